This is an optimization exercise on Yosys and OpenROAD, whose aim is small area, a short achievable clock period and few clock cycles per item, not a production implementation. Where RTL was checked, it was by simulation tests only, not by an equivalence proof against the original. Runs are listed by start time; runs that overlapped did not see each other's results, and the first one shown may already differ from the original design. The series may have gaps, and a smaller design here may also do less where the tests do not look. For runs 2 to 6, 10 and 11, only the layout was checked, not whether the RTL still works. No activity file was given, so power comes from the tool's default toggle rates.

==> design.v <==
`default_nettype none
package cpuTypesPkg;
  localparam int CPUS = 2;
  typedef logic [31:0] wordT;
  typedef logic [31:0] addrT;
  typedef enum logic [1:0] {
    FREE,
    BUSY,
    ACCESS,
    ERROR
  } ramStateT;
endpackage
`default_nettype wire
`timescale 1ns/1ps
`default_nettype none
module ramModel #(
  parameter int RAM_WORDS = 64
) (
  input  logic                          CLK,
  input  logic                          wen,
  input  logic [$clog2(RAM_WORDS)-1:0]  waddr,
  input  cpuTypesPkg::wordT             wdata,
  input  logic [$clog2(RAM_WORDS)-1:0]  raddr,
  output cpuTypesPkg::wordT             rdata
);
  cpuTypesPkg::wordT mem [RAM_WORDS];
  always_ff @(posedge CLK) begin
    if (wen) begin
      mem[waddr] <= wdata;
    end
  end
  assign rdata = mem[raddr];
endmodule
`default_nettype wire
`timescale 1ns/1ps
`default_nettype none
module memorySubsystem #(
  parameter int LATENCY   = 1,
  parameter int RAM_WORDS = 64
) (
  input  logic                                      CLK,
  input  logic                                      reset,
  input  logic              [cpuTypesPkg::CPUS-1:0] iREN,
  input  cpuTypesPkg::addrT [cpuTypesPkg::CPUS-1:0] iaddr,
  output cpuTypesPkg::wordT [cpuTypesPkg::CPUS-1:0] iload,
  output logic              [cpuTypesPkg::CPUS-1:0] iwait,
  input  logic              [cpuTypesPkg::CPUS-1:0] dREN,
  input  logic              [cpuTypesPkg::CPUS-1:0] dWEN,
  input  cpuTypesPkg::addrT [cpuTypesPkg::CPUS-1:0] daddr,
  input  cpuTypesPkg::wordT [cpuTypesPkg::CPUS-1:0] dstore,
  output cpuTypesPkg::wordT [cpuTypesPkg::CPUS-1:0] dload,
  output logic              [cpuTypesPkg::CPUS-1:0] dwait,
  input  logic              [cpuTypesPkg::CPUS-1:0] ccwrite,
  output logic              [cpuTypesPkg::CPUS-1:0] ccwait,
  output logic              [cpuTypesPkg::CPUS-1:0] ccinv,
  output cpuTypesPkg::addrT [cpuTypesPkg::CPUS-1:0] ccsnoopaddr
);
  localparam int AW = $clog2(RAM_WORDS);
  logic [3:0]    req;
  logic [3:0]    act;
  logic [3:0]    rd;
  logic [3:0]    done;
  logic [3:0]    allow;
  logic [3:0]    pick;
  logic [1:0]    rr;
  logic [1:0]    hold;
  logic [1:0]    dblock;
  logic          conflict;
  logic          wen;
  logic [AW-1:0] waddr;
  logic [AW-1:0] raddr;
  cpuTypesPkg::wordT wdata;
  cpuTypesPkg::wordT rdata;
  assign req = {dREN | dWEN, iREN};
  assign dblock[0] = hold[0] | (hold[1] & dREN[0]);
  assign dblock[1] = hold[1] | (hold[0] & dREN[1]);
  assign act = req & allow & {~dblock, 2'b11};
  assign rd  = act & {dREN, 2'b11};
  assign conflict = (act[2] & act[3])
                  | (rd[0] & (rd[1] | rd[2] | rd[3]))
                  | (rd[1] & (rd[2] | rd[3]))
                  | (rd[2] & rd[3]);
  assign done = conflict ? 4'b0000 : act;
  always_comb begin
    raddr = '0;
    waddr = '0;
    for (int c = 0; c < 2; c++) begin
      raddr = raddr | (iaddr[c][AW+1:2] & {AW{rd[c]}});
      raddr = raddr | (daddr[c][AW+1:2] & {AW{rd[2+c]}});
      waddr = waddr | (daddr[c][AW+1:2] & {AW{act[2+c]}});
    end
  end
  ramModel #(
    .RAM_WORDS (RAM_WORDS)
  ) ram (
    .CLK   (CLK),
    .wen   (wen),
    .waddr (waddr),
    .wdata (wdata),
    .raddr (raddr),
    .rdata (rdata)
  );
  always_comb begin
    for (int c = 0; c < 2; c++) begin
      iwait[c] = ~done[c];
      dwait[c] = ~done[2+c];
      ccwait[1-c] = done[2+c] & dREN[c];
      ccinv[1-c]  = done[2+c] & dREN[c] & ccwrite[c];
      ccsnoopaddr[1-c] = {24'd0, daddr[c][7:0]};
      iload[c] = rdata;
      dload[c] = ccwrite[1-c] ? dstore[1-c] : rdata;
    end
  end
  assign wen = (done[2] & (dWEN[0] | ccwrite[1])) | (done[3] & (dWEN[1] | ccwrite[0]));
  assign wdata = (done[2] & dWEN[0]) | (done[3] & dREN[1]) ? dstore[0] : dstore[1];
  always_comb begin
    pick = 4'b0000;
    for (int k = 3; k >= 0; k--) begin
      if (act[(rr + 2'(k)) & 2'd3]) begin
        pick = 4'b0001 << ((rr + 2'(k)) & 2'd3);
      end
    end
  end
  always_ff @(posedge CLK) begin
    if (reset) begin
      allow <= 4'b1111;
      rr    <= 2'd0;
      hold  <= 2'b00;
    end else begin
      hold <= ccwait & ccwrite;
      if (conflict) begin
        allow <= pick;
        rr    <= rr + 2'd1;
      end else begin
        allow <= 4'b1111;
      end
    end
  end
endmodule
`default_nettype wire
==> run.sh <==
#!/bin/bash
# synth_recipe.tcl (not shown) runs the flow's synth.tcl, then flattens the netlist and writes it again
# the make line also repeats each setting of config.mk as NAME=value (left out here)
make -C /OpenROAD-flow-scripts/flow DESIGN_CONFIG=/design/flow/config.mk WORK_HOME=/design/flow/orfs CLKGATE_MAP_FILE= SYNTH_SCRIPT=/design/flow/synth_recipe.tcl finish
==> config.mk <==
export PLATFORM = sky130hd
export DESIGN_NAME = memorySubsystem
export DESIGN_NICKNAME = memorySubsystem
export VERILOG_FILES = /design/flow/design.v
export SDC_FILE = /design/flow/constraint.sdc
export NUM_CORES = 4
export LEC_CHECK = 0
export CAP_MARGIN = 20
export CORE_MARGIN = 2
export CORE_UTILIZATION = 30
export PLACE_DENSITY = 0.45
export SLEW_MARGIN = 20
==> constraint.sdc <==
create_clock -name core_clock -period 11.0 [get_ports {CLK}]
set_input_delay 2.2000 -clock core_clock [delete_from_list [all_inputs] [get_ports {CLK}]]
set_output_delay 2.2000 -clock core_clock [all_outputs]
set_load 0.01 [all_outputs]
==> results of run 1 <==
## sequential cells by signal, indices dropped and copies added, names as in the netlist
| signal | flops |
|---|---|
| ram.mem | 2048 |
| allow | 4 |
| hold | 2 |
| rr | 2 |
## cell usage after synthesis, types with 77 or more instances
library cell,count
sky130_fd_sc_hd__clkbuf_1,508
sky130_fd_sc_hd__a41oi_1,136
sky130_fd_sc_hd__buf_2,81
sky130_fd_sc_hd__buf_4,100
sky130_fd_sc_hd__a21oi_1,195
sky130_fd_sc_hd__a31oi_1,123
sky130_fd_sc_hd__o21ai_0,863
sky130_fd_sc_hd__edfxtp_1,2048
sky130_fd_sc_hd__nand3_1,978
sky130_fd_sc_hd__nand4_1,360
sky130_fd_sc_hd__mux2_2,139
sky130_fd_sc_hd__nor2_1,77
sky130_fd_sc_hd__o2111ai_1,107
sky130_fd_sc_hd__nor3_1,195
## power by group
group,internal [W],total (W),switching [W]
clock network,0.00424,0.00739,0.00314
logic,0.00242,0.00878,0.00635
registers,0.00951,0.00955,0.0000362
total,0.0162,0.0257,0.00953
## worst paths after layout
check                     start                 endpoint  slack, ns  cells after the start
min          rr[1]$_SDFFE_PP0P_       rr[1]$_SDFFE_PP0P_       0.60                      2
max reg2reg  hold[1]$_SDFF_PP0_  ram.mem[7][9]$_DFFE_PP_       5.79                      8
min reg2reg  rr[1]$_SDFFE_PP0P_       rr[1]$_SDFFE_PP0P_       0.60                      2
max                     dREN[1]                iload[17]       1.45                     11
## cells by family (layout without fill, tap and decap cells)
| family | count (synthesis) | after routing | synth area share [%] |
|---|---|---|---|
| muxes | 180 | 180 | 2.32 |
| buffers and inverters | 742 | 881 | 3.77 |
| and+or+nand+nor | 1800 | 1800 | 11.2 |
| DFF | 2056 | 2056 | 71.3 |
| other | 1 | 50 | 0.00434 |
| AOI/OAI and AO/OA | 1596 | 1596 | 11.3 |
| xor gates and xnor gates | 1 | 1 | 0.0101 |
| adders and majority gates | 4 | 4 | 0.0579 |
## through the flow
step / hold slack [ns] / power (W) / utilization [%] / cells / area [sq um]
after global routing: 0.632 / 0.0266 / 34.9 / 10300 / 100000
after floorplan: 0.540 / 0.0143 / - / 6427 / 86600
after CTS: 0.607 / 0.0258 / 34.9 / 10300 / 100000
after global placement: 0.585 / 0.0184 / 32.5 / 9934 / 93300
after detailed placement: 0.596 / 0.0185 / 32.5 / 9937 / 93400
final: 0.596 / 0.0257 / 34.9 / 10300 / 100000
## per-layer routing
metal | up-vias | share of wire [%] | track usage (%)
met1 | 31200 | 43 | 29.4
met5 | - | 0.0040 | 0
met3 | 471 | 6.2 | 2.73
met4 | 2 | 3.0 | 6.95
li1 | 25400 | - | -
met2 | 2467 | 48 | 35.6
## area by class of cell
type	count	area [sq um]	share of cell area, %
Antenna cell	2	5.00	0.00498
Clock buffer	269	5820	5.79
Clock inverter	141	1230	1.22
Inverter	8	30.0	0.0299
Multi-Input combinational cell	3629	22400	22.3
Sequential cell	2056	61700	61.4
Tap cell	3781	4730	4.71
Timing Repair Buffer	463	4600	4.58
## worst max-delay path, delay by kind of cell
kind | cells | cell delay, ns
mux | 2 | 0.93
buf+inv | 4 | 1.93
simple gates | 4 | 2.05
compound gates | 1 | 0.14
==> run_results.csv, run 1 <==
group,metric,value,unit
cts,h-tree-depth,4,
placement,number_of_buffers_inserted_by_port_buffering,245,
floorplan,core_region_area,287000,sq um
yosys,synth.distinct_cells,53,
timing,final_period_minus_worst_setup_slack,9.55,ns
global_routing,grt_remaining_overflow,0,
power_and_ir_drop,power_density,256,nW/um^2
run_status,status,"finished clean",
timing,clock_skew,0.0244,ns
cts,hold_fix_buffer_count_after_cts,0,
detailed_routing,total_routed_wirelength,326000,um
power_and_ir_drop,ir_worst_vdd,0.230,mV
layout,final_nets,6587,
floorplan,floorplan.die_area,292000,sq um
timing,total_negative_slack,0,ns
power_and_ir_drop,static-leakage-power,29.9,nW
timing,number_of_pins_with_negative_max_slew_slack_in_the_final_report,0,
yosys,syn-instance-count,6380,
detailed_routing,routed-via-count,59600,
yosys,synthesis.yosys.warnings,2,
layout,final.fill_count,27600,
setup_path,crit_path_max_incr_delay,0.85,ns
timing,final_critical_path_setup_slack,1.45,ns
timing,fmax,0.105,GHz
setup_path,cp_capture_type,"output pin",
setup_path,arrival_time_at_the_worst_endpoint,7.35,ns
yosys,share_of_the_synthesized_area_in_the_top_cell_type,71.2,%
yosys,synth.yosys.seq_area_share,71.3,%
yosys,ys_dominant_reg_cell,"sky130_fd_sc_hd__edfxtp_1",
yosys,syn-cell-area,86400,sq um
detailed_routing,drt.antenna.violating_nets,0,
yosys,async_s_r_ff_share_synth,0,%
run,max_cap_viol_count,0,
cts,postCtsSetupBuffers,0,
global_routing,antenna_found_initial,15,
placement,pre_cts_slack,1.40,ns
timing,report.final.hold_viol_count,0,
cts,tritoncts,"done",
setup_path,crit_path_cells,"clkdlybuf4s50_1 -> nor4bb_2 -> buf_4 -> nand2_4 -> nand2_8 -> buf_4 -> mux2_2 -> o2111ai_1 -> and4_1 -> mux2i_1 -> clkdlybuf4s50_1",
yosys,synth.avg_cell_area,13.5,sq um
detailed_routing,remaining_drc_errors,0,
layout,layout.cells.most_common,"sky130_fd_sc_hd__edfxtp_1",
cts,clk_root_buffer_cell,"sky130_fd_sc_hd__clkbuf_16",
timing,grt_setup_unrepaired,"no",
detailed_routing,detail_route.iter0.violations,7245,
global_routing,grt.total_usage,21.6,%
setup_path,worstPathMaxFanout,58,
timing,setup_viol,0,
yosys,post_synth_main_area_contributors,"sky130_fd_sc_hd__edfxtp_1, sky130_fd_sc_hd__nand3_1, sky130_fd_sc_hd__o21ai_0",
cts,clock_latency,0.86,ns
floorplan,initial_core_util,30.1,%
global_routing,grt_pass1_vias,57600,
layout,final_cell_mix,"sky130_fd_sc_hd__edfxtp_1, sky130_fd_sc_hd__nand3_1, sky130_fd_sc_hd__o21ai_0",
detailed_routing,dr_wl_cell,31.5,um
global_routing,grt_first_pass_wirelength,456000,um
placement,globalplace.congestion,0.762,
setup_path,crit_path_top_delay_cell,"sky130_fd_sc_hd__nand2_8",
cts,cts_sinks,2056,
layout,drive_above_1_share,11.9,%
timing,layout_worst_path_cycle_share,86.8,%
yosys,synth.largest_area_cell,"sky130_fd_sc_hd__edfxtp_1",
setup_path,critical_path_class,"in -> out",
cts,post_cts_resized,0,
timing,max-slew-margin-rel,23.8,%
floorplan,die-height,541,um
floorplan,die_width,541,um
setup_path,start_kind,"input pin",
floorplan,row_count,197,
layout,area_growth_syn_to_layout,16.2,%
global_routing,grt_max_degree,182,
yosys,synth.ff_latch_count,2056,
cts,cts.path.max_buffers,3,
placement,post_dp_hpwl,163000,um
worst_hold_path,hp-class,"reg -> reg",
cts,path_clk_slew,0.06,ns
detailed_routing,detailedRoute.firstPassIterationCount,5,
yosys,edff_count_synth,2048,
timing,worst-slew-pin-transition,1.14,ns
floorplan,pin_count,402,
setup_path,critPathRequiredTime,8.80,ns
detailed_routing,post_drt_via_cell_ratio,5.76,
cts,cts_made_buffers,223,
Testbench counts, summed over its fixed seeds: cycles 4,416, items 4,316.
==> run 2: changes to the inputs <==
--- a/design.v
+++ b/design.v
@@ -15,2 +15,20 @@
 `default_nettype none
+module ramReadSlice3 (
+  input  cpuTypesPkg::wordT a,
+  input  cpuTypesPkg::wordT b,
+  input  cpuTypesPkg::wordT c,
+  input  logic              sa,
+  input  logic              sb,
+  input  logic              sc,
+  output cpuTypesPkg::wordT yn
+);
+  assign yn = ~((a & {32{sa}}) | (b & {32{sb}}) | (c & {32{sc}}));
+endmodule
+module ramReadSlice1 (
+  input  cpuTypesPkg::wordT a,
+  input  logic              sa,
+  output cpuTypesPkg::wordT yn
+);
+  assign yn = ~(a & {32{sa}});
+endmodule
 module ramModel #(
@@ -25,3 +43,7 @@
 );
+  localparam int AW = $clog2(RAM_WORDS);
+  localparam int NS = RAM_WORDS / 3;
   cpuTypesPkg::wordT mem [RAM_WORDS];
+  logic [RAM_WORDS-1:0] rsel;
+  cpuTypesPkg::wordT    part [NS+1];
   always_ff @(posedge CLK) begin
@@ -31,3 +53,29 @@
   end
-  assign rdata = mem[raddr];
+  always_comb begin
+    for (int w = 0; w < RAM_WORDS; w++) begin
+      rsel[w] = (raddr == AW'(w));
+    end
+  end
+  for (genvar s = 0; s < NS; s++) begin : g_slice
+    ramReadSlice3 slice (
+      .a  (mem[3*s]),
+      .b  (mem[3*s+1]),
+      .c  (mem[3*s+2]),
+      .sa (rsel[3*s]),
+      .sb (rsel[3*s+1]),
+      .sc (rsel[3*s+2]),
+      .yn (part[s])
+    );
+  end
+  ramReadSlice1 lastSlice (
+    .a  (mem[RAM_WORDS-1]),
+    .sa (rsel[RAM_WORDS-1]),
+    .yn (part[NS])
+  );
+  always_comb begin
+    rdata = '0;
+    for (int s = 0; s <= NS; s++) begin
+      rdata = rdata | ~part[s];
+    end
+  end
 endmodule
--- a/config.mk
+++ b/config.mk
@@ -12 +12,2 @@
 export SLEW_MARGIN = 20
+export SYNTH_HIERARCHICAL = 1
==> run 2 against run 1 <==
- count of clock-buffer cells in the layout fell by 17
- still clean on timing, DRC and antenna
- setup slack got worse by 1.1 ns
- non-clock buffer count rose by 29
- first-iteration DRC count fell by 9.2%
- register-to-register slack improved by 0.79 ns
- die area fell by 13%
==> run_results.csv, run 2 <==
group,metric,value,unit
timing,total_negative_slack,0,ns
global_routing,antenna_found_initial,4,
timing,layout_worst_path_cycle_share,96.7,%
cts,hold_fix_buffer_count_after_cts,0,
yosys,synth.largest_area_cell,"sky130_fd_sc_hd__edfxtp_1",
placement,placed_cells,7257,
layout,layout.cells.non_filler,7642,
timing,final_period_minus_worst_setup_slack,10.64,ns
yosys,ys_dominant_reg_cell,"sky130_fd_sc_hd__edfxtp_1",
cts,clock_latency,0.85,ns
floorplan,floorplan.die_area,255000,sq um
setup_path,start_kind,"input pin",
timing,setup_viol,0,
timing,worst-slew-pin-transition,1.11,ns
timing,max-slew-margin-rel,25.7,%
yosys,edff_count_synth,2048,
layout,top_register,"ram.mem",
setup_path,worstPathMaxFanout,22,
yosys,synth_comb_area_leader,"compound AO/OA/AOI/OAI gates",
setup_path,critical_path_class,"in -> out",
cts,clk_root_buffer_cell,"sky130_fd_sc_hd__clkbuf_16",
detailed_routing,detail_route.iter0.violations,6577,
yosys,synthesis.yosys.warnings,9,
yosys,synth.avg_cell_area,20.4,sq um
worst_hold_path,hp-class,"reg -> reg",
timing,number_of_pins_with_negative_max_slew_slack_in_the_final_report,0,
placement,number_of_buffers_inserted_by_port_buffering,245,
yosys,synth_common_cells,"sky130_fd_sc_hd__edfxtp_1, sky130_fd_sc_hd__a222oi_1, sky130_fd_sc_hd__nand4_1, sky130_fd_sc_hd__buf_6, sky130_fd_sc_hd__nor2_1",
yosys,post-synth-top-count-cell,"sky130_fd_sc_hd__edfxtp_1",
setup_path,cp_capture_type,"output pin",
layout,area_growth_syn_to_layout,18.1,%
global_routing,grt_max_degree,65,
yosys,post_synth_main_area_contributors,"sky130_fd_sc_hd__edfxtp_1, sky130_fd_sc_hd__a222oi_1, sky130_fd_sc_hd__buf_6",
yosys,share_of_the_synthesized_area_in_the_top_cell_type,81.6,%
floorplan,row_count,184,
detailed_routing,post_drt_via_cell_ratio,5.42,
global_routing,grt_pass1_vias,40800,
yosys,synth-adder-area-share,0.0664,%
layout,final_nets,4322,
timing,grt_setup_unrepaired,"no",
timing,final_critical_path_setup_slack,0.361,ns
placement,post_dp_hpwl,143000,um
layout,drive_above_1_share,18.0,%
power_and_ir_drop,ir_worst_vdd,0.205,mV
cts,path_clk_slew,0.06,ns
placement,globalplace.congestion,0.827,
detailed_routing,routed-via-count,41400,
timing,fmax,0.0940,GHz
detailed_routing,drt.antenna.violating_nets,0,
layout,layout.cells.most_common,"sky130_fd_sc_hd__edfxtp_1",
placement,pre_cts_slack,0.439,ns
yosys,syn-cell-area,75400,sq um
cts,cts_made_buffers,203,
layout,largestRegisters,"ram.mem: 2048 flops, allow: 4 flops",
detailed_routing,detailedRoute.firstPassIterationCount,10,
timing,report.final.hold_viol_count,0,
layout,final_cell_mix,"sky130_fd_sc_hd__edfxtp_1, sky130_fd_sc_hd__a222oi_1, sky130_fd_sc_hd__clkdlybuf4s50_1",
setup_path,arrival_time_at_the_worst_endpoint,8.44,ns
cts,post_cts_resized,0,
floorplan,die-height,505,um
placement,placedInstanceArea,82500,sq um
timing,clock_skew,0.0334,ns
run_status,status,"finished clean",
global_routing,grt_remaining_overflow,0,
layout,largest_reg_flops,2048,
yosys,synth.distinct_cells,49,
detailed_routing,dr_wl_cell,31.9,um
global_routing,grt_first_pass_wirelength,332000,um
cts,cts_sinks,2056,
cts,postCtsSetupBuffers,0,
yosys,synth.yosys.seq_area_share,81.8,%
floorplan,pin_count,402,
yosys,syn-instance-count,3693,
yosys,synth-xor-area-share,0.0116,%
setup_path,critPathRequiredTime,8.80,ns
yosys,synth.ff_latch_count,2056,
yosys,async_s_r_ff_share_synth,0,%
power_and_ir_drop,power_density,229,nW/um^2
power_and_ir_drop,static-leakage-power,27.1,nW
floorplan,initial_core_util,30.1,%
detailed_routing,total_routed_wirelength,244000,um
cts,tritoncts,"done",
floorplan,core_region_area,251000,sq um
yosys,muxShareOfSynthArea,1.60,%
cts,h-tree-depth,4,
floorplan,die_width,505,um
yosys,synth-compound-area-share,9.38,%
cts,cts.path.max_buffers,3,
layout,final_area,89100,sq um
yosys,yosys.area_share.simple,3.57,%
detailed_routing,remaining_drc_errors,0,
run,max_cap_viol_count,0,
global_routing,grt.total_usage,18.5,%
## run 2: cell types whose count changed after synthesis, sizes merged, moves of 185 or more
| cell | change |
|---|---|
| a222oi | +677 |
| nand4 | -197 |
| nand3 | -965 |
| nor3 | -185 |
| a21oi | -193 |
| o21ai | -865 |
| clkbuf | -497 |
## run 2: cells by family (layout without fill, tap and decap cells)
family,count (synthesis),after routing
AO/OA/AOI/OAI,711,711
XOR/XNOR,1,1
adder cells (fa/ha/maj),4,4
buffers and inverters,328,873
flip-flops,2056,2056
multiplexers,97,97
other,1,57
AND/OR/NAND/NOR,495,495
## run 2: layer usage
metal	vias to the layer above	GRT usage, %	part of all wire [%]
li1	17300	-	-
met1	22100	24.1	41
met2	1751	31.7	50
met3	271	2.58	6.5
met4	0	5.79	3.0
met5	-	0	0
## run 2: worst max-delay path, stage by stage
cell and delay [ns]:
sky130_fd_sc_hd__clkdlybuf4s50_1 0.49, sky130_fd_sc_hd__and2_1 0.83, sky130_fd_sc_hd__a222oi_1 0.22, sky130_fd_sc_hd__nand2_1 0.40
sky130_fd_sc_hd__and2b_1 0.29, sky130_fd_sc_hd__nand3_1 0.51, sky130_fd_sc_hd__nor2_4 0.21, sky130_fd_sc_hd__buf_12 0.24
sky130_fd_sc_hd__a222oi_1 0.36, sky130_fd_sc_hd__nand4_1 0.58, sky130_fd_sc_hd__nor4_1 0.73, sky130_fd_sc_hd__buf_4 0.23
sky130_fd_sc_hd__nand4_1 0.27, sky130_fd_sc_hd__mux2_2 0.37, sky130_fd_sc_hd__clkdlybuf4s50_1 0.48
## run 2: final timing paths
| check | startpoint | end | slack [ns] | cells past startpoint |
|---|---|---|---|---|
| min | rr[1]$_SDFFE_PP0P_ | rr[1]$_SDFFE_PP0P_ | 0.61 | 2 |
| max | iREN[1] | dload[13] | 0.36 | 15 |
| min reg2reg | rr[1]$_SDFFE_PP0P_ | rr[1]$_SDFFE_PP0P_ | 0.61 | 2 |
| max reg2reg | hold[1]$_SDFF_PP0_ | ram.mem[15][4]$_DFFE_PP_ | 6.58 | 9 |
## run 2: per-module statistics from Yosys (local to each module, per instance), a selection
module / times used / cells / flip-flops and latches / area (sq um)
ramReadSlice3: 21 / 41 / 0 / 403
ramReadSlice1: 1 / 35 / 0 / 154
memorySubsystem: 1 / 324 / 8 / 2890
## run 2: stage by stage
| step | util (%) | power (W) | hold WS, ns |
|---|---|---|---|
| final | 35.5 | 0.0204 | 0.609 |
| after global routing | 35.5 | 0.0210 | 0.663 |
| after CTS | 35.5 | 0.0206 | 0.612 |
| after detailed placement | 32.9 | 0.0137 | 0.599 |
| after global placement | 32.9 | 0.0137 | 0.622 |
| after floorplan | - | 0.0112 | 0.547 |
## run 2: layout make-up
cell class              count  area (sq um)
inverters                   7          26.3
repair buffers            492          4440
well taps                3348          4190
diodes                      9          22.5
multi-input cells        1356         12200
flip-flops and latches   2056         61700
clock inverters           122          1200
fillers                 23200        162000
clock buffers             252          5330
## run 2: report_power, final
| part | internal, W | switching (W) | total [W] |
|---|---|---|---|
| Sequential | 0.00924 | 0.0000342 | 0.00928 |
| Clock | 0.00390 | 0.00295 | 0.00686 |
| Combinational | 0.00147 | 0.00279 | 0.00425 |
==> run 3: changes to the inputs <==
--- a/config.mk
+++ b/config.mk
@@ -9,4 +9,6 @@
 export CORE_MARGIN = 2
-export CORE_UTILIZATION = 30
-export PLACE_DENSITY = 0.45
+export CORE_UTILIZATION = 50
+export CTS_BUF_LIST = sky130_fd_sc_hd__clkbuf_4 sky130_fd_sc_hd__clkbuf_8
+export PLACE_DENSITY = 0.6
+export SETUP_SLACK_MARGIN = 3
 export SLEW_MARGIN = 20
==> run 3 against run 2 <==
- clock power decreased by 9.8%
- cell area up 2.7%
- largest power group unchanged
- count of clock-buffer cells in the layout up 211
- critical path type unchanged
- sequential power about the same
- global-route usage rose by 13 points
- clock skew is 0.043 ns higher
- still clean on timing, DRC and antenna
==> run_results.csv, run 3 <==
group,metric,value,unit
yosys,syn-instance-count,3693,
yosys,synth.largest_area_cell,"sky130_fd_sc_hd__edfxtp_1",
detailed_routing,total_routed_wirelength,245000,um
yosys,synth.yosys.seq_area_share,81.8,%
detailed_routing,detailedRoute.firstPassIterationCount,10,
floorplan,core_region_area,150000,sq um
cts,path_clk_slew,0.06,ns
cts,cts_made_buffers,337,
layout,final_cell_mix,"sky130_fd_sc_hd__edfxtp_1, sky130_fd_sc_hd__a222oi_1, sky130_fd_sc_hd__clkbuf_8",
cts,hold_fix_buffer_count_after_cts,0,
timing,report.final.hold_viol_count,0,
floorplan,pin_count,402,
run,max_cap_viol_count,0,
layout,final.fill_count,10600,
setup_path,cp_capture_type,"output pin",
timing,grt_setup_unrepaired,"yes",
layout,final_area,91500,sq um
detailed_routing,drt.antenna.violating_nets,0,
yosys,share_of_the_synthesized_area_in_the_top_cell_type,81.6,%
setup_path,critPathRequiredTime,8.80,ns
yosys,syn-cell-area,75400,sq um
floorplan,row_count,142,
yosys,synth.distinct_cells,49,
detailed_routing,routed-wl-met2,112000,um
yosys,ys_dominant_reg_cell,"sky130_fd_sc_hd__edfxtp_1",
cts,clock_latency,1.05,ns
power_and_ir_drop,power_density,231,nW/um^2
placement,globalplace.congestion,0.882,
timing,layout_worst_path_cycle_share,80.3,%
worst_hold_path,min_path_cells,2,
power_and_ir_drop,ir_worst_vdd,0.252,mV
timing,total_negative_slack,0,ns
layout,layout.cells.non_filler,6782,
timing,setup_viol,0,
global_routing,grt.total_usage,31.2,%
detailed_routing,routed-via-count,45300,
setup_path,worst_path_buf_inv,7,
placement,placedInstanceArea,80300,sq um
cts,h-tree-depth,5,
yosys,post-synth-top-count-cell,"sky130_fd_sc_hd__edfxtp_1",
yosys,edff_count_synth,2048,
setup_path,crit_path_top_delay_cell,"sky130_fd_sc_hd__nand4_1",
layout,drive_above_1_share,30.7,%
power_and_ir_drop,static-leakage-power,29.6,nW
floorplan,die-height,392,um
timing,max-slew-margin-rel,17.9,%
placement,number_of_buffers_inserted_by_port_buffering,245,
yosys,post_synth_main_area_contributors,"sky130_fd_sc_hd__edfxtp_1, sky130_fd_sc_hd__a222oi_1, sky130_fd_sc_hd__buf_6",
cts,clk_root_buffer_cell,"sky130_fd_sc_hd__clkbuf_8",
detailed_routing,detailroute.wirelength.met3,33300,um
layout,area_growth_syn_to_layout,21.3,%
setup_path,crit_path_cells,"buf_8 -> nor4bb_4 -> buf_12 -> a222oi_1 -> nand2_4 -> and2b_2 -> nand2_2 -> buf_8 -> nor2_4 -> clkbuf_16 -> a222oi_1 -> nand4_1 -> nor4_2 -> buf_4 -> nand4_1 -> buf_4 -> mux2_4 -> buf_2",
yosys,synthesis.yosys.warnings,9,
global_routing,grt_remaining_overflow,0,
worst_hold_path,hp-class,"reg -> reg",
layout,largest_reg_flops,2048,
setup_path,worstRegToRegCells,12,
global_routing,grt_max_degree,65,
detailed_routing,dr.max_layer_used,"met5",
detailed_routing,post_drt_via_cell_ratio,6.69,
timing,clock_skew,0.0763,ns
cts,cts.path.max_buffers,4,
yosys,synth.ff_latch_count,2056,
yosys,synth_common_cells,"sky130_fd_sc_hd__edfxtp_1, sky130_fd_sc_hd__a222oi_1, sky130_fd_sc_hd__nand4_1, sky130_fd_sc_hd__buf_6, sky130_fd_sc_hd__nor2_1",
layout,layout.cells.most_common,"sky130_fd_sc_hd__edfxtp_1",
timing,fmax,0.113,GHz
floorplan,initial_core_util,50.3,%
detailed_routing,detail_route.iter0.violations,10000,
setup_path,critical_path_class,"in -> out",
run_status,status,"finished clean",
cts,tritoncts,"done",
timing,number_of_pins_with_negative_max_slew_slack_in_the_final_report,0,
layout,top_register,"ram.mem",
setup_path,critical_path.top_delay_family,"simple AND/OR/NAND/NOR gates",
setup_path,arrival_time_at_the_worst_endpoint,6.64,ns
timing,worst-slew-pin-transition,1.23,ns
setup_path,crit_path_max_incr_delay,0.70,ns
layout,largestRegisters,"ram.mem: 2048 flops, allow: 4 flops",
floorplan,die_width,392,um
global_routing,antenna_found_initial,10,
timing,final_period_minus_worst_setup_slack,8.84,ns
cts,cts_sinks,2056,
setup_path,start_kind,"input pin",
layout,final_nets,4757,
detailed_routing,dr_wl_cell,36.1,um
detailed_routing,remaining_drc_errors,0,
detailed_routing,m1WireLength,89800,um
yosys,synth.avg_cell_area,20.4,sq um
setup_path,worstPathMaxFanout,7,
global_routing,grt_first_pass_wirelength,330000,um
yosys,async_s_r_ff_share_synth,0,%
placement,post_dp_hpwl,127000,um
global_routing,grt_pass1_vias,42800,
floorplan,floorplan.die_area,154000,sq um
setup_path,worst-path-stages,18,
placement,placed_cells,5874,
-- run 3: cell counts after synthesis --
No cell type changed its count.
-- run 3: area by class of cell --
cell class	instances	area (sq um)	share of cell area, %
multi-input combinational	1384	13000	14.2
clock buffer	463	5600	6.12
antenna	3	7.51	0.00821
timing repair buffer	765	8220	8.98
sequential	2056	61700	67.4
clock inverter	88	479	0.524
tap	2016	2520	2.76
inverter	7	26.3	0.0287
-- run 3: report_power, final --
part           leakage (nW)  internal [W]  total, W  switching (W)
combinational          7.92       0.00233   0.00562        0.00328
clock                  3.20       0.00333   0.00619        0.00286
sequential             18.5       0.00925   0.00928      0.0000365
total                  29.6        0.0149    0.0211        0.00618
-- run 3: cell families after synthesis --
kind of cell	count (synthesis)	synth area share, %
mux	97	1.60
flops	2056	81.8
other cells	1	0.00497
simple gates	495	3.57
buf+inv	328	3.60
xor+xnor	1	0.0116
compound gates	711	9.38
fa+ha+maj	4	0.0664
-- run 3: stage by stage --
| stage | hold slack, ns | util (%) | worst slack [ns] | power, W |
|---|---|---|---|---|
| 2_1_floorplan | 0.547 | - | 3.85 | 0.0112 |
| 3_3_place_gp | 0.620 | 53.5 | 0.533 | 0.0135 |
| 3_5_place_dp | 0.621 | 53.6 | 0.491 | 0.0135 |
| 4_1_cts | 0.627 | 60.1 | 2.33 | 0.0206 |
| 5_1_grt | 0.669 | 61.1 | 2.00 | 0.0216 |
| 6_report | 0.639 | 61.1 | 2.16 | 0.0211 |
-- run 3: layer usage --
metal  GRT usage (%)  vias to the layer above
met3            8.90                      486
met1            42.6                    23200
met4            13.8                        2
met2            46.9                     3466
li1                -                    18200
met5               0                        -
-- run 3: what timing repair did --
action                                  4_1_cts  5_1_grt
gates cloned                                 35        3
gates resized for setup                     820      214
pin swaps                                   234      110
endpoints found under the setup margin      128      128
setup buffers                               226       90
-- run 3: per-module statistics from Yosys (local to each module, per instance), excerpt --
module	times used	flops+latches	cells inside
memorySubsystem	1	8	324
ramReadSlice3	21	0	41
ramReadSlice1	1	0	35
-- run 3: worst paths after layout --
kind | from | to | slack [ns]
max | dREN[1] | dload[59] | 2.16
min reg2reg | rr[1]$_SDFFE_PP0P_ | rr[1]$_SDFFE_PP0P_ | 0.64
max reg2reg | hold[0]$_SDFF_PP0_ | ram.mem[3][16]$_DFFE_PP_ | 6.56
min | rr[1]$_SDFFE_PP0P_ | rr[1]$_SDFFE_PP0P_ | 0.64
-- run 3: worst reg2reg max path: cells and delay by family, from the launching register on --
| kind | cells | cell delay [ns] |
|---|---|---|
| AND/OR/NAND/NOR | 4 | 1.79 |
| buffers and inverters | 5 | 0.95 |
| AO/OA/AOI/OAI | 3 | 0.94 |
| flip-flops | 1 | 0.42 |
==> run 4: changes to the inputs <==
--- a/design.v
+++ b/design.v
@@ -33,2 +33,11 @@
 endmodule
+module ramBitNext (
+  input  logic q,
+  input  logic keep,
+  input  logic d,
+  input  logic take,
+  output logic next
+);
+  assign next = (q & keep) | (d & take);
+endmodule
 module ramModel #(
@@ -48,5 +57,25 @@
   cpuTypesPkg::wordT    part [NS+1];
+  logic [RAM_WORDS-1:0] take;
+  logic [RAM_WORDS-1:0] keep;
+  cpuTypesPkg::wordT    next [RAM_WORDS];
+  always_comb begin
+    for (int w = 0; w < RAM_WORDS; w++) begin
+      take[w] = wen & (waddr == AW'(w));
+      keep[w] = ~take[w];
+    end
+  end
+  for (genvar w = 0; w < RAM_WORDS; w++) begin : g_word
+    for (genvar b = 0; b < 32; b++) begin : g_bit
+      ramBitNext bitNext (
+        .q    (mem[w][b]),
+        .keep (keep[w]),
+        .d    (wdata[b]),
+        .take (take[w]),
+        .next (next[w][b])
+      );
+    end
+  end
   always_ff @(posedge CLK) begin
-    if (wen) begin
-      mem[waddr] <= wdata;
+    for (int w = 0; w < RAM_WORDS; w++) begin
+      mem[w] <= next[w];
     end
==> flow/run.sh (new file) <==
#!/bin/bash
# Own flow: the standard layout, with smaller port buffers, sizing not
# limited to same-footprint cells, and no clock-tree dummy loads.
set -euo pipefail
export BUFFER_PORTS_ARGS="-buffer_cell sky130_fd_sc_hd__buf_2"
export MATCH_CELL_FOOTPRINT=0
export CTS_ARGS="-sink_clustering_enable -repair_clock_nets -dont_use_dummy_load -sink_clustering_size 16 -sink_clustering_max_diameter 60 -buf_list sky130_fd_sc_hd__clkbuf_8"
bash standard.sh > standard.log 2>&1
==> standard.sh (new file) <==
#!/bin/bash
# synth_recipe.tcl (not shown) runs the flow's synth.tcl, then flattens the netlist and writes it again
# the make line also repeats each setting of config.mk as NAME=value (left out here)
make -C /OpenROAD-flow-scripts/flow DESIGN_CONFIG=/design/flow/config.mk WORK_HOME=/design/flow/orfs CLKGATE_MAP_FILE= SYNTH_SCRIPT=/design/flow/synth_recipe.tcl "${@:-finish}"
--- a/config.mk
+++ b/config.mk
@@ -10,3 +10,2 @@
 export CORE_UTILIZATION = 50
-export CTS_BUF_LIST = sky130_fd_sc_hd__clkbuf_4 sky130_fd_sc_hd__clkbuf_8
 export PLACE_DENSITY = 0.6
removed: run.sh
==> run 4 against run 3 <==
- clock power decreased by 41%
- routed wire length is 19% higher
- flip-flop and latch count is the same
- total power is 5.5% higher
- synthesized area down 3.0%
- global-route usage grew 5.8 points
- critical path type unchanged
- largest power group unchanged
- highest routed layer unchanged
==> run_results.csv, run 4 <==
group,metric,value,unit
run_status,status,"finished clean",
global_routing,grt_first_pass_wirelength,409000,um
placement,post_dp_hpwl,166000,um
floorplan,die_width,386,um
placement,pre_cts_slack,0.751,ns
setup_path,critical_path.top_delay_family,"simple AND/OR/NAND/NOR gates",
timing,fmax,0.111,GHz
cts,cts.path.max_buffers,3,
floorplan,core_region_area,145000,sq um
global_routing,grt_max_degree,65,
run,max_cap_viol_count,0,
yosys,synth.yosys.seq_area_share,56.3,%
timing,final_period_minus_worst_setup_slack,9.05,ns
timing,grt_setup_unrepaired,"yes",
yosys,synth_common_cells,"sky130_fd_sc_hd__dfxtp_1, sky130_fd_sc_hd__a22o_1, sky130_fd_sc_hd__a222oi_1, sky130_fd_sc_hd__nand4_1, sky130_fd_sc_hd__nor2_1",
layout,final_area,81800,sq um
worst_hold_path,hold_worst_path_end,"ram.mem[14][1]$_DFF_P_",
power_and_ir_drop,static-leakage-power,31.2,nW
detailed_routing,post_drt_via_cell_ratio,7.43,
setup_path,crit_path_max_incr_delay,0.79,ns
yosys,async_s_r_ff_share_synth,0,%
worst_hold_path,min_path_cells,1,
detailed_routing,remaining_drc_errors,0,
setup_path,reg2reg_from,"hold[1]$_SDFF_PP0_",
yosys,synth.largest_area_cell,"sky130_fd_sc_hd__dfxtp_1",
setup_path,worst-r2r-setup-slack,5.41,ns
yosys,share_of_the_synthesized_area_in_the_top_cell_type,56.3,%
layout,final_cell_mix,"sky130_fd_sc_hd__dfxtp_1, sky130_fd_sc_hd__a22o_1, sky130_fd_sc_hd__a222oi_1",
power_and_ir_drop,ir_worst_vdd,0.287,mV
placement,placedInstanceArea,76400,sq um
layout,drive_above_1_share,17.1,%
setup_path,cp_capture_type,"output pin",
yosys,synth.ff_latch_count,2056,
detailed_routing,detail_route.iter0.violations,11700,
yosys,syn-instance-count,5836,
global_routing,grt.total_usage,37.0,%
setup_path,arrival_time_at_the_worst_endpoint,6.85,ns
yosys,synth.avg_cell_area,12.5,sq um
cts,h-tree-depth,4,
layout,final.fill_count,12200,
yosys,synth.distinct_cells,50,
setup_path,crit_path_cells,"buf_6 -> and4bb_4 -> a222oi_1 -> nand2_2 -> nor2b_4 -> nand2_2 -> buf_6 -> buf_4 -> nor2_4 -> buf_12 -> a222oi_1 -> nand4_1 -> nor4_4 -> nand4_1 -> mux2_2 -> buf_2",
timing,worst-slew-pin-transition,1.24,ns
detailed_routing,dr_wl_cell,35.3,um
floorplan,floorplan.die_area,149000,sq um
timing,total_negative_slack,0,ns
layout,layout.cells.most_common,"sky130_fd_sc_hd__dfxtp_1",
placement,globalplace.congestion,1.02,
yosys,ys_dominant_reg_cell,"sky130_fd_sc_hd__dfxtp_1",
timing,report.final.hold_viol_count,0,
detailed_routing,detailedRoute.firstPassIterationCount,10,
detailed_routing,drt.antenna.violating_nets,0,
placement,number_of_buffers_inserted_by_port_buffering,245,
layout,top_register,"ram.mem",
cts,cts_sinks,2056,
setup_path,reg2reg_to,"ram.mem[63][13]$_DFF_P_",
power_and_ir_drop,post-layout-total-power,0.0223,W
timing,setup_viol,0,
layout,final_nets,6537,
setup_path,critical_path_class,"in -> out",
cts,path_clk_slew,0.08,ns
global_routing,grt_pass1_vias,56200,
detailed_routing,total_routed_wirelength,291000,um
cts,cts_made_buffers,154,
timing,max-slew-margin-rel,17.2,%
timing,clock_skew,0.0545,ns
timing,layout_worst_path_cycle_share,82.2,%
setup_path,worstRegToRegCells,11,
floorplan,die-height,386,um
setup_path,critPathRequiredTime,8.80,ns
yosys,edff_count_synth,0,
yosys,post-synth-top-count-cell,"sky130_fd_sc_hd__dfxtp_1",
cts,tritoncts,"done",
global_routing,antenna_found_initial,4,
cts,clock_latency,0.90,ns
worst_hold_path,min_from,"ram.mem[14][1]$_DFF_P_",
layout,largestRegisters,"ram.mem: 2048 flops, allow: 4 flops",
setup_path,worst_path_buf_inv,5,
power_and_ir_drop,power_density,272,nW/um^2
detailed_routing,routed-via-count,61300,
timing,final_critical_path_setup_slack,1.95,ns
layout,area_growth_syn_to_layout,11.9,%
floorplan,initial_core_util,50.3,%
yosys,synthesis.yosys.warnings,12,
cts,clk_root_buffer_cell,"sky130_fd_sc_hd__clkbuf_8",
setup_path,crit_path_top_delay_cell,"sky130_fd_sc_hd__a222oi_1",
timing,final.hold.worst_slack,0.486,ns
timing,number_of_pins_with_negative_max_slew_slack_in_the_final_report,0,
floorplan,row_count,140,
worst_hold_path,hp-class,"reg -> reg",
setup_path,worstPathMaxFanout,8,
yosys,syn-cell-area,73100,sq um
floorplan,pin_count,402,
yosys,post_synth_main_area_contributors,"sky130_fd_sc_hd__dfxtp_1, sky130_fd_sc_hd__a22o_1, sky130_fd_sc_hd__a222oi_1",
layout,largest_reg_flops,2048,
setup_path,start_kind,"input pin",
global_routing,grt_remaining_overflow,0,
-- run 4: cell count changes after synthesis, moves of 7 or more --
| cell | change |
|---|---|
| sky130_fd_sc_hd__mux2_4 | -30 |
| sky130_fd_sc_hd__a22o_1 | +2048 |
| sky130_fd_sc_hd__nor2_2 | +10 |
| sky130_fd_sc_hd__nand2_1 | +67 |
| sky130_fd_sc_hd__mux2_1 | +32 |
| sky130_fd_sc_hd__nor2b_1 | +11 |
| sky130_fd_sc_hd__edfxtp_1 | -2048 |
| sky130_fd_sc_hd__dfxtp_1 | +2048 |
| sky130_fd_sc_hd__buf_6 | -7 |
-- run 4: layout make-up --
type / count / area, sq um / area share, %
multi-input cells: 3487 / 30600 / 37.4
diodes: 2 / 5.00 / 0.00612
repair buffers: 619 / 5450 / 6.66
well taps: 1917 / 2400 / 2.93
inverters: 13 / 48.8 / 0.0596
clock buffers: 154 / 2120 / 2.59
flip-flops and latches: 2056 / 41200 / 50.3
-- run 4: cells by family (layout without fill, tap and decap cells) --
| kind of cell | Yosys count | after routing | synth area share (%) |
|---|---|---|---|
| and+or+nand+nor | 576 | 578 | 4.12 |
| other | 1 | 50 | 0.00513 |
| DFF | 2056 | 2056 | 56.3 |
| xor gates and xnor gates | 1 | 1 | 0.0120 |
| adders and majority gates | 4 | 4 | 0.0685 |
| buffers and inverters | 342 | 786 | 3.81 |
| AOI/OAI and AO/OA | 2759 | 2759 | 34.2 |
| muxes | 97 | 97 | 1.49 |
-- run 4: power breakdown --
group | internal, W | leakage (nW) | switching, W | total [W]
sequential | 0.0104 | 16.8 | 0.00159 | 0.0120
clock | 0.00126 | 1.11 | 0.00238 | 0.00364
combinational | 0.00351 | 13.3 | 0.00312 | 0.00663
total | 0.0152 | 31.2 | 0.00709 | 0.0223
-- run 4: metal layers --
metal | wire length (um) | vias up | GRT usage, %
met4 | 11900 | 4 | 14.6
li1 | - | 25700 | -
met5 | 24 | - | 0
met3 | 34500 | 488 | 10.1
met1 | 121000 | 31100 | 52.4
met2 | 124000 | 3954 | 53.2
-- run 4: what timing repair did --
item / CTS / global route
hold buffers: 0 / 0
gates cloned: 12 / 3
setup buffers: 94 / 45
setup endpoints to repair: 128 / 128
resized for setup: 264 / 87
pin swaps: 183 / 78
-- run 4: worst max path at each step --
stage          startpoint   endpoint  depth (start not counted)
2_1_floorplan     dREN[1]  dload[10]                         13
4_1_cts           dREN[1]  dload[20]                         17
5_1_grt           dREN[1]  dload[21]                         16
3_5_place_dp      dREN[1]  dload[35]                         14
6_report          dREN[1]  dload[56]                         16
3_3_place_gp      dREN[1]   dload[3]                         14
-- run 4: stage by stage --
stage / utilization [%] / std cells
after global placement: 52.5 / 7931
after floorplan: - / 5883
after global routing: 56.3 / 8247
after detailed placement: 52.5 / 7933
after CTS: 55.6 / 8193
final: 56.3 / 8248
-- run 4: worst reg2reg max path, cell delays in order, from the launching register on --
cell and delay [ns]:
sky130_fd_sc_hd__dfxtp_1 0.37, sky130_fd_sc_hd__and4bb_4 0.33, sky130_fd_sc_hd__buf_4 0.19, sky130_fd_sc_hd__a211oi_2 0.21
sky130_fd_sc_hd__a2bb2oi_2 0.46, sky130_fd_sc_hd__nand2_1 0.18, sky130_fd_sc_hd__o22ai_1 0.79, sky130_fd_sc_hd__nand3_1 1.00
sky130_fd_sc_hd__nor2_2 0.83, sky130_fd_sc_hd__inv_1 0.46, sky130_fd_sc_hd__buf_4 0.40, sky130_fd_sc_hd__a22o_1 0.26
-- run 4: Yosys stat by module (local to each module, per instance), excerpt --
module	flip-flops and latches	times used
ramReadSlice1	0	1
ramReadSlice3	0	21
ramBitNext	0	2048
memorySubsystem	8	1
==> run 5: changes to the inputs <==
--- a/design.v
+++ b/design.v
@@ -49,3 +49,3 @@
   input  cpuTypesPkg::wordT             wdata,
-  input  logic [$clog2(RAM_WORDS)-1:0]  raddr,
+  input  logic [RAM_WORDS-1:0]          rsel,
   output cpuTypesPkg::wordT             rdata
@@ -55,3 +55,2 @@
   cpuTypesPkg::wordT mem [RAM_WORDS];
-  logic [RAM_WORDS-1:0] rsel;
   cpuTypesPkg::wordT    part [NS+1];
@@ -80,7 +79,2 @@
       mem[w] <= next[w];
-    end
-  end
-  always_comb begin
-    for (int w = 0; w < RAM_WORDS; w++) begin
-      rsel[w] = (raddr == AW'(w));
     end
@@ -147,3 +141,6 @@
   logic [AW-1:0] waddr;
-  logic [AW-1:0] raddr;
+  logic [RAM_WORDS-1:0] rsel;
+  logic [3:0][7:0] rlo;
+  logic [3:0][7:0] rhi;
+  logic [3:0][AW-1:0] paddr;
   cpuTypesPkg::wordT wdata;
@@ -161,8 +158,20 @@
   always_comb begin
-    raddr = '0;
     waddr = '0;
     for (int c = 0; c < 2; c++) begin
-      raddr = raddr | (iaddr[c][AW+1:2] & {AW{rd[c]}});
-      raddr = raddr | (daddr[c][AW+1:2] & {AW{rd[2+c]}});
       waddr = waddr | (daddr[c][AW+1:2] & {AW{act[2+c]}});
+    end
+  end
+  assign paddr = {daddr[1][AW+1:2], daddr[0][AW+1:2], iaddr[1][AW+1:2], iaddr[0][AW+1:2]};
+  always_comb begin
+    for (int p = 0; p < 4; p++) begin
+      for (int i = 0; i < 8; i++) begin
+        rlo[p][i] = rd[p] & (paddr[p][2:0] == 3'(i));
+        rhi[p][i] = (paddr[p][5:3] == 3'(i));
+      end
+    end
+    for (int w = 0; w < RAM_WORDS; w++) begin
+      rsel[w] = 1'b0;
+      for (int p = 0; p < 4; p++) begin
+        rsel[w] = rsel[w] | (rlo[p][w % 8] & rhi[p][w / 8]);
+      end
     end
@@ -176,3 +185,3 @@
     .wdata (wdata),
-    .raddr (raddr),
+    .rsel  (rsel),
     .rdata (rdata)
==> run 5 against run 4 <==
- setup slack improved by 0.37 ns
- sequential share of layout area decreased by 1.4 points
- routed wire length is 7.3% higher
- hold slack got worse by 0.0040 ns
- via count increased by 4.4%
- still clean
- non-clock buffer count rose by 72
- largest power group unchanged
==> run_results.csv, run 5 <==
group,metric,value,unit
yosys,synth_common_cells,"sky130_fd_sc_hd__dfxtp_1, sky130_fd_sc_hd__a22o_1, sky130_fd_sc_hd__a222oi_1, sky130_fd_sc_hd__nand4_1, sky130_fd_sc_hd__nand2_1",
yosys,synth-xor-area-share,0.0118,%
yosys,syn-cell-area,74100,sq um
run_status,status,"finished clean",
cts,cts_sinks,2056,
worst_hold_path,hp-class,"reg -> reg",
detailed_routing,total_routed_wirelength,313000,um
global_routing,antenna_found_initial,24,
floorplan,die_width,389,um
layout,area_growth_syn_to_layout,13.6,%
placement,number_of_buffers_inserted_by_port_buffering,245,
cts,clock_latency,0.93,ns
timing,number_of_pins_with_negative_max_slew_slack_in_the_final_report,0,
setup_path,worstPathMaxFanout,5,
timing,max-slew-margin-rel,22.8,%
detailed_routing,dr_wl_cell,37.0,um
yosys,muxShareOfSynthArea,1.46,%
setup_path,critical_path_class,"in -> out",
timing,setup_viol,0,
yosys,synth-compound-area-share,35.1,%
layout,top_register,"ram.mem",
layout,layout.cells.most_common,"sky130_fd_sc_hd__dfxtp_1",
setup_path,crit_path_max_incr_delay,0.71,ns
global_routing,grt_remaining_overflow,0,
yosys,edff_count_synth,0,
setup_path,critical-path-top-cell-by-count,"sky130_fd_sc_hd__buf_6",
layout,largestRegisters,"ram.mem: 2048 flops, allow: 4 flops",
setup_path,crit_path_cells,"buf_8 -> and2_4 -> nand2_4 -> nor2_2 -> buf_6 -> a22oi_2 -> o221ai_4 -> buf_6 -> buf_4 -> a222oi_1 -> nand4_1 -> nor4_2 -> buf_4 -> nand4_1 -> buf_6 -> mux2_2 -> buf_6",
cts,h-tree-depth,4,
setup_path,start_kind,"input pin",
yosys,share_of_the_synthesized_area_in_the_top_cell_type,55.5,%
placement,pre_cts_slack,1.33,ns
yosys,yosys.area_share.simple,4.10,%
placement,post_dp_hpwl,176000,um
floorplan,floorplan.die_area,151000,sq um
layout,final_cell_mix,"sky130_fd_sc_hd__dfxtp_1, sky130_fd_sc_hd__a22o_1, sky130_fd_sc_hd__a222oi_1",
global_routing,grt_first_pass_wirelength,434000,um
detailed_routing,detail_route.iter0.violations,12100,
yosys,post-synth-top-count-cell,"sky130_fd_sc_hd__dfxtp_1",
floorplan,pin_count,402,
placement,globalplace.congestion,0.990,
timing,report.final.hold_viol_count,0,
global_routing,grt.total_usage,38.9,%
power_and_ir_drop,power_density,267,nW/um^2
setup_path,worst_path_buf_inv,7,
floorplan,initial_core_util,50.3,%
detailed_routing,detailedRoute.firstPassIterationCount,10,
layout,final_nets,6711,
global_routing,grt_pass1_vias,58300,
timing,fmax,0.115,GHz
cts,clk_root_buffer_cell,"sky130_fd_sc_hd__clkbuf_8",
timing,grt_setup_unrepaired,"yes",
yosys,synth_comb_area_leader,"compound AO/OA/AOI/OAI gates",
cts,cts_made_buffers,156,
global_routing,grt_max_degree,65,
timing,final_critical_path_setup_slack,2.33,ns
detailed_routing,post_drt_via_cell_ratio,7.57,
cts,cts.path.max_buffers,3,
yosys,syn-instance-count,5949,
floorplan,row_count,141,
cts,path_clk_slew,0.06,ns
yosys,synth.distinct_cells,57,
yosys,synth-adder-area-share,0.0675,%
yosys,async_s_r_ff_share_synth,0,%
run,max_cap_viol_count,0,
detailed_routing,routed-via-count,64000,
cts,tritoncts,"done",
timing,layout_worst_path_cycle_share,78.8,%
yosys,post_synth_main_area_contributors,"sky130_fd_sc_hd__dfxtp_1, sky130_fd_sc_hd__a22o_1, sky130_fd_sc_hd__a222oi_1",
timing,worst-slew-pin-transition,1.16,ns
yosys,synth.avg_cell_area,12.5,sq um
detailed_routing,remaining_drc_errors,0,
power_and_ir_drop,ir_worst_vdd,0.267,mV
floorplan,core_region_area,147000,sq um
yosys,ys_dominant_reg_cell,"sky130_fd_sc_hd__dfxtp_1",
setup_path,cp_capture_type,"output pin",
setup_path,arrival_time_at_the_worst_endpoint,6.47,ns
layout,drive_above_1_share,18.8,%
yosys,synth.yosys.seq_area_share,55.5,%
setup_path,critPathRequiredTime,8.80,ns
detailed_routing,drt.antenna.violating_nets,0,
yosys,synth.ff_latch_count,2056,
setup_path,critical_path.top_delay_family,"simple AND/OR/NAND/NOR gates",
timing,final_period_minus_worst_setup_slack,8.67,ns
floorplan,die-height,389,um
cts,hold_fix_buffer_count_after_cts,0,
timing,clock_skew,0.0679,ns
timing,total_negative_slack,0,ns
setup_path,crit_path_top_delay_cell,"sky130_fd_sc_hd__a222oi_1",
layout,largest_reg_flops,2048,
yosys,synth.largest_area_cell,"sky130_fd_sc_hd__dfxtp_1",
yosys,synthesis.yosys.warnings,12,
power_and_ir_drop,static-leakage-power,31.8,nW
-- run 5: final cells by class --
cell class                      instances  area, sq um
Timing Repair Buffer                  691         6160
Fill cell                           12400        63300
Clock buffer                          156         2150
Multi-Input combinational cell       3591        32300
Inverter                                9         33.8
Antenna cell                           15         37.5
Sequential cell                      2056        41200
Tap cell                             1930         2410
-- run 5: metal layers --
layer | vias up | track usage, % | part of all wire, %
met5 | - | 0.0957 | 0.086
met4 | 20 | 19.8 | 5.6
met3 | 689 | 11.4 | 12
met2 | 4452 | 55.8 | 42
met1 | 32300 | 52.9 | 40
li1 | 26500 | - | -
-- run 5: worst paths after layout --
check                               from                      to  slack [ns]  cells past startpoint
setup reg to reg      hold[0]$_SDFF_PP0_  ram.mem[63][6]$_DFF_P_        5.79                     12
hold reg to reg   ram.mem[26][8]$_DFF_P_  ram.mem[26][8]$_DFF_P_        0.48                      1
setup / recovery                 iREN[1]               dload[55]        2.33                     17
hold / removal    ram.mem[26][8]$_DFF_P_  ram.mem[26][8]$_DFF_P_        0.48                      1
-- run 5: modules after synthesis (local to each module, per instance), a selection --
module / flops+latches / cell area [sq um]
ramReadSlice1: 0 / 154
ramBitNext: 0 / 8.76
ramReadSlice3: 0 / 403
memorySubsystem: 8 / 4220
-- run 5: timing repair --
action | CTS | global route
gates resized for setup | 266 | 164
pin swaps | 119 | 97
gates cloned | 6 | 6
setup buffers | 139 | 60
setup endpoints to repair | 128 | 124
-- run 5: logic make-up (layout without fill, tap and decap cells) --
group,count (synthesis),count (layout)
xor+xnor,1,1
mux,96,96
compound gates,2885,2885
simple gates,557,557
buf+inv,349,856
other cells,1,63
flops,2056,2056
fa+ha+maj,4,4
-- run 5: power by group --
part / switching, W / leakage, nW / internal [W] / total, W
Clock: 0.00240 / 1.12 / 0.00127 / 0.00367
Sequential: 0.00167 / 16.8 / 0.0105 / 0.0122
Combinational: 0.00304 / 13.9 / 0.00358 / 0.00662
-- run 5: through the flow --
stage	power, W	std cells	util (%)	cell area [sq um]	hold slack [ns]
global placement	0.0178	8063	52.8	77900	0.465
floorplan	0.0160	5996	-	74300	0.455
CTS	0.0220	8365	56.1	82700	0.482
finish	0.0225	8448	57.1	84200	0.482
detailed placement	0.0180	8064	52.9	77900	0.470
global route	0.0234	8438	57.1	84200	0.492
==> run 6: changes to the inputs <==
--- a/config.mk
+++ b/config.mk
@@ -9,4 +9,4 @@
 export CORE_MARGIN = 2
-export CORE_UTILIZATION = 50
-export PLACE_DENSITY = 0.6
+export CORE_UTILIZATION = 70
+export PLACE_DENSITY = 0.8
 export SETUP_SLACK_MARGIN = 3
==> run 6 against run 5 <==
- still clean on timing, DRC and antenna
- clock power shrank 4%
- combinational power is essentially flat
- cell count shrank 7.5%
==> run_results.csv, run 6 <==
group,metric,value,unit
yosys,share_of_the_synthesized_area_in_the_top_cell_type,55.5,%
detailed_routing,post_drt_via_cell_ratio,8.50,
cts,cts_made_buffers,149,
yosys,syn-cell-area,74100,sq um
placement,globalplace.congestion,1.09,
floorplan,die-height,329,um
run,max_cap_viol_count,0,
setup_path,crit_path_cells,"buf_2 -> nor2_1 -> nand2_8 -> o221ai_4 -> buf_12 -> buf_16 -> buf_6 -> a222oi_1 -> nand4_1 -> nor4_2 -> buf_4 -> nand4_1 -> buf_6 -> mux2_2 -> buf_6",
detailed_routing,detailedRoute.firstPassIterationCount,14,
setup_path,start_kind,"input pin",
cts,h-tree-depth,4,
timing,max-slew-margin-rel,10.1,%
setup_path,arrival_time_at_the_worst_endpoint,6.37,ns
layout,multiInputGateArea,31900,sq um
setup_path,worstRegToRegCells,13,
setup_path,reg2reg_from,"hold[0]$_SDFF_PP0_",
setup_path,critical_path.top_delay_family,"simple AND/OR/NAND/NOR gates",
timing,report.final.hold_viol_count,0,
setup_path,worst-r2r-setup-slack,5.62,ns
setup_path,reg2reg_to,"ram.mem[15][25]$_DFF_P_",
timing,worst-slew-pin-transition,1.34,ns
detailed_routing,routed-via-count,66400,
floorplan,pin_count,402,
layout,largest_reg_flops,2048,
cts,tritoncts,"done",
cts,path_clk_slew,0.05,ns
yosys,synth.avg_cell_area,12.5,sq um
yosys,syn-instance-count,5949,
timing,setup_viol,0,
cts,cts.path.max_buffers,3,
floorplan,floorplan.die_area,109000,sq um
yosys,synth.yosys.seq_area_share,55.5,%
global_routing,grt_max_degree,65,
setup_path,worst_path_buf_inv,7,
setup_path,critical-path-top-cell-by-count,"sky130_fd_sc_hd__buf_6",
worst_hold_path,hold_worst_path_end,"ram.mem[32][9]$_DFF_P_",
setup_path,critical_path_class,"in -> out",
layout,final_nets,6621,
cts,clock_latency,0.92,ns
layout,area_growth_syn_to_layout,10.5,%
floorplan,core_region_area,105000,sq um
timing,clock_skew,0.0474,ns
yosys,synth_common_cells,"sky130_fd_sc_hd__dfxtp_1, sky130_fd_sc_hd__a22o_1, sky130_fd_sc_hd__a222oi_1, sky130_fd_sc_hd__nand4_1, sky130_fd_sc_hd__nand2_1",
global_routing,antenna_found_initial,25,
layout,final_cell_mix,"sky130_fd_sc_hd__dfxtp_1, sky130_fd_sc_hd__a22o_1, sky130_fd_sc_hd__a222oi_1",
layout,largestRegisters,"ram.mem: 2048 flops, allow: 4 flops",
cts,clk_root_buffer_cell,"sky130_fd_sc_hd__clkbuf_8",
global_routing,grt_remaining_overflow,0,
timing,layout_worst_path_cycle_share,77.9,%
power_and_ir_drop,post-layout-total-power,0.0225,W
detailed_routing,detail_route.iter0.violations,16000,
detailed_routing,drt.antenna.violating_nets,0,
cts,hold_fix_buffer_count_after_cts,0,
timing,final_period_minus_worst_setup_slack,8.57,ns
setup_path,worstPathMaxFanout,7,
placement,number_of_buffers_inserted_by_port_buffering,245,
worst_hold_path,min_path_cells,1,
global_routing,grt_first_pass_wirelength,408000,um
layout,final.fill_count,6557,
power_and_ir_drop,static-leakage-power,31.1,nW
global_routing,grt_pass1_vias,60300,
yosys,async_s_r_ff_share_synth,0,%
floorplan,row_count,119,
worst_hold_path,min_from,"ram.mem[32][9]$_DFF_P_",
yosys,edff_count_synth,0,
layout,top_register,"ram.mem",
setup_path,critPathRequiredTime,8.80,ns
timing,total_negative_slack,0,ns
cts,cts_sinks,2056,
yosys,synth.largest_area_cell,"sky130_fd_sc_hd__dfxtp_1",
detailed_routing,remaining_drc_errors,0,
detailed_routing,dr_wl_cell,37.6,um
yosys,synthesis.yosys.warnings,12,
layout,sequential_cell_area,41200,sq um
yosys,synth.distinct_cells,57,
timing,grt_setup_unrepaired,"yes",
placement,post_dp_hpwl,168000,um
layout,fin_util,78.0,%
floorplan,die_width,329,um
setup_path,crit_path_max_incr_delay,0.77,ns
setup_path,cp_capture_type,"output pin",
yosys,synth.ff_latch_count,2056,
yosys,ys_dominant_reg_cell,"sky130_fd_sc_hd__dfxtp_1",
timing,fmax,0.117,GHz
run_status,status,"finished clean",
layout,drive_above_1_share,17.1,%
setup_path,crit_path_top_delay_cell,"sky130_fd_sc_hd__a222oi_1",
detailed_routing,total_routed_wirelength,294000,um
layout,layout.cells.most_common,"sky130_fd_sc_hd__dfxtp_1",
yosys,post_synth_main_area_contributors,"sky130_fd_sc_hd__dfxtp_1, sky130_fd_sc_hd__a22o_1, sky130_fd_sc_hd__a222oi_1",
power_and_ir_drop,power_density,274,nW/um^2
power_and_ir_drop,ir_worst_vdd,0.312,mV
worst_hold_path,hp-class,"reg -> reg",
yosys,post-synth-top-count-cell,"sky130_fd_sc_hd__dfxtp_1",
floorplan,initial_core_util,70.5,%
global_routing,grt.total_usage,50.3,%
timing,number_of_pins_with_negative_max_slew_slack_in_the_final_report,0,
run 6: layout make-up:
cell class,instances,area share (%)
repair buffers,608,6.17
flip-flops and latches,2056,50.2
well taps,1391,2.12
diodes,14,0.0428
clock buffers,149,2.50
multi-input cells,3591,38.9
inverters,9,0.0412
run 6: worst reg2reg max path, delay by kind of cell (launching register included):
family / cells / cell delay, ns
compound gates: 3 / 1.73
buf+inv: 5 / 1.42
flops: 1 / 0.37
simple gates: 5 / 1.77
run 6: metal layers:
metal,routed length [um],GRT usage [%],vias up,part of all wire (%)
met5,426,1.09,-,0.14
met4,21400,30.9,22,7.3
met3,50300,20.6,1241,17
met2,119000,69.8,6495,41
met1,103000,65.1,32400,35
li1,-,-,26300,-
run 6: timing repair:
| action | in CTS | in global routing |
|---|---|---|
| setup buffers | 81 | 33 |
| setup endpoints to repair | 128 | 124 |
| gates cloned | 5 | 5 |
| pin swaps | 127 | 68 |
| gates resized for setup | 193 | 132 |
run 6: modules after synthesis (local to each module, per instance), excerpt:
module,cells,cell area (sq um),flops+latches,copies in the design
memorySubsystem,536,4220,8,1
ramBitNext,1,8.76,0,2048
ramReadSlice1,35,154,0,1
ramReadSlice3,41,403,0,21
run 6: cell families (layout without fill, tap and decap cells):
kind of cell               Yosys count  after routing  share of synthesized area [%]
xor gates and xnor gates             1              1                         0.0118
AOI/OAI and AO/OA                 2885           2885                           35.1
and+or+nand+nor                    557            557                           4.10
DFF                               2056           2056                           55.5
adders and majority gates            4              4                         0.0675
buffers and inverters              349            766                           3.75
other                                1             62                        0.00506
muxes                               96             96                           1.46
run 6: power breakdown:
group,internal [W],switching (W)
logic,0.00351,0.00310
clock network,0.00122,0.00233
registers,0.0105,0.00178
run 6: worst max-delay path by stage:
stage	startpoint	end	slack, ns	cells past startpoint
finish	daddr[35]	dload[56]	2.43	15
global route	dREN[0]	dload[40]	2.57	16
CTS	dREN[0]	dload[15]	2.81	18
detailed placement	dWEN[0]	dload[53]	1.45	14
global placement	dWEN[0]	dload[53]	1.47	14
floorplan	dWEN[0]	dload[10]	4.01	12
run 6: through the flow:
stage	cells	instance area, sq um	hold WS (ns)	setup WS (ns)
finish	7818	81900	0.487	2.43
global route	7813	81900	0.501	2.57
CTS	7766	80800	0.485	2.81
detailed placement	7531	77000	0.470	1.45
global placement	7529	77000	0.465	1.47
floorplan	5996	74300	0.455	4.01
==> run 7: changes to the inputs <==
--- a/design.v
+++ b/design.v
@@ -33,2 +33,34 @@
 endmodule
+module ramNand3 (
+  input  cpuTypesPkg::wordT a,
+  input  cpuTypesPkg::wordT b,
+  input  cpuTypesPkg::wordT c,
+  output cpuTypesPkg::wordT y
+);
+  assign y = ~(a & b & c);
+endmodule
+module ramNand4 (
+  input  cpuTypesPkg::wordT a,
+  input  cpuTypesPkg::wordT b,
+  input  cpuTypesPkg::wordT c,
+  input  cpuTypesPkg::wordT d,
+  output cpuTypesPkg::wordT y
+);
+  assign y = ~(a & b & c & d);
+endmodule
+module ramNor2 (
+  input  cpuTypesPkg::wordT a,
+  input  cpuTypesPkg::wordT b,
+  output cpuTypesPkg::wordT y
+);
+  assign y = ~(a | b);
+endmodule
+module ramNor3 (
+  input  cpuTypesPkg::wordT a,
+  input  cpuTypesPkg::wordT b,
+  input  cpuTypesPkg::wordT c,
+  output cpuTypesPkg::wordT y
+);
+  assign y = ~(a | b | c);
+endmodule
 module ramBitNext (
@@ -97,8 +129,41 @@
   );
-  always_comb begin
-    rdata = '0;
-    for (int s = 0; s <= NS; s++) begin
-      rdata = rdata | ~part[s];
-    end
-  end
+  cpuTypesPkg::wordT any [7];
+  cpuTypesPkg::wordT none [3];
+  for (genvar g = 0; g < 6; g++) begin : g_any
+    ramNand3 anyGate (
+      .a (part[3*g]),
+      .b (part[3*g+1]),
+      .c (part[3*g+2]),
+      .y (any[g])
+    );
+  end
+  ramNand4 anyLast (
+    .a (part[18]),
+    .b (part[19]),
+    .c (part[20]),
+    .d (part[21]),
+    .y (any[6])
+  );
+  ramNor2 none0 (
+    .a (any[0]),
+    .b (any[1]),
+    .y (none[0])
+  );
+  ramNor2 none1 (
+    .a (any[2]),
+    .b (any[3]),
+    .y (none[1])
+  );
+  ramNor3 none2 (
+    .a (any[4]),
+    .b (any[5]),
+    .c (any[6]),
+    .y (none[2])
+  );
+  ramNand3 merge (
+    .a (none[0]),
+    .b (none[1]),
+    .c (none[2]),
+    .y (rdata)
+  );
 endmodule
--- a/config.mk
+++ b/config.mk
@@ -9,4 +9,4 @@
 export CORE_MARGIN = 2
-export CORE_UTILIZATION = 70
-export PLACE_DENSITY = 0.8
+export CORE_UTILIZATION = 50
+export PLACE_DENSITY = 0.6
 export SETUP_SLACK_MARGIN = 3
==> run 7 against run 6 <==
- still clean on timing, DRC and antenna
- register-to-register slack gained 0.14 ns
- cell count grew 7.5%
- flip-flop and latch count is the same
- core utilization shrank 22 points
- fmax grew 6.5%
- critical path depth is the same
- global-route usage shrank 12 points
- die area grew 41%
- sequential share of layout area shrank 0.34 points
- synthesized cell count grew 2.1%
- largest power group unchanged
==> run_results.csv, run 7 <==
group,metric,value,unit
yosys,async_s_r_ff_share_synth,0,%
yosys,synth.avg_cell_area,12.3,sq um
detailed_routing,post_drt_via_cell_ratio,7.53,
setup_path,worstPathMaxFanout,5,
yosys,synth.yosys.seq_area_share,55.1,%
global_routing,grt_pass1_vias,57700,
timing,grt_setup_unrepaired,"yes",
layout,area_growth_syn_to_layout,10.4,%
timing,number_of_pins_with_negative_max_slew_slack_in_the_final_report,0,
detailed_routing,total_routed_wirelength,309000,um
cts,h-tree-depth,4,
timing,total_negative_slack,0,ns
detailed_routing,remaining_drc_errors,0,
timing,report.final.hold_viol_count,0,
yosys,synthesis.yosys.warnings,14,
detailed_routing,drt.antenna.violating_nets,0,
global_routing,grt_max_degree,65,
setup_path,critPathRequiredTime,8.80,ns
layout,final_cell_mix,"sky130_fd_sc_hd__dfxtp_1, sky130_fd_sc_hd__a22o_1, sky130_fd_sc_hd__a222oi_1",
worst_hold_path,hp-class,"reg -> reg",
setup_path,arrival_time_at_the_worst_endpoint,5.85,ns
placement,globalplace.congestion,0.980,
global_routing,grt_remaining_overflow,0,
global_routing,grt.total_usage,38.2,%
cts,clock_latency,0.94,ns
timing,final_period_minus_worst_setup_slack,8.05,ns
yosys,synth_common_cells,"sky130_fd_sc_hd__dfxtp_1, sky130_fd_sc_hd__a22o_1, sky130_fd_sc_hd__a222oi_1, sky130_fd_sc_hd__nand3_1, sky130_fd_sc_hd__nor2_1",
floorplan,pin_count,402,
placement,post_dp_hpwl,173000,um
setup_path,cp_capture_type,"output pin",
yosys,synth.distinct_cells,59,
timing,fmax,0.124,GHz
timing,max-slew-margin-rel,19.7,%
cts,clk_root_buffer_cell,"sky130_fd_sc_hd__clkbuf_8",
placement,number_of_buffers_inserted_by_port_buffering,245,
cts,tritoncts,"done",
yosys,synth.largest_area_cell,"sky130_fd_sc_hd__dfxtp_1",
global_routing,antenna_found_initial,26,
timing,worst-slew-pin-transition,1.20,ns
yosys,syn-instance-count,6075,
timing,layout_worst_path_cycle_share,73.2,%
detailed_routing,detail_route.iter0.violations,12100,
cts,cts_made_buffers,155,
setup_path,start_kind,"input pin",
floorplan,core_region_area,148000,sq um
layout,largestRegisters,"ram.mem: 2048 flops, allow: 4 flops",
timing,setup_viol,0,
run,max_cap_viol_count,0,
setup_path,critical_path_class,"in -> out",
layout,drive_above_1_share,17.1,%
cts,cts.path.max_buffers,3,
power_and_ir_drop,post-layout-total-power,0.0220,W
cts,path_clk_slew,0.04,ns
yosys,post_synth_main_area_contributors,"sky130_fd_sc_hd__dfxtp_1, sky130_fd_sc_hd__a22o_1, sky130_fd_sc_hd__a222oi_1",
layout,largest_reg_flops,2048,
layout,layout.cells.most_common,"sky130_fd_sc_hd__dfxtp_1",
yosys,post-synth-top-count-cell,"sky130_fd_sc_hd__dfxtp_1",
power_and_ir_drop,ir_worst_vdd,0.154,mV
yosys,share_of_the_synthesized_area_in_the_top_cell_type,55.1,%
yosys,syn-cell-area,74700,sq um
floorplan,floorplan.die_area,153000,sq um
floorplan,die_width,391,um
floorplan,row_count,141,
power_and_ir_drop,static-leakage-power,31.7,nW
placement,placedInstanceArea,78300,sq um
floorplan,initial_core_util,50.5,%
power_and_ir_drop,power_density,266,nW/um^2
floorplan,die-height,391,um
layout,final_area,82500,sq um
cts,hold_fix_buffer_count_after_cts,0,
detailed_routing,dr_wl_cell,36.8,um
layout,top_register,"ram.mem",
layout,layout.cells.non_filler,8402,
yosys,synth.ff_latch_count,2056,
yosys,edff_count_synth,0,
timing,clock_skew,0.0970,ns
run_status,status,"finished clean",
cts,cts_sinks,2056,
yosys,ys_dominant_reg_cell,"sky130_fd_sc_hd__dfxtp_1",
global_routing,grt_first_pass_wirelength,430000,um
layout,final_nets,6667,
placement,placed_cells,8143,
detailed_routing,routed-via-count,63300,
detailed_routing,detailedRoute.firstPassIterationCount,10,
[run 7: cell types whose count changed after synthesis, moves of 7 or more]
cell,delta
sky130_fd_sc_hd__clkbuf_1,+7
sky130_fd_sc_hd__and4_1,-31
sky130_fd_sc_hd__nor2_1,+58
sky130_fd_sc_hd__nand3_1,+218
sky130_fd_sc_hd__nor3_2,+32
sky130_fd_sc_hd__nor4_1,-32
sky130_fd_sc_hd__nand2_1,-9
sky130_fd_sc_hd__nand4_1,-128
[run 7: final cells by class]
type	count	area, sq um
Tap cell	1930	2410
Inverter	3	11.3
Antenna cell	13	32.5
Multi-Input combinational cell	3714	32900
Fill cell	12600	65500
Timing Repair Buffer	531	3820
Clock buffer	155	2130
Sequential cell	2056	41200
[run 7: what timing repair did]
item | CTS | global route
gates cloned | 3 | 2
endpoints found under the setup margin | 128 | 70
setup buffers | 38 | 47
pin swaps | 67 | 43
gates resized for setup | 157 | 82
[run 7: logic make-up (layout without fill, tap and decap cells)]
family / after synthesis / in the layout / share of synthesized area [%]
buffers and inverters: 354 / 689 / 3.76
AND/OR/NAND/NOR: 678 / 678 / 4.84
other: 1 / 61 / 0.00502
adder cells (fa/ha/maj): 4 / 4 / 0.0670
XOR/XNOR: 1 / 1 / 0.0117
flip-flops: 2056 / 2056 / 55.1
multiplexers: 96 / 96 / 1.45
AO/OA/AOI/OAI: 2885 / 2887 / 34.8
[run 7: modules after synthesis, one instance, submodules excluded, excerpt]
module | cells inside | area, sq um
ramNand3 | 32 | 160
ramNand4 | 32 | 200
ramReadSlice1 | 35 | 154
ramNor3 | 32 | 320
ramReadSlice3 | 41 | 403
memorySubsystem | 536 | 4220
[run 7: critical path, stage by stage]
cell and delay, ns:
sky130_fd_sc_hd__buf_8 0.10, sky130_fd_sc_hd__and2_4 0.18, sky130_fd_sc_hd__nand2_4 0.10, sky130_fd_sc_hd__nor3_4 0.06, sky130_fd_sc_hd__buf_6 0.13, sky130_fd_sc_hd__a22oi_2 0.21
sky130_fd_sc_hd__o221ai_4 0.19, sky130_fd_sc_hd__buf_12 0.17, sky130_fd_sc_hd__buf_12 0.13, sky130_fd_sc_hd__a222oi_1 0.40, sky130_fd_sc_hd__nand4_1 0.65, sky130_fd_sc_hd__nor3_4 0.62
sky130_fd_sc_hd__nand3_2 0.22, sky130_fd_sc_hd__mux2_4 0.34, sky130_fd_sc_hd__buf_6 0.12
[run 7: final timing paths]
| path | start | endpoint | slack, ns | depth (start not counted) |
|---|---|---|---|---|
| worst max-delay path | iREN[0] | dload[55] | 2.95 | 15 |
| worst max register to register | hold[0]$_SDFF_PP0_ | ram.mem[2][11]$_DFF_P_ | 5.76 | 10 |
| worst min-delay path | ram.mem[63][8]$_DFF_P_ | ram.mem[63][8]$_DFF_P_ | 0.48 | 1 |
| worst min register to register | ram.mem[63][8]$_DFF_P_ | ram.mem[63][8]$_DFF_P_ | 0.48 | 1 |
[run 7: layer usage]
layer  vias to the layer above  track usage, %  wire length (um)
met5                         -               0                81
met4                        14            19.9             17100
met3                       639            11.8             37900
met2                      4172            54.1            129000
met1                     32000            52.2            125000
li1                      26500               -                 -
[run 7: report_power, final]
| part | switching (W) | total (W) | internal [W] |
|---|---|---|---|
| registers | 0.00166 | 0.0122 | 0.0105 |
| clock network | 0.00239 | 0.00365 | 0.00126 |
| logic | 0.00296 | 0.00613 | 0.00317 |
[run 7: stage by stage]
step / hold slack [ns] / util [%] / setup slack, ns
global placement: 0.465 / 52.9 / 1.81
floorplan: 0.455 / - / 4.18
finish: 0.484 / 55.7 / 2.95
detailed placement: 0.470 / 52.9 / 1.80
global route: 0.495 / 55.7 / 2.93
CTS: 0.484 / 55.2 / 3.00
Testbench counts for the RTL of run 7, summed over its fixed seeds: cycles 4,416, items 4,316.
==> run 8: changes to the inputs <==
--- a/config.mk
+++ b/config.mk
@@ -9,5 +9,5 @@
 export CORE_MARGIN = 2
-export CORE_UTILIZATION = 50
-export PLACE_DENSITY = 0.6
-export SETUP_SLACK_MARGIN = 3
+export CORE_UTILIZATION = 60
+export PLACE_DENSITY = 0.7
+export SETUP_SLACK_MARGIN = 4.5
 export SLEW_MARGIN = 20
==> run 8 against run 7 <==
- count of clock-buffer cells in the layout fell by 5
- combinational power is 8.5% higher
- sequential power barely moved
- die area fell by 17%
- non-clock buffer count is 164 higher
- cell area grew 3.8%
- total power up 2.2%
- core utilization grew 14 points
- critical endpoint is now dload[49]
==> run_results.csv, run 8 <==
group,metric,value,unit
run_status,status,"finished clean",
timing,final_critical_path_setup_slack,3.07,ns
cts,cts_sinks,2056,
placement,post_dp_hpwl,164000,um
worst_hold_path,hp-class,"reg -> reg",
setup_path,crit_path_cells,"buf_2 -> or3_4 -> o221ai_4 -> buf_6 -> a222oi_1 -> nand3_1 -> nor2_1 -> nand3_2 -> mux2_2 -> buf_2",
setup_path,crit_path_max_incr_delay,0.52,ns
setup_path,critical-path-top-cell-by-count,"sky130_fd_sc_hd__buf_2",
yosys,synth-adder-area-share,0.0670,%
yosys,muxShareOfSynthArea,1.45,%
cts,cts.path.max_buffers,3,
yosys,share_of_the_synthesized_area_in_the_top_cell_type,55.1,%
layout,largestRegisters,"ram.mem: 2048 flops, allow: 4 flops",
cts,h-tree-depth,4,
timing,setup_viol,0,
setup_path,crit_path_top_delay_cell,"sky130_fd_sc_hd__nor2_1",
yosys,synth_comb_area_leader,"compound AO/OA/AOI/OAI gates",
layout,layout.cells.most_common,"sky130_fd_sc_hd__dfxtp_1",
floorplan,initial_core_util,60.4,%
cts,tritoncts,"done",
global_routing,antenna_found_initial,12,
timing,worst-slew-pin-transition,1.19,ns
layout,area_growth_syn_to_layout,14.6,%
cts,clk_root_buffer_cell,"sky130_fd_sc_hd__clkbuf_8",
timing,fmax,0.126,GHz
cts,cts_made_buffers,150,
timing,grt_setup_unrepaired,"yes",
placement,pre_cts_slack,2.29,ns
timing,layout_worst_path_cycle_share,72.1,%
yosys,syn-cell-area,74700,sq um
floorplan,row_count,129,
setup_path,arrival_time_at_the_worst_endpoint,5.73,ns
run,max_cap_viol_count,0,
timing,number_of_pins_with_negative_max_slew_slack_in_the_final_report,0,
yosys,edff_count_synth,0,
timing,max-slew-margin-rel,21.0,%
detailed_routing,routed-via-count,65100,
yosys,synth.ff_latch_count,2056,
layout,largest_reg_flops,2048,
setup_path,worstPathMaxFanout,14,
floorplan,core_region_area,124000,sq um
global_routing,grt_max_degree,65,
layout,top_register,"ram.mem",
floorplan,die-height,357,um
yosys,post_synth_main_area_contributors,"sky130_fd_sc_hd__dfxtp_1, sky130_fd_sc_hd__a22o_1, sky130_fd_sc_hd__a222oi_1",
yosys,synth_common_cells,"sky130_fd_sc_hd__dfxtp_1, sky130_fd_sc_hd__a22o_1, sky130_fd_sc_hd__a222oi_1, sky130_fd_sc_hd__nand3_1, sky130_fd_sc_hd__nor2_1",
timing,report.final.hold_viol_count,0,
layout,final_cell_mix,"sky130_fd_sc_hd__dfxtp_1, sky130_fd_sc_hd__a22o_1, sky130_fd_sc_hd__a222oi_1",
power_and_ir_drop,power_density,262,nW/um^2
yosys,syn-instance-count,6075,
yosys,async_s_r_ff_share_synth,0,%
detailed_routing,post_drt_via_cell_ratio,7.88,
global_routing,grt_remaining_overflow,0,
yosys,post-synth-top-count-cell,"sky130_fd_sc_hd__dfxtp_1",
yosys,synthesis.yosys.warnings,14,
yosys,synth.yosys.seq_area_share,55.1,%
power_and_ir_drop,ir_worst_vdd,0.284,mV
yosys,synth-compound-area-share,34.8,%
timing,clock_skew,0.0772,ns
detailed_routing,dr_wl_cell,35.9,um
setup_path,critPathRequiredTime,8.80,ns
setup_path,critical_path.top_delay_family,"simple AND/OR/NAND/NOR gates",
detailed_routing,remaining_drc_errors,0,
global_routing,grt_pass1_vias,60400,
floorplan,floorplan.die_area,127000,sq um
layout,final_nets,6825,
timing,final_period_minus_worst_setup_slack,7.93,ns
detailed_routing,detail_route.iter0.violations,13300,
yosys,synth.avg_cell_area,12.3,sq um
setup_path,worst_path_buf_inv,3,
cts,clock_latency,0.91,ns
cts,hold_fix_buffer_count_after_cts,0,
setup_path,critical_path_class,"in -> out",
timing,total_negative_slack,0,ns
yosys,synth.distinct_cells,59,
global_routing,grt_first_pass_wirelength,417000,um
floorplan,die_width,357,um
placement,globalplace.congestion,1.03,
detailed_routing,drt.antenna.violating_nets,0,
yosys,yosys.area_share.simple,4.84,%
detailed_routing,total_routed_wirelength,296000,um
yosys,synth-xor-area-share,0.0117,%
placement,number_of_buffers_inserted_by_port_buffering,245,
power_and_ir_drop,static-leakage-power,33.4,nW
yosys,ys_dominant_reg_cell,"sky130_fd_sc_hd__dfxtp_1",
layout,drive_above_1_share,20.5,%
global_routing,grt.total_usage,43.9,%
yosys,synth.largest_area_cell,"sky130_fd_sc_hd__dfxtp_1",
setup_path,cp_capture_type,"output pin",
cts,path_clk_slew,0.04,ns
setup_path,start_kind,"input pin",
floorplan,pin_count,402,
detailed_routing,detailedRoute.firstPassIterationCount,13,
==> run 8: cell types whose count changed in the layout (fill, tap and decap cells not counted), sizes merged <==
| cell | change |
|---|---|
| clkbuf | -1 |
| bufbuf | +2 |
| buf | +158 |
| diode | -3 |
| o221ai | -1 |
==> run 8: logic make-up (layout without fill, tap and decap cells) <==
| logic type | count (synthesis) | count (layout) |
|---|---|---|
| XOR/XNOR | 1 | 1 |
| flip-flops | 2056 | 2056 |
| other | 1 | 58 |
| adder cells (fa/ha/maj) | 4 | 4 |
| AO/OA/AOI/OAI | 2885 | 2886 |
| multiplexers | 96 | 96 |
| buffers and inverters | 354 | 848 |
| AND/OR/NAND/NOR | 678 | 678 |
==> run 8: cell type report <==
type                       instances  area, sq um
antenna                           10         25.0
timing repair buffer             695         6480
inverter                           3         11.3
multi-input combinational       3713        33800
sequential                      2056        41200
clock buffer                     150         2060
fill                            8978        38000
tap                             1637         2050
==> run 8: per-module statistics from Yosys, one instance, submodules excluded, excerpt <==
module,area (sq um),flops+latches,cells inside,copies in the design
memorySubsystem,4220,8,536,1
ramReadSlice3,403,0,41,21
ramNor3,320,0,32,1
ramNand4,200,0,32,1
ramNand3,160,0,32,7
ramReadSlice1,154,0,35,1
ramNor2,120,0,32,2
ramBitNext,8.76,0,1,2048
==> run 8: path summary, 6_finish.rpt <==
kind              cells past startpoint               startpoint                      end  slack, ns
setup / recovery                     10                daddr[38]                dload[49]       3.07
hold / removal                        1  ram.mem[62][28]$_DFF_P_  ram.mem[62][28]$_DFF_P_       0.48
setup reg to reg                     10       hold[0]$_SDFF_PP0_   ram.mem[47][1]$_DFF_P_       6.27
hold reg to reg                       1  ram.mem[62][28]$_DFF_P_  ram.mem[62][28]$_DFF_P_       0.48
==> run 8: per-stage QoR <==
step / utilization (%) / power, W / cell area [sq um] / instances / hold WS, ns
6_report: 69.3 / 0.0225 / 85600 / 8264 / 0.481
4_1_cts: 67.9 / 0.0218 / 84000 / 8183 / 0.482
3_3_place_gp: 63.4 / 0.0177 / 78300 / 7870 / 0.465
3_5_place_dp: 63.4 / 0.0180 / 78300 / 7870 / 0.470
2_1_floorplan: - / 0.0161 / 75600 / 6122 / 0.455
5_1_grt: 69.2 / 0.0233 / 85600 / 8256 / 0.501
==> run 8: power by group <==
group / total (W) / switching, W / internal (W)
clock: 0.00357 / 0.00235 / 0.00123
sequential: 0.0122 / 0.00169 / 0.0105
combinational: 0.00665 / 0.00304 / 0.00361
==> run 8: metal layers <==
layer  global-route usage (%)  share of wire, %
met3                     17.1                15
met1                     57.3                37
met4                     27.2               6.8
met5                    0.444             0.014
met2                     60.7                41
==> run 8: what timing repair did <==
| action | in CTS | in global routing |
|---|---|---|
| pin swaps | 168 | 125 |
| gates resized for setup | 395 | 202 |
| setup buffers | 150 | 63 |
| endpoints found under the setup margin | 128 | 128 |
| gates cloned | 13 | 7 |
==> run 9: changes to the inputs <==
--- a/design.v
+++ b/design.v
@@ -65,2 +65,35 @@
 endmodule
+module ramLoadBit (
+  input  logic a,
+  input  logic b,
+  input  logic c,
+  input  logic d,
+  input  logic e,
+  output logic y
+);
+  assign y = ~((a & b & c & d) | e);
+endmodule
+module ramLoadMerge (
+  input  cpuTypesPkg::wordT a,
+  input  cpuTypesPkg::wordT b,
+  input  cpuTypesPkg::wordT c,
+  input  logic              fwd,
+  input  cpuTypesPkg::wordT fwdData,
+  output cpuTypesPkg::wordT y
+);
+  logic              nfwd;
+  cpuTypesPkg::wordT fwdZero;
+  assign nfwd    = ~fwd;
+  assign fwdZero = ~fwdData & {32{fwd}};
+  for (genvar k = 0; k < 32; k++) begin : g_bit
+    ramLoadBit loadBit (
+      .a (a[k]),
+      .b (b[k]),
+      .c (c[k]),
+      .d (nfwd),
+      .e (fwdZero[k]),
+      .y (y[k])
+    );
+  end
+endmodule
 module ramBitNext (
@@ -82,3 +115,4 @@
   input  logic [RAM_WORDS-1:0]          rsel,
-  output cpuTypesPkg::wordT             rdata
+  output cpuTypesPkg::wordT             rdata,
+  output logic [2:0][31:0]              rnone
 );
@@ -162,2 +196,3 @@
   );
+  assign rnone = {none[2], none[1], none[0]};
   ramNand3 merge (
@@ -212,2 +247,3 @@
   cpuTypesPkg::wordT rdata;
+  logic [2:0][31:0]  rnone;
   assign req = {dREN | dWEN, iREN};
@@ -251,3 +287,4 @@
     .rsel  (rsel),
-    .rdata (rdata)
+    .rdata (rdata),
+    .rnone (rnone)
   );
@@ -261,5 +298,14 @@
       iload[c] = rdata;
-      dload[c] = ccwrite[1-c] ? dstore[1-c] : rdata;
     end
   end
+  for (genvar c = 0; c < 2; c++) begin : g_load
+    ramLoadMerge loadMerge (
+      .a       (rnone[0]),
+      .b       (rnone[1]),
+      .c       (rnone[2]),
+      .fwd     (ccwrite[1-c]),
+      .fwdData (dstore[1-c]),
+      .y       (dload[c])
+    );
+  end
   assign wen = (done[2] & (dWEN[0] | ccwrite[1])) | (done[3] & (dWEN[1] | ccwrite[0]));
--- a/config.mk
+++ b/config.mk
@@ -9,5 +9,5 @@
 export CORE_MARGIN = 2
-export CORE_UTILIZATION = 60
-export PLACE_DENSITY = 0.7
-export SETUP_SLACK_MARGIN = 4.5
+export CORE_UTILIZATION = 50
+export PLACE_DENSITY = 0.6
+export SETUP_SLACK_MARGIN = 3
 export SLEW_MARGIN = 20
==> run 9 against run 8 <==
- core utilization decreased by 14 points
- synthesized area increased by 1.1%
- sequential share of layout area increased by 1.6 points
- clock skew increased by 0.0054 ns
- die area increased by 21%
- setup slack got worse by 0.17 ns
- cell count increased by 3.3%
- largest cell class unchanged
- largest power group unchanged
==> run_results.csv, run 9 <==
group,metric,value,unit
timing,worst-slew-pin-transition,1.21,ns
yosys,post-synth-top-count-cell,"sky130_fd_sc_hd__dfxtp_1",
cts,tritoncts,"done",
global_routing,grt.met2_usage,54.1,%
power_and_ir_drop,net-switching-power,0.00694,W
cts,clock_latency,0.94,ns
detailed_routing,post_drt_via_cell_ratio,7.51,
cts,cts_sinks,2056,
power_and_ir_drop,p_comb_share,27.5,%
floorplan,die_width,393,um
timing,max-slew-margin-rel,19.7,%
detailed_routing,dr_wl_cell,36.0,um
layout,final_nets,6725,
detailed_routing,total_routed_wirelength,307000,um
floorplan,initial_core_util,50.4,%
run_status,status,"finished clean",
layout,area_growth_syn_to_layout,9.67,%
power_and_ir_drop,static-leakage-power,31.6,nW
layout,drive_above_1_share,16.1,%
floorplan,row_count,142,
global_routing,antenna_found_initial,13,
cts,cts.path.max_buffers,3,
power_and_ir_drop,p_int,0.0150,W
floorplan,floorplan.die_area,154000,sq um
layout,largestRegisters,"ram.mem: 2048 flops, allow: 4 flops",
power_and_ir_drop,post-layout-total-power,0.0219,W
power_and_ir_drop,ir_worst_vdd,0.241,mV
yosys,synth.largest_area_cell,"sky130_fd_sc_hd__dfxtp_1",
yosys,syn-cell-area,75600,sq um
timing,fmax,0.123,GHz
placement,number_of_buffers_inserted_by_port_buffering,245,
timing,final.hold.worst_slack,0.486,ns
global_routing,grt_pass1_vias,59600,
setup_path,arrival_time_at_the_worst_endpoint,5.90,ns
cts,hold_fix_buffer_count_after_cts,0,
timing,grt_setup_unrepaired,"yes",
worst_hold_path,hp-class,"reg -> reg",
setup_path,cp_capture_type,"output pin",
yosys,share_of_the_synthesized_area_in_the_top_cell_type,54.5,%
placement,post_dp_hpwl,178000,um
timing,number_of_pins_with_negative_max_slew_slack_in_the_final_report,0,
timing,clock_skew,0.0825,ns
power_and_ir_drop,switching_share,31.6,%
floorplan,core_region_area,150000,sq um
yosys,synth.distinct_cells,62,
cts,cts_made_buffers,159,
floorplan,pin_count,402,
global_routing,grt.total_usage,38.1,%
floorplan,die-height,393,um
setup_path,critPathRequiredTime,8.80,ns
power_and_ir_drop,pwr-share-clk,16.8,%
power_and_ir_drop,power_density,265,nW/um^2
cts,h-tree-depth,4,
layout,layout.cells.most_common,"sky130_fd_sc_hd__dfxtp_1",
cts,path_clk_slew,0.06,ns
global_routing,grt_busiest_layer,"met2",
yosys,synth_common_cells,"sky130_fd_sc_hd__dfxtp_1, sky130_fd_sc_hd__a22o_1, sky130_fd_sc_hd__a222oi_1, sky130_fd_sc_hd__nand3_1, sky130_fd_sc_hd__nor2_1",
yosys,synth.ff_latch_count,2056,
placement,globalplace.congestion,0.972,
yosys,synth.avg_cell_area,12.3,sq um
timing,setup_viol,0,
yosys,syn-instance-count,6149,
layout,top_register,"ram.mem",
timing,total_negative_slack,0,ns
global_routing,global_routing_met1_resource_utilization,52.6,%
yosys,edff_count_synth,0,
placement,pre_cts_slack,2.05,ns
setup_path,critical_path_class,"in -> out",
layout,largest_reg_flops,2048,
yosys,ys_dominant_reg_cell,"sky130_fd_sc_hd__dfxtp_1",
timing,final_period_minus_worst_setup_slack,8.10,ns
global_routing,grt_remaining_overflow,0,
detailed_routing,routed-via-count,64100,
timing,layout_worst_path_cycle_share,73.6,%
detailed_routing,drt.antenna.violating_nets,0,
setup_path,worstPathMaxFanout,15,
detailed_routing,detailedRoute.firstPassIterationCount,11,
run,max_cap_viol_count,0,
cts,clk_root_buffer_cell,"sky130_fd_sc_hd__clkbuf_8",
detailed_routing,remaining_drc_errors,0,
setup_path,start_kind,"input pin",
timing,report.final.hold_viol_count,0,
global_routing,grt_first_pass_wirelength,432000,um
global_routing,grt_max_degree,65,
detailed_routing,detail_route.iter0.violations,12100,
yosys,synth.yosys.seq_area_share,54.5,%
yosys,synthesis.yosys.warnings,14,
yosys,post_synth_main_area_contributors,"sky130_fd_sc_hd__dfxtp_1, sky130_fd_sc_hd__a22o_1, sky130_fd_sc_hd__a222oi_1",
timing,final_critical_path_setup_slack,2.90,ns
layout,final_cell_mix,"sky130_fd_sc_hd__dfxtp_1, sky130_fd_sc_hd__a22o_1, sky130_fd_sc_hd__a222oi_1",
yosys,async_s_r_ff_share_synth,0,%
global_routing,routing_usage_on_met3,11.0,%
power_and_ir_drop,seq_power_share,55.6,%
[run 9: worst paths after layout]
| path | cells after the start | start | end | slack [ns] |
|---|---|---|---|---|
| min | 1 | ram.mem[34][23]$_DFF_P_ | ram.mem[34][23]$_DFF_P_ | 0.49 |
| min reg2reg | 1 | ram.mem[34][23]$_DFF_P_ | ram.mem[34][23]$_DFF_P_ | 0.49 |
| max | 12 | iREN[0] | iload[53] | 2.90 |
| max reg2reg | 10 | allow[2]$_SDFF_PP1_ | ram.mem[50][21]$_DFF_P_ | 6.50 |
[run 9: worst max-delay path, stage by stage]
cell                       delay, ns
sky130_fd_sc_hd__buf_2          0.11
sky130_fd_sc_hd__and2_1         0.28
sky130_fd_sc_hd__nand2_1        0.22
sky130_fd_sc_hd__nor2_1         0.06
sky130_fd_sc_hd__buf_4          0.19
sky130_fd_sc_hd__a22oi_1        0.25
sky130_fd_sc_hd__o221ai_4       0.35
sky130_fd_sc_hd__a222oi_1       1.14
sky130_fd_sc_hd__nand3_1        0.31
sky130_fd_sc_hd__nor2_1         0.33
sky130_fd_sc_hd__nand3_1        0.22
sky130_fd_sc_hd__buf_2          0.20
[run 9: cell type report]
class / instances / area [sq um]
Multi-Input combinational cell: 3784 / 33400
Antenna cell: 3 / 7.51
Inverter: 5 / 18.8
Fill cell: 12900 / 67100
Sequential cell: 2056 / 41200
Timing Repair Buffer: 513 / 3580
Clock buffer: 159 / 2190
Tap cell: 2016 / 2520
[run 9: repair_timing]
item,4_1_cts,5_1_grt
setup endpoints to repair,128,127
setup buffers,31,20
hold endpoints to repair,0,0
cloned,0,0
resized for setup,85,37
pin swaps,24,13
[run 9: logic make-up after synthesis]
kind of cell | share of synthesized area, %
other | 0.00496
flip-flops | 54.5
XOR/XNOR | 0.0116
buffers and inverters | 3.73
AND/OR/NAND/NOR | 5.50
AO/OA/AOI/OAI | 35.8
adder cells (fa/ha/maj) | 0.0662
multiplexers | 0.477
[run 9: Yosys stat by module, one instance, submodules excluded, a selection]
module           cells  copies in the design
ramNor2             32                     2
ramBitNext           1                  2048
memorySubsystem    474                     1
ramLoadMerge        36                     2
ramNand3            32                     7
ramReadSlice1       35                     1
ramNand4            32                     1
ramLoadBit           1                    64
ramNor3             32                     1
ramReadSlice3       41                    21
[run 9: power by group through the flow]
stage / sequential [W] / clock [W] / combinational (W)
final: 0.0122 / 0.00369 / 0.00604
after global routing: 0.0125 / 0.00400 / 0.00635
after CTS: 0.0121 / 0.00373 / 0.00590
after detailed placement: 0.0122 / 0 / 0.00576
after global placement: 0.0122 / 0 / 0.00562
after floorplan: 0.0118 / 0 / 0.00427
[run 9: stage by stage]
stage / utilization (%) / instance area, sq um / instances
finish: 55.3 / 82900 / 8536
global route: 55.3 / 82900 / 8535
CTS: 55.0 / 82500 / 8512
detailed placement: 53.0 / 79400 / 8322
global placement: 53.0 / 79400 / 8322
floorplan: - / 75800 / 6196
[run 9: per-layer routing]
metal / routed length (um) / vias to the layer above
li1: - / 26800
met1: 126000 / 32400
met2: 128000 / 4326
met3: 38000 / 638
met4: 15100 / 10
met5: 70 / -
Testbench counts for the RTL of run 9, summed over its fixed seeds: cycles 4,416, items 4,316.
==> run 10: changes to the inputs <==
--- a/design.v
+++ b/design.v
@@ -15,19 +15,10 @@
 `default_nettype none
-module ramReadSlice3 (
+module ramReadSlice2 (
   input  cpuTypesPkg::wordT a,
   input  cpuTypesPkg::wordT b,
-  input  cpuTypesPkg::wordT c,
   input  logic              sa,
   input  logic              sb,
-  input  logic              sc,
-  output cpuTypesPkg::wordT yn
-);
-  assign yn = ~((a & {32{sa}}) | (b & {32{sb}}) | (c & {32{sc}}));
-endmodule
-module ramReadSlice1 (
-  input  cpuTypesPkg::wordT a,
-  input  logic              sa,
   output cpuTypesPkg::wordT yn
 );
-  assign yn = ~(a & {32{sa}});
+  assign yn = ~((a & {32{sa}}) | (b & {32{sb}}));
 endmodule
@@ -119,5 +110,5 @@
   localparam int AW = $clog2(RAM_WORDS);
-  localparam int NS = RAM_WORDS / 3;
+  localparam int NS = RAM_WORDS / 2;
   cpuTypesPkg::wordT mem [RAM_WORDS];
-  cpuTypesPkg::wordT    part [NS+1];
+  cpuTypesPkg::wordT part [NS];
   logic [RAM_WORDS-1:0] take;
@@ -148,9 +139,7 @@
   for (genvar s = 0; s < NS; s++) begin : g_slice
-    ramReadSlice3 slice (
-      .a  (mem[3*s]),
-      .b  (mem[3*s+1]),
-      .c  (mem[3*s+2]),
-      .sa (rsel[3*s]),
-      .sb (rsel[3*s+1]),
-      .sc (rsel[3*s+2]),
+    ramReadSlice2 slice (
+      .a  (mem[2*s]),
+      .b  (mem[2*s+1]),
+      .sa (rsel[2*s]),
+      .sb (rsel[2*s+1]),
       .yn (part[s])
@@ -158,14 +147,10 @@
   end
-  ramReadSlice1 lastSlice (
-    .a  (mem[RAM_WORDS-1]),
-    .sa (rsel[RAM_WORDS-1]),
-    .yn (part[NS])
-  );
-  cpuTypesPkg::wordT any [7];
+  cpuTypesPkg::wordT any [8];
   cpuTypesPkg::wordT none [3];
-  for (genvar g = 0; g < 6; g++) begin : g_any
-    ramNand3 anyGate (
-      .a (part[3*g]),
-      .b (part[3*g+1]),
-      .c (part[3*g+2]),
+  for (genvar g = 0; g < 8; g++) begin : g_any
+    ramNand4 anyGate (
+      .a (part[4*g]),
+      .b (part[4*g+1]),
+      .c (part[4*g+2]),
+      .d (part[4*g+3]),
       .y (any[g])
@@ -173,23 +158,17 @@
   end
-  ramNand4 anyLast (
-    .a (part[18]),
-    .b (part[19]),
-    .c (part[20]),
-    .d (part[21]),
-    .y (any[6])
-  );
-  ramNor2 none0 (
+  ramNor3 none0 (
     .a (any[0]),
     .b (any[1]),
+    .c (any[2]),
     .y (none[0])
   );
-  ramNor2 none1 (
-    .a (any[2]),
-    .b (any[3]),
+  ramNor3 none1 (
+    .a (any[3]),
+    .b (any[4]),
+    .c (any[5]),
     .y (none[1])
   );
-  ramNor3 none2 (
-    .a (any[4]),
-    .b (any[5]),
-    .c (any[6]),
+  ramNor2 none2 (
+    .a (any[6]),
+    .b (any[7]),
     .y (none[2])
--- a/config.mk
+++ b/config.mk
@@ -9,5 +9,5 @@
 export CORE_MARGIN = 2
-export CORE_UTILIZATION = 50
-export PLACE_DENSITY = 0.6
-export SETUP_SLACK_MARGIN = 3
+export CORE_UTILIZATION = 60
+export PLACE_DENSITY = 0.7
+export SETUP_SLACK_MARGIN = 4.5
 export SLEW_MARGIN = 20
==> run 10 against run 9 <==
- first-iteration DRC count increased by 0.65%
- routed wire length rose by 4.3%
- synthesized cell count rose by 5.7%
- register-to-register slack lost 0.22 ns
- flip-flop and latch count unchanged
- synthesized area increased by 1.7%
- sequential share of layout area decreased by 3.7 points
- clock power is 2% lower
- global-route usage grew 8.0 points
==> run_results.csv, run 10 <==
group,metric,value,unit
timing,max-slew-margin-rel,16.7,%
global_routing,antenna_found_initial,8,
setup_path,worstPathMaxFanout,6,
yosys,synth-adder-area-share,0.0651,%
cts,h-tree-depth,4,
yosys,synth_comb_area_leader,"compound AO/OA/AOI/OAI gates",
global_routing,grt_max_degree,65,
yosys,synth.distinct_cells,62,
yosys,synth.largest_area_cell,"sky130_fd_sc_hd__dfxtp_1",
cts,cts_sinks,2056,
floorplan,core_region_area,127000,sq um
timing,layout_worst_path_cycle_share,68.1,%
placement,post_dp_hpwl,167000,um
cts,clock_latency,0.96,ns
yosys,syn-instance-count,6501,
layout,final_cell_mix,"sky130_fd_sc_hd__dfxtp_1, sky130_fd_sc_hd__a22o_1, sky130_fd_sc_hd__a22oi_1",
yosys,edff_count_synth,0,
detailed_routing,total_routed_wirelength,320000,um
run,max_cap_viol_count,0,
global_routing,global_routing_met1_resource_utilization,59.0,%
placement,globalplace.congestion,0.994,
timing,setup_viol,0,
setup_path,critical_path.top_delay_family,"simple AND/OR/NAND/NOR gates",
yosys,ys_dominant_reg_cell,"sky130_fd_sc_hd__dfxtp_1",
setup_path,crit_path_top_delay_cell,"sky130_fd_sc_hd__nand4_1",
detailed_routing,detail_route.iter0.violations,12200,
placement,number_of_buffers_inserted_by_port_buffering,245,
layout,final_nets,7329,
global_routing,grt_pass1_vias,64500,
floorplan,die-height,362,um
run_status,status,"finished clean",
global_routing,routing_usage_on_met3,18.4,%
cts,clk_root_buffer_cell,"sky130_fd_sc_hd__clkbuf_8",
layout,final.fill_count,9311,
timing,total_negative_slack,0,ns
timing,final_critical_path_setup_slack,3.51,ns
layout,largestRegisters,"ram.mem: 2048 flops, allow: 4 flops",
cts,cts_made_buffers,152,
timing,worst-slew-pin-transition,1.25,ns
yosys,synth-xor-area-share,0.0114,%
setup_path,arrival_time_at_the_worst_endpoint,5.29,ns
floorplan,floorplan.die_area,131000,sq um
floorplan,row_count,131,
yosys,synth.ff_latch_count,2056,
yosys,synth-compound-area-share,36.4,%
layout,area_growth_syn_to_layout,16.5,%
timing,fmax,0.133,GHz
detailed_routing,routed-via-count,69100,
power_and_ir_drop,static-leakage-power,33.7,nW
yosys,synth_common_cells,"sky130_fd_sc_hd__dfxtp_1, sky130_fd_sc_hd__a22o_1, sky130_fd_sc_hd__a22oi_1, sky130_fd_sc_hd__nand4_1, sky130_fd_sc_hd__nor2_1",
yosys,syn-cell-area,76900,sq um
floorplan,initial_core_util,60.4,%
yosys,synth.avg_cell_area,11.8,sq um
global_routing,grt.total_usage,46.1,%
yosys,post-synth-top-count-cell,"sky130_fd_sc_hd__dfxtp_1",
detailed_routing,remaining_drc_errors,0,
global_routing,grt_first_pass_wirelength,448000,um
cts,tritoncts,"done",
global_routing,grt_remaining_overflow,0,
setup_path,start_kind,"input pin",
yosys,share_of_the_synthesized_area_in_the_top_cell_type,53.6,%
power_and_ir_drop,ir_worst_vdd,0.240,mV
floorplan,die_width,362,um
detailed_routing,drt.antenna.violating_nets,0,
worst_hold_path,min_path_cells,1,
setup_path,crit_path_max_incr_delay,0.59,ns
setup_path,critical_path_class,"in -> out",
cts,path_clk_slew,0.05,ns
detailed_routing,detailedRoute.firstPassIterationCount,12,
yosys,muxShareOfSynthArea,0.469,%
worst_hold_path,hp-class,"reg -> reg",
setup_path,worst-path-stages,15,
timing,report.final.hold_viol_count,0,
yosys,post_synth_main_area_contributors,"sky130_fd_sc_hd__dfxtp_1, sky130_fd_sc_hd__a22o_1, sky130_fd_sc_hd__a22oi_1",
detailed_routing,post_drt_via_cell_ratio,7.86,
yosys,synthesis.yosys.warnings,14,
yosys,async_s_r_ff_share_synth,0,%
timing,clock_skew,0.108,ns
setup_path,worstRegToRegCells,11,
setup_path,critPathRequiredTime,8.80,ns
cts,cts.path.max_buffers,3,
global_routing,grt_busiest_layer,"met2",
yosys,yosys.area_share.simple,6.09,%
layout,layout.cells.most_common,"sky130_fd_sc_hd__dfxtp_1",
timing,grt_setup_unrepaired,"yes",
cts,hold_fix_buffer_count_after_cts,0,
timing,final_period_minus_worst_setup_slack,7.49,ns
floorplan,pin_count,402,
setup_path,critical-path-top-cell-by-count,"sky130_fd_sc_hd__buf_6",
timing,number_of_pins_with_negative_max_slew_slack_in_the_final_report,0,
layout,top_register,"ram.mem",
setup_path,worst_path_buf_inv,6,
placement,pre_cts_slack,1.96,ns
detailed_routing,dr_wl_cell,36.5,um
yosys,synth.yosys.seq_area_share,53.6,%
setup_path,crit_path_cells,"buf_6 -> and2_4 -> nand2_4 -> nor3_4 -> buf_6 -> a222oi_1 -> o21ai_4 -> buf_6 -> a22oi_2 -> nand4_1 -> nor3_4 -> buf_12 -> buf_8 -> a41oi_2 -> buf_2",
global_routing,grt.met2_usage,63.5,%
layout,drive_above_1_share,20.8,%
layout,largest_reg_flops,2048,
setup_path,cp_capture_type,"output pin",
power_and_ir_drop,power_density,252,nW/um^2
==> run 10: cell types whose count changed after synthesis, sizes merged <==
cell    delta
a222oi   -672
a22oi   +1024
nand2     -32
nand3    -192
nand4    +224
nor2      -32
nor3      +32
==> run 10: layout make-up <==
class | count | area, sq um | area share, %
Sequential cell | 2056 | 41200 | 46.0
Multi-Input combinational cell | 4153 | 36800 | 41.1
Timing Repair Buffer | 755 | 7380 | 8.24
Clock buffer | 152 | 2090 | 2.34
Tap cell | 1662 | 2080 | 2.32
Inverter | 5 | 18.8 | 0.0210
Antenna cell | 6 | 15.0 | 0.0168
==> run 10: what timing repair did <==
action | 4_1_cts | 5_1_grt
gates resized for setup | 335 | 195
endpoints found under the setup margin | 128 | 128
setup buffers | 225 | 64
cloned | 23 | 8
pin swaps | 177 | 157
==> run 10: cell families after synthesis <==
kind of cell / Yosys count
buffers and inverters: 356
and+or+nand+nor: 750
other: 1
DFF: 2056
AOI/OAI and AO/OA: 3301
adders and majority gates: 4
xor gates and xnor gates: 1
muxes: 32
==> run 10: final timing paths <==
| check | start | slack (ns) | to |
|---|---|---|---|
| hold / removal | ram.mem[59][22]$_DFF_P_ | 0.49 | ram.mem[59][22]$_DFF_P_ |
| setup / recovery | iREN[1] | 3.51 | dload[15] |
| setup reg to reg | hold[0]$_SDFF_PP0_ | 6.28 | ram.mem[28][18]$_DFF_P_ |
| hold reg to reg | ram.mem[59][22]$_DFF_P_ | 0.49 | ram.mem[59][22]$_DFF_P_ |
==> run 10: worst reg2reg max path, cell delays in order (launching register included) <==
cell	delay, ns
sky130_fd_sc_hd__dfxtp_1	0.38
sky130_fd_sc_hd__nand2b_1	0.24
sky130_fd_sc_hd__nor3_4	0.08
sky130_fd_sc_hd__buf_4	0.14
sky130_fd_sc_hd__buf_4	0.19
sky130_fd_sc_hd__a221oi_2	0.26
sky130_fd_sc_hd__buf_4	0.23
sky130_fd_sc_hd__nand2_1	0.10
sky130_fd_sc_hd__o22ai_2	0.70
sky130_fd_sc_hd__nand3b_1	0.88
sky130_fd_sc_hd__nor2_4	1.18
sky130_fd_sc_hd__a22o_1	0.29
==> run 10: per-module statistics from Yosys (local to each module, per instance), a selection <==
module,cell area [sq um],flops+latches,copies in the design
ramReadSlice2,289,0,32
ramNand4,200,0,8
ramNor2,120,0,1
memorySubsystem,3520,8,1
ramLoadMerge,255,0,2
ramLoadBit,16.3,0,64
ramNor3,320,0,2
ramNand3,160,0,1
ramBitNext,8.76,0,2048
==> run 10: layer usage <==
metal / vias to the layer above / routed length, um
li1: 28100 / -
met4: 8 / 23400
met3: 1008 / 46600
met5: - / 150
met2: 5342 / 131000
met1: 34600 / 120000
==> run 10: where the power goes <==
| part | leakage, nW | switching, W | internal [W] |
|---|---|---|---|
| sequential | 16.8 | 0.00175 | 0.0105 |
| clock | 1.09 | 0.00237 | 0.00124 |
| combinational | 15.8 | 0.00311 | 0.00354 |
==> run 10: stage by stage <==
step	area [sq um]	std cells	power, W	hold slack [ns]	utilization (%)
after floorplan	77400	6548	0.0162	0.456	-
after global placement	80800	8311	0.0177	0.466	63.4
after detailed placement	80800	8311	0.0180	0.471	63.5
after CTS	87700	8711	0.0219	0.482	68.9
after global routing	89500	8784	0.0233	0.499	70.3
final	89500	8789	0.0226	0.487	70.3
==> run 11: changes to the inputs <==
--- a/design.v
+++ b/design.v
@@ -15,10 +15,19 @@
 `default_nettype none
-module ramReadSlice2 (
+module ramReadSlice3 (
   input  cpuTypesPkg::wordT a,
   input  cpuTypesPkg::wordT b,
+  input  cpuTypesPkg::wordT c,
   input  logic              sa,
   input  logic              sb,
+  input  logic              sc,
+  output cpuTypesPkg::wordT yn
+);
+  assign yn = ~((a & {32{sa}}) | (b & {32{sb}}) | (c & {32{sc}}));
+endmodule
+module ramReadSlice1 (
+  input  cpuTypesPkg::wordT a,
+  input  logic              sa,
   output cpuTypesPkg::wordT yn
 );
-  assign yn = ~((a & {32{sa}}) | (b & {32{sb}}));
+  assign yn = ~(a & {32{sa}});
 endmodule
@@ -110,5 +119,5 @@
   localparam int AW = $clog2(RAM_WORDS);
-  localparam int NS = RAM_WORDS / 2;
+  localparam int NS = RAM_WORDS / 3;
   cpuTypesPkg::wordT mem [RAM_WORDS];
-  cpuTypesPkg::wordT part [NS];
+  cpuTypesPkg::wordT    part [NS+1];
   logic [RAM_WORDS-1:0] take;
@@ -139,7 +148,9 @@
   for (genvar s = 0; s < NS; s++) begin : g_slice
-    ramReadSlice2 slice (
-      .a  (mem[2*s]),
-      .b  (mem[2*s+1]),
-      .sa (rsel[2*s]),
-      .sb (rsel[2*s+1]),
+    ramReadSlice3 slice (
+      .a  (mem[3*s]),
+      .b  (mem[3*s+1]),
+      .c  (mem[3*s+2]),
+      .sa (rsel[3*s]),
+      .sb (rsel[3*s+1]),
+      .sc (rsel[3*s+2]),
       .yn (part[s])
@@ -147,10 +158,14 @@
   end
-  cpuTypesPkg::wordT any [8];
+  ramReadSlice1 lastSlice (
+    .a  (mem[RAM_WORDS-1]),
+    .sa (rsel[RAM_WORDS-1]),
+    .yn (part[NS])
+  );
+  cpuTypesPkg::wordT any [7];
   cpuTypesPkg::wordT none [3];
-  for (genvar g = 0; g < 8; g++) begin : g_any
-    ramNand4 anyGate (
-      .a (part[4*g]),
-      .b (part[4*g+1]),
-      .c (part[4*g+2]),
-      .d (part[4*g+3]),
+  for (genvar g = 0; g < 6; g++) begin : g_any
+    ramNand3 anyGate (
+      .a (part[3*g]),
+      .b (part[3*g+1]),
+      .c (part[3*g+2]),
       .y (any[g])
@@ -158,17 +173,23 @@
   end
-  ramNor3 none0 (
+  ramNand4 anyLast (
+    .a (part[18]),
+    .b (part[19]),
+    .c (part[20]),
+    .d (part[21]),
+    .y (any[6])
+  );
+  ramNor2 none0 (
     .a (any[0]),
     .b (any[1]),
-    .c (any[2]),
     .y (none[0])
   );
-  ramNor3 none1 (
-    .a (any[3]),
-    .b (any[4]),
-    .c (any[5]),
+  ramNor2 none1 (
+    .a (any[2]),
+    .b (any[3]),
     .y (none[1])
   );
-  ramNor2 none2 (
-    .a (any[6]),
-    .b (any[7]),
+  ramNor3 none2 (
+    .a (any[4]),
+    .b (any[5]),
+    .c (any[6]),
     .y (none[2])
@@ -186,2 +207,12 @@
 `default_nettype none
+module readSelGate (
+  input  logic [3:0] lo,
+  input  logic [3:0] hi,
+  output logic       sel
+);
+  logic [1:0] none;
+  assign none[0] = ~((lo[0] & hi[0]) | (lo[1] & hi[1]));
+  assign none[1] = ~((lo[2] & hi[2]) | (lo[3] & hi[3]));
+  assign sel     = ~(none[0] & none[1]);
+endmodule
 module memorySubsystem #(
@@ -251,8 +282,9 @@
     end
-    for (int w = 0; w < RAM_WORDS; w++) begin
-      rsel[w] = 1'b0;
-      for (int p = 0; p < 4; p++) begin
-        rsel[w] = rsel[w] | (rlo[p][w % 8] & rhi[p][w / 8]);
-      end
-    end
+  end
+  for (genvar w = 0; w < RAM_WORDS; w++) begin : g_rsel
+    readSelGate selGate (
+      .lo  ({rlo[3][w % 8], rlo[2][w % 8], rlo[1][w % 8], rlo[0][w % 8]}),
+      .hi  ({rhi[3][w / 8], rhi[2][w / 8], rhi[1][w / 8], rhi[0][w / 8]}),
+      .sel (rsel[w])
+    );
   end
==> run 11 against run 10 <==
- sequential share of layout area up 2.5 points
- setup slack worse by 0.15 ns
- cell area down 5.1%
- core utilization down 2.6 points
- die area down 1.4%
- cell count down 5.5%
- clock skew down 0.037 ns
- total power down 5.4%
- largest cell class unchanged
- global-route usage down 1.8 points
- combinational power down about 10%
- highest routed layer unchanged
- first-iteration DRC count up 13%
- routed wire length down 5.5%
==> run_results.csv, run 11 <==
group,metric,value,unit
run_status,status,"finished clean",
setup_path,crit_path_cells,"buf_2 -> nor2_1 -> a22oi_2 -> buf_6 -> nand2_8 -> a222oi_1 -> nand4_1 -> nor3_4 -> buf_6 -> a41oi_2 -> buf_2",
global_routing,grt.total_usage,44.3,%
global_routing,antenna_found_initial,8,
setup_path,worstPathMaxFanout,10,
detailed_routing,routed-via-count,66200,
setup_path,critical_path_class,"in -> out",
layout,final.fill_count,9497,
yosys,share_of_the_synthesized_area_in_the_top_cell_type,54.3,%
detailed_routing,post_drt_via_cell_ratio,7.97,
yosys,synth_common_cells,"sky130_fd_sc_hd__dfxtp_1, sky130_fd_sc_hd__a22o_1, sky130_fd_sc_hd__a222oi_1, sky130_fd_sc_hd__nand3_1, sky130_fd_sc_hd__nand2_1",
layout,top_register,"ram.mem",
layout,area_growth_syn_to_layout,12.1,%
setup_path,arrival_time_at_the_worst_endpoint,5.45,ns
detailed_routing,remaining_drc_errors,0,
layout,largestRegisters,"ram.mem: 2048 flops, allow: 4 flops",
layout,final_cell_mix,"sky130_fd_sc_hd__dfxtp_1, sky130_fd_sc_hd__a22o_1, sky130_fd_sc_hd__a222oi_1",
detailed_routing,drt.antenna.violating_nets,0,
cts,cts_sinks,2056,
yosys,syn-instance-count,6186,
cts,cts.path.max_buffers,3,
timing,number_of_pins_with_negative_max_slew_slack_in_the_final_report,0,
floorplan,die_width,359,um
placement,number_of_buffers_inserted_by_port_buffering,245,
yosys,post-synth-top-count-cell,"sky130_fd_sc_hd__dfxtp_1",
setup_path,start_kind,"input pin",
cts,tritoncts,"done",
power_and_ir_drop,static-leakage-power,33.1,nW
floorplan,floorplan.die_area,129000,sq um
setup_path,cp_capture_type,"output pin",
placement,globalplace.congestion,0.987,
timing,clock_skew,0.0718,ns
detailed_routing,detailedRoute.firstPassIterationCount,13,
cts,clock_latency,0.95,ns
layout,final_nets,6866,
layout,final_area,84900,sq um
detailed_routing,detail_route.iter0.violations,13800,
timing,report.final.hold_viol_count,0,
yosys,post_synth_main_area_contributors,"sky130_fd_sc_hd__dfxtp_1, sky130_fd_sc_hd__a22o_1, sky130_fd_sc_hd__a222oi_1",
setup_path,crit_path_max_incr_delay,0.76,ns
layout,fin_util,67.7,%
cts,path_clk_slew,0.04,ns
layout,drive_above_1_share,18.6,%
layout,multiInputGateArea,34200,sq um
setup_path,crit_path_top_delay_cell,"sky130_fd_sc_hd__nand4_1",
global_routing,grt_remaining_overflow,0,
yosys,synth.distinct_cells,59,
layout,layout.cells.most_common,"sky130_fd_sc_hd__dfxtp_1",
global_routing,grt_pass1_vias,61800,
yosys,synth.ff_latch_count,2056,
timing,worst-slew-pin-transition,1.20,ns
layout,largest_reg_flops,2048,
power_and_ir_drop,ir_worst_vdd,0.274,mV
timing,layout_worst_path_cycle_share,69.5,%
detailed_routing,dr_wl_cell,36.5,um
floorplan,core_region_area,125000,sq um
timing,grt_setup_unrepaired,"yes",
timing,final.hold.worst_slack,0.482,ns
setup_path,worst-r2r-setup-slack,6.05,ns
setup_path,critPathRequiredTime,8.80,ns
timing,setup_viol,0,
detailed_routing,total_routed_wirelength,303000,um
yosys,async_s_r_ff_share_synth,0,%
yosys,synth.largest_area_cell,"sky130_fd_sc_hd__dfxtp_1",
yosys,synth.yosys.seq_area_share,54.3,%
global_routing,grt_first_pass_wirelength,429000,um
yosys,synthesis.yosys.warnings,14,
layout,sequential_cell_area,41200,sq um
cts,h-tree-depth,4,
cts,hold_fix_buffer_count_after_cts,0,
placement,placedInstanceArea,78100,sq um
cts,clk_root_buffer_cell,"sky130_fd_sc_hd__clkbuf_8",
power_and_ir_drop,post-layout-total-power,0.0213,W
floorplan,die-height,359,um
floorplan,pin_count,402,
cts,cts_made_buffers,153,
power_and_ir_drop,power_density,251,nW/um^2
run,max_cap_viol_count,0,
yosys,synth.avg_cell_area,12.3,sq um
timing,final_period_minus_worst_setup_slack,7.65,ns
timing,max-slew-margin-rel,19.9,%
yosys,syn-cell-area,75800,sq um
floorplan,initial_core_util,60.4,%
yosys,ys_dominant_reg_cell,"sky130_fd_sc_hd__dfxtp_1",
timing,total_negative_slack,0,ns
floorplan,row_count,130,
yosys,edff_count_synth,0,
worst_hold_path,hp-class,"reg -> reg",
placement,post_dp_hpwl,162000,um
timing,fmax,0.131,GHz
global_routing,grt_max_degree,65,
[run 11: changes by cell type after synthesis, sizes merged, moves of 5 or more]
cell / delta
a222oi: +656
a22oi: -945
buf: -5
clkbuf: -11
nand2: +85
nand2b: +7
nand3: +186
nand3b: -6
nand4: -224
nor2: +38
nor3: -28
nor3b: +5
o21ai: -16
o221ai: -48
[run 11: repair_timing]
action / 4_1_cts / 5_1_grt
cloned: 27 / 4
setup buffers: 116 / 40
gates resized for setup: 383 / 107
endpoints found under the setup margin: 132 / 132
pin swaps: 193 / 93
[run 11: layout make-up]
class / count / area share, %
Multi-Input combinational cell: 3856 / 40.3
Clock buffer: 153 / 2.48
Inverter: 4 / 0.0206
Sequential cell: 2056 / 48.5
Timing Repair Buffer: 589 / 6.29
Antenna cell: 1 / 0.00295
Tap cell: 1650 / 2.43
[run 11: cells by family after synthesis]
kind of cell / synth area share (%)
multiplexers: 0.650
buffers and inverters: 3.67
AO/OA/AOI/OAI: 35.6
AND/OR/NAND/NOR: 5.70
other: 0.00495
XOR/XNOR: 0.0116
adder cells (fa/ha/maj): 0.0660
flip-flops: 54.3
[run 11: where the power goes]
group	leakage (nW)	switching (W)	internal (W)
clock network	1.10	0.00238	0.00125
logic	15.2	0.00278	0.00317
registers	16.8	0.00152	0.0102
[run 11: metrics by stage]
step                setup slack [ns]  std cells
floorplan                       4.48       6233
global placement                2.39       7967
detailed placement              2.31       7967
CTS                             3.63       8263
global route                    3.41       8309
finish                          3.35       8309
[run 11: path summary, 6_finish.rpt]
| path | startpoint | to | depth (start not counted) |
|---|---|---|---|
| worst max-delay path | daddr[5] | dload[8] | 11 |
| worst min-delay path | ram.mem[8][23]$_DFF_P_ | ram.mem[8][23]$_DFF_P_ | 1 |
| worst max register to register | hold[0]$_SDFF_PP0_ | ram.mem[21][1]$_DFF_P_ | 11 |
| worst min register to register | ram.mem[8][23]$_DFF_P_ | ram.mem[8][23]$_DFF_P_ | 1 |
[run 11: worst max-delay path: cells and delay by family]
| family | cells | cell delay [ns] |
|---|---|---|
| AOI/OAI and AO/OA | 3 | 0.78 |
| and+or+nand+nor | 4 | 1.59 |
| buffers and inverters | 4 | 0.84 |
[run 11: per-module statistics from Yosys, one instance, submodules excluded, excerpt]
| module | cells | times used |
|---|---|---|
| ramReadSlice1 | 35 | 1 |
| readSelGate | 3 | 64 |
| ramNor3 | 32 | 1 |
| ramLoadMerge | 36 | 2 |
| ramNor2 | 32 | 2 |
| ramNand4 | 32 | 1 |
| ramLoadBit | 1 | 64 |
| memorySubsystem | 319 | 1 |
| ramReadSlice3 | 41 | 21 |
| ramBitNext | 1 | 2048 |
| ramNand3 | 32 | 7 |
[run 11: routing by layer]
metal	vias up	part of all wire, %	routed length, um	global-route usage (%)
met5	-	0.028	84	0
met2	5368	41	123000	61.7
met3	788	16	47900	17.7
met4	14	4.9	14800	21.0
li1	27000	-	-	-
met1	33000	39	117000	59.5
==> run 12: changes to the inputs <==
--- a/design.v
+++ b/design.v
@@ -207,12 +207,2 @@
 `default_nettype none
-module readSelGate (
-  input  logic [3:0] lo,
-  input  logic [3:0] hi,
-  output logic       sel
-);
-  logic [1:0] none;
-  assign none[0] = ~((lo[0] & hi[0]) | (lo[1] & hi[1]));
-  assign none[1] = ~((lo[2] & hi[2]) | (lo[3] & hi[3]));
-  assign sel     = ~(none[0] & none[1]);
-endmodule
 module memorySubsystem #(
@@ -282,9 +272,8 @@
     end
-  end
-  for (genvar w = 0; w < RAM_WORDS; w++) begin : g_rsel
-    readSelGate selGate (
-      .lo  ({rlo[3][w % 8], rlo[2][w % 8], rlo[1][w % 8], rlo[0][w % 8]}),
-      .hi  ({rhi[3][w / 8], rhi[2][w / 8], rhi[1][w / 8], rhi[0][w / 8]}),
-      .sel (rsel[w])
-    );
+    for (int w = 0; w < RAM_WORDS; w++) begin
+      rsel[w] = 1'b0;
+      for (int p = 0; p < 4; p++) begin
+        rsel[w] = rsel[w] | (rlo[p][w % 8] & rhi[p][w / 8]);
+      end
+    end
   end
==> run 12 against run 11 <==
- largest cell class unchanged
- routed wire length decreased by 0.40%
- cell count fell by 0.47%
- count of clock-buffer cells in the layout stayed put
- still clean
==> run_results.csv, run 12 <==
group,metric,value,unit
layout,largestRegisters,"ram.mem: 2048 flops, allow: 4 flops",
floorplan,pin_count,402,
power_and_ir_drop,ir_worst_vdd,0.273,mV
cts,cts_made_buffers,153,
layout,final_nets,6818,
run,max_cap_viol_count,0,
timing,worst-slew-pin-transition,1.26,ns
timing,fmax,0.133,GHz
setup_path,crit_path_top_delay_cell,"sky130_fd_sc_hd__a222oi_1",
timing,grt_setup_unrepaired,"yes",
cts,path_clk_slew,0.06,ns
detailed_routing,dr_wl_cell,36.5,um
detailed_routing,post_drt_via_cell_ratio,7.95,
yosys,async_s_r_ff_share_synth,0,%
run_status,status,"finished clean",
timing,clock_skew,0.0710,ns
cts,clock_latency,0.98,ns
detailed_routing,drt.antenna.violating_nets,0,
timing,setup_viol,0,
power_and_ir_drop,static-leakage-power,32.9,nW
detailed_routing,detailedRoute.firstPassIterationCount,12,
yosys,synthesis.yosys.warnings,14,
power_and_ir_drop,power_density,262,nW/um^2
timing,layout_worst_path_cycle_share,68.5,%
timing,final_period_minus_worst_setup_slack,7.53,ns
layout,top_register,"ram.mem",
yosys,synth.distinct_cells,62,
setup_path,critical_path_class,"in -> out",
timing,total_negative_slack,0,ns
setup_path,arrival_time_at_the_worst_endpoint,5.33,ns
placement,number_of_buffers_inserted_by_port_buffering,245,
setup_path,worstPathMaxFanout,16,
floorplan,floorplan.die_area,129000,sq um
setup_path,crit_path_max_incr_delay,0.51,ns
detailed_routing,routed-via-count,65800,
cts,cts.path.max_buffers,3,
global_routing,grt_max_degree,65,
layout,layout.cells.most_common,"sky130_fd_sc_hd__dfxtp_1",
worst_hold_path,hp-class,"reg -> reg",
yosys,syn-instance-count,6149,
placement,post_dp_hpwl,167000,um
layout,final_cell_mix,"sky130_fd_sc_hd__dfxtp_1, sky130_fd_sc_hd__a22o_1, sky130_fd_sc_hd__a222oi_1",
yosys,post-synth-top-count-cell,"sky130_fd_sc_hd__dfxtp_1",
yosys,synth.largest_area_cell,"sky130_fd_sc_hd__dfxtp_1",
global_routing,grt_first_pass_wirelength,426000,um
placement,placed_cells,7939,
cts,clk_root_buffer_cell,"sky130_fd_sc_hd__clkbuf_8",
detailed_routing,total_routed_wirelength,302000,um
timing,number_of_pins_with_negative_max_slew_slack_in_the_final_report,0,
placement,globalplace.congestion,0.945,
global_routing,antenna_found_initial,14,
floorplan,die-height,359,um
setup_path,worst_path_buf_inv,5,
setup_path,critical_path.top_delay_family,"compound AO/OA/AOI/OAI gates",
cts,h-tree-depth,4,
layout,largest_reg_flops,2048,
yosys,ys_dominant_reg_cell,"sky130_fd_sc_hd__dfxtp_1",
layout,layout.cells.non_filler,8270,
cts,tritoncts,"done",
yosys,synth_common_cells,"sky130_fd_sc_hd__dfxtp_1, sky130_fd_sc_hd__a22o_1, sky130_fd_sc_hd__a222oi_1, sky130_fd_sc_hd__nand3_1, sky130_fd_sc_hd__nor2_1",
global_routing,grt.total_usage,44.1,%
yosys,synth.avg_cell_area,12.3,sq um
timing,report.final.hold_viol_count,0,
yosys,post_synth_main_area_contributors,"sky130_fd_sc_hd__dfxtp_1, sky130_fd_sc_hd__a22o_1, sky130_fd_sc_hd__a222oi_1",
timing,max-slew-margin-rel,15.6,%
layout,area_growth_syn_to_layout,13.0,%
cts,hold_fix_buffer_count_after_cts,0,
setup_path,crit_path_cells,"buf_8 -> and3_4 -> a222oi_1 -> o21ai_4 -> clkbuf_16 -> buf_6 -> a222oi_1 -> nand4_1 -> nor3_4 -> buf_12 -> a41oi_2 -> buf_2",
floorplan,die_width,359,um
global_routing,grt_pass1_vias,61400,
floorplan,core_region_area,125000,sq um
setup_path,critical-path-top-cell-by-count,"sky130_fd_sc_hd__a222oi_1",
floorplan,initial_core_util,60.3,%
layout,drive_above_1_share,19.0,%
yosys,synth.yosys.seq_area_share,54.5,%
yosys,syn-cell-area,75600,sq um
setup_path,critPathRequiredTime,8.80,ns
detailed_routing,remaining_drc_errors,0,
global_routing,grt_remaining_overflow,0,
floorplan,row_count,130,
yosys,edff_count_synth,0,
setup_path,cp_capture_type,"output pin",
yosys,synth.ff_latch_count,2056,
yosys,share_of_the_synthesized_area_in_the_top_cell_type,54.5,%
cts,cts_sinks,2056,
setup_path,start_kind,"input pin",
detailed_routing,detail_route.iter0.violations,14200,
## run 12: changes by cell type in the layout (fill, tap and decap cells not counted), moves of 12 or more
cell                       previous run  this run
sky130_fd_sc_hd__a222oi_1           672       688
sky130_fd_sc_hd__o221ai_4             0        29
sky130_fd_sc_hd__a22oi_2             40        10
sky130_fd_sc_hd__a22oi_1             88        39
sky130_fd_sc_hd__o21ai_2              0        12
sky130_fd_sc_hd__nand2_2             48        33
sky130_fd_sc_hd__o221ai_2             0        21
sky130_fd_sc_hd__nand2_1             98        82
sky130_fd_sc_hd__nand2_4             41         4
## run 12: Yosys stat by module, one instance, submodules excluded, a selection
module	cells inside	area [sq um]	flops+latches
ramNand3	32	160	0
ramReadSlice3	41	403	0
ramLoadBit	1	16.3	0
ramBitNext	1	8.76	0
ramNor2	32	120	0
ramNor3	32	320	0
memorySubsystem	474	3520	8
ramReadSlice1	35	154	0
ramNand4	32	200	0
ramLoadMerge	36	255	0
## run 12: what timing repair did
item / CTS / global route
endpoints found under the setup margin: 128 / 128
cloned: 9 / 3
gates resized for setup: 358 / 117
setup buffers: 117 / 39
pin swaps: 173 / 127
hold endpoints to repair: 0 / 0
## run 12: cells by family (layout without fill, tap and decap cells)
group,Yosys count,in the layout,synth area share (%)
multiplexers,32,32,0.477
XOR/XNOR,1,1,0.0116
AO/OA/AOI/OAI,2949,2951,35.8
buffers and inverters,356,768,3.73
other,1,58,0.00496
adder cells (fa/ha/maj),4,4,0.0662
AND/OR/NAND/NOR,750,750,5.50
flip-flops,2056,2056,54.5
## run 12: cell type report
type | instances | area, sq um
Fill cell | 9317 | 39900
Timing Repair Buffer | 610 | 5650
Tap cell | 1650 | 2060
Multi-Input combinational cell | 3786 | 34400
Sequential cell | 2056 | 41200
Antenna cell | 10 | 25.0
Inverter | 5 | 18.8
Clock buffer | 153 | 2110
## run 12: worst paths after layout
kind / from / end / slack, ns / cells after the start
setup / recovery: daddr[7] / dload[11] / 3.47 / 12
hold / removal: ram.mem[56][4]$_DFF_P_ / ram.mem[56][4]$_DFF_P_ / 0.49 / 1
setup reg to reg: hold[0]$_SDFF_PP0_ / ram.mem[48][6]$_DFF_P_ / 5.78 / 9
hold reg to reg: ram.mem[56][4]$_DFF_P_ / ram.mem[56][4]$_DFF_P_ / 0.49 / 1
## run 12: per-layer routing
layer  track usage [%]  part of all wire (%)  vias up
li1                  -                     -    27000
met1              56.7                    37    32600
met2              62.6                    42     5294
met3              16.0                    15      838
met4              28.1                   6.4        4
met5                 0                0.0060        -
## run 12: where the power goes
| part | internal [W] | total [W] | switching [W] |
|---|---|---|---|
| logic | 0.00349 | 0.00649 | 0.00300 |
| clock network | 0.00125 | 0.00362 | 0.00237 |
| registers | 0.0105 | 0.0122 | 0.00170 |
| total | 0.0153 | 0.0224 | 0.00708 |
## run 12: worst reg2reg max path, stage by stage (launching register included)
cell	delay (ns)
sky130_fd_sc_hd__dfxtp_1	0.40
sky130_fd_sc_hd__nand2b_1	0.24
sky130_fd_sc_hd__nor3_4	0.08
sky130_fd_sc_hd__buf_4	0.21
sky130_fd_sc_hd__a221oi_2	0.72
sky130_fd_sc_hd__nand2_1	0.23
sky130_fd_sc_hd__o22ai_1	0.91
sky130_fd_sc_hd__and3_1	0.93
sky130_fd_sc_hd__nand2_2	0.86
sky130_fd_sc_hd__a22o_1	0.48
## run 12: per-stage QoR
stage / setup WS, ns / area [sq um] / hold slack [ns] / total power, W / util (%)
detailed placement: 1.87 / 78800 / 0.470 / 0.0179 / 63.0
CTS: 3.69 / 84400 / 0.483 / 0.0218 / 67.4
floorplan: 4.40 / 76200 / 0.455 / 0.0162 / -
global placement: 1.97 / 78800 / 0.465 / 0.0177 / 62.9
finish: 3.47 / 85400 / 0.486 / 0.0224 / 68.2
global route: 3.48 / 85400 / 0.499 / 0.0232 / 68.2
Testbench counts for the RTL of run 12, summed over its fixed seeds: cycles 4,416, items 4,316.
==> run 13: changes to the inputs <==
--- a/config.mk
+++ b/config.mk
@@ -9,4 +9,4 @@
 export CORE_MARGIN = 2
-export CORE_UTILIZATION = 60
-export PLACE_DENSITY = 0.7
+export CORE_UTILIZATION = 70
+export PLACE_DENSITY = 0.8
 export SETUP_SLACK_MARGIN = 4.5
==> run 13 against run 12 <==
- still clean on timing, DRC and antenna
- total power is 0.27% higher
- clock power is 2% lower
- core utilization is 11 points higher
- combinational power is 1% higher
- cell area is 0.36% lower
- first-iteration DRC count is 13% higher
- via count is 3.6% higher
==> run_results.csv, run 13 <==
group,metric,value,unit
setup_path,worstPathMaxFanout,9,
power_and_ir_drop,static-leakage-power,32.9,nW
floorplan,core_region_area,107000,sq um
setup_path,start_kind,"input pin",
detailed_routing,detailedRoute.firstPassIterationCount,22,
power_and_ir_drop,ir_worst_vdd,0.309,mV
yosys,synth_common_cells,"sky130_fd_sc_hd__dfxtp_1, sky130_fd_sc_hd__a22o_1, sky130_fd_sc_hd__a222oi_1, sky130_fd_sc_hd__nand3_1, sky130_fd_sc_hd__nor2_1",
floorplan,floorplan.die_area,111000,sq um
placement,number_of_buffers_inserted_by_port_buffering,245,
cts,cts_made_buffers,149,
layout,largestRegisters,"ram.mem: 2048 flops, allow: 4 flops",
layout,area_growth_syn_to_layout,12.6,%
timing,layout_worst_path_cycle_share,69.9,%
detailed_routing,routed-via-count,68100,
yosys,synth_comb_area_leader,"compound AO/OA/AOI/OAI gates",
detailed_routing,dr_wl_cell,37.7,um
yosys,share_of_the_synthesized_area_in_the_top_cell_type,54.5,%
run,max_cap_viol_count,0,
yosys,post-synth-top-count-cell,"sky130_fd_sc_hd__dfxtp_1",
yosys,async_s_r_ff_share_synth,0,%
yosys,synth.yosys.seq_area_share,54.5,%
yosys,muxShareOfSynthArea,0.477,%
timing,worst-slew-pin-transition,1.26,ns
worst_hold_path,hp-class,"reg -> reg",
global_routing,grt_pass1_vias,64200,
yosys,synth-adder-area-share,0.0662,%
global_routing,grt_first_pass_wirelength,427000,um
floorplan,initial_core_util,70.6,%
layout,drive_above_1_share,19.3,%
yosys,synth-xor-area-share,0.0116,%
layout,layout.cells.most_common,"sky130_fd_sc_hd__dfxtp_1",
yosys,syn-instance-count,6149,
placement,placed_cells,7704,
layout,top_register,"ram.mem",
cts,cts.path.max_buffers,3,
timing,total_negative_slack,0,ns
cts,clk_root_buffer_cell,"sky130_fd_sc_hd__clkbuf_8",
yosys,synth-compound-area-share,35.8,%
timing,number_of_pins_with_negative_max_slew_slack_in_the_final_report,0,
timing,fmax,0.130,GHz
cts,hold_fix_buffer_count_after_cts,0,
placement,globalplace.congestion,0.981,
global_routing,grt_max_degree,65,
yosys,yosys.area_share.simple,5.50,%
timing,clock_skew,0.0805,ns
yosys,synth.ff_latch_count,2056,
setup_path,critical_path_class,"in -> out",
detailed_routing,drt.antenna.violating_nets,0,
detailed_routing,total_routed_wirelength,303000,um
yosys,synth.distinct_cells,62,
layout,final_nets,6819,
setup_path,critPathRequiredTime,8.80,ns
detailed_routing,remaining_drc_errors,0,
layout,final_cell_mix,"sky130_fd_sc_hd__dfxtp_1, sky130_fd_sc_hd__a22o_1, sky130_fd_sc_hd__a222oi_1",
global_routing,grt_remaining_overflow,0,
timing,final.hold.worst_slack,0.486,ns
timing,final_period_minus_worst_setup_slack,7.69,ns
power_and_ir_drop,power_density,263,nW/um^2
timing,report.final.hold_viol_count,0,
placement,pre_cts_slack,2.22,ns
cts,clock_latency,0.92,ns
yosys,ys_dominant_reg_cell,"sky130_fd_sc_hd__dfxtp_1",
floorplan,row_count,120,
yosys,syn-cell-area,75600,sq um
timing,max-slew-margin-rel,16.0,%
detailed_routing,detail_route.iter0.violations,16100,
yosys,synth.largest_area_cell,"sky130_fd_sc_hd__dfxtp_1",
floorplan,die_width,333,um
run_status,status,"finished clean",
global_routing,antenna_found_initial,17,
cts,h-tree-depth,4,
layout,final.fill_count,6726,
floorplan,pin_count,402,
yosys,edff_count_synth,0,
floorplan,die-height,333,um
yosys,post_synth_main_area_contributors,"sky130_fd_sc_hd__dfxtp_1, sky130_fd_sc_hd__a22o_1, sky130_fd_sc_hd__a222oi_1",
placement,post_dp_hpwl,164000,um
global_routing,grt.total_usage,51.4,%
cts,path_clk_slew,0.04,ns
setup_path,cp_capture_type,"output pin",
layout,largest_reg_flops,2048,
timing,setup_viol,0,
setup_path,arrival_time_at_the_worst_endpoint,5.49,ns
yosys,synth.avg_cell_area,12.3,sq um
detailed_routing,post_drt_via_cell_ratio,8.48,
layout,fin_util,79.5,%
cts,cts_sinks,2056,
yosys,synthesis.yosys.warnings,14,
layout,layout.cells.non_filler,8027,
timing,final_critical_path_setup_slack,3.31,ns
cts,tritoncts,"done",
timing,grt_setup_unrepaired,"yes",
==> run 13: Yosys stat by module (local to each module, per instance), a selection <==
module           flip-flops and latches  times used  cells  area [sq um]
ramLoadMerge                          0           2     36           255
ramNor2                               0           2     32           120
ramBitNext                            0        2048      1          8.76
memorySubsystem                       8           1    474          3520
ramReadSlice3                         0          21     41           403
ramLoadBit                            0          64      1          16.3
ramNor3                               0           1     32           320
ramReadSlice1                         0           1     35           154
ramNand3                              0           7     32           160
ramNand4                              0           1     32           200
==> run 13: metrics by stage <==
| step | instance area (sq um) | total power [W] |
|---|---|---|
| global route | 85100 | 0.0231 |
| global placement | 78400 | 0.0176 |
| CTS | 83800 | 0.0218 |
| floorplan | 76200 | 0.0162 |
| finish | 85100 | 0.0224 |
| detailed placement | 78400 | 0.0180 |
==> run 13: critical path, stage by stage <==
cell	delay, ns
sky130_fd_sc_hd__buf_4	0.22
sky130_fd_sc_hd__nor4_4	0.08
sky130_fd_sc_hd__buf_6	0.14
sky130_fd_sc_hd__buf_6	0.11
sky130_fd_sc_hd__a222oi_1	0.44
sky130_fd_sc_hd__o21ai_2	0.26
sky130_fd_sc_hd__buf_6	0.21
sky130_fd_sc_hd__clkbuf_16	0.17
sky130_fd_sc_hd__a222oi_1	0.29
sky130_fd_sc_hd__nand3_1	0.42
sky130_fd_sc_hd__nor3_4	0.34
sky130_fd_sc_hd__buf_12	0.18
sky130_fd_sc_hd__a41oi_2	0.18
sky130_fd_sc_hd__buf_2	0.22
==> run 13: final timing paths <==
check,slack [ns],endpoint,depth (start not counted),startpoint
min reg2reg,0.49,ram.mem[44][30]$_DFF_P_,1,ram.mem[44][30]$_DFF_P_
min,0.49,ram.mem[44][30]$_DFF_P_,1,ram.mem[44][30]$_DFF_P_
max,3.31,dload[20],14,daddr[3]
max reg2reg,5.38,ram.mem[34][28]$_DFF_P_,10,hold[0]$_SDFF_PP0_
==> run 13: what timing repair did <==
item / in CTS / in global routing
pin swaps: 170 / 167
gates cloned: 8 / 12
gates resized for setup: 356 / 141
setup buffers: 106 / 35
endpoints found under the setup margin: 131 / 157
==> run 13: cell type report <==
type / count / area [sq um] / area share (%)
inverters: 5 / 18.8 / 0.0221
repair buffers: 617 / 5840 / 6.86
well taps: 1403 / 1760 / 2.06
flip-flops and latches: 2056 / 41200 / 48.4
diodes: 13 / 32.5 / 0.0382
clock buffers: 149 / 2050 / 2.41
multi-input cells: 3784 / 34200 / 40.2
==> run 13: logic make-up (layout without fill, tap and decap cells) <==
group,after synthesis,count (layout)
AO/OA/AOI/OAI,2949,2949
flip-flops,2056,2056
AND/OR/NAND/NOR,750,750
buffers and inverters,356,771
multiplexers,32,32
adder cells (fa/ha/maj),4,4
other,1,61
XOR/XNOR,1,1
==> run 13: routing by layer <==
layer | global-route usage [%] | share of wire (%) | vias up
met5 | 0.651 | 0.11 | -
met1 | 62.7 | 34 | 33000
met4 | 37.2 | 8.3 | 10
met3 | 25.0 | 18 | 1440
met2 | 70.0 | 40 | 6628
li1 | - | - | 27000
==> run 13: where the power goes <==
part	switching [W]	leakage, nW	total, W	internal, W
logic	0.00307	15.1	0.00656	0.00349
registers	0.00176	16.8	0.0123	0.0105
clock network	0.00233	1.07	0.00355	0.00122
total	0.00716	32.9	0.0224	0.0153
==> run 14: changes to the inputs <==
--- a/config.mk
+++ b/config.mk
@@ -9,5 +9,5 @@
 export CORE_MARGIN = 2
-export CORE_UTILIZATION = 70
-export PLACE_DENSITY = 0.8
-export SETUP_SLACK_MARGIN = 4.5
+export CORE_UTILIZATION = 60
+export PLACE_DENSITY = 0.7
+export SETUP_SLACK_MARGIN = 5
 export SLEW_MARGIN = 20
==> run 14 against run 13 <==
- die area increased by 16%
- sequential share of layout area is essentially flat
- clock power increased by 1%
- combinational power fell by 2%
- setup slack got worse by 0.016 ns
- register-to-register slack better by 0.98 ns
- cell area about the same
- cell count increased by 3.2%
- first-iteration DRC count shrank 12%
- via count fell by 2.9%
- critical path depth did not move
- global-route usage shrank 7.5 points
- critical endpoint is now dload[18]
==> run_results.csv, run 14 <==
group,metric,value,unit
run,max_cap_viol_count,0,
setup_path,start_kind,"input pin",
timing,report.final.hold_viol_count,0,
timing,max-slew-margin-rel,16.7,%
floorplan,core_region_area,125000,sq um
layout,final_nets,6836,
timing,clock_skew,0.0991,ns
placement,post_dp_hpwl,165000,um
yosys,synth.largest_area_cell,"sky130_fd_sc_hd__dfxtp_1",
timing,layout_worst_path_cycle_share,70.1,%
yosys,synth.avg_cell_area,12.3,sq um
global_routing,grt_first_pass_wirelength,425000,um
timing,number_of_pins_with_negative_max_slew_slack_in_the_final_report,0,
cts,cts.path.max_buffers,3,
floorplan,die-height,359,um
timing,final_period_minus_worst_setup_slack,7.71,ns
floorplan,floorplan.die_area,129000,sq um
floorplan,row_count,130,
placement,placed_cells,7966,
layout,layout.cells.non_filler,8286,
layout,largest_reg_flops,2048,
detailed_routing,detailedRoute.firstPassIterationCount,12,
layout,top_register,"ram.mem",
run_status,status,"finished clean",
yosys,synth.distinct_cells,62,
detailed_routing,drt.antenna.violating_nets,0,
detailed_routing,total_routed_wirelength,302000,um
floorplan,pin_count,402,
power_and_ir_drop,power_density,261,nW/um^2
cts,clock_latency,0.94,ns
detailed_routing,routed-via-count,66100,
global_routing,antenna_found_initial,11,
layout,drive_above_1_share,19.2,%
yosys,synth-adder-area-share,0.0662,%
setup_path,arrival_time_at_the_worst_endpoint,5.51,ns
yosys,synth_comb_area_leader,"compound AO/OA/AOI/OAI gates",
floorplan,die_width,359,um
yosys,synth.ff_latch_count,2056,
global_routing,grt_max_degree,65,
cts,path_clk_slew,0.04,ns
global_routing,grt_remaining_overflow,0,
timing,setup_viol,0,
detailed_routing,detail_route.iter0.violations,14200,
yosys,edff_count_synth,0,
cts,hold_fix_buffer_count_after_cts,0,
layout,area_growth_syn_to_layout,12.6,%
timing,grt_setup_unrepaired,"yes",
worst_hold_path,hp-class,"reg -> reg",
setup_path,critical_path_class,"in -> out",
layout,layout.cells.most_common,"sky130_fd_sc_hd__dfxtp_1",
yosys,syn-cell-area,75600,sq um
yosys,async_s_r_ff_share_synth,0,%
layout,largestRegisters,"ram.mem: 2048 flops, allow: 4 flops",
yosys,yosys.area_share.simple,5.50,%
layout,final_cell_mix,"sky130_fd_sc_hd__dfxtp_1, sky130_fd_sc_hd__a22o_1, sky130_fd_sc_hd__a222oi_1",
yosys,syn-instance-count,6149,
yosys,post_synth_main_area_contributors,"sky130_fd_sc_hd__dfxtp_1, sky130_fd_sc_hd__a22o_1, sky130_fd_sc_hd__a222oi_1",
placement,globalplace.congestion,0.987,
yosys,post-synth-top-count-cell,"sky130_fd_sc_hd__dfxtp_1",
floorplan,initial_core_util,60.3,%
yosys,muxShareOfSynthArea,0.477,%
detailed_routing,post_drt_via_cell_ratio,7.98,
yosys,share_of_the_synthesized_area_in_the_top_cell_type,54.5,%
cts,clk_root_buffer_cell,"sky130_fd_sc_hd__clkbuf_8",
cts,tritoncts,"done",
setup_path,critPathRequiredTime,8.80,ns
global_routing,grt.total_usage,43.9,%
timing,worst-slew-pin-transition,1.25,ns
setup_path,cp_capture_type,"output pin",
yosys,synth_common_cells,"sky130_fd_sc_hd__dfxtp_1, sky130_fd_sc_hd__a22o_1, sky130_fd_sc_hd__a222oi_1, sky130_fd_sc_hd__nand3_1, sky130_fd_sc_hd__nor2_1",
power_and_ir_drop,ir_worst_vdd,0.152,mV
cts,h-tree-depth,4,
setup_path,worstPathMaxFanout,8,
cts,cts_sinks,2056,
detailed_routing,remaining_drc_errors,0,
timing,fmax,0.130,GHz
timing,total_negative_slack,0,ns
global_routing,grt_pass1_vias,61800,
cts,cts_made_buffers,151,
yosys,synth-xor-area-share,0.0116,%
yosys,synth.yosys.seq_area_share,54.5,%
placement,number_of_buffers_inserted_by_port_buffering,245,
detailed_routing,dr_wl_cell,36.5,um
yosys,ys_dominant_reg_cell,"sky130_fd_sc_hd__dfxtp_1",
yosys,synthesis.yosys.warnings,14,
power_and_ir_drop,static-leakage-power,32.8,nW
yosys,synth-compound-area-share,35.8,%
==> run 14: cell types whose count changed in the layout (fill, tap and decap cells not counted), moves of 17 or more <==
cell | previous run | this run
sky130_fd_sc_hd__buf_12 | 70 | 47
sky130_fd_sc_hd__buf_4 | 239 | 276
sky130_fd_sc_hd__buf_6 | 100 | 117
sky130_fd_sc_hd__nor2_2 | 68 | 97
sky130_fd_sc_hd__nor2_4 | 64 | 29
==> run 14: kinds of logic (layout without fill, tap and decap cells) <==
logic type                 Yosys count  in the layout
AOI/OAI and AO/OA                 2949           2952
and+or+nand+nor                    750            750
other                                1             56
DFF                               2056           2056
buffers and inverters              356            785
xor gates and xnor gates             1              1
muxes                               32             32
adders and majority gates            4              4
==> run 14: final timing paths <==
path	startpoint	to	slack [ns]	depth (start not counted)
setup / recovery	dREN[1]	dload[18]	3.29	14
hold / removal	ram.mem[29][25]$_DFF_P_	ram.mem[29][25]$_DFF_P_	0.48	1
setup reg to reg	hold[0]$_SDFF_PP0_	ram.mem[63][5]$_DFF_P_	6.36	10
hold reg to reg	ram.mem[29][25]$_DFF_P_	ram.mem[29][25]$_DFF_P_	0.48	1
==> run 14: what timing repair did <==
action / 4_1_cts / 5_1_grt
pin swaps: 169 / 74
gates resized for setup: 362 / 87
setup buffers: 109 / 33
cloned: 11 / 8
setup endpoints to repair: 136 / 130
==> run 14: cell type report <==
type,instances,area (sq um)
Sequential cell,2056,41200
Clock buffer,151,2080
Multi-Input combinational cell,3787,34200
Tap cell,1650,2060
Fill cell,9430,40100
Inverter,5,18.8
Antenna cell,8,20.0
Timing Repair Buffer,629,5630
==> run 14: per-layer routing <==
metal	global-route usage (%)	wire length, um	vias up
met3	20.2	50000	763
li1	-	-	27100
met5	1.04	256	-
met4	21.7	15300	10
met1	57.9	114000	33100
met2	60.1	122000	5198
==> run 14: critical path: stages <==
cell and delay (ns):
sky130_fd_sc_hd__buf_8 0.13, sky130_fd_sc_hd__nand4bb_2 0.24, sky130_fd_sc_hd__nor2_4 0.11, sky130_fd_sc_hd__nand2_2 0.31, sky130_fd_sc_hd__o21ai_2 0.20, sky130_fd_sc_hd__buf_4 0.19, sky130_fd_sc_hd__buf_12 0.14, sky130_fd_sc_hd__buf_6 0.12
sky130_fd_sc_hd__a222oi_1 0.37, sky130_fd_sc_hd__nand4_1 0.60, sky130_fd_sc_hd__nor3_4 0.37, sky130_fd_sc_hd__buf_6 0.19, sky130_fd_sc_hd__a41oi_2 0.12, sky130_fd_sc_hd__buf_2 0.20
==> run 14: where the power goes <==
group	switching, W	internal (W)
logic	0.00296	0.00347
registers	0.00169	0.0105
clock network	0.00236	0.00123
total	0.00701	0.0152
==> run 14: through the flow <==
stage / setup WS (ns) / utilization, % / hold slack (ns) / total power (W) / area, sq um
2_1_floorplan: 4.41 / - / 0.455 / 0.0162 / 76300
3_3_place_gp: 2.39 / 63.0 / 0.465 / 0.0176 / 78900
3_5_place_dp: 2.35 / 63.0 / 0.470 / 0.0179 / 78900
4_1_cts: 3.59 / 67.2 / 0.484 / 0.0218 / 84200
5_1_grt: 3.28 / 68.0 / 0.488 / 0.0231 / 85100
6_report: 3.29 / 68.0 / 0.481 / 0.0223 / 85100
==> run 14: per-module statistics from Yosys (local to each module, per instance), a selection <==
module           flip-flops and latches  cells  area, sq um
ramReadSlice1                         0     35          154
ramBitNext                            0      1         8.76
ramNor2                               0     32          120
ramLoadBit                            0      1         16.3
ramNand4                              0     32          200
ramNand3                              0     32          160
ramLoadMerge                          0     36          255
memorySubsystem                       8    474         3520
ramNor3                               0     32          320
ramReadSlice3                         0     41          403
==> run 15: changes to the inputs <==
--- a/config.mk
+++ b/config.mk
@@ -7,3 +7,3 @@
 export LEC_CHECK = 0
-export CAP_MARGIN = 20
+export CAP_MARGIN = 10
 export CORE_MARGIN = 2
@@ -11,4 +11,4 @@
 export PLACE_DENSITY = 0.7
-export SETUP_SLACK_MARGIN = 5
-export SLEW_MARGIN = 20
+export SETUP_SLACK_MARGIN = 4.5
+export SLEW_MARGIN = 10
 export SYNTH_HIERARCHICAL = 1
==> run 15 against run 14 <==
- count of clock-buffer cells in the layout increased by 2
- largest cell class unchanged
- cell area increased by 1.1%
- synthesized cell count unchanged
- global-route usage rose by 0.61 points
- fmax rose by 2.2%
- total power grew 0.65%
- die area is the same
- sequential power hardly changed
- critical path depth unchanged
- largest power group unchanged
==> run_results.csv, run 15 <==
group,metric,value,unit
run_status,status,"finished clean",
cts,path_clk_slew,0.05,ns
yosys,syn-instance-count,6149,
global_routing,grt_pass1_vias,62000,
yosys,syn-cell-area,75600,sq um
setup_path,worstPathMaxFanout,24,
yosys,synth-xor-area-share,0.0116,%
cts,cts_sinks,2056,
floorplan,pin_count,402,
yosys,synth.distinct_cells,62,
yosys,synth.yosys.seq_area_share,54.5,%
cts,cts_made_buffers,153,
power_and_ir_drop,power_density,260,nW/um^2
yosys,post_synth_main_area_contributors,"sky130_fd_sc_hd__dfxtp_1, sky130_fd_sc_hd__a22o_1, sky130_fd_sc_hd__a222oi_1",
layout,drive_above_1_share,19.5,%
global_routing,antenna_found_initial,14,
timing,fmax,0.133,GHz
setup_path,critical_path_class,"in -> out",
setup_path,critPathRequiredTime,8.80,ns
cts,cts.path.max_buffers,3,
layout,area_growth_syn_to_layout,13.8,%
run,max_cap_viol_count,0,
layout,layout.cells.most_common,"sky130_fd_sc_hd__dfxtp_1",
layout,largestRegisters,"ram.mem: 2048 flops, allow: 4 flops",
power_and_ir_drop,ir_worst_vdd,0.288,mV
timing,worst-slew-pin-transition,1.17,ns
yosys,muxShareOfSynthArea,0.477,%
yosys,ys_dominant_reg_cell,"sky130_fd_sc_hd__dfxtp_1",
cts,clock_latency,0.92,ns
yosys,synthesis.yosys.warnings,14,
setup_path,reg2reg_from,"hold[0]$_SDFF_PP0_",
timing,layout_worst_path_cycle_share,68.5,%
global_routing,grt_remaining_overflow,0,
placement,globalplace.congestion,0.945,
yosys,synth.ff_latch_count,2056,
detailed_routing,drt.antenna.violating_nets,0,
cts,h-tree-depth,4,
timing,clock_skew,0.0627,ns
detailed_routing,dr.max_layer_used,"met5",
layout,final_cell_mix,"sky130_fd_sc_hd__dfxtp_1, sky130_fd_sc_hd__a22o_1, sky130_fd_sc_hd__a222oi_1",
floorplan,core_region_area,125000,sq um
yosys,edff_count_synth,0,
yosys,share_of_the_synthesized_area_in_the_top_cell_type,54.5,%
yosys,synth.avg_cell_area,12.3,sq um
cts,hold_fix_buffer_count_after_cts,0,
worst_hold_path,min_from,"ram.mem[56][4]$_DFF_P_",
detailed_routing,post_drt_via_cell_ratio,8.00,
cts,clk_root_buffer_cell,"sky130_fd_sc_hd__clkbuf_8",
setup_path,cp_capture_type,"output pin",
setup_path,reg2reg_to,"ram.mem[48][6]$_DFF_P_",
layout,final_area,86000,sq um
floorplan,die-height,359,um
placement,post_dp_hpwl,167000,um
global_routing,grt.total_usage,44.5,%
worst_hold_path,hp-class,"reg -> reg",
detailed_routing,routed-wl-met2,125000,um
timing,max-slew-margin-rel,21.9,%
timing,number_of_pins_with_negative_max_slew_slack_in_the_final_report,0,
yosys,synth.largest_area_cell,"sky130_fd_sc_hd__dfxtp_1",
timing,setup_viol,0,
worst_hold_path,hold_worst_path_end,"ram.mem[56][4]$_DFF_P_",
detailed_routing,dr_wl_cell,36.7,um
layout,final.fill_count,9246,
timing,total_negative_slack,0,ns
floorplan,die_width,359,um
timing,final_period_minus_worst_setup_slack,7.54,ns
detailed_routing,m1WireLength,113000,um
global_routing,grt_max_degree,65,
power_and_ir_drop,post-layout-total-power,0.0224,W
setup_path,arrival_time_at_the_worst_endpoint,5.34,ns
detailed_routing,detailedRoute.firstPassIterationCount,10,
layout,final_nets,6838,
layout,largest_reg_flops,2048,
floorplan,initial_core_util,60.3,%
global_routing,grt_first_pass_wirelength,430000,um
setup_path,start_kind,"input pin",
yosys,synth_common_cells,"sky130_fd_sc_hd__dfxtp_1, sky130_fd_sc_hd__a22o_1, sky130_fd_sc_hd__a222oi_1, sky130_fd_sc_hd__nand3_1, sky130_fd_sc_hd__nor2_1",
timing,grt_setup_unrepaired,"yes",
detailed_routing,remaining_drc_errors,0,
cts,tritoncts,"done",
floorplan,floorplan.die_area,129000,sq um
yosys,synth-adder-area-share,0.0662,%
detailed_routing,detailroute.wirelength.met3,45500,um
timing,report.final.hold_viol_count,0,
placement,number_of_buffers_inserted_by_port_buffering,245,
setup_path,worstRegToRegCells,9,
detailed_routing,total_routed_wirelength,304000,um
floorplan,row_count,130,
yosys,synth_comb_area_leader,"compound AO/OA/AOI/OAI gates",
yosys,async_s_r_ff_share_synth,0,%
placement,placedInstanceArea,78800,sq um
power_and_ir_drop,static-leakage-power,33.2,nW
worst_hold_path,min_path_cells,1,
detailed_routing,routed-via-count,66300,
setup_path,worst-r2r-setup-slack,5.82,ns
yosys,synth-compound-area-share,35.8,%
yosys,post-synth-top-count-cell,"sky130_fd_sc_hd__dfxtp_1",
yosys,yosys.area_share.simple,5.50,%
layout,top_register,"ram.mem",
layout,sequential_cell_area,41200,sq um
detailed_routing,detail_route.iter0.violations,14400,
timing,final.hold.worst_slack,0.485,ns
layout,multiInputGateArea,34500,sq um
==> run 15: worst max-delay path: stages <==
cell	delay [ns]
sky130_fd_sc_hd__buf_8	0.10
sky130_fd_sc_hd__and2_4	0.17
sky130_fd_sc_hd__nand2_4	0.10
sky130_fd_sc_hd__nor2_1	0.06
sky130_fd_sc_hd__buf_4	0.20
sky130_fd_sc_hd__a22oi_2	0.23
sky130_fd_sc_hd__o221ai_4	0.19
sky130_fd_sc_hd__buf_12	0.23
sky130_fd_sc_hd__a222oi_1	0.37
sky130_fd_sc_hd__nand4_1	0.60
sky130_fd_sc_hd__nor3_4	0.36
sky130_fd_sc_hd__buf_12	0.18
sky130_fd_sc_hd__a41oi_2	0.12
sky130_fd_sc_hd__buf_2	0.19
==> run 15: area by class of cell <==
| type | count | area share (%) |
|---|---|---|
| diodes | 7 | 0.0204 |
| clock buffers | 153 | 2.45 |
| inverters | 5 | 0.0218 |
| multi-input cells | 3787 | 40.1 |
| flip-flops and latches | 2056 | 47.8 |
| well taps | 1650 | 2.40 |
| repair buffers | 629 | 7.16 |
==> run 15: through the flow <==
| step | worst slack (ns) | util [%] | cells |
|---|---|---|---|
| floorplan | 4.40 | - | 6196 |
| global placement | 1.97 | 62.9 | 7939 |
| detailed placement | 1.86 | 62.9 | 7939 |
| CTS | 3.75 | 68.0 | 8249 |
| global route | 3.45 | 68.7 | 8285 |
| finish | 3.46 | 68.7 | 8287 |
==> run 15: how the worst max path moves through the flow <==
stage / end / from / depth (start not counted)
after floorplan: iload[62] / iaddr[38] / 11
after global placement: iload[37] / dREN[1] / 12
after detailed placement: iload[37] / dREN[1] / 12
after CTS: dload[53] / iREN[1] / 14
after global routing: dload[24] / iREN[1] / 14
final: dload[24] / iREN[1] / 14
==> run 15: timing repair <==
item	4_1_cts	5_1_grt
setup buffers	145	24
resized for setup	443	85
cloned	12	7
pin swaps	207	161
endpoints found under the setup margin	128	128
hold endpoints to repair	0	0
==> run 15: cells by family (layout without fill, tap and decap cells) <==
| kind of cell | count (synthesis) | after routing |
|---|---|---|
| buffers and inverters | 356 | 787 |
| AO/OA/AOI/OAI | 2949 | 2952 |
| adder cells (fa/ha/maj) | 4 | 4 |
| AND/OR/NAND/NOR | 750 | 750 |
| multiplexers | 32 | 32 |
| flip-flops | 2056 | 2056 |
| other | 1 | 55 |
| XOR/XNOR | 1 | 1 |
==> run 15: report_power, final <==
part	leakage [nW]	total (W)	internal, W	switching [W]
Combinational	15.3	0.00655	0.00352	0.00302
Sequential	16.8	0.0122	0.0105	0.00170
Clock	1.10	0.00361	0.00125	0.00236
==> run 15: metal layers <==
| metal | vias up | GRT usage (%) |
|---|---|---|
| met5 | - | 0 |
| met3 | 955 | 17.0 |
| li1 | 27000 | - |
| met1 | 32900 | 57.0 |
| met4 | 4 | 28.7 |
| met2 | 5462 | 62.6 |
==> run 15: per-module statistics from Yosys, one instance, submodules excluded, a selection <==
| module | cell area (sq um) | copies in the design | flip-flops and latches | cells inside |
|---|---|---|---|---|
| memorySubsystem | 3520 | 1 | 8 | 474 |
| ramBitNext | 8.76 | 2048 | 0 | 1 |
| ramLoadBit | 16.3 | 64 | 0 | 1 |
| ramLoadMerge | 255 | 2 | 0 | 36 |
| ramNand3 | 160 | 7 | 0 | 32 |
| ramNand4 | 200 | 1 | 0 | 32 |
| ramNor2 | 120 | 2 | 0 | 32 |
| ramNor3 | 320 | 1 | 0 | 32 |
| ramReadSlice1 | 154 | 1 | 0 | 35 |
==> run 16: changes to the inputs <==
--- a/design.v
+++ b/design.v
@@ -29,5 +29,5 @@
   input  logic              sa,
-  output cpuTypesPkg::wordT yn
+  output cpuTypesPkg::wordT y
 );
-  assign yn = ~(a & {32{sa}});
+  assign y = a & {32{sa}};
 endmodule
@@ -41,11 +41,2 @@
 endmodule
-module ramNand4 (
-  input  cpuTypesPkg::wordT a,
-  input  cpuTypesPkg::wordT b,
-  input  cpuTypesPkg::wordT c,
-  input  cpuTypesPkg::wordT d,
-  output cpuTypesPkg::wordT y
-);
-  assign y = ~(a & b & c & d);
-endmodule
 module ramNor2 (
@@ -121,3 +112,3 @@
   cpuTypesPkg::wordT mem [RAM_WORDS];
-  cpuTypesPkg::wordT    part [NS+1];
+  cpuTypesPkg::wordT    part [NS];
   logic [RAM_WORDS-1:0] take;
@@ -158,2 +149,3 @@
   end
+  cpuTypesPkg::wordT lastWord;
   ramReadSlice1 lastSlice (
@@ -161,3 +153,3 @@
     .sa (rsel[RAM_WORDS-1]),
-    .yn (part[NS])
+    .y  (lastWord)
   );
@@ -165,3 +157,3 @@
   cpuTypesPkg::wordT none [3];
-  for (genvar g = 0; g < 6; g++) begin : g_any
+  for (genvar g = 0; g < 7; g++) begin : g_any
     ramNand3 anyGate (
@@ -173,12 +165,6 @@
   end
-  ramNand4 anyLast (
-    .a (part[18]),
-    .b (part[19]),
-    .c (part[20]),
-    .d (part[21]),
-    .y (any[6])
-  );
-  ramNor2 none0 (
+  ramNor3 none0 (
     .a (any[0]),
     .b (any[1]),
+    .c (lastWord),
     .y (none[0])
--- a/config.mk
+++ b/config.mk
@@ -7,8 +7,8 @@
 export LEC_CHECK = 0
-export CAP_MARGIN = 10
+export CAP_MARGIN = 20
 export CORE_MARGIN = 2
-export CORE_UTILIZATION = 60
-export PLACE_DENSITY = 0.7
-export SETUP_SLACK_MARGIN = 4.5
-export SLEW_MARGIN = 10
+export CORE_UTILIZATION = 55
+export PLACE_DENSITY = 0.65
+export SETUP_SLACK_MARGIN = 4
+export SLEW_MARGIN = 20
 export SYNTH_HIERARCHICAL = 1
==> run 16 against run 15 <==
- setup slack improved by 0.081 ns
- cell count increased by 3.1%
- global-route usage decreased by 2.6 points
- hold slack is essentially flat
- critical path type unchanged
- critical endpoint is now dload[21]
- largest cell class unchanged
- largest power group unchanged
==> run_results.csv, run 16 <==
group,metric,value,unit
worst_hold_path,hp-class,"reg -> reg",
yosys,synth.ff_latch_count,2056,
placement,globalplace.congestion,0.969,
timing,number_of_pins_with_negative_max_slew_slack_in_the_final_report,0,
cts,cts_sinks,2056,
floorplan,floorplan.die_area,141000,sq um
power_and_ir_drop,power_density,255,nW/um^2
detailed_routing,dr_wl_cell,36.4,um
detailed_routing,detail_route.iter0.violations,12400,
power_and_ir_drop,static-leakage-power,34.3,nW
worst_hold_path,min_path_cells,1,
placement,pre_cts_slack,1.80,ns
setup_path,cp_capture_type,"output pin",
setup_path,arrival_time_at_the_worst_endpoint,5.26,ns
yosys,synth_common_cells,"sky130_fd_sc_hd__dfxtp_1, sky130_fd_sc_hd__a22o_1, sky130_fd_sc_hd__a222oi_1, sky130_fd_sc_hd__nand3_1, sky130_fd_sc_hd__buf_6",
global_routing,grt_first_pass_wirelength,439000,um
placement,number_of_buffers_inserted_by_port_buffering,245,
worst_hold_path,hold_worst_path_end,"ram.mem[63][1]$_DFF_P_",
yosys,share_of_the_synthesized_area_in_the_top_cell_type,54.3,%
cts,h-tree-depth,4,
yosys,syn-cell-area,75800,sq um
run,max_cap_viol_count,0,
setup_path,reg2reg_to,"ram.mem[27][9]$_DFF_P_",
floorplan,die_width,375,um
floorplan,row_count,136,
setup_path,worstPathMaxFanout,6,
timing,setup_viol,0,
timing,report.final.hold_viol_count,0,
detailed_routing,routed-wl-met2,130000,um
cts,clk_root_buffer_cell,"sky130_fd_sc_hd__clkbuf_8",
layout,final_cell_mix,"sky130_fd_sc_hd__dfxtp_1, sky130_fd_sc_hd__a22o_1, sky130_fd_sc_hd__a222oi_1",
detailed_routing,drt.antenna.violating_nets,0,
yosys,synth.avg_cell_area,12.3,sq um
detailed_routing,m1WireLength,118000,um
worst_hold_path,min_from,"ram.mem[63][1]$_DFF_P_",
setup_path,worst-r2r-setup-slack,5.68,ns
setup_path,reg2reg_from,"hold[0]$_SDFF_PP0_",
detailed_routing,routed-via-count,66000,
timing,max-slew-margin-rel,22.1,%
global_routing,grt_pass1_vias,62400,
run_status,status,"finished clean",
power_and_ir_drop,ir_worst_vdd,0.257,mV
detailed_routing,detailroute.wirelength.met3,42700,um
timing,final_period_minus_worst_setup_slack,7.46,ns
timing,final_critical_path_setup_slack,3.54,ns
cts,cts.path.max_buffers,3,
detailed_routing,post_drt_via_cell_ratio,7.73,
cts,cts_made_buffers,154,
timing,worst-slew-pin-transition,1.16,ns
yosys,post_synth_main_area_contributors,"sky130_fd_sc_hd__dfxtp_1, sky130_fd_sc_hd__a22o_1, sky130_fd_sc_hd__a222oi_1",
placement,post_dp_hpwl,170000,um
yosys,synth.distinct_cells,64,
layout,area_growth_syn_to_layout,15.9,%
detailed_routing,dr.max_layer_used,"met5",
layout,layout.cells.most_common,"sky130_fd_sc_hd__dfxtp_1",
floorplan,die-height,375,um
timing,grt_setup_unrepaired,"yes",
floorplan,pin_count,402,
timing,layout_worst_path_cycle_share,67.8,%
setup_path,critPathRequiredTime,8.80,ns
global_routing,grt_max_degree,65,
yosys,synthesis.yosys.warnings,14,
layout,final_nets,6945,
yosys,ys_dominant_reg_cell,"sky130_fd_sc_hd__dfxtp_1",
detailed_routing,total_routed_wirelength,311000,um
setup_path,start_kind,"input pin",
global_routing,antenna_found_initial,17,
layout,largestRegisters,"ram.mem: 2048 flops, allow: 4 flops",
floorplan,initial_core_util,55.3,%
global_routing,grt.total_usage,41.9,%
timing,final.hold.worst_slack,0.485,ns
yosys,post-synth-top-count-cell,"sky130_fd_sc_hd__dfxtp_1",
cts,path_clk_slew,0.07,ns
timing,clock_skew,0.113,ns
cts,hold_fix_buffer_count_after_cts,0,
detailed_routing,remaining_drc_errors,0,
layout,largest_reg_flops,2048,
timing,fmax,0.134,GHz
timing,total_negative_slack,0,ns
cts,tritoncts,"done",
floorplan,core_region_area,137000,sq um
yosys,synth.largest_area_cell,"sky130_fd_sc_hd__dfxtp_1",
detailed_routing,detailedRoute.firstPassIterationCount,14,
cts,clock_latency,0.92,ns
yosys,synth.yosys.seq_area_share,54.3,%
yosys,async_s_r_ff_share_synth,0,%
setup_path,worstRegToRegCells,11,
yosys,edff_count_synth,0,
layout,drive_above_1_share,21.8,%
global_routing,grt_remaining_overflow,0,
yosys,syn-instance-count,6149,
layout,top_register,"ram.mem",
setup_path,critical_path_class,"in -> out",
-- run 16: changes by cell type in the layout (fill, tap and decap cells not counted), moves of 25 or more --
cell	change
sky130_fd_sc_hd__and2_2	+32
sky130_fd_sc_hd__buf_4	+64
sky130_fd_sc_hd__nand2_1	-25
sky130_fd_sc_hd__nand3_2	+41
sky130_fd_sc_hd__nand4_1	-32
sky130_fd_sc_hd__nor3_4	+30
-- run 16: worst max-delay path, cell delays in order --
cell and delay [ns]:
sky130_fd_sc_hd__buf_12 0.09, sky130_fd_sc_hd__and2_4 0.14, sky130_fd_sc_hd__nor3_2 0.04, sky130_fd_sc_hd__buf_6 0.12, sky130_fd_sc_hd__and3_4 0.22, sky130_fd_sc_hd__nand3b_1 0.22, sky130_fd_sc_hd__buf_6 0.19, sky130_fd_sc_hd__o221ai_4 0.17
sky130_fd_sc_hd__buf_12 0.18, sky130_fd_sc_hd__clkbuf_16 0.16, sky130_fd_sc_hd__a222oi_1 0.44, sky130_fd_sc_hd__nand3_1 0.31, sky130_fd_sc_hd__nor3_4 0.37, sky130_fd_sc_hd__a41oi_2 0.18, sky130_fd_sc_hd__buf_2 0.18
-- run 16: per-layer routing --
layer | GRT usage (%) | vias to the layer above
li1 | - | 27300
met1 | 53.7 | 33200
met2 | 59.7 | 4736
met3 | 15.7 | 789
met4 | 25.3 | 10
met5 | 0.480 | -
-- run 16: report_power, final --
group / internal [W] / total (W) / switching (W)
clock: 0.00126 / 0.00364 / 0.00238
combinational: 0.00355 / 0.00658 / 0.00303
sequential: 0.0105 / 0.0122 / 0.00168
-- run 16: cells by family (layout without fill, tap and decap cells) --
kind of cell | count (synthesis) | count (layout) | share of synthesized area (%)
AO/OA/AOI/OAI | 2949 | 2956 | 35.6
AND/OR/NAND/NOR | 750 | 750 | 5.85
other | 1 | 57 | 0.00494
flip-flops | 2056 | 2056 | 54.3
adder cells (fa/ha/maj) | 4 | 4 | 0.0660
multiplexers | 32 | 32 | 0.475
XOR/XNOR | 1 | 1 | 0.0115
buffers and inverters | 356 | 890 | 3.70
-- run 16: what timing repair did --
item,CTS,global route
setup endpoints to repair,128,128
gates resized for setup,505,101
pin swaps,296,158
gates cloned,13,10
setup buffers,222,30
-- run 16: layout make-up --
type,count,area [sq um]
Antenna cell,9,22.5
Clock buffer,154,2120
Fill cell,10600,49200
Inverter,5,18.8
Multi-Input combinational cell,3791,35200
Sequential cell,2056,41200
Tap cell,1794,2240
Timing Repair Buffer,731,7170
-- run 16: how the worst max path moves through the flow --
stage	start	endpoint	cells after the start
floorplan	dREN[0]	iload[62]	12
global placement	dREN[0]	iload[36]	13
detailed placement	dREN[0]	iload[37]	13
CTS	dREN[0]	dload[44]	14
global route	dWEN[0]	dload[33]	15
finish	dREN[0]	dload[21]	15
-- run 16: Yosys stat by module, one instance, submodules excluded, excerpt --
module | flops+latches | copies in the design
ramNand3 | 0 | 8
ramLoadMerge | 0 | 2
ramReadSlice1 | 0 | 1
ramNor3 | 0 | 2
ramReadSlice3 | 0 | 21
ramLoadBit | 0 | 64
ramBitNext | 0 | 2048
-- run 16: per-stage QoR --
stage / cells / cell area (sq um) / utilization [%] / power, W
floorplan: 6196 / 76000 / - / 0.0161
finish: 8540 / 87900 / 64.1 / 0.0224
CTS: 8489 / 86900 / 63.3 / 0.0221
global placement: 8100 / 79300 / 57.8 / 0.0177
detailed placement: 8100 / 79300 / 57.8 / 0.0179
global route: 8536 / 87900 / 64.1 / 0.0233
Testbench counts for the RTL of run 16, summed over its fixed seeds: cycles 4,416, items 4,316.
==> run 17: changes to the inputs <==
--- a/config.mk
+++ b/config.mk
@@ -9,5 +9,5 @@
 export CORE_MARGIN = 2
-export CORE_UTILIZATION = 55
-export PLACE_DENSITY = 0.65
-export SETUP_SLACK_MARGIN = 4
+export CORE_UTILIZATION = 60
+export PLACE_DENSITY = 0.7
+export SETUP_SLACK_MARGIN = 4.5
 export SLEW_MARGIN = 20
==> run 17 against run 16 <==
- count of clock-buffer cells in the layout is 2 lower
- total power decreased by 0.55%
- via count is 0.61% lower
- first-iteration DRC count rose by 8.7%
- largest power group unchanged
- clock power down 1%
- core utilization increased by 3.9 points
- routed wire length fell by 4.2%
- critical path type unchanged
- largest cell class unchanged
- cell count fell by 3.6%
- clock skew fell by 0.023 ns
- hold slack got worse by 0.00055 ns
- non-clock buffer count is 148 lower
- synthesized cell count did not move
==> run_results.csv, run 17 <==
group,metric,value,unit
setup_path,crit_path_cells,"buf_8 -> nand4bb_4 -> nor4b_4 -> buf_6 -> a222oi_1 -> o21ai_2 -> bufbuf_16 -> a222oi_1 -> nand3_2 -> nor3_4 -> buf_12 -> a41oi_2 -> buf_4",
layout,fin_util,68.0,%
power_and_ir_drop,ir_worst_vdd,0.279,mV
detailed_routing,remaining_drc_errors,0,
global_routing,antenna_found_initial,9,
run_status,status,"finished clean",
layout,largestRegisters,"ram.mem: 2048 flops, allow: 4 flops",
timing,number_of_pins_with_negative_max_slew_slack_in_the_final_report,0,
floorplan,core_region_area,126000,sq um
yosys,synth.avg_cell_area,12.3,sq um
timing,clock_skew,0.0897,ns
yosys,async_s_r_ff_share_synth,0,%
cts,cts.path.max_buffers,3,
global_routing,grt.total_usage,43.5,%
placement,post_dp_hpwl,163000,um
detailed_routing,detail_route.iter0.violations,13500,
timing,layout_worst_path_cycle_share,67.2,%
layout,area_growth_syn_to_layout,12.6,%
floorplan,row_count,130,
detailed_routing,dr_wl_cell,36.2,um
yosys,syn-instance-count,6149,
yosys,synth.ff_latch_count,2056,
yosys,ys_dominant_reg_cell,"sky130_fd_sc_hd__dfxtp_1",
cts,cts_sinks,2056,
timing,fmax,0.135,GHz
floorplan,die_width,360,um
yosys,post_synth_main_area_contributors,"sky130_fd_sc_hd__dfxtp_1, sky130_fd_sc_hd__a22o_1, sky130_fd_sc_hd__a222oi_1",
setup_path,critical_path.top_delay_family,"compound AO/OA/AOI/OAI gates",
timing,max-slew-margin-rel,17.2,%
detailed_routing,post_drt_via_cell_ratio,7.97,
global_routing,grt_max_degree,65,
setup_path,crit_path_top_delay_cell,"sky130_fd_sc_hd__nand3_2",
setup_path,worst_path_buf_inv,5,
placement,globalplace.congestion,0.974,
yosys,edff_count_synth,0,
detailed_routing,detailedRoute.firstPassIterationCount,9,
setup_path,critPathRequiredTime,8.80,ns
global_routing,grt_first_pass_wirelength,424000,um
global_routing,grt_pass1_vias,61500,
layout,sequential_cell_area,41200,sq um
detailed_routing,routed-via-count,65600,
setup_path,cp_capture_type,"output pin",
floorplan,floorplan.die_area,129000,sq um
cts,tritoncts,"done",
layout,final_nets,6789,
yosys,synthesis.yosys.warnings,14,
cts,h-tree-depth,4,
yosys,post-synth-top-count-cell,"sky130_fd_sc_hd__dfxtp_1",
setup_path,start_kind,"input pin",
detailed_routing,drt.antenna.violating_nets,0,
layout,multiInputGateArea,34600,sq um
yosys,synth_common_cells,"sky130_fd_sc_hd__dfxtp_1, sky130_fd_sc_hd__a22o_1, sky130_fd_sc_hd__a222oi_1, sky130_fd_sc_hd__nand3_1, sky130_fd_sc_hd__buf_6",
yosys,syn-cell-area,75800,sq um
power_and_ir_drop,power_density,261,nW/um^2
setup_path,arrival_time_at_the_worst_endpoint,5.19,ns
layout,drive_above_1_share,19.6,%
timing,total_negative_slack,0,ns
worst_hold_path,hp-class,"reg -> reg",
yosys,share_of_the_synthesized_area_in_the_top_cell_type,54.3,%
power_and_ir_drop,static-leakage-power,33.2,nW
layout,largest_reg_flops,2048,
floorplan,initial_core_util,60.4,%
global_routing,grt_remaining_overflow,0,
cts,path_clk_slew,0.08,ns
setup_path,critical_path_class,"in -> out",
cts,clock_latency,0.93,ns
layout,final.fill_count,9394,
yosys,synth.largest_area_cell,"sky130_fd_sc_hd__dfxtp_1",
setup_path,crit_path_max_incr_delay,0.46,ns
timing,final_period_minus_worst_setup_slack,7.39,ns
floorplan,die-height,360,um
setup_path,critical-path-top-cell-by-count,"sky130_fd_sc_hd__a222oi_1",
timing,report.final.hold_viol_count,0,
layout,top_register,"ram.mem",
timing,worst-slew-pin-transition,1.24,ns
cts,clk_root_buffer_cell,"sky130_fd_sc_hd__clkbuf_8",
yosys,synth.distinct_cells,64,
timing,setup_viol,0,
layout,final_cell_mix,"sky130_fd_sc_hd__dfxtp_1, sky130_fd_sc_hd__a22o_1, sky130_fd_sc_hd__a222oi_1",
floorplan,pin_count,402,
layout,layout.cells.most_common,"sky130_fd_sc_hd__dfxtp_1",
setup_path,worstPathMaxFanout,16,
placement,number_of_buffers_inserted_by_port_buffering,245,
yosys,synth.yosys.seq_area_share,54.3,%
detailed_routing,total_routed_wirelength,298000,um
run,max_cap_viol_count,0,
timing,grt_setup_unrepaired,"yes",
cts,cts_made_buffers,152,
[run 17: final timing paths]
kind / end / start / depth (start not counted) / slack [ns]
setup / recovery: dload[21] / dREN[0] / 13 / 3.61
hold / removal: ram.mem[63][1]$_DFF_P_ / ram.mem[63][1]$_DFF_P_ / 1 / 0.48
setup reg to reg: ram.mem[44][14]$_DFF_P_ / hold[0]$_SDFF_PP0_ / 12 / 6.03
hold reg to reg: ram.mem[63][1]$_DFF_P_ / ram.mem[63][1]$_DFF_P_ / 1 / 0.48
[run 17: routing by layer]
| metal | GRT usage [%] | wire length (um) | vias up |
|---|---|---|---|
| met2 | 60.1 | 121000 | 5210 |
| met3 | 18.6 | 48200 | 755 |
| met4 | 20.5 | 15300 | 12 |
| li1 | - | - | 26900 |
| met5 | 0.407 | 110 | - |
| met1 | 58.3 | 114000 | 32700 |
[run 17: worst register-to-register path: stages, from the launching register on]
cell and delay (ns):
sky130_fd_sc_hd__dfxtp_1 0.39, sky130_fd_sc_hd__nand2b_1 0.25, sky130_fd_sc_hd__nor3_4 0.07, sky130_fd_sc_hd__buf_4 0.19
sky130_fd_sc_hd__a221oi_4 0.29, sky130_fd_sc_hd__buf_4 0.21, sky130_fd_sc_hd__buf_4 0.13, sky130_fd_sc_hd__nand2_1 0.25
sky130_fd_sc_hd__o22ai_1 0.65, sky130_fd_sc_hd__and3b_1 0.95, sky130_fd_sc_hd__nand2_1 0.72, sky130_fd_sc_hd__buf_4 0.46
sky130_fd_sc_hd__a22o_1 0.25
[run 17: Yosys stat by module, one instance, submodules excluded, a selection]
module | copies in the design | cells | cell area (sq um)
ramReadSlice1 | 1 | 35 | 255
ramLoadBit | 64 | 1 | 16.3
ramBitNext | 2048 | 1 | 8.76
ramNor2 | 1 | 32 | 120
ramNor3 | 2 | 32 | 320
ramLoadMerge | 2 | 36 | 255
ramNand3 | 8 | 32 | 160
memorySubsystem | 1 | 474 | 3520
ramReadSlice3 | 21 | 41 | 403
[run 17: cell type report]
cell class / count / share of cell area, %
flip-flops and latches: 2056 / 48.2
inverters: 5 / 0.0220
clock buffers: 152 / 2.45
repair buffers: 583 / 6.39
well taps: 1650 / 2.42
diodes: 5 / 0.0146
multi-input cells: 3785 / 40.5
[run 17: metrics by stage]
stage / cell area, sq um / power, W / hold WS (ns) / std cells / setup slack [ns]
floorplan: 76500 / 0.0162 / 0.448 / 6196 / 4.36
CTS: 84600 / 0.0219 / 0.482 / 8198 / 3.69
detailed placement: 79000 / 0.0179 / 0.462 / 7937 / 2.22
global placement: 79000 / 0.0176 / 0.458 / 7937 / 2.31
global route: 85400 / 0.0231 / 0.494 / 8233 / 3.51
finish: 85400 / 0.0223 / 0.484 / 8236 / 3.61
[run 17: power by group]
group	internal (W)	switching, W
registers	0.0105	0.00169
clock network	0.00124	0.00236
logic	0.00350	0.00298
[run 17: what timing repair did]
| item | CTS | global route |
|---|---|---|
| endpoints found under the hold margin | 0 | 0 |
| setup buffers | 98 | 29 |
| gates resized for setup | 409 | 82 |
| pin swaps | 182 | 128 |
| setup endpoints to repair | 134 | 130 |
| gates cloned | 11 | 4 |
| hold buffers | 0 | 0 |
[run 17: logic make-up after synthesis]
kind of cell,Yosys count,share of synthesized area (%)
AOI/OAI and AO/OA,2949,35.6
DFF,2056,54.3
and+or+nand+nor,750,5.85
buffers and inverters,356,3.70
muxes,32,0.475
adders and majority gates,4,0.0660
other,1,0.00494
xor gates and xnor gates,1,0.0115
==> run 18: changes to the inputs <==
--- a/config.mk
+++ b/config.mk
@@ -11,3 +11,3 @@
 export PLACE_DENSITY = 0.7
-export SETUP_SLACK_MARGIN = 4.5
+export SETUP_SLACK_MARGIN = 4
 export SLEW_MARGIN = 20
==> run 18 against run 17 <==
- still clean
- combinational power is 2% higher
- register-to-register slack better by 0.34 ns
- core utilization is 0.74 points higher
- fmax fell by 1.9%
- total power up 0.57%
- count of clock-buffer cells in the layout is 1 higher
- routed wire length is 0.63% higher
- clock power barely moved
- critical endpoint is now dload[30]
- highest routed layer unchanged
==> run_results.csv, run 18 <==
group,metric,value,unit
power_and_ir_drop,pwr-share-clk,16.1,%
detailed_routing,total_routed_wirelength,300000,um
yosys,async_s_r_ff_share_synth,0,%
timing,final_critical_path_setup_slack,3.46,ns
yosys,ys_dominant_reg_cell,"sky130_fd_sc_hd__dfxtp_1",
floorplan,floorplan.die_area,129000,sq um
setup_path,critical_path.startpoint,"dREN[0]",
setup_path,arrival_time_at_the_worst_endpoint,5.34,ns
detailed_routing,remaining_drc_errors,0,
layout,largest_reg_flops,2048,
yosys,synth_comb_area_leader,"compound AO/OA/AOI/OAI gates",
setup_path,critPathRequiredTime,8.80,ns
cts,cts.path.max_buffers,3,
yosys,post-synth-top-count-cell,"sky130_fd_sc_hd__dfxtp_1",
setup_path,critical-path-top-cell-by-count,"sky130_fd_sc_hd__buf_4",
detailed_routing,post_drt_via_cell_ratio,7.97,
timing,layout_worst_path_cycle_share,68.5,%
yosys,share_of_the_synthesized_area_in_the_top_cell_type,54.3,%
power_and_ir_drop,p_int,0.0154,W
placement,placedInstanceArea,78900,sq um
timing,number_of_pins_with_negative_max_slew_slack_in_the_final_report,0,
global_routing,grt.total_usage,43.9,%
setup_path,worst_path_buf_inv,5,
cts,path_clk_slew,0.07,ns
cts,hold_fix_buffer_count_after_cts,0,
yosys,post_synth_main_area_contributors,"sky130_fd_sc_hd__dfxtp_1, sky130_fd_sc_hd__a22o_1, sky130_fd_sc_hd__a222oi_1",
timing,total_negative_slack,0,ns
cts,h-tree-depth,4,
run,max_cap_viol_count,0,
placement,globalplace.congestion,0.996,
setup_path,crit_path_max_incr_delay,0.82,ns
cts,clock_latency,0.93,ns
power_and_ir_drop,ir_worst_vdd,0.286,mV
layout,final_cell_mix,"sky130_fd_sc_hd__dfxtp_1, sky130_fd_sc_hd__a22o_1, sky130_fd_sc_hd__a222oi_1",
layout,drive_above_1_share,20.1,%
yosys,synth.avg_cell_area,12.3,sq um
power_and_ir_drop,static-leakage-power,33.5,nW
power_and_ir_drop,switching_share,31.6,%
global_routing,grt_first_pass_wirelength,426000,um
power_and_ir_drop,post-layout-total-power,0.0224,W
setup_path,worstPathMaxFanout,8,
layout,final.fill_count,9320,
yosys,syn-instance-count,6149,
layout,final_area,86300,sq um
setup_path,reg2reg_from,"hold[0]$_SDFF_PP0_",
floorplan,pin_count,402,
yosys,synth.largest_area_cell,"sky130_fd_sc_hd__dfxtp_1",
yosys,synth_common_cells,"sky130_fd_sc_hd__dfxtp_1, sky130_fd_sc_hd__a22o_1, sky130_fd_sc_hd__a222oi_1, sky130_fd_sc_hd__nand3_1, sky130_fd_sc_hd__buf_6",
setup_path,cp_capture_type,"output pin",
floorplan,core_region_area,126000,sq um
detailed_routing,detail_route.iter0.violations,13800,
yosys,synth.ff_latch_count,2056,
setup_path,critical_path_class,"in -> out",
yosys,synth.yosys.seq_area_share,54.3,%
yosys,yosys.area_share.simple,5.85,%
run_status,status,"finished clean",
setup_path,critical_path.top_delay_family,"compound AO/OA/AOI/OAI gates",
cts,tritoncts,"done",
timing,max-slew-margin-rel,17.1,%
layout,final_nets,6820,
floorplan,die-height,360,um
setup_path,start_kind,"input pin",
timing,setup_viol,0,
layout,layout.cells.non_filler,8272,
detailed_routing,drt.antenna.violating_nets,0,
power_and_ir_drop,net-switching-power,0.00708,W
detailed_routing,detailedRoute.firstPassIterationCount,13,
yosys,synth-compound-area-share,35.6,%
layout,area_growth_syn_to_layout,13.8,%
power_and_ir_drop,seq_power_share,54.5,%
floorplan,initial_core_util,60.4,%
placement,placed_cells,7931,
placement,number_of_buffers_inserted_by_port_buffering,245,
cts,cts_made_buffers,153,
layout,layout.cells.most_common,"sky130_fd_sc_hd__dfxtp_1",
layout,top_register,"ram.mem",
detailed_routing,dr_wl_cell,36.3,um
global_routing,grt_pass1_vias,61600,
yosys,synthesis.yosys.warnings,14,
timing,clock_skew,0.0962,ns
floorplan,row_count,130,
power_and_ir_drop,power_density,260,nW/um^2
global_routing,grt_remaining_overflow,0,
yosys,edff_count_synth,0,
setup_path,crit_path_top_delay_cell,"sky130_fd_sc_hd__a222oi_1",
layout,largestRegisters,"ram.mem: 2048 flops, allow: 4 flops",
global_routing,antenna_found_initial,19,
worst_hold_path,min_from,"ram.mem[53][23]$_DFF_P_",
floorplan,die_width,360,um
timing,final_period_minus_worst_setup_slack,7.54,ns
yosys,synth-xor-area-share,0.0115,%
placement,post_dp_hpwl,164000,um
timing,grt_setup_unrepaired,"yes",
cts,cts_sinks,2056,
yosys,synth.distinct_cells,64,
timing,fmax,0.133,GHz
yosys,syn-cell-area,75800,sq um
power_and_ir_drop,p_comb_share,29.4,%
yosys,synth-adder-area-share,0.0660,%
timing,worst-slew-pin-transition,1.24,ns
cts,clk_root_buffer_cell,"sky130_fd_sc_hd__clkbuf_8",
global_routing,grt_max_degree,65,
yosys,muxShareOfSynthArea,0.475,%
setup_path,crit_path_cells,"buf_8 -> nand4bb_4 -> buf_4 -> nor2_2 -> nand3_4 -> o221ai_4 -> buf_12 -> a222oi_1 -> nand3_2 -> nor3_4 -> buf_4 -> a41oi_2 -> buf_2",
placement,pre_cts_slack,1.96,ns
worst_hold_path,hp-class,"reg -> reg",
timing,report.final.hold_viol_count,0,
detailed_routing,routed-via-count,65900,
==> run 18: changes by cell type in the layout (fill, tap and decap cells not counted), moves of 9 or more <==
cell and delta:
sky130_fd_sc_hd__o221ai_2 -17, sky130_fd_sc_hd__buf_12 +13, sky130_fd_sc_hd__nand3_1 -13, sky130_fd_sc_hd__nand3_2 +10
sky130_fd_sc_hd__o221ai_4 +18, sky130_fd_sc_hd__buf_6 +11, sky130_fd_sc_hd__nor2_2 -9
==> run 18: power groups by stage <==
stage / registers [W] / clock network [W] / logic [W]
floorplan: 0.0118 / 0 / 0.00428
CTS: 0.0121 / 0.00360 / 0.00634
global route: 0.0125 / 0.00387 / 0.00688
detailed placement: 0.0122 / 0 / 0.00567
finish: 0.0122 / 0.00362 / 0.00660
global placement: 0.0121 / 0 / 0.00550
==> run 18: cell families after synthesis <==
| family | after synthesis |
|---|---|
| flops | 2056 |
| simple gates | 750 |
| fa+ha+maj | 4 |
| compound gates | 2949 |
| other cells | 1 |
| buf+inv | 356 |
| xor+xnor | 1 |
| mux | 32 |
==> run 18: worst paths after layout <==
path | to | slack, ns | cells after the start
max | dload[30] | 3.46 | 13
min | ram.mem[53][23]$_DFF_P_ | 0.49 | 1
max reg2reg | ram.mem[17][30]$_DFF_P_ | 6.37 | 11
min reg2reg | ram.mem[53][23]$_DFF_P_ | 0.49 | 1
==> run 18: metrics by stage <==
step	hold WS [ns]	util (%)
floorplan	0.448	-
global placement	0.458	62.9
detailed placement	0.463	62.9
CTS	0.483	68.4
global route	0.500	68.8
finish	0.487	68.8
==> run 18: final cells by class <==
class	count	area, sq um	share of cell area [%]
multi-input cells	3785	35000	40.6
diodes	10	25.0	0.0290
repair buffers	613	5940	6.88
well taps	1650	2060	2.39
inverters	5	18.8	0.0217
clock buffers	153	2110	2.44
flip-flops and latches	2056	41200	47.7
==> run 18: timing repair <==
| action | in CTS | in global routing |
|---|---|---|
| setup buffers | 146 | 14 |
| pin swaps | 285 | 113 |
| gates cloned | 14 | 3 |
| resized for setup | 516 | 50 |
| endpoints found under the setup margin | 128 | 128 |
==> run 18: layer usage <==
metal,vias to the layer above,wire [um],global-route usage (%)
met5,-,371,1.44
met4,18,19600,26.8
met3,820,43400,15.1
met2,5120,124000,62.6
met1,33000,112000,56.9
li1,27000,-,-
==> run 18: Yosys stat by module, one instance, submodules excluded, excerpt <==
module	times used	flip-flops and latches
memorySubsystem	1	8
ramReadSlice3	21	0
ramNor3	2	0
ramLoadMerge	2	0
ramNand3	8	0
ramLoadBit	64	0
ramBitNext	2048	0
==> run 19: changes to the inputs <==
--- a/config.mk
+++ b/config.mk
@@ -10,4 +10,5 @@
 export CORE_UTILIZATION = 60
+export GPL_ROUTABILITY_DRIVEN = 0
 export PLACE_DENSITY = 0.7
-export SETUP_SLACK_MARGIN = 4
+export SETUP_SLACK_MARGIN = 4.5
 export SLEW_MARGIN = 20
==> run 19 against run 18 <==
- still clean
- via count is 0.51% lower
- synthesized cell count unchanged
- largest cell class unchanged
- critical endpoint is now dload[22]
- critical path type unchanged
- register-to-register slack lost 0.44 ns
==> run_results.csv, run 19 <==
group,metric,value,unit
power_and_ir_drop,switching_share,31.5,%
detailed_routing,detail_route.iter0.violations,13700,
floorplan,core_region_area,126000,sq um
run_status,status,"finished clean",
yosys,syn-instance-count,6149,
yosys,ys_dominant_reg_cell,"sky130_fd_sc_hd__dfxtp_1",
yosys,synth-compound-area-share,35.6,%
timing,worst-slew-pin-transition,1.24,ns
detailed_routing,total_routed_wirelength,295000,um
setup_path,start_kind,"input pin",
cts,clk_root_buffer_cell,"sky130_fd_sc_hd__clkbuf_8",
yosys,synth_common_cells,"sky130_fd_sc_hd__dfxtp_1, sky130_fd_sc_hd__a22o_1, sky130_fd_sc_hd__a222oi_1, sky130_fd_sc_hd__nand3_1, sky130_fd_sc_hd__buf_6",
global_routing,antenna_found_initial,13,
global_routing,grt_pass1_vias,61200,
layout,drive_above_1_share,19.7,%
yosys,share_of_the_synthesized_area_in_the_top_cell_type,54.3,%
yosys,synth-xor-area-share,0.0115,%
power_and_ir_drop,static-leakage-power,33.3,nW
run,max_cap_viol_count,0,
yosys,synth.yosys.seq_area_share,54.3,%
setup_path,critical_path.startpoint,"daddr[35]",
cts,hold_fix_buffer_count_after_cts,0,
setup_path,cp_capture_type,"output pin",
layout,final_cell_mix,"sky130_fd_sc_hd__dfxtp_1, sky130_fd_sc_hd__a22o_1, sky130_fd_sc_hd__a222oi_1",
cts,path_clk_slew,0.07,ns
layout,top_register,"ram.mem",
power_and_ir_drop,power_density,261,nW/um^2
global_routing,grt_remaining_overflow,0,
power_and_ir_drop,p_int,0.0153,W
setup_path,critPathRequiredTime,8.80,ns
yosys,post-synth-top-count-cell,"sky130_fd_sc_hd__dfxtp_1",
detailed_routing,dr.max_layer_used,"met5",
worst_hold_path,hold_worst_path_end,"ram.mem[63][2]$_DFF_P_",
cts,cts_made_buffers,153,
floorplan,die_width,360,um
setup_path,worst-r2r-setup-slack,5.93,ns
layout,area_growth_syn_to_layout,12.8,%
detailed_routing,dr_wl_cell,35.8,um
detailed_routing,m1WireLength,113000,um
timing,number_of_pins_with_negative_max_slew_slack_in_the_final_report,0,
detailed_routing,remaining_drc_errors,0,
yosys,synth.largest_area_cell,"sky130_fd_sc_hd__dfxtp_1",
floorplan,row_count,130,
timing,max-slew-margin-rel,16.9,%
yosys,synth.ff_latch_count,2056,
setup_path,critical_path_class,"in -> out",
setup_path,worstRegToRegCells,11,
setup_path,reg2reg_from,"hold[0]$_SDFF_PP0_",
setup_path,reg2reg_to,"ram.mem[63][26]$_DFF_P_",
timing,final_period_minus_worst_setup_slack,7.50,ns
yosys,edff_count_synth,0,
global_routing,grt.total_usage,42.7,%
detailed_routing,detailroute.wirelength.met3,46500,um
yosys,synth.avg_cell_area,12.3,sq um
detailed_routing,post_drt_via_cell_ratio,7.96,
placement,post_dp_hpwl,161000,um
layout,layout.cells.most_common,"sky130_fd_sc_hd__dfxtp_1",
yosys,synth_comb_area_leader,"compound AO/OA/AOI/OAI gates",
timing,report.final.hold_viol_count,0,
yosys,synth.distinct_cells,64,
floorplan,pin_count,402,
detailed_routing,routed-wl-met2,120000,um
placement,number_of_buffers_inserted_by_port_buffering,245,
yosys,async_s_r_ff_share_synth,0,%
timing,grt_setup_unrepaired,"yes",
setup_path,arrival_time_at_the_worst_endpoint,5.30,ns
cts,clock_latency,0.94,ns
timing,total_negative_slack,0,ns
power_and_ir_drop,pwr-share-clk,16.1,%
layout,largestRegisters,"ram.mem: 2048 flops, allow: 4 flops",
power_and_ir_drop,p_comb_share,29.1,%
yosys,yosys.area_share.simple,5.85,%
power_and_ir_drop,net-switching-power,0.00702,W
floorplan,die-height,360,um
cts,h-tree-depth,4,
worst_hold_path,min_path_cells,1,
yosys,post_synth_main_area_contributors,"sky130_fd_sc_hd__dfxtp_1, sky130_fd_sc_hd__a22o_1, sky130_fd_sc_hd__a222oi_1",
cts,cts_sinks,2056,
cts,tritoncts,"done",
yosys,syn-cell-area,75800,sq um
floorplan,initial_core_util,60.4,%
detailed_routing,drt.antenna.violating_nets,0,
layout,largest_reg_flops,2048,
power_and_ir_drop,ir_worst_vdd,0.223,mV
global_routing,grt_max_degree,65,
yosys,synth-adder-area-share,0.0660,%
yosys,synthesis.yosys.warnings,14,
detailed_routing,routed-via-count,65600,
worst_hold_path,min_from,"ram.mem[63][2]$_DFF_P_",
timing,layout_worst_path_cycle_share,68.2,%
setup_path,worstPathMaxFanout,8,
global_routing,grt_first_pass_wirelength,417000,um
detailed_routing,detailedRoute.firstPassIterationCount,11,
timing,clock_skew,0.0998,ns
yosys,muxShareOfSynthArea,0.475,%
cts,cts.path.max_buffers,3,
timing,fmax,0.133,GHz
worst_hold_path,hp-class,"reg -> reg",
power_and_ir_drop,seq_power_share,54.8,%
floorplan,floorplan.die_area,129000,sq um
layout,final_nets,6796,
timing,setup_viol,0,
timing,final.hold.worst_slack,0.481,ns
## run 19: cell counts after synthesis
No cell type changed its count.
## run 19: metal layers
| metal | track usage [%] | vias to the layer above |
|---|---|---|
| li1 | - | 26900 |
| met2 | 59.5 | 5091 |
| met5 | 1.48 | - |
| met4 | 20.8 | 18 |
| met3 | 18.1 | 794 |
| met1 | 56.4 | 32700 |
## run 19: repair_timing
action,CTS,global route
pin swaps,161,183
setup buffers,88,39
endpoints found under the setup margin,132,130
cloned,8,9
gates resized for setup,355,132
## run 19: final cells by class
class                      count  area [sq um]
multi-input combinational   3786         34600
inverter                       5          20.0
fill                        9293         40000
sequential                  2056         41200
antenna                        4          10.0
tap                         1650          2060
clock buffer                 153          2110
timing repair buffer         588          5530
## run 19: worst max path at each step
stage                      to  slack (ns)  cells past startpoint
floorplan           iload[32]        4.36                     12
global placement    iload[37]        2.30                     12
detailed placement   iload[5]        2.23                     12
CTS                 dload[35]        3.69                     14
global route        dload[24]        3.51                     15
finish              dload[22]        3.50                     11
## run 19: power by group through the flow
stage / Sequential, W / Clock [W] / Combinational, W
after CTS: 0.0121 / 0.00360 / 0.00612
final: 0.0122 / 0.00359 / 0.00648
after floorplan: 0.0118 / 0 / 0.00437
after detailed placement: 0.0122 / 0 / 0.00567
after global placement: 0.0121 / 0 / 0.00550
after global routing: 0.0125 / 0.00386 / 0.00675
## run 19: Yosys stat by module, one instance, submodules excluded, a selection
module	flip-flops and latches	copies in the design	cell area (sq um)	cells inside
ramReadSlice3	0	21	403	41
ramLoadMerge	0	2	255	36
ramNor3	0	2	320	32
ramNand3	0	8	160	32
memorySubsystem	8	1	3520	474
ramLoadBit	0	64	16.3	1
ramBitNext	0	2048	8.76	1
ramReadSlice1	0	1	255	35
## run 19: metrics by stage
step | instances | util (%) | worst slack (ns) | total power [W] | area [sq um]
floorplan | 6196 | - | 4.36 | 0.0162 | 76500
global placement | 7940 | 62.9 | 2.30 | 0.0176 | 79000
detailed placement | 7940 | 62.9 | 2.23 | 0.0179 | 79000
CTS | 8189 | 67.1 | 3.69 | 0.0218 | 84300
global route | 8241 | 68.1 | 3.51 | 0.0231 | 85500
finish | 8242 | 68.1 | 3.50 | 0.0223 | 85500
## run 19: worst max-delay path, cell delays in order
cell                       delay (ns)
sky130_fd_sc_hd__buf_2           0.32
sky130_fd_sc_hd__nor2b_1         0.18
sky130_fd_sc_hd__nand2_2         0.37
sky130_fd_sc_hd__o21ai_2         0.21
sky130_fd_sc_hd__buf_12          0.20
sky130_fd_sc_hd__a222oi_1        0.60
sky130_fd_sc_hd__nand3_2         0.44
sky130_fd_sc_hd__nor3_4          0.27
sky130_fd_sc_hd__buf_12          0.16
sky130_fd_sc_hd__a41oi_2         0.10
sky130_fd_sc_hd__buf_2           0.20
## run 19: cell families (layout without fill, tap and decap cells)
logic type                 after synthesis  in the layout
xor gates and xnor gates                 1              1
other                                    1             52
and+or+nand+nor                        750            750
muxes                                   32             32
DFF                                   2056           2056
AOI/OAI and AO/OA                     2949           2951
adders and majority gates                4              4
buffers and inverters                  356            746
==> run 20: changes to the inputs <==
==> flow/run.sh (replaced) <==
#!/bin/bash
# Own flow: the standard layout, with smaller port buffers, sizing not
# limited to same-footprint cells, and no clock-tree dummy loads.
set -euo pipefail
export BUFFER_PORTS_ARGS="-buffer_cell sky130_fd_sc_hd__buf_2"
export MATCH_CELL_FOOTPRINT=0
export CTS_ARGS="-sink_clustering_enable -repair_clock_nets -dont_use_dummy_load -sink_clustering_size 12 -sink_clustering_max_diameter 50 -buf_list sky130_fd_sc_hd__clkbuf_8"
bash standard.sh > standard.log 2>&1
--- a/config.mk
+++ b/config.mk
@@ -10,3 +10,2 @@
 export CORE_UTILIZATION = 60
-export GPL_ROUTABILITY_DRIVEN = 0
 export PLACE_DENSITY = 0.7
==> run 20 against run 19 <==
- still clean
- routed wire length rose by 2.1%
- flip-flop and latch count did not move
- global-route usage rose by 1.0 points
- critical path depth rose by 2
- setup slack improved by 0.099 ns
- first-iteration DRC count fell by 1.4%
- cell area rose by 0.87%
- critical path type unchanged
- largest power group unchanged
- highest routed layer unchanged
==> run_results.csv, run 20 <==
group,metric,value,unit
cts,h-tree-depth,4,
cts,clk_root_buffer_cell,"sky130_fd_sc_hd__clkbuf_8",
yosys,post-synth-top-count-cell,"sky130_fd_sc_hd__dfxtp_1",
timing,report.final.hold_viol_count,0,
detailed_routing,dr_wl_cell,36.3,um
layout,final.fill_count,9315,
timing,fmax,0.135,GHz
layout,largestRegisters,"ram.mem: 2048 flops, allow: 4 flops",
cts,tritoncts,"done",
layout,drive_above_1_share,20.5,%
power_and_ir_drop,pwr-share-clk,17.7,%
global_routing,grt_first_pass_wirelength,425000,um
worst_hold_path,min_from,"ram.mem[63][1]$_DFF_P_",
layout,multiInputGateArea,34700,sq um
power_and_ir_drop,switching_share,31.3,%
layout,final_cell_mix,"sky130_fd_sc_hd__dfxtp_1, sky130_fd_sc_hd__a22o_1, sky130_fd_sc_hd__a222oi_1",
timing,layout_worst_path_cycle_share,67.3,%
setup_path,start_kind,"input pin",
yosys,ys_dominant_reg_cell,"sky130_fd_sc_hd__dfxtp_1",
yosys,synth.largest_area_cell,"sky130_fd_sc_hd__dfxtp_1",
power_and_ir_drop,net-switching-power,0.00714,W
placement,placed_cells,7937,
yosys,synth.distinct_cells,64,
global_routing,antenna_found_initial,6,
detailed_routing,remaining_drc_errors,0,
placement,placedInstanceArea,79000,sq um
power_and_ir_drop,p_int,0.0156,W
floorplan,floorplan.die_area,129000,sq um
power_and_ir_drop,static-leakage-power,33.7,nW
floorplan,die-height,360,um
placement,globalplace.congestion,0.974,
setup_path,critical_path.startpoint,"iREN[0]",
timing,setup_viol,0,
global_routing,grt_pass1_vias,61900,
global_routing,grt.total_usage,43.7,%
detailed_routing,post_drt_via_cell_ratio,7.94,
power_and_ir_drop,p_comb_share,28.5,%
setup_path,reg2reg_to,"ram.mem[63][13]$_DFF_P_",
layout,layout.cells.most_common,"sky130_fd_sc_hd__dfxtp_1",
yosys,edff_count_synth,0,
yosys,synth_common_cells,"sky130_fd_sc_hd__dfxtp_1, sky130_fd_sc_hd__a22o_1, sky130_fd_sc_hd__a222oi_1, sky130_fd_sc_hd__nand3_1, sky130_fd_sc_hd__buf_6",
placement,number_of_buffers_inserted_by_port_buffering,245,
yosys,share_of_the_synthesized_area_in_the_top_cell_type,54.3,%
yosys,syn-cell-area,75800,sq um
yosys,syn-instance-count,6149,
run_status,status,"finished clean",
timing,number_of_pins_with_negative_max_slew_slack_in_the_final_report,0,
power_and_ir_drop,seq_power_share,53.7,%
yosys,synthesis.yosys.warnings,14,
cts,path_clk_slew,0.05,ns
cts,cts.path.max_buffers,3,
yosys,async_s_r_ff_share_synth,0,%
setup_path,critPathRequiredTime,8.80,ns
detailed_routing,detail_route.iter0.violations,13500,
timing,max-slew-margin-rel,16.4,%
setup_path,reg2reg_from,"hold[0]$_SDFF_PP0_",
yosys,synth.ff_latch_count,2056,
detailed_routing,detailedRoute.firstPassIterationCount,15,
yosys,synth.avg_cell_area,12.3,sq um
layout,final_nets,6847,
power_and_ir_drop,ir_worst_vdd,0.292,mV
timing,total_negative_slack,0,ns
layout,sequential_cell_area,41200,sq um
cts,cts_sinks,2056,
placement,post_dp_hpwl,163000,um
yosys,post_synth_main_area_contributors,"sky130_fd_sc_hd__dfxtp_1, sky130_fd_sc_hd__a22o_1, sky130_fd_sc_hd__a222oi_1",
timing,grt_setup_unrepaired,"yes",
setup_path,critical_path_class,"in -> out",
layout,top_register,"ram.mem",
floorplan,row_count,130,
floorplan,initial_core_util,60.4,%
setup_path,endpoint,"dload[55]",
setup_path,worstRegToRegCells,11,
timing,clock_skew,0.119,ns
floorplan,core_region_area,126000,sq um
global_routing,grt_max_degree,65,
detailed_routing,total_routed_wirelength,301000,um
worst_hold_path,hp-class,"reg -> reg",
cts,clock_latency,0.97,ns
setup_path,worst-r2r-setup-slack,6.02,ns
layout,layout.cells.non_filler,8295,
timing,final_period_minus_worst_setup_slack,7.41,ns
setup_path,worstPathMaxFanout,32,
layout,area_growth_syn_to_layout,13.8,%
detailed_routing,routed-via-count,65900,
floorplan,die_width,360,um
power_and_ir_drop,power_density,264,nW/um^2
run,max_cap_viol_count,0,
power_and_ir_drop,post-layout-total-power,0.0228,W
cts,cts_made_buffers,196,
setup_path,cp_capture_type,"output pin",
timing,worst-slew-pin-transition,1.25,ns
setup_path,arrival_time_at_the_worst_endpoint,5.21,ns
layout,largest_reg_flops,2048,
yosys,synth.yosys.seq_area_share,54.3,%
detailed_routing,drt.antenna.violating_nets,0,
global_routing,grt_remaining_overflow,0,
layout,final_area,86300,sq um
floorplan,pin_count,402,
-- run 20: cell types whose count changed in the layout (fill, tap and decap cells not counted), moves of 4 or more --
cell / change
sky130_fd_sc_hd__nor2_2: +5
sky130_fd_sc_hd__clkbuf_8: +44
sky130_fd_sc_hd__nand3_2: +5
sky130_fd_sc_hd__nor2_4: -4
sky130_fd_sc_hd__nand2_1: -5
sky130_fd_sc_hd__buf_6: +7
sky130_fd_sc_hd__nand3_1: -5
-- run 20: worst min path at each step --
stage,end,slack [ns],cells after the start
6_report,ram.mem[63][1]$_DFF_P_,0.48,1
5_1_grt,ram.mem[18][24]$_DFF_P_,0.49,1
4_1_cts,ram.mem[63][1]$_DFF_P_,0.48,1
3_5_place_dp,ram.mem[63][22]$_DFF_P_,0.46,1
3_3_place_gp,ram.mem[63][1]$_DFF_P_,0.46,1
2_1_floorplan,ram.mem[63][0]$_DFF_P_,0.45,1
-- run 20: logic make-up after synthesis --
logic type                 Yosys count  share of synthesized area, %
adders and majority gates            4                        0.0660
xor gates and xnor gates             1                        0.0115
buffers and inverters              356                          3.70
and+or+nand+nor                    750                          5.85
muxes                               32                         0.475
other                                1                       0.00494
DFF                               2056                          54.3
AOI/OAI and AO/OA                 2949                          35.6
-- run 20: cell type report --
class                      count  share of cell area [%]
multi-input combinational   3785                    40.2
sequential                  2056                    47.7
timing repair buffer         597                    6.56
inverter                       5                  0.0218
clock buffer                 196                    3.13
tap                         1650                    2.39
antenna                        6                  0.0174
-- run 20: Yosys stat by module, one instance, submodules excluded, excerpt --
module | cells | cell area (sq um)
ramNand3 | 32 | 160
ramReadSlice3 | 41 | 403
ramLoadBit | 1 | 16.3
ramLoadMerge | 36 | 255
ramReadSlice1 | 35 | 255
memorySubsystem | 474 | 3520
ramNor2 | 32 | 120
ramBitNext | 1 | 8.76
ramNor3 | 32 | 320
-- run 20: routing by layer --
metal,up-vias,track usage [%],share of wire [%]
li1,27000,-,-
met5,-,0.111,0.018
met1,32900,57.7,38
met2,5182,60.4,40
met3,788,19.8,16
met4,8,20.7,5.0
-- run 20: through the flow --
stage	hold slack [ns]	utilization [%]	setup slack, ns
4_1_cts	0.480	68.0	3.69
2_1_floorplan	0.448	-	4.36
6_report	0.477	68.7	3.59
3_3_place_gp	0.458	62.9	2.31
5_1_grt	0.493	68.7	3.52
3_5_place_dp	0.462	62.9	2.22
-- run 20: critical path, cell delays in order --
cell and delay [ns]:
sky130_fd_sc_hd__buf_8 0.10, sky130_fd_sc_hd__and2_4 0.17, sky130_fd_sc_hd__nand2_4 0.10, sky130_fd_sc_hd__nor3_1 0.05, sky130_fd_sc_hd__buf_4 0.19, sky130_fd_sc_hd__a22oi_1 0.31
sky130_fd_sc_hd__o221ai_2 0.14, sky130_fd_sc_hd__buf_4 0.32, sky130_fd_sc_hd__a222oi_1 0.60, sky130_fd_sc_hd__nand3_2 0.27, sky130_fd_sc_hd__nor3_4 0.33, sky130_fd_sc_hd__a41oi_2 0.17
sky130_fd_sc_hd__buf_2 0.21
-- run 20: repair_timing --
| action | in CTS | in global routing |
|---|---|---|
| pin swaps | 190 | 131 |
| resized for setup | 432 | 82 |
| setup buffers | 98 | 41 |
| gates cloned | 11 | 6 |
| hold buffers | 0 | 0 |
| endpoints found under the setup margin | 134 | 130 |
-- run 20: power groups by stage --
stage                     Sequential, W  Combinational, W  Clock (W)
final                            0.0122           0.00649    0.00404
after global routing             0.0125           0.00678    0.00432
after CTS                        0.0121           0.00616    0.00403
after detailed placement         0.0122           0.00567          0
after global placement           0.0121           0.00551          0
after floorplan                  0.0118           0.00437          0

-- static timing again, ports no longer ideal --
In the flow no input, the clock included, has a driving cell. The finished layouts below were timed again as built, in two steps.
Step 1 (the two cells are an assumption about what drives the block):
set clk [get_ports {CLK}]
set_driving_cell -lib_cell sky130_fd_sc_hd__clkbuf_16 $clk
set_driving_cell -lib_cell sky130_fd_sc_hd__buf_2 [delete_from_list [all_inputs] $clk]
Step 2 times the ports against the registers' clock, not the clock port: input delays grow and output delays shrink by t, the midpoint of the rising clock arrivals with the driver on.
Slacks: ideal / step 1 / step 2; pairs: ideal / step 1.
run	t (ns)	slack for setup (ns)	hold WS [ns]	pins driven straight from the clock port
run 1	0.952	1.454 / 1.425 / 1.425	0.596 / 0.596 / 0.596	1
run 2	0.920	0.361 / 0.300 / 0.300	0.609 / 0.609 / 0.609	1
run 3	1.095	2.165 / 2.091 / 2.091	0.639 / 0.639 / 0.639	1
run 4	0.968	1.954 / 1.910 / 1.910	0.486 / 0.486 / 0.486	1
run 5	1.010	2.328 / 2.200 / 2.200	0.482 / 0.482 / 0.482	1
run 6	0.969	2.428 / 2.303 / 2.303	0.487 / 0.487 / 0.487	1
run 7	0.956	2.952 / 2.649 / 2.649	0.484 / 0.484 / 0.484	1
run 8	0.967	3.072 / 3.026 / 3.026	0.481 / 0.481 / 0.481	1
run 9	0.976	2.899 / 2.841 / 2.841	0.486 / 0.486 / 0.486	1
run 10	0.980	3.505 / 3.453 / 3.453	0.487 / 0.487 / 0.487	1
run 11	0.998	3.352 / 3.083 / 3.083	0.482 / 0.482 / 0.482	1
run 12	1.009	3.468 / 3.278 / 3.278	0.486 / 0.486 / 0.486	1
run 13	0.970	3.310 / 3.201 / 3.201	0.486 / 0.486 / 0.486	1
run 14	0.974	3.294 / 3.252 / 3.252	0.481 / 0.481 / 0.481	1
run 15	0.994	3.461 / 3.318 / 3.318	0.485 / 0.485 / 0.485	1
run 16	0.946	3.543 / 3.471 / 3.471	0.485 / 0.485 / 0.485	1
run 17	0.972	3.606 / 3.397 / 3.397	0.484 / 0.484 / 0.484	1
run 18	0.975	3.463 / 3.402 / 3.402	0.487 / 0.487 / 0.487	1
run 19	0.966	3.495 / 3.354 / 3.354	0.481 / 0.481 / 0.481	1
run 20	0.999	3.595 / 3.432 / 3.432	0.477 / 0.477 / 0.477	1
After both steps every run listed still meets setup and hold. The setup slack of run 7, which loses most, moves by -0.303 ns with the drivers and by -0.303 ns with both steps.
